This design comes from an exercise in tuning for small area, a short achievable clock period and few clock cycles per item on the open sky130 flow, not from production work. RTL that was checked went through simulation tests only; none was proved equivalent to the original. Runs are listed by start time; runs that overlapped did not see each other's results, and the first one shown may already differ from the original design. Some runs may be left out. An edit can pass the tests and still lose a function that they never use. No functional check of the RTL was part of runs 5 to 7.

$ cat flow/config.mk
export PLATFORM = sky130hd
export DESIGN_NAME = qr_cordic_top
export DESIGN_NICKNAME = qr_cordic_top
export VERILOG_FILES = /design/flow/design.v
export SDC_FILE = /design/flow/constraint.sdc
export NUM_CORES = 4
export LEC_CHECK = 0
export CAP_MARGIN = 20
export CORE_MARGIN = 2
export CORE_UTILIZATION = 30
export SLEW_MARGIN = 20
$ cat flow/constraint.sdc
create_clock -name core_clock -period 10.0 [get_ports {clk}]
set_input_delay 2.0000 -clock core_clock [delete_from_list [all_inputs] [get_ports {clk}]]
set_output_delay 2.0000 -clock core_clock [all_outputs]
set_load 0.01 [all_outputs]
$ cat flow/design.v
`timescale 1ns/100ps
module givens_cordic (
  input  logic [51:0] pair_q,    
  input  logic [2:0]  iter,
  input  logic        scale,
  output logic [51:0] pair_d
);
  localparam int SAMPLE_W = 13;
  localparam int K_W      = 11;
  localparam int PROD_W   = SAMPLE_W + K_W;    
  localparam int K_FRAC   = 10;
  localparam logic signed [K_W-1:0] CORDIC_K = 11'sd622;    
  logic        [2:0]          iter_b;     
  logic        [1:0]          dir;
  logic signed [SAMPLE_W-1:0] xr0, yr0, xr1, yr1;
  logic signed [SAMPLE_W-1:0] x0_a, y0_a, x0_b, y0_b;
  logic signed [SAMPLE_W-1:0] x1_a, y1_a, x1_b, y1_b;
  logic signed [PROD_W-1:0]   px0, py0, px1, py1;
  assign xr1 = pair_q[51:39];
  assign xr0 = pair_q[38:26];
  assign yr1 = pair_q[25:13];
  assign yr0 = pair_q[12:0];
  assign iter_b = iter + 3'd1;
  assign dir[0] = ~yr0[SAMPLE_W-1];
  assign x0_a   = dir[0] ? (xr0 + (yr0 >>> iter)) : (xr0 - (yr0 >>> iter));
  assign y0_a   = dir[0] ? (yr0 - (xr0 >>> iter)) : (yr0 + (xr0 >>> iter));
  assign dir[1] = ~y0_a[SAMPLE_W-1];
  assign x0_b   = dir[1] ? (x0_a + (y0_a >>> iter_b)) : (x0_a - (y0_a >>> iter_b));
  assign y0_b   = dir[1] ? (y0_a - (x0_a >>> iter_b)) : (y0_a + (x0_a >>> iter_b));
  assign x1_a = dir[0] ? (xr1 + (yr1 >>> iter)) : (xr1 - (yr1 >>> iter));
  assign y1_a = dir[0] ? (yr1 - (xr1 >>> iter)) : (yr1 + (xr1 >>> iter));
  assign x1_b = dir[1] ? (x1_a + (y1_a >>> iter_b)) : (x1_a - (y1_a >>> iter_b));
  assign y1_b = dir[1] ? (y1_a - (x1_a >>> iter_b)) : (y1_a + (x1_a >>> iter_b));
  assign px0 = PROD_W'(xr0) * PROD_W'(CORDIC_K);
  assign py0 = PROD_W'(yr0) * PROD_W'(CORDIC_K);
  assign px1 = PROD_W'(xr1) * PROD_W'(CORDIC_K);
  assign py1 = PROD_W'(yr1) * PROD_W'(CORDIC_K);
  always_comb begin
    if (scale) begin
      pair_d = {px1[PROD_W-1], px1[K_FRAC+SAMPLE_W-2:K_FRAC],
                px0[PROD_W-1], px0[K_FRAC+SAMPLE_W-2:K_FRAC],
                py1[PROD_W-1], py1[K_FRAC+SAMPLE_W-2:K_FRAC],
                py0[PROD_W-1], py0[K_FRAC+SAMPLE_W-2:K_FRAC]};
    end else begin
      pair_d = {x1_b, x0_b, y1_b, y0_b};
    end
  end
endmodule
`timescale 1ns/100ps
module qr_row_store (
  input  logic        clk,
  input  logic        rst_n,
  input  logic        load_en,
  input  logic        wb_en,
  input  logic [2:0]  rw_idx,
  input  logic [2:0]  pair_idx,
  input  logic [25:0] load_row,
  input  logic [51:0] pair_d,
  output logic [51:0] pair_q,
  output logic [25:0] rd_row
);
  localparam int NUM_ROWS = 8;
  logic [25:0] rows [NUM_ROWS];
  logic [2:0]  x_idx;
  assign x_idx = pair_idx - 3'd1;
  always_ff @(posedge clk or negedge rst_n) begin
    if (!rst_n) begin
      for (int r = 0; r < NUM_ROWS; r++) begin
        rows[r] <= '0;
      end
    end else begin
      for (int r = 0; r < NUM_ROWS; r++) begin
        if (load_en && (rw_idx == 3'(r))) begin
          rows[r] <= load_row;
        end else if (wb_en && (x_idx == 3'(r))) begin
          rows[r] <= pair_d[51:26];
        end else if (wb_en && (pair_idx == 3'(r))) begin
          rows[r] <= pair_d[25:0];
        end
      end
    end
  end
  assign pair_q = {rows[x_idx], rows[pair_idx]};
  assign rd_row = rows[rw_idx];
endmodule
`timescale 1ns/100ps
module qr_sequencer (
  input  logic       clk,
  input  logic       rst_n,
  input  logic       valid,
  output logic       load_en,
  output logic       wb_en,
  output logic       scale,
  output logic       out_valid,
  output logic [2:0] rw_idx,
  output logic [2:0] pair_idx,
  output logic [2:0] iter
);
  localparam logic [1:0] QR_IDLE   = 2'd0;
  localparam logic [1:0] QR_CAL    = 2'd1;
  localparam logic [1:0] QR_OUT    = 2'd2;
  localparam logic [2:0] TOP_IDX   = 3'd7;
  localparam logic [2:0] LAST_ITER = 3'd6;    
  logic [1:0] state;
  logic [1:0] state_nxt;
  logic       scale_q;      
  logic       cal_start;
  logic       cal_done;
  logic       out_done;
  assign cal_start = (state == QR_IDLE) && valid && (rw_idx == 3'd0);
  assign cal_done  = (state == QR_CAL) && scale_q && (pair_idx == 3'd1);
  assign out_done  = (state == QR_OUT) && (rw_idx == 3'd0);
  always_comb begin
    state_nxt = state;
    case (state)
      QR_IDLE: begin
        if (cal_start) begin
          state_nxt = QR_CAL;
        end
      end
      QR_CAL: begin
        if (cal_done) begin
          state_nxt = QR_OUT;
        end
      end
      QR_OUT: begin
        if (out_done) begin
          state_nxt = QR_IDLE;
        end
      end
      default: state_nxt = QR_IDLE;
    endcase
  end
  always_ff @(posedge clk or negedge rst_n) begin
    if (!rst_n) begin
      state <= QR_IDLE;
    end else begin
      state <= state_nxt;
    end
  end
  always_ff @(posedge clk or negedge rst_n) begin
    if (!rst_n) begin
      rw_idx <= TOP_IDX;
    end else if (load_en || out_valid) begin
      if (rw_idx == 3'd0) begin
        rw_idx <= TOP_IDX;
      end else begin
        rw_idx <= rw_idx - 3'd1;
      end
    end
  end
  always_ff @(posedge clk or negedge rst_n) begin
    if (!rst_n) begin
      pair_idx <= TOP_IDX;
      iter     <= 3'd0;
      scale_q  <= 1'b0;
    end else if (state == QR_CAL) begin
      if (scale_q) begin
        scale_q <= 1'b0;
        iter    <= 3'd0;
        if (cal_done) begin
          pair_idx <= TOP_IDX;
        end else begin
          pair_idx <= pair_idx - 3'd1;
        end
      end else if (iter == LAST_ITER) begin
        scale_q <= 1'b1;       
      end else begin
        iter <= iter + 3'd2;
      end
    end
  end
  assign load_en   = (state == QR_IDLE) && valid;
  assign wb_en     = (state == QR_CAL);
  assign scale     = wb_en && scale_q;
  assign out_valid = (state == QR_OUT);
endmodule
`timescale 1ns/100ps
module qr_cordic_top (
  input  logic        clk,
  input  logic        rst_n,
  input  logic        valid,
  input  logic [25:0] in_row,      
  output logic        out_valid,
  output logic [25:0] out_row      
);
  logic        load_en;
  logic        wb_en;
  logic        scale;
  logic [2:0]  rw_idx;
  logic [2:0]  pair_idx;
  logic [2:0]  iter;
  logic [51:0] pair_q;
  logic [51:0] pair_d;
  logic [25:0] rd_row;
  qr_sequencer u_seq (
    .clk       (clk),
    .rst_n     (rst_n),
    .valid     (valid),
    .load_en   (load_en),
    .wb_en     (wb_en),
    .scale     (scale),
    .out_valid (out_valid),
    .rw_idx    (rw_idx),
    .pair_idx  (pair_idx),
    .iter      (iter)
  );
  qr_row_store u_store (
    .clk      (clk),
    .rst_n    (rst_n),
    .load_en  (load_en),
    .wb_en    (wb_en),
    .rw_idx   (rw_idx),
    .pair_idx (pair_idx),
    .load_row (in_row),
    .pair_d   (pair_d),
    .pair_q   (pair_q),
    .rd_row   (rd_row)
  );
  givens_cordic u_givens (
    .pair_q (pair_q),
    .iter   (iter),
    .scale  (scale),
    .pair_d (pair_d)
  );
  assign out_row = out_valid ? rd_row : '0;    
endmodule
$ cat flow/run.sh
#!/bin/bash
# synth_recipe.tcl (not shown) runs the flow's synth.tcl, then flattens the netlist and writes it again
# the make line also repeats each setting of config.mk as NAME=value (left out here)
make -C /OpenROAD-flow-scripts/flow DESIGN_CONFIG=/design/flow/config.mk WORK_HOME=/design/flow/orfs CLKGATE_MAP_FILE= SYNTH_SCRIPT=/design/flow/synth_recipe.tcl finish
==> run_results.csv, run 1 <==
group,metric,value,unit
run_status,status,"finished clean",
floorplan,fp.dieW,340,um
synthesis,ys_seq_elements,219,
route,wl_per_cell,27.0,um
cts,cts_tree,"built",
synthesis,syn_area_per_cell,8.14,um^2
cts,numCtsBuffers,26,
route,firstDrtPassIters,10,
setup_path,crit_required,10.44,ns
route,wl_met3,18600,um
final_layout,utilization,34.0,%
timing,fin_tns_setup,0,ns
route,drt_first_iter_violations,5692,
synthesis,synthFlopType,"dfrtp_1",
floorplan,rows,123,
place,post-place-ws,0.106,ns
final_layout,fin_nets,4706,
route,vias,35900,
route,wl_met2,64200,um
timing,worstMarginPinSlew,1.28,ns
timing,clock_skew,0.00958,ns
job,maxCapViolCount,0,
setup_path,path_class,"reg -> reg",
final_layout,layout-drive-gt1-share,12.4,%
timing,setup_viol,0,
synthesis,synth_edf_count,0,
setup_path,crit_arrival,10.16,ns
grt,antenna_found_initial,3,
route,drt_wl_total,154000,um
timing,slew_headroom,14.7,%
floorplan,fp.coreArea,112000,um^2
grt,grt_pass1_vias,34300,
final_layout,syn2layout_area_growth,12.9,%
place,routabilityCongestion,0.987,
floorplan,initial_core_util,30.1,%
synthesis,netlist_top_cells_count,"nor2_1 (432), nand2_1 (380), ha_1 (327)",
cts,clk_transition_reported_paths,0.07,ns
synthesis,yosysMostFrequentCell,"nor2_1",
grt,track_usage,25.6,%
timing,slew_violations,0,
synthesis,yosysSeqAreaShare,16.2,%
cts,cts_buffer_depth,3,
final_layout,diodes,0,
setup_path,cpMostUsedCell,"ha_1",
grt,grt_overflow,0,
synthesis,syn_inst,4156,
cts,htree_levels,1,
final_layout,layoutNonFillerInstCount,5686,
grt,grt_pass1_wl,225000,um
synthesis,synth_cell_type_count,108,
worst_hold_path,hp-class,"reg -> reg",
place,io_buffers,55,
setup_path,path_delay_family,"compound AO/OA/AOI/OAI gates",
floorplan,die_area,115000,um^2
synthesis,synth_top_area_share,15.8,%
synthesis,synth_warnings,4,
route,top_layer,"met5",
place,dpl.hpwl,109000,um
setup_path,crit_path_end_kind,"flip-flop",
synthesis,yosys-top-cells-area,"dfrtp_1 (16%), ha_1 (12%), fa_1 (11%), a22oi_1 (5.2%), nor2_1 (4.8%)",
timing,max_freq,0.103,GHz
synthesis,async_flop_share,100,%
setup_path,crit_buf_inv,6,
setup_path,critPathMaxStageDelay,0.61,ns
timing,fin_crit_sh,97.2,%
timing,rsz0062_at_grt,"true",
place,dp_cells,5625,
timing,hold_viol,0,
route,ant_nets,0,
synthesis,synth_nets,4696,
synthesis,yosys.area.top_type,"dfrtp_1",
cts,cts_root_buffer,"clkbuf_16",
floorplan,num_io_pins,56,
synthesis,synthesis.area,33800,um^2
cts,clk_latency,0.58,ns
timing,setup_ws,0.281,ns
timing,fin_crit,9.72,ns
floorplan,die_h,340,um
route,vias_per_cell,6.32,
grt,grt_max_degree,117,
route,route.detailed.drc,0,
cts,cts.sinks,219,
route,wl_met1,58700,um
setup_path,start_kind,"flip-flop",
setup_path,worstPathMaxFanout,9,
setup_path,crit_path_top_delay_cell,"xnor2_1",
## through the flow
| stage | hold slack (ns) | area (um^2) |
|---|---|---|
| global route | 0.558 | 38200 |
| finish | 0.531 | 38200 |
| floorplan | 0.493 | 33800 |
| CTS | 0.536 | 37800 |
| detailed placement | 0.524 | 36900 |
| global placement | 0.509 | 36900 |
## routing by layer
layer  track usage [%]  vias to the layer above
met5                 0                        -
met4              16.5                        4
met3              6.50                      745
met2              38.2                     2673
met1              32.8                    17100
li1                  -                    15400
## placed cells by master, fill, tap and decap left out, types with 29 or more instances in the layout
cell type / n
a31oi_1: 151
a22oi_1: 233
fa_1: 184
nand2_1: 375
a21o_1: 59
a21oi_1: 257
a222oi_1: 74
ha_1: 318
o21a_1: 29
mux4_2: 29
xnor2_1: 115
mux2_2: 52
dfrtp_1: 211
and3_1: 29
nand2b_1: 34
o21ai_1: 32
buf_4: 217
xor2_1: 59
nor2_1: 416
o21ai_0: 138
clkdlybuf4s50_1: 54
nor3_1: 53
nand3_1: 55
a221oi_1: 68
inv_1: 275
## cells by family after synthesis
kind of cell / count (synthesis) / synth area share, %
DFF: 219 / 16.2
muxes: 107 / 4.44
AOI/OAI and AO/OA: 1389 / 29.2
buffers and inverters: 587 / 6.88
and+or+nand+nor: 1157 / 15.3
adders and majority gates: 512 / 23.0
xor gates and xnor gates: 185 / 4.92
## registers in the layout, summed over array words and instances (netlist names)
| register | flops |
|---|---|
| u_seq.pair_idx | 3 |
| u_store.rows | 208 |
| u_seq.scale_q | 1 |
| u_seq.iter | 2 |
| u_seq.rw_idx | 3 |
| u_seq.state | 2 |
## worst min-delay path, cell delays in order, from the launching register on
cell     delay, ns
dfstp_2       0.39
nor2_1        0.10
a21oi_1       0.05
## repair_timing
action / CTS / global route
endpoints found under the setup margin: 0 / 66
resized for setup: 0 / 57
setup buffers: 0 / 13
hold buffers: 0 / 0
## area by class of cell
class,instances,area [um^2]
fill,11600,74000
multi-input combinational,3350,26500
sequential,219,5500
timing repair buffer,282,2350
tap,1500,1880
inverter,287,1080
clock buffer,37,783
clock inverter,11,135
## path summary, 6_finish.rpt
kind	from	endpoint	slack, ns	cells after the start
max	u_seq.pair_idx[0]$_DFFE_PN1P_	u_store.rows[1][12]$_DFFE_PN0P_	0.28	32
min	u_seq.rw_idx[1]$_DFFE_PN1P_	u_seq.rw_idx[1]$_DFFE_PN1P_	0.53	2
max reg2reg	u_seq.pair_idx[0]$_DFFE_PN1P_	u_store.rows[1][12]$_DFFE_PN0P_	0.28	32
min reg2reg	u_seq.rw_idx[1]$_DFFE_PN1P_	u_seq.rw_idx[1]$_DFFE_PN1P_	0.53	2
max in group asynchronous	rst_n	u_seq.iter[1]$_DFFE_PN0P_	7.06	2
min in group asynchronous	rst_n	u_store.rows[5][11]$_DFFE_PN0P_	1.52	1
Testbench counts, summed over its fixed seeds: cycles 16,320, matrices 320.
Power of run 1 is left out: the tool's default activity adds up to more than one toggle a clock period on the data nets, which glitch-free logic cannot reach.
==> inputs of run 2 (changes only) <==
==> flow/design.v (replaced) <==
`timescale 1ns/100ps
module givens_cordic (
  input  logic [2:0]  ph,       
  input  logic [12:0] x0_i,
  input  logic [12:0] y0_i,
  input  logic [12:0] x1_i,
  input  logic [12:0] y1_i,
  output logic [12:0] x0_o,     
  output logic [12:0] y0_o,
  output logic [12:0] x1_o,
  output logic [12:0] y1_o,
  output logic [12:0] x0_l,     
  output logic [12:0] y0_l,
  output logic [12:0] x1_l,
  output logic [12:0] y1_l
);
  logic signed [12:0] x0 [4];
  logic signed [12:0] y0 [4];
  logic signed [12:0] x1 [4];
  logic signed [12:0] y1 [4];
  assign x0[0] = x0_i;
  assign y0[0] = y0_i;
  assign x1[0] = x1_i;
  assign y1[0] = y1_i;
  logic s0;
  logic [12:0] shx0_0, shy0_0, shx1_0, shy1_0;
  assign s0 = y0[0][12];                    
  assign shy0_0 = ((ph == 3'd0) ? (y0[0] >>> 0) : (ph == 3'd1) ? (y0[0] >>> 3) : (y0[0] >>> 6));
  assign shx0_0 = ((ph == 3'd0) ? (x0[0] >>> 0) : (ph == 3'd1) ? (x0[0] >>> 3) : (x0[0] >>> 6));
  assign shy1_0 = ((ph == 3'd0) ? (y1[0] >>> 0) : (ph == 3'd1) ? (y1[0] >>> 3) : (y1[0] >>> 6));
  assign shx1_0 = ((ph == 3'd0) ? (x1[0] >>> 0) : (ph == 3'd1) ? (x1[0] >>> 3) : (x1[0] >>> 6));
  addsub u_x0_0 (.a(x0[0]), .b(shy0_0), .sub(s0),  .s(x0[1]));
  addsub u_y0_0 (.a(y0[0]), .b(shx0_0), .sub(~s0), .s(y0[1]));
  addsub u_x1_0 (.a(x1[0]), .b(shy1_0), .sub(s0),  .s(x1[1]));
  addsub u_y1_0 (.a(y1[0]), .b(shx1_0), .sub(~s0), .s(y1[1]));
  logic s1;
  logic [12:0] shx0_1, shy0_1, shx1_1, shy1_1;
  assign s1 = y0[1][12];                    
  assign shy0_1 = ((ph == 3'd0) ? (y0[1] >>> 1) : (ph == 3'd1) ? (y0[1] >>> 4) : (y0[1] >>> 7));
  assign shx0_1 = ((ph == 3'd0) ? (x0[1] >>> 1) : (ph == 3'd1) ? (x0[1] >>> 4) : (x0[1] >>> 7));
  assign shy1_1 = ((ph == 3'd0) ? (y1[1] >>> 1) : (ph == 3'd1) ? (y1[1] >>> 4) : (y1[1] >>> 7));
  assign shx1_1 = ((ph == 3'd0) ? (x1[1] >>> 1) : (ph == 3'd1) ? (x1[1] >>> 4) : (x1[1] >>> 7));
  addsub u_x0_1 (.a(x0[1]), .b(shy0_1), .sub(s1),  .s(x0[2]));
  addsub u_y0_1 (.a(y0[1]), .b(shx0_1), .sub(~s1), .s(y0[2]));
  addsub u_x1_1 (.a(x1[1]), .b(shy1_1), .sub(s1),  .s(x1[2]));
  addsub u_y1_1 (.a(y1[1]), .b(shx1_1), .sub(~s1), .s(y1[2]));
  logic s2;
  logic [12:0] shx0_2, shy0_2, shx1_2, shy1_2;
  assign s2 = y0[2][12];                    
  assign shy0_2 = ((ph == 3'd0) ? (y0[2] >>> 2) : (ph == 3'd1) ? (y0[2] >>> 5) : (y0[2] >>> 7));
  assign shx0_2 = ((ph == 3'd0) ? (x0[2] >>> 2) : (ph == 3'd1) ? (x0[2] >>> 5) : (x0[2] >>> 7));
  assign shy1_2 = ((ph == 3'd0) ? (y1[2] >>> 2) : (ph == 3'd1) ? (y1[2] >>> 5) : (y1[2] >>> 7));
  assign shx1_2 = ((ph == 3'd0) ? (x1[2] >>> 2) : (ph == 3'd1) ? (x1[2] >>> 5) : (x1[2] >>> 7));
  addsub u_x0_2 (.a(x0[2]), .b(shy0_2), .sub(s2),  .s(x0[3]));
  addsub u_y0_2 (.a(y0[2]), .b(shx0_2), .sub(~s2), .s(y0[3]));
  addsub u_x1_2 (.a(x1[2]), .b(shy1_2), .sub(s2),  .s(x1[3]));
  addsub u_y1_2 (.a(y1[2]), .b(shx1_2), .sub(~s2), .s(y1[3]));
  assign x0_o = x0[3];
  assign y0_o = y0[3];
  assign x1_o = x1[3];
  assign y1_o = y1[3];
  assign x0_l = x0[2];
  assign y0_l = y0[2];
  assign x1_l = x1[2];
  assign y1_l = y1[2];
endmodule
module addsub (
  input  logic [12:0] a,
  input  logic [12:0] b,
  input  logic        sub,
  output logic [12:0] s
);
  assign s = a + (b ^ {13{sub}}) + {12'd0, sub};
endmodule
module gain (
  input  logic [12:0] v,
  output logic [12:0] g
);
  logic [23:0] ve;
  logic [23:0] p;
  assign ve = {{11{v[12]}}, v};
  assign p  = (ve << 9) + (ve << 7) - (ve << 4) - (ve << 1);    
  assign g  = {p[23], p[21:10]};
endmodule
`timescale 1ns/100ps
module qr_row_store (
  input  logic        clk,
  input  logic        rst_n,
  input  logic        clr,
  input  logic        push,
  input  logic        pop,
  input  logic [25:0] din,
  output logic [25:0] dout,
  output logic        nonempty
);
  logic [25:0]  mem [4];
  logic [1:0] wp;
  logic [1:0] rp;
  logic [2:0]  cnt;
  assign nonempty = (cnt != '0);
  assign dout     = mem[rp];
  always_ff @(posedge clk or negedge rst_n) begin
    if (!rst_n) begin
      wp  <= '0;
      rp  <= '0;
      cnt <= '0;
    end else if (clr) begin
      wp  <= '0;
      rp  <= '0;
      cnt <= '0;
    end else begin
      if (push) begin
        wp <= (wp == 2'd3) ? '0 : wp + 2'd1;
      end
      if (pop) begin
        rp <= (rp == 2'd3) ? '0 : rp + 2'd1;
      end
      if (push && !pop) begin
        cnt <= cnt + 1'b1;
      end else if (pop && !push) begin
        cnt <= cnt - 1'b1;
      end
    end
  end
  always_ff @(posedge clk) begin
    for (int i = 0; i < 4; i++) begin
      if (push && wp == 2'(i)) begin
        mem[i] <= din;
      end
    end
  end
endmodule
`timescale 1ns/100ps
module qr_sequencer (
  input  logic       clk,
  input  logic       rst_n,
  input  logic       valid,
  input  logic       fifo_ne,
  output logic       take7,      
  output logic       take_x,     
  output logic       run,        
  output logic [2:0] ph,         
  output logic       last,       
  output logic       load_x,     
  output logic       from_fifo,  
  output logic       push,       
  output logic       flush,      
  output logic       clr
);
  logic       busy;       
  logic [2:0] cnt;        
  logic [2:0] pairs;      
  logic       fin;        
  logic       free;       
  assign take7  = ~busy && valid && (cnt == 3'd0);
  assign take_x = ~busy && valid && (cnt != 3'd0);
  assign last   = run && (ph == 3'd2);
  assign free   = ~run || last;
  assign from_fifo = free && fifo_ne;
  assign load_x    = free && (fifo_ne || take_x) && ~(last && pairs == 3'd6);
  assign push      = take_x && ~(free && ~fifo_ne);
  assign clr       = fin;
  always_ff @(posedge clk or negedge rst_n) begin
    if (!rst_n) begin
      cnt   <= 3'd0;
      busy  <= 1'b0;
      run   <= 1'b0;
      ph    <= 3'd0;
      pairs <= 3'd0;
      flush <= 1'b0;
      fin   <= 1'b0;
    end else begin
      if (take7 || take_x) begin
        cnt <= cnt + 3'd1;
      end
      if (take_x && cnt == 3'd7) begin
        busy <= 1'b1;
      end else if (fin) begin
        busy <= 1'b0;
      end
      if (load_x) begin
        run <= 1'b1;
        ph  <= 3'd0;
      end else if (last) begin
        run <= 1'b0;
        ph  <= 3'd0;
      end else if (run) begin
        ph  <= ph + 3'd1;
      end
      if (last) begin
        pairs <= (pairs == 3'd6) ? 3'd0 : pairs + 3'd1;
      end
      flush <= last && (pairs == 3'd6);
      fin   <= flush;
    end
  end
endmodule
`timescale 1ns/100ps
module qr_cordic_top (
  input  logic        clk,
  input  logic        rst_n,
  input  logic        valid,
  input  logic [25:0] in_row,      
  output logic        out_valid,
  output logic [25:0] out_row      
);
  logic        take7, take_x, run, last, load_x, from_fifo, push, flush, clr;
  logic        fifo_ne;
  logic [2:0]  ph;
  logic [25:0] fifo_q;
  logic [12:0] x0, y0, x1, y1;            
  logic [12:0] x0_o, y0_o, x1_o, y1_o;
  logic [12:0] x0_l, y0_l, x1_l, y1_l;
  logic [12:0] gx0, gx1, gy0, gy1;
  logic [25:0] x_new;
  qr_sequencer u_seq (
    .clk       (clk),
    .rst_n     (rst_n),
    .valid     (valid),
    .fifo_ne   (fifo_ne),
    .take7     (take7),
    .take_x    (take_x),
    .run       (run),
    .ph        (ph),
    .last      (last),
    .load_x    (load_x),
    .from_fifo (from_fifo),
    .push      (push),
    .flush     (flush),
    .clr       (clr)
  );
  qr_row_store u_store (
    .clk      (clk),
    .rst_n    (rst_n),
    .clr      (clr),
    .push     (push),
    .pop      (from_fifo),
    .din      (in_row),
    .dout     (fifo_q),
    .nonempty (fifo_ne)
  );
  givens_cordic u_givens (
    .ph   (ph),
    .x0_i (x0), .y0_i (y0), .x1_i (x1), .y1_i (y1),
    .x0_o (x0_o), .y0_o (y0_o), .x1_o (x1_o), .y1_o (y1_o),
    .x0_l (x0_l), .y0_l (y0_l), .x1_l (x1_l), .y1_l (y1_l)
  );
  gain u_gx0 (.v(x0_l), .g(gx0));
  gain u_gx1 (.v(x1_l), .g(gx1));
  gain u_gy0 (.v(y0_l), .g(gy0));
  gain u_gy1 (.v(y1_l), .g(gy1));
  assign x_new = from_fifo ? fifo_q : in_row;
  always_ff @(posedge clk) begin
    if (load_x) begin
      {x1, x0} <= x_new;
    end else if (run) begin
      {x1, x0} <= {x1_o, x0_o};
    end
    if (take7) begin
      {y1, y0} <= in_row;
    end else if (last) begin
      {y1, y0} <= {gx1, gx0};
    end else if (run) begin
      {y1, y0} <= {y1_o, y0_o};
    end
  end
  always_ff @(posedge clk or negedge rst_n) begin
    if (!rst_n) begin
      out_valid <= 1'b0;
      out_row   <= '0;
    end else if (last) begin
      out_valid <= 1'b1;
      out_row   <= {gy1, gy0};
    end else if (flush) begin
      out_valid <= 1'b1;
      out_row   <= {y1, y0};
    end else begin
      out_valid <= 1'b0;
      out_row   <= '0;
    end
  end
endmodule
--- a/flow/config.mk
+++ b/flow/config.mk
@@ -9,3 +9,5 @@
 export CORE_MARGIN = 2
 export CORE_UTILIZATION = 30
 export SLEW_MARGIN = 20
+export SYNTH_HIERARCHICAL = 1
+export SYNTH_MINIMUM_KEEP_SIZE = 10
==> run 2 against run 1 <==
Compared with the run above: routed wire length fell by 50%; utilization is 0.53 points lower; final cell count down 29%; critical path type unchanged.
==> run_results.csv, run 2 <==
group,metric,value,unit
setup_path,crit_arrival,9.08,ns
setup_path,crit_buf_inv,2,
timing,slew_violations,0,
grt,track_usage,17.2,%
synthesis,yosysSeqAreaShare,22.9,%
setup_path,cpMostUsedCell,"nand2_1",
synthesis,synth_nets,3228,
floorplan,fp.dieW,296,um
route,route.detailed.drc,0,
synthesis,yosys.area.top_type,"edfxtp_1",
floorplan,die_area,87800,um^2
floorplan,fp.coreArea,84900,um^2
cts,cts.sinks,203,
grt,grt_pass1_wl,119000,um
setup_path,critPathMaxStageDelay,0.97,ns
final_layout,top_regs,"u_store.mem: 104 flops, out_row: 26 flops",
cts,post_cts_buffers,0,
synthesis,synthFlopType,"edfxtp_1",
synthesis,synthesis.area,25600,um^2
synthesis,yosysMostFrequentCell,"ha_1",
run_status,status,"finished clean",
cts,cts_root_buffer,"clkbuf_16",
cts,post_cts_resized,0,
timing,setup_viol,0,
route,wl_per_cell,19.0,um
final_layout,fin_nets,3276,
setup_path,crit_path_end_kind,"flip-flop",
synthesis,synth_cell_type_count,93,
worst_hold_path,worstHoldStart,"u_seq.pairs[1]$_DFFE_PN0P_",
setup_path,start_kind,"flip-flop",
place,routabilityCongestion,0.916,
timing,fin_crit,8.79,ns
synthesis,ys_seq_elements,203,
route,drt_wl_total,76800,um
setup_path,crit_required,10.29,ns
setup_path,r2r-start,"u_seq.ph[0]$_DFFE_PN0P_",
timing,setup_ws,1.21,ns
setup_path,worstPathMaxFanout,51,
worst_hold_path,hp-class,"reg -> reg",
route,vias_per_cell,5.24,
final_layout,fin_area,28400,um^2
cts,cts_tree,"built",
floorplan,initial_core_util,30.2,%
place,place_area,27600,um^2
setup_path,cp.depth,30,
setup_path,worstRegToRegCells,30,
final_layout,final_common_cell,"ha_1",
grt,grt_max_degree,58,
synthesis,syn_inst,2837,
final_layout,largest_reg_flops,104,
grt,grt_overflow,0,
timing,slew_headroom,29.2,%
cts,numCtsBuffers,26,
synthesis,synth_warnings,19,
cts,clk_latency,0.57,ns
route,firstDrtPassIters,6,
place,post-place-ws,1.29,ns
setup_path,path_delay_family,"compound AO/OA/AOI/OAI gates",
setup_path,crit_path_top_delay_cell,"dfrtp_4",
timing,fin_tns_setup,0,ns
timing,fin_crit_sh,87.9,%
job,maxCapViolCount,0,
timing,rsz0062_at_grt,"false",
floorplan,num_io_pins,56,
grt,grt_pass1_vias,20800,
cts,htree_levels,1,
timing,worstMarginPinSlew,1.06,ns
route,ant_nets,0,
setup_path,startpoint,"u_seq.ph[0]$_DFFE_PN0P_",
timing,max_freq,0.114,GHz
synthesis,yosys-top-cells-area,"edfxtp_1 (18%), ha_1 (13%), xor2_1 (7.9%), fa_1 (7.0%), mux2i_1 (6.2%)",
floorplan,rows,107,
final_layout,top_register,"u_store.mem",
synthesis,netlist_top_cells_count,"ha_1 (273), inv_1 (266), xor2_1 (232)",
synthesis,synth_top_area_share,18.3,%
route,vias,21200,
route,drt_first_iter_violations,1489,
timing,hold_slack,0.505,ns
final_layout,syn2layout_area_growth,10.9,%
timing,clock_skew,0.0172,ns
cts,clk_transition_reported_paths,0.06,ns
grt,antenna_found_initial,1,
place,io_buffers,55,
synthesis,async_flop_share,23.2,%
synthesis,syn_area_per_cell,9.03,um^2
final_layout,final_cell_mix,"ha_1 (272), inv_1 (266), xor2_1 (232)",
place,dpl.hpwl,60000,um
worst_hold_path,holdPathStages,1,
floorplan,die_h,296,um
timing,hold_viol,0,
setup_path,path_class,"reg -> reg",
cts,hold_buffers,0,
final_layout,layout-drive-gt1-share,7.92,%
cts,cts_buffer_depth,3,
synthesis,synth_edf_count,156,
run 2: cell count changes after synthesis, moves of 95 or more:
cell and change:
nor2_1 -308, a22oi_1 -220, nand2_1 -191, xor2_1 +170
dfrtp_1 -166, edfxtp_1 +156, clkbuf_1 -145, a31oi_1 -142
mux2i_1 +133, fa_1 -95
run 2: Yosys stat by module (local to each module, per instance):
module,copies in the design,cells inside,flip-flops and latches,area [um^2]
qr_sequencer,1,64,13,689
qr_cordic_top,1,1056,79,9660
givens_cordic,1,367,0,2630
qr_row_store,1,246,111,4340
addsub,12,92,0,693
run 2: final timing paths:
kind,to,slack (ns)
setup reg to reg,y0[11]$_DFFE_PP_,1.21
setup / recovery,y0[11]$_DFFE_PP_,1.21
hold / removal,u_seq.pairs[1]$_DFFE_PN0P_,0.51
max in group asynchronous,u_seq.ph[0]$_DFFE_PN0P_,7.91
min in group asynchronous,out_row[12]$_DFF_PN0_,1.57
hold reg to reg,u_seq.pairs[1]$_DFFE_PN0P_,0.51
run 2: layout make-up:
class | instances | area, um^2
flip-flops and latches | 203 | 5870
well taps | 1144 | 1430
fillers | 8763 | 56400
clock buffers | 28 | 668
inverters | 268 | 1010
clock inverters | 20 | 208
diodes | 1 | 2.50
multi-input cells | 2267 | 18200
repair buffers | 119 | 1030
run 2: cells by family after synthesis:
| kind of cell | Yosys count | synth area share, % |
|---|---|---|
| buffers and inverters | 367 | 6.26 |
| AND/OR/NAND/NOR | 549 | 10.6 |
| AO/OA/AOI/OAI | 848 | 21.6 |
| multiplexers | 172 | 6.90 |
| XOR/XNOR | 336 | 11.5 |
| adder cells (fa/ha/maj) | 362 | 20.3 |
| flip-flops | 203 | 22.9 |
run 2: through the flow:
stage | instances | utilization (%)
final | 4050 | 33.5
after floorplan | 2837 | -
after global routing | 4049 | 33.5
after detailed placement | 4001 | 32.5
after CTS | 4049 | 33.5
after global placement | 4001 | 32.5
run 2: layer usage:
metal | wire, um | vias up | track usage (%) | share of wire, %
met5 | 0 | - | 0 | 0
met4 | 2860 | 0 | 6.21 | 3.7
met3 | 3180 | 140 | 1.18 | 4.1
met2 | 37600 | 572 | 30.3 | 49
met1 | 33200 | 10300 | 22.1 | 43
li1 | - | 10200 | - | -
Testbench counts for the RTL of run 2, summed over its fixed seeds: cycles 8,000, matrices 320.
Power of run 2 is left out for the same reason.
==> inputs of run 3 (changes only) <==
--- a/flow/design.v
+++ b/flow/design.v
@@ -14,10 +14,10 @@
   output logic [12:0] x1_l,
   output logic [12:0] y1_l
 );
-  logic signed [12:0] x0 [4];
-  logic signed [12:0] y0 [4];
-  logic signed [12:0] x1 [4];
-  logic signed [12:0] y1 [4];
+  logic signed [12:0] x0 [3];
+  logic signed [12:0] y0 [3];
+  logic signed [12:0] x1 [3];
+  logic signed [12:0] y1 [3];
   assign x0[0] = x0_i;
   assign y0[0] = y0_i;
   assign x1[0] = x1_i;
@@ -25,10 +25,10 @@
   logic s0;
   logic [12:0] shx0_0, shy0_0, shx1_0, shy1_0;
   assign s0 = y0[0][12];                    
-  assign shy0_0 = ((ph == 3'd0) ? (y0[0] >>> 0) : (ph == 3'd1) ? (y0[0] >>> 3) : (y0[0] >>> 6));
-  assign shx0_0 = ((ph == 3'd0) ? (x0[0] >>> 0) : (ph == 3'd1) ? (x0[0] >>> 3) : (x0[0] >>> 6));
-  assign shy1_0 = ((ph == 3'd0) ? (y1[0] >>> 0) : (ph == 3'd1) ? (y1[0] >>> 3) : (y1[0] >>> 6));
-  assign shx1_0 = ((ph == 3'd0) ? (x1[0] >>> 0) : (ph == 3'd1) ? (x1[0] >>> 3) : (x1[0] >>> 6));
+  assign shy0_0 = ((ph == 3'd0) ? (y0[0] >>> 0) : (ph == 3'd1) ? (y0[0] >>> 2) : (ph == 3'd2) ? (y0[0] >>> 4) : (y0[0] >>> 6));
+  assign shx0_0 = ((ph == 3'd0) ? (x0[0] >>> 0) : (ph == 3'd1) ? (x0[0] >>> 2) : (ph == 3'd2) ? (x0[0] >>> 4) : (x0[0] >>> 6));
+  assign shy1_0 = ((ph == 3'd0) ? (y1[0] >>> 0) : (ph == 3'd1) ? (y1[0] >>> 2) : (ph == 3'd2) ? (y1[0] >>> 4) : (y1[0] >>> 6));
+  assign shx1_0 = ((ph == 3'd0) ? (x1[0] >>> 0) : (ph == 3'd1) ? (x1[0] >>> 2) : (ph == 3'd2) ? (x1[0] >>> 4) : (x1[0] >>> 6));
   addsub u_x0_0 (.a(x0[0]), .b(shy0_0), .sub(s0),  .s(x0[1]));
   addsub u_y0_0 (.a(y0[0]), .b(shx0_0), .sub(~s0), .s(y0[1]));
   addsub u_x1_0 (.a(x1[0]), .b(shy1_0), .sub(s0),  .s(x1[1]));
@@ -36,29 +36,18 @@
   logic s1;
   logic [12:0] shx0_1, shy0_1, shx1_1, shy1_1;
   assign s1 = y0[1][12];                    
-  assign shy0_1 = ((ph == 3'd0) ? (y0[1] >>> 1) : (ph == 3'd1) ? (y0[1] >>> 4) : (y0[1] >>> 7));
-  assign shx0_1 = ((ph == 3'd0) ? (x0[1] >>> 1) : (ph == 3'd1) ? (x0[1] >>> 4) : (x0[1] >>> 7));
-  assign shy1_1 = ((ph == 3'd0) ? (y1[1] >>> 1) : (ph == 3'd1) ? (y1[1] >>> 4) : (y1[1] >>> 7));
-  assign shx1_1 = ((ph == 3'd0) ? (x1[1] >>> 1) : (ph == 3'd1) ? (x1[1] >>> 4) : (x1[1] >>> 7));
+  assign shy0_1 = ((ph == 3'd0) ? (y0[1] >>> 1) : (ph == 3'd1) ? (y0[1] >>> 3) : (ph == 3'd2) ? (y0[1] >>> 5) : (y0[1] >>> 7));
+  assign shx0_1 = ((ph == 3'd0) ? (x0[1] >>> 1) : (ph == 3'd1) ? (x0[1] >>> 3) : (ph == 3'd2) ? (x0[1] >>> 5) : (x0[1] >>> 7));
+  assign shy1_1 = ((ph == 3'd0) ? (y1[1] >>> 1) : (ph == 3'd1) ? (y1[1] >>> 3) : (ph == 3'd2) ? (y1[1] >>> 5) : (y1[1] >>> 7));
+  assign shx1_1 = ((ph == 3'd0) ? (x1[1] >>> 1) : (ph == 3'd1) ? (x1[1] >>> 3) : (ph == 3'd2) ? (x1[1] >>> 5) : (x1[1] >>> 7));
   addsub u_x0_1 (.a(x0[1]), .b(shy0_1), .sub(s1),  .s(x0[2]));
   addsub u_y0_1 (.a(y0[1]), .b(shx0_1), .sub(~s1), .s(y0[2]));
   addsub u_x1_1 (.a(x1[1]), .b(shy1_1), .sub(s1),  .s(x1[2]));
   addsub u_y1_1 (.a(y1[1]), .b(shx1_1), .sub(~s1), .s(y1[2]));
-  logic s2;
-  logic [12:0] shx0_2, shy0_2, shx1_2, shy1_2;
-  assign s2 = y0[2][12];                    
-  assign shy0_2 = ((ph == 3'd0) ? (y0[2] >>> 2) : (ph == 3'd1) ? (y0[2] >>> 5) : (y0[2] >>> 7));
-  assign shx0_2 = ((ph == 3'd0) ? (x0[2] >>> 2) : (ph == 3'd1) ? (x0[2] >>> 5) : (x0[2] >>> 7));
-  assign shy1_2 = ((ph == 3'd0) ? (y1[2] >>> 2) : (ph == 3'd1) ? (y1[2] >>> 5) : (y1[2] >>> 7));
-  assign shx1_2 = ((ph == 3'd0) ? (x1[2] >>> 2) : (ph == 3'd1) ? (x1[2] >>> 5) : (x1[2] >>> 7));
-  addsub u_x0_2 (.a(x0[2]), .b(shy0_2), .sub(s2),  .s(x0[3]));
-  addsub u_y0_2 (.a(y0[2]), .b(shx0_2), .sub(~s2), .s(y0[3]));
-  addsub u_x1_2 (.a(x1[2]), .b(shy1_2), .sub(s2),  .s(x1[3]));
-  addsub u_y1_2 (.a(y1[2]), .b(shx1_2), .sub(~s2), .s(y1[3]));
-  assign x0_o = x0[3];
-  assign y0_o = y0[3];
-  assign x1_o = x1[3];
-  assign y1_o = y1[3];
+  assign x0_o = x0[2];
+  assign y0_o = y0[2];
+  assign x1_o = x1[2];
+  assign y1_o = y1[2];
   assign x0_l = x0[2];
   assign y0_l = y0[2];
   assign x1_l = x1[2];
@@ -93,10 +82,10 @@
   output logic [25:0] dout,
   output logic        nonempty
 );
-  logic [25:0]  mem [4];
-  logic [1:0] wp;
-  logic [1:0] rp;
-  logic [2:0]  cnt;
+  logic [25:0]  mem [5];
+  logic [2:0] wp;
+  logic [2:0] rp;
+  logic [3:0]  cnt;
   assign nonempty = (cnt != '0);
   assign dout     = mem[rp];
   always_ff @(posedge clk or negedge rst_n) begin
@@ -110,10 +99,10 @@
       cnt <= '0;
     end else begin
       if (push) begin
-        wp <= (wp == 2'd3) ? '0 : wp + 2'd1;
+        wp <= (wp == 3'd4) ? '0 : wp + 3'd1;
       end
       if (pop) begin
-        rp <= (rp == 2'd3) ? '0 : rp + 2'd1;
+        rp <= (rp == 3'd4) ? '0 : rp + 3'd1;
       end
       if (push && !pop) begin
         cnt <= cnt + 1'b1;
@@ -123,8 +112,8 @@
     end
   end
   always_ff @(posedge clk) begin
-    for (int i = 0; i < 4; i++) begin
-      if (push && wp == 2'(i)) begin
+    for (int i = 0; i < 5; i++) begin
+      if (push && wp == 3'(i)) begin
         mem[i] <= din;
       end
     end
@@ -154,7 +143,7 @@
   logic       free;       
   assign take7  = ~busy && valid && (cnt == 3'd0);
   assign take_x = ~busy && valid && (cnt != 3'd0);
-  assign last   = run && (ph == 3'd2);
+  assign last   = run && (ph == 3'd3);
   assign free   = ~run || last;
   assign from_fifo = free && fifo_ne;
   assign load_x    = free && (fifo_ne || take_x) && ~(last && pairs == 3'd6);
==> run 3 against run 2 <==
Compared with the run above: highest routed layer unchanged; non-clock buffer count rose by 2; register-to-register slack got worse by 0.62 ns; first-iteration DRC count decreased by 10%; global-route usage shrank 1.1 points; sequential share of layout area is 4.1 points higher; cell area shrank 4.4%; worst setup slack got worse by 0.62 ns; synthesized cell count shrank 8.1%; clock skew increased by 0.015 ns; final cell count decreased by 8.9%; maximum frequency is 6.5% lower; critical path type unchanged; via count shrank 8.0%.
==> run_results.csv, run 3 <==
group,metric,value,unit
run_status,status,"finished clean",
synthesis,yosys-top-cells-area,"edfxtp_1 (22%), ha_1 (12%), fa_1 (6.9%), xor2_1 (5.7%), dfrtp_1 (5.1%)",
synthesis,syn_area_per_cell,9.50,um^2
setup_path,crit_path_end_kind,"flip-flop",
timing,slew_headroom,27.3,%
route,firstDrtPassIters,5,
synthesis,yosysMostFrequentCell,"inv_1",
worst_hold_path,worstHoldStart,"u_seq.pairs[1]$_DFFE_PN0P_",
cts,htree_levels,1,
timing,slew_violations,0,
synthesis,async_flop_share,21.6,%
final_layout,syn2layout_area_growth,9.80,%
route,wl_per_cell,19.2,um
synthesis,synth_top_area_share,22.1,%
timing,clock_skew,0.0323,ns
final_layout,top_register,"u_store.mem",
cts,numCtsBuffers,26,
synthesis,synth_nets,2953,
setup_path,crit_required,10.31,ns
floorplan,rows,105,
synthesis,synth_cell_type_count,97,
final_layout,largest_reg_flops,130,
setup_path,path_delay_family,"compound AO/OA/AOI/OAI gates",
final_layout,fin_nets,2945,
place,io_buffers,55,
setup_path,r2r-start,"u_seq.ph[0]$_DFFE_PN0P_",
route,drt_wl_total,70900,um
route,top_layer,"met4",
timing,setup_viol,0,
setup_path,path_class,"reg -> reg",
place,dpl.hpwl,53900,um
synthesis,yosys.area.top_type,"edfxtp_1",
final_layout,fillers,8348,
setup_path,startpoint,"u_seq.ph[0]$_DFFE_PN0P_",
setup_path,worstPathMaxFanout,83,
synthesis,syn_inst,2607,
floorplan,num_io_pins,56,
timing,max_freq,0.106,GHz
synthesis,synth_edf_count,182,
route,drt_first_iter_violations,1336,
worst_hold_path,hp-class,"reg -> reg",
floorplan,die_area,84800,um^2
grt,antenna_found_initial,0,
synthesis,yosysSeqAreaShare,27.1,%
setup_path,critPathMaxStageDelay,0.51,ns
floorplan,fp.dieW,291,um
place,routabilityCongestion,0.936,
final_layout,final_cell_mix,"inv_1 (264), ha_1 (232), nand2_1 (186)",
cts,clk_latency,0.58,ns
timing,rsz0062_at_grt,"false",
cts,cts_root_buffer,"clkbuf_16",
grt,grt_pass1_wl,109000,um
grt,track_usage,16.2,%
route,wl_met3,3120,um
synthesis,ys_seq_elements,232,
cts,clk_transition_reported_paths,0.06,ns
route,ant_nets,0,
setup_path,crit_arrival,9.72,ns
final_layout,fin_area,27200,um^2
final_layout,final_common_cell,"inv_1",
setup_path,cpMostUsedCell,"fa_1",
cts,cts.sinks,232,
grt,grt_max_degree,119,
place,place_area,26300,um^2
final_layout,top_regs,"u_store.mem: 130 flops, out_row: 26 flops",
timing,fin_crit_sh,94.1,%
cts,cts_tree,"built",
grt,grt_overflow,0,
timing,fin_tns_setup,0,ns
setup_path,crit_path_top_delay_cell,"a221oi_1",
route,vias_per_cell,5.29,
cts,cts_buffer_depth,3,
timing,fin_crit,9.41,ns
grt,grt_pass1_vias,18700,
route,wl_met1,30900,um
floorplan,fp.coreArea,81800,um^2
synthesis,synth_warnings,19,
setup_path,crit_buf_inv,4,
job,maxCapViolCount,0,
floorplan,die_h,291,um
synthesis,synthFlopType,"edfxtp_1",
cts,post_cts_buffers,0,
route,wl_met2,34100,um
floorplan,initial_core_util,30.2,%
synthesis,synthesis.area,24800,um^2
timing,worstMarginPinSlew,1.08,ns
final_layout,diodes,0,
route,vias,19500,
setup_path,start_kind,"flip-flop",
route,route.detailed.drc,0,
timing,hold_viol,0,
synthesis,netlist_top_cells_count,"inv_1 (264), ha_1 (232), nand2_1 (187)",
final_layout,layout-drive-gt1-share,9.55,%
## run 3: worst register-to-register path: cells and delay by family (launching register included)
family                     cells  cell delay (ns)
AOI/OAI and AO/OA             11             3.11
xor gates and xnor gates       4             1.31
adders and majority gates      5             2.14
buffers and inverters          4             0.69
DFF                            1             0.50
muxes                          3             0.78
and+or+nand+nor                4             0.62
## run 3: repair_timing
item | in CTS | in global routing
endpoints found under the hold margin | 0 | 0
hold buffers | 0 | 0
endpoints found under the setup margin | 0 | 9
resized for setup | 0 | 8
## run 3: Yosys stat by module (local to each module, per instance)
module | cells inside | cell area, um^2 | copies in the design | flip-flops and latches
qr_cordic_top | 1056 | 9660 | 1 | 79
qr_row_store | 338 | 5730 | 1 | 140
givens_cordic | 418 | 3160 | 1 | 0
addsub | 92 | 693 | 8 | 0
qr_sequencer | 59 | 659 | 1 | 13
## run 3: final cells by class
| type | count | area [um^2] | area share [%] |
|---|---|---|---|
| clock inverters | 21 | 208 | 0.764 |
| inverters | 266 | 998 | 3.67 |
| flip-flops and latches | 232 | 6720 | 24.7 |
| multi-input cells | 1952 | 16200 | 59.5 |
| well taps | 1070 | 1340 | 4.93 |
| clock buffers | 27 | 654 | 2.41 |
| repair buffers | 121 | 1090 | 4.02 |
## run 3: metrics by stage
step | std cells | hold slack [ns] | util [%] | worst slack (ns)
floorplan | 2607 | 0.399 | - | 1.39
global route | 3689 | 0.551 | 33.2 | 0.0243
global placement | 3639 | 0.485 | 32.0 | 0.130
CTS | 3688 | 0.501 | 33.1 | 0.111
finish | 3689 | 0.500 | 33.2 | 0.592
detailed placement | 3640 | 0.490 | 32.1 | 0.149
## run 3: kinds of logic (layout without fill, tap and decap cells)
| family | count (synthesis) | in the layout | share of synthesized area [%] |
|---|---|---|---|
| DFF | 232 | 232 | 27.1 |
| AOI/OAI and AO/OA | 725 | 725 | 21.0 |
| adders and majority gates | 317 | 317 | 18.6 |
| muxes | 151 | 151 | 6.67 |
| buffers and inverters | 424 | 435 | 7.95 |
| xor gates and xnor gates | 240 | 240 | 8.49 |
| and+or+nand+nor | 518 | 519 | 10.2 |
## run 3: path summary, 6_finish.rpt
path / to / slack (ns) / depth (start not counted)
worst max-delay path: y0[8]$_DFFE_PP_ / 0.59 / 31
worst min-delay path: u_seq.pairs[1]$_DFFE_PN0P_ / 0.50 / 1
worst max register to register: y0[8]$_DFFE_PP_ / 0.59 / 31
worst min register to register: u_seq.pairs[1]$_DFFE_PN0P_ / 0.50 / 1
max in group asynchronous: u_seq.ph[0]$_DFFE_PN0P_ / 7.73 / 2
min in group asynchronous: out_valid$_DFF_PN0_ / 1.62 / 2
## run 3: per-layer routing
layer  GRT usage, %  vias up
met5              0        -
met4           6.71        0
met2           27.3      495
met1           21.2     9520
li1               -     9378
met3           1.39      115
Testbench counts for the RTL of run 3, summed over its fixed seeds: cycles 10,240, matrices 320.
Power of run 3 is left out for the same reason.
==> inputs of run 4 (changes only) <==
==> flow/design.v: back to that of run 2 <==
--- a/flow/config.mk
+++ b/flow/config.mk
@@ -8,6 +8,7 @@
 export CAP_MARGIN = 20
 export CORE_MARGIN = 2
 export CORE_UTILIZATION = 30
+export SETUP_SLACK_MARGIN = 3
 export SLEW_MARGIN = 20
 export SYNTH_HIERARCHICAL = 1
 export SYNTH_MINIMUM_KEEP_SIZE = 10
==> run 4 against run 3 <==
Compared with the run above: final cell count increased by 18%; still clean; utilization increased by 8.3 points; critical path type unchanged; routed wire length increased by 24%; critical path depth increased by 3; count of clock-buffer cells in the layout decreased by 2; critical endpoint is now out_row[12]$_DFF_PN0_; synthesized cell count increased by 8.8%.
==> run_results.csv, run 4 <==
group,metric,value,unit
worst_hold_path,holdPathStages,1,
cts,hold_buffers,0,
cts,cts.sinks,203,
route,ant_nets,0,
worst_hold_path,hp-class,"reg -> reg",
setup_path,critPathMaxStageDelay,0.51,ns
route,drt_wl_total,87700,um
synthesis,synthesis.area,25600,um^2
timing,slew_headroom,30.2,%
cts,clk_transition_reported_paths,0.06,ns
synthesis,synth_edf_count,156,
final_layout,layout-drive-gt1-share,31.9,%
final_layout,final_cell_mix,"buf_4 (289), inv_1 (237), ha_1 (194)",
final_layout,diodes,0,
grt,grt_overflow,0,
timing,setup_ws,2.47,ns
route,drt_first_iter_violations,2037,
timing,fin_crit,7.53,ns
synthesis,syn_inst,2837,
final_layout,final_common_cell,"buf_4",
synthesis,synth_warnings,19,
grt,track_usage,18.7,%
floorplan,rows,107,
route,vias_per_cell,5.36,
cts,cts_tree,"built",
job,maxCapViolCount,0,
timing,clock_skew,0.0169,ns
final_layout,largest_reg_flops,104,
cts,clk_latency,0.56,ns
floorplan,die_area,87800,um^2
route,wl_per_cell,20.1,um
place,dpl.hpwl,58900,um
floorplan,die_h,296,um
timing,worstMarginPinSlew,1.05,ns
synthesis,synthFlopType,"edfxtp_1",
timing,rsz0062_at_grt,"true",
place,post-place-ws,1.33,ns
setup_path,start_kind,"flip-flop",
setup_path,worstRegToRegCells,34,
synthesis,yosys.area.top_type,"edfxtp_1",
synthesis,async_flop_share,23.2,%
timing,hold_slack,0.499,ns
synthesis,synth_cell_type_count,93,
floorplan,num_io_pins,56,
synthesis,synth_top_area_share,18.3,%
route,firstDrtPassIters,6,
timing,hold_viol,0,
timing,setup_viol,0,
run_status,status,"finished clean",
synthesis,yosys-top-cells-area,"edfxtp_1 (18%), ha_1 (13%), xor2_1 (7.9%), fa_1 (7.0%), mux2i_1 (6.2%)",
synthesis,syn_area_per_cell,9.03,um^2
synthesis,netlist_top_cells_count,"ha_1 (273), inv_1 (266), xor2_1 (232)",
route,route.detailed.drc,0,
final_layout,top_register,"u_store.mem",
floorplan,fp.dieW,296,um
synthesis,yosysMostFrequentCell,"ha_1",
grt,antenna_found_initial,0,
setup_path,worstPathMaxFanout,6,
setup_path,rrSetupSlack,2.47,ns
place,io_buffers,55,
setup_path,crit_arrival,7.97,ns
setup_path,rr_endpoint,"out_row[12]$_DFF_PN0_",
timing,fin_crit_sh,75.3,%
setup_path,crit_required,10.45,ns
timing,max_freq,0.133,GHz
cts,htree_levels,1,
synthesis,ys_seq_elements,203,
grt,grt_max_degree,74,
setup_path,path_class,"reg -> reg",
synthesis,synth_nets,3228,
place,routabilityCongestion,0.897,
synthesis,yosysSeqAreaShare,22.9,%
worst_hold_path,holdPathEnd,"u_seq.pairs[1]$_DFFE_PN0P_",
final_layout,top_regs,"u_store.mem: 104 flops, out_row: 26 flops",
timing,fin_tns_setup,0,ns
setup_path,crit_path_top_delay_cell,"dfrtp_4",
final_layout,syn2layout_area_growth,37.4,%
timing,slew_violations,0,
floorplan,fp.coreArea,84900,um^2
grt,grt_pass1_wl,130000,um
grt,grt_pass1_vias,22700,
worst_hold_path,worstHoldStart,"u_seq.pairs[1]$_DFFE_PN0P_",
final_layout,fin_nets,3587,
setup_path,crit_path_end_kind,"flip-flop",
setup_path,r2r-start,"u_seq.ph[0]$_DFFE_PN0P_",
floorplan,initial_core_util,30.2,%
cts,cts_root_buffer,"clkbuf_16",
route,vias,23400,
cts,numCtsBuffers,23,
cts,cts_buffer_depth,3,
## run 4: cells by family (layout without fill, tap and decap cells)
| group | Yosys count | count (layout) | synth area share [%] |
|---|---|---|---|
| buffers and inverters | 367 | 742 | 6.26 |
| DFF | 203 | 203 | 22.9 |
| muxes | 172 | 172 | 6.90 |
| xor gates and xnor gates | 336 | 336 | 11.5 |
| AOI/OAI and AO/OA | 848 | 848 | 21.6 |
| adders and majority gates | 362 | 362 | 20.3 |
| and+or+nand+nor | 549 | 550 | 10.6 |
## run 4: Yosys stat by module (local to each module, per instance)
module | flip-flops and latches | times used
addsub | 0 | 12
qr_row_store | 111 | 1
givens_cordic | 0 | 1
qr_cordic_top | 79 | 1
qr_sequencer | 13 | 1
## run 4: worst max path at each step
stage | slack (ns) | from | end | depth (start not counted)
after global routing | 2.13 | u_seq.ph[0]$_DFFE_PN0P_ | out_row[12]$_DFF_PN0_ | 35
final | 2.47 | u_seq.ph[0]$_DFFE_PN0P_ | out_row[12]$_DFF_PN0_ | 34
after CTS | 2.63 | u_seq.ph[0]$_DFFE_PN0P_ | y1[9]$_DFFE_PP_ | 34
after detailed placement | 1.33 | u_seq.ph[0]$_DFFE_PN0P_ | out_row[7]$_DFF_PN0_ | 31
after floorplan | 2.84 | u_seq.ph[2]$_DFFE_PN0P_ | y1[11]$_DFFE_PP_ | 32
after global placement | 1.53 | u_seq.ph[0]$_DFFE_PN0P_ | out_row[11]$_DFF_PN0_ | 32
## run 4: layout make-up
class                      count  area [um^2]
multi-input combinational   2268        22000
clock inverter                17          128
tap                         1144         1430
inverter                     268         1050
timing repair buffer         431         4110
clock buffer                  25          583
sequential                   203         5870
timing repair inverter         1         7.51
fill                        7987        49700
## run 4: per-stage QoR
step / instance area (um^2) / util (%) / std cells
floorplan: 26300 / - / 2837
global placement: 27900 / 32.9 / 3976
detailed placement: 27900 / 32.9 / 3976
CTS: 32600 / 38.4 / 4237
global route: 35200 / 41.5 / 4357
finish: 35200 / 41.5 / 4357
## run 4: layer usage
metal | part of all wire [%] | vias up | wire length (um) | track usage [%]
met5 | 0 | - | 0 | 0
met4 | 4.9 | 0 | 4330 | 7.56
met3 | 5.3 | 243 | 4660 | 1.44
met2 | 49 | 782 | 42900 | 32.3
met1 | 41 | 11500 | 35800 | 24.2
li1 | - | 10800 | - | -
## run 4: repair_timing
item / 4_1_cts / 5_1_grt
setup endpoints to repair: 76 / 73
gates resized for setup: 428 / 341
pin swaps: 183 / 253
setup buffers: 210 / 117
cloned: 9 / 3
## run 4: critical path: cells and delay by family (launching register included)
kind	cells	cell delay (ns)
mux	1	0.18
fa+ha+maj	5	2.13
compound gates	15	2.72
flops	1	0.51
xor+xnor	4	0.87
simple gates	3	0.26
buf+inv	6	0.73
Testbench counts for the RTL of run 4, summed over its fixed seeds: cycles 8,000, matrices 320.
Power of run 4 is left out for the same reason.
==> inputs of run 5 (changes only) <==
--- a/flow/design.v
+++ b/flow/design.v
@@ -76,11 +76,19 @@
   input  logic [12:0] v,
   output logic [12:0] g
 );
-  logic [23:0] ve;
-  logic [23:0] p;
-  assign ve = {{11{v[12]}}, v};
-  assign p  = (ve << 9) + (ve << 7) - (ve << 4) - (ve << 1);    
-  assign g  = {p[23], p[21:10]};
+  logic [21:0] ve, ta, tb, tc, td;
+  logic [21:0] s1, k1, s2, k2, q;
+  assign ve = {{9{v[12]}}, v};
+  assign ta = ve << 8;
+  assign tb = ve << 6;
+  assign tc = ~(ve << 3);
+  assign td = ~ve;
+  assign s1 = ta ^ tb ^ tc;
+  assign k1 = {(ta[20:0] & tb[20:0]) | (ta[20:0] & tc[20:0]) | (tb[20:0] & tc[20:0]), 1'b1};
+  assign s2 = s1 ^ k1 ^ td;
+  assign k2 = {(s1[20:0] & k1[20:0]) | (s1[20:0] & td[20:0]) | (k1[20:0] & td[20:0]), 1'b1};
+  assign q  = s2 + k2;
+  assign g  = q[21:9];
 endmodule
 `timescale 1ns/100ps
 module qr_row_store (
==> run 5 against run 4 <==
Compared with the run above: still clean on timing, DRC and antenna; synthesized cell count is 2.6% higher; routed wire length down 3.2%; sequential share of layout area fell by 0.18 points; synthesized area up 4.7%; first-iteration DRC count down 4.2%; critical path depth shrank 1.
==> run_results.csv, run 5 <==
group,metric,value,unit
setup_path,crit_required,10.24,ns
setup_path,path_class,"reg -> reg",
worst_hold_path,worstHoldStart,"u_seq.pairs[1]$_DFFE_PN0P_",
setup_path,r2r-start,"u_seq.ph[0]$_DFFE_PN0P_",
timing,fin_crit,7.42,ns
synthesis,syn_area_per_cell,9.22,um^2
place,dpl.hpwl,59600,um
synthesis,netlist_top_cells_count,"ha_1 (273), xor2_1 (232), inv_1 (218)",
synthesis,ys_seq_elements,203,
synthesis,synth_nets,3297,
timing,max_freq,0.135,GHz
setup_path,start_kind,"flip-flop",
grt,grt_overflow,0,
synthesis,synth_top_area_share,17.5,%
setup_path,worstRegToRegCells,33,
final_layout,layout-drive-gt1-share,32.5,%
synthesis,synth_cell_type_count,82,
floorplan,die_h,303,um
run_status,status,"finished clean",
final_layout,diodes,0,
cts,cts_root_buffer,"clkbuf_16",
route,firstDrtPassIters,7,
final_layout,top_register,"u_store.mem",
cts,cts_buffer_depth,3,
timing,setup_viol,0,
timing,rsz0062_at_grt,"true",
worst_hold_path,holdPathStages,1,
timing,clock_skew,0.0208,ns
synthesis,synthFlopType,"edfxtp_1",
grt,grt_pass1_wl,127000,um
final_layout,final_cell_mix,"buf_4 (316), inv_1 (183), ha_1 (183)",
cts,htree_levels,1,
setup_path,rr_endpoint,"y0[8]$_DFFE_PP_",
synthesis,yosys.area.top_type,"edfxtp_1",
setup_path,crit_path_top_delay_cell,"dfrtp_4",
synthesis,syn_inst,2910,
timing,slew_violations,0,
setup_path,worstPathMaxFanout,8,
grt,grt_max_degree,58,
floorplan,num_io_pins,56,
cts,clk_latency,0.54,ns
grt,grt_pass1_vias,22300,
route,route.detailed.drc,0,
setup_path,crit_path_end_kind,"flip-flop",
route,vias_per_cell,5.30,
floorplan,rows,109,
place,routabilityCongestion,0.913,
job,maxCapViolCount,0,
floorplan,initial_core_util,30.3,%
floorplan,die_area,91900,um^2
worst_hold_path,hp-class,"reg -> reg",
floorplan,fp.dieW,303,um
grt,track_usage,17.3,%
route,ant_nets,0,
final_layout,top_regs,"u_store.mem: 104 flops, out_row: 26 flops",
route,wl_per_cell,19.1,um
cts,cts.sinks,203,
floorplan,fp.coreArea,88500,um^2
timing,worstMarginPinSlew,0.758,ns
final_layout,syn2layout_area_growth,32.5,%
route,drt_wl_total,84900,um
final_layout,largest_reg_flops,104,
cts,hold_buffers,0,
synthesis,synthesis.area,26800,um^2
cts,numCtsBuffers,21,
synthesis,synth_warnings,19,
setup_path,critPathMaxStageDelay,0.54,ns
timing,slew_headroom,49.3,%
setup_path,crit_arrival,7.66,ns
setup_path,rrSetupSlack,2.58,ns
place,io_buffers,55,
timing,fin_crit_sh,74.2,%
worst_hold_path,holdPathEnd,"u_seq.pairs[1]$_DFFE_PN0P_",
grt,antenna_found_initial,3,
cts,cts_tree,"built",
synthesis,yosys-top-cells-area,"edfxtp_1 (17%), ha_1 (13%), xor2_1 (7.6%), mux2i_1 (6.9%), fa_1 (6.3%)",
route,vias,23500,
timing,fin_tns_setup,0,ns
route,drt_first_iter_violations,1951,
cts,clk_transition_reported_paths,0.08,ns
synthesis,synth_edf_count,156,
synthesis,yosysMostFrequentCell,"ha_1",
final_layout,fin_nets,3646,
synthesis,yosysSeqAreaShare,21.8,%
synthesis,async_flop_share,23.2,%
final_layout,final_common_cell,"buf_4",
timing,hold_viol,0,
## run 5: worst max-delay path by stage
stage                                       end                     from  depth (start not counted)  slack, ns
after floorplan           out_row[12]$_DFF_PN0_  u_seq.ph[1]$_DFFE_PN0P_                         35       2.65
after global placement         y0[12]$_DFFE_PP_  u_seq.ph[1]$_DFFE_PN0P_                         31       1.33
after detailed placement       y0[12]$_DFFE_PP_  u_seq.ph[1]$_DFFE_PN0P_                         34       1.25
after CTS                      y0[10]$_DFFE_PP_  u_seq.ph[0]$_DFFE_PN0P_                         35       2.63
after global routing           y0[11]$_DFFE_PP_  u_seq.ph[0]$_DFFE_PN0P_                         35       2.23
final                           y0[8]$_DFFE_PP_  u_seq.ph[0]$_DFFE_PN0P_                         33       2.58
## run 5: through the flow
step / instances / worst slack [ns] / utilization (%) / instance area (um^2) / hold slack, ns
after floorplan: 2910 / 2.65 / - / 27300 / 0.359
after global placement: 4065 / 1.33 / 32.6 / 28900 / 0.486
after detailed placement: 4065 / 1.25 / 32.6 / 28900 / 0.501
after CTS: 4310 / 2.63 / 37.4 / 33100 / 0.512
after global routing: 4438 / 2.23 / 40.2 / 35600 / 0.535
final: 4438 / 2.58 / 40.2 / 35600 / 0.512
## run 5: per-layer routing
layer  up-vias  routed length (um)  GRT usage [%]
li1      11100                   -              -
met1     11500               39400           25.6
met2       767               37900           26.8
met3       102                6000           2.88
met4         4                1510           2.60
met5         -                  24              0
## run 5: final cells by class
type | instances | area (um^2)
clock buffers | 24 | 537
clock inverters | 13 | 121
fillers | 8452 | 53000
inverters | 219 | 873
multi-input cells | 2375 | 22700
flip-flops and latches | 203 | 5870
well taps | 1165 | 1460
repair buffers | 437 | 4010
repair inverters | 2 | 27.5
## run 5: modules after synthesis (local to each module, per instance)
module         area [um^2]  copies in the design
addsub                 693                    12
gain                  1810                     4
givens_cordic         2630                     1
qr_cordic_top         3640                     1
qr_row_store          4340                     1
qr_sequencer           689                     1
## run 5: timing repair
item | 4_1_cts | 5_1_grt
pin swaps | 174 | 201
setup buffers | 199 | 126
setup endpoints to repair | 76 | 70
cloned | 9 | 2
gates resized for setup | 358 | 300
## run 5: cell families after synthesis
group / synth area share (%)
flops: 21.8
compound gates: 21.8
buf+inv: 5.95
simple gates: 11.5
mux: 7.73
fa+ha+maj: 19.1
xor+xnor: 12.1
## run 5: critical path, delay by kind of cell (launching register included)
kind	cells	cell delay (ns)
adders and majority gates	4	1.52
DFF	1	0.54
AOI/OAI and AO/OA	9	1.47
and+or+nand+nor	6	1.03
xor gates and xnor gates	6	1.13
buffers and inverters	6	0.97
muxes	2	0.44
Power of run 5 is left out for the same reason.
==> inputs of run 6 (changes only) <==
==> flow/design.v (replaced) <==
`timescale 1ns/100ps
module givens_cordic (
  input  logic        clk,
  input  logic        rst_n,
  input  logic [2:0]  ph,       
  input  logic [2:0]  ph_d,     
  input  logic        sgn,      
  input  logic [12:0] x0_i,
  input  logic [12:0] x1_i,
  input  logic [12:0] ys0_i,    
  input  logic [12:0] ys1_i,
  input  logic [12:0] yc0_i,
  input  logic [12:0] yc1_i,
  input  logic        yk0_i,
  input  logic        yk1_i,
  output logic [12:0] x0_o,     
  output logic [12:0] y0_o,
  output logic [12:0] x1_o,
  output logic [12:0] y1_o,
  output logic [12:0] x0_l,     
  output logic [12:0] y0_l,
  output logic [12:0] x1_l,
  output logic [12:0] y1_l
);
  logic signed [12:0] x0 [4];
  logic signed [12:0] y0 [4];
  logic signed [12:0] x1 [4];
  logic signed [12:0] y1 [4];
  assign x0[0] = x0_i;
  assign y0[0] = ys0_i;
  assign x1[0] = x1_i;
  assign y1[0] = ys1_i;
  logic s0;
  logic [2:0] ph0;
  assign ph0 = ph;
  logic [12:0] shx0_0, shy0_0, shx1_0, shy1_0;
  assign shy0_0 = (({13{ph0[0]}} & 13'(y0[0] >>> 0)) | ({13{ph0[1]}} & 13'(y0[0] >>> 3)) | ({13{ph0[2]}} & 13'(y0[0] >>> 6)));
  assign shx0_0 = (({13{ph0[0]}} & 13'(x0[0] >>> 0)) | ({13{ph0[1]}} & 13'(x0[0] >>> 3)) | ({13{ph0[2]}} & 13'(x0[0] >>> 6)));
  assign shy1_0 = (({13{ph0[0]}} & 13'(y1[0] >>> 0)) | ({13{ph0[1]}} & 13'(y1[0] >>> 3)) | ({13{ph0[2]}} & 13'(y1[0] >>> 6)));
  assign shx1_0 = (({13{ph0[0]}} & 13'(x1[0] >>> 0)) | ({13{ph0[1]}} & 13'(x1[0] >>> 3)) | ({13{ph0[2]}} & 13'(x1[0] >>> 6)));
  assign s0 = ph0[0] ? sgn : y0[0][12];       
  add3 u_x0_0 (.a(x0[0]), .b(shy0_0 ^ {13{s0}}), .c(yc0_i ^ {13{s0}}), .ci1(s0), .ci2(yk0_i ^ s0), .s(x0[1]));
  add3 u_y0_0 (.a(y0[0]), .b(shx0_0 ^ {13{~s0}}), .c(yc0_i), .ci1(~s0), .ci2(yk0_i), .s(y0[1]));
  add3 u_x1_0 (.a(x1[0]), .b(shy1_0 ^ {13{s0}}), .c(yc1_i ^ {13{s0}}), .ci1(s0), .ci2(yk1_i ^ s0), .s(x1[1]));
  add3 u_y1_0 (.a(y1[0]), .b(shx1_0 ^ {13{~s0}}), .c(yc1_i), .ci1(~s0), .ci2(yk1_i), .s(y1[1]));
  logic s1;
  logic [2:0] ph1;
  logic [2:0] phn1;
  phase_reg_n #(.P(3)) u_ph1 (.clk(clk), .rst_n(rst_n), .d_n(~ph_d), .q_n(phn1));
  assign ph1 = ~phn1;
  logic [12:0] shx0_1, shy0_1, shx1_1, shy1_1;
  assign shy0_1 = (({13{ph1[0]}} & 13'(y0[1] >>> 1)) | ({13{ph1[1]}} & 13'(y0[1] >>> 4)) | ({13{ph1[2]}} & 13'(y0[1] >>> 7)));
  assign shx0_1 = (({13{ph1[0]}} & 13'(x0[1] >>> 1)) | ({13{ph1[1]}} & 13'(x0[1] >>> 4)) | ({13{ph1[2]}} & 13'(x0[1] >>> 7)));
  assign shy1_1 = (({13{ph1[0]}} & 13'(y1[1] >>> 1)) | ({13{ph1[1]}} & 13'(y1[1] >>> 4)) | ({13{ph1[2]}} & 13'(y1[1] >>> 7)));
  assign shx1_1 = (({13{ph1[0]}} & 13'(x1[1] >>> 1)) | ({13{ph1[1]}} & 13'(x1[1] >>> 4)) | ({13{ph1[2]}} & 13'(x1[1] >>> 7)));
  assign s1 = y0[1][12];                    
  addsub u_x0_1 (.a(x0[1]), .b(shy0_1), .sub(s1),  .s(x0[2]));
  addsub u_y0_1 (.a(y0[1]), .b(shx0_1), .sub(~s1), .s(y0[2]));
  addsub u_x1_1 (.a(x1[1]), .b(shy1_1), .sub(s1),  .s(x1[2]));
  addsub u_y1_1 (.a(y1[1]), .b(shx1_1), .sub(~s1), .s(y1[2]));
  logic s2;
  logic [2:0] ph2;
  assign ph2 = ph;
  logic [12:0] shx0_2, shy0_2, shx1_2, shy1_2;
  assign shy0_2 = (({13{ph2[0]}} & 13'(y0[2] >>> 2)) | ({13{ph2[1]}} & 13'(y0[2] >>> 5)));
  assign shx0_2 = (({13{ph2[0]}} & 13'(x0[2] >>> 2)) | ({13{ph2[1]}} & 13'(x0[2] >>> 5)));
  assign shy1_2 = (({13{ph2[0]}} & 13'(y1[2] >>> 2)) | ({13{ph2[1]}} & 13'(y1[2] >>> 5)));
  assign shx1_2 = (({13{ph2[0]}} & 13'(x1[2] >>> 2)) | ({13{ph2[1]}} & 13'(x1[2] >>> 5)));
  assign s2 = y0[2][12];                    
  addsub u_x0_2 (.a(x0[2]), .b(shy0_2), .sub(s2),  .s(x0[3]));
  addsub u_y0_2 (.a(y0[2]), .b(shx0_2), .sub(~s2), .s(y0[3]));
  addsub u_x1_2 (.a(x1[2]), .b(shy1_2), .sub(s2),  .s(x1[3]));
  addsub u_y1_2 (.a(y1[2]), .b(shx1_2), .sub(~s2), .s(y1[3]));
  assign x0_o = x0[3];
  assign y0_o = y0[3];
  assign x1_o = x1[3];
  assign y1_o = y1[3];
  assign x0_l = x0[2];
  assign y0_l = y0[2];
  assign x1_l = x1[2];
  assign y1_l = y1[2];
endmodule
module addsub (
  input  logic [12:0] a,
  input  logic [12:0] b,
  input  logic        sub,
  output logic [12:0] s
);
  assign s = a + (b ^ {13{sub}}) + {12'd0, sub};
endmodule
module add3 (
  input  logic [12:0] a,
  input  logic [12:0] b,
  input  logic [12:0] c,
  input  logic        ci1,
  input  logic        ci2,
  output logic [12:0] s
);
  logic [12:0] sw, cw;
  assign sw = a ^ b ^ c;
  assign cw = {(a[11:0] & b[11:0]) | (a[11:0] & c[11:0]) | (b[11:0] & c[11:0]), ci1};
  assign s  = sw + cw + {12'd0, ci2};
endmodule
module gain_cs (
  input  logic [12:0] v,
  output logic [12:0] hi_s,
  output logic [12:0] hi_c,
  output logic        k
);
  logic [21:0] ve, ta, tb, tc, td, s1, k1, s2, k2;
  logic [9:0]  lo;
  assign ve = {{9{v[12]}}, v};
  assign ta = ve << 8;
  assign tb = ve << 6;
  assign tc = ~(ve << 3);
  assign td = ~ve;
  assign s1 = ta ^ tb ^ tc;
  assign k1 = {(ta[20:0] & tb[20:0]) | (ta[20:0] & tc[20:0]) | (tb[20:0] & tc[20:0]), 1'b1};
  assign s2 = s1 ^ k1 ^ td;
  assign k2 = {(s1[20:0] & k1[20:0]) | (s1[20:0] & td[20:0]) | (k1[20:0] & td[20:0]), 1'b1};
  assign lo   = {1'b0, s2[8:0]} + {1'b0, k2[8:0]};
  assign hi_s = s2[21:9];
  assign hi_c = k2[21:9];
  assign k    = lo[9];
endmodule
module gain (
  input  logic [12:0] v,
  output logic [12:0] g
);
  logic [21:0] ve, ta, tb, tc, td;
  logic [21:0] s1, k1, s2, k2, q;
  assign ve = {{9{v[12]}}, v};
  assign ta = ve << 8;
  assign tb = ve << 6;
  assign tc = ~(ve << 3);
  assign td = ~ve;
  assign s1 = ta ^ tb ^ tc;
  assign k1 = {(ta[20:0] & tb[20:0]) | (ta[20:0] & tc[20:0]) | (tb[20:0] & tc[20:0]), 1'b1};
  assign s2 = s1 ^ k1 ^ td;
  assign k2 = {(s1[20:0] & k1[20:0]) | (s1[20:0] & td[20:0]) | (k1[20:0] & td[20:0]), 1'b1};
  assign q  = s2 + k2;
  assign g  = q[21:9];
endmodule
module phase_reg_n #(
  parameter int P = 3
) (
  input  logic         clk,
  input  logic         rst_n,
  input  logic [P-1:0] d_n,
  output logic [P-1:0] q_n
);
  always_ff @(posedge clk or negedge rst_n) begin
    if (!rst_n) begin
      q_n <= '1;
    end else begin
      q_n <= d_n;
    end
  end
endmodule
`timescale 1ns/100ps
module qr_row_store (
  input  logic        clk,
  input  logic        rst_n,
  input  logic        clr,
  input  logic        push,
  input  logic        pop,
  input  logic [25:0] din,
  output logic [25:0] dout,     
  output logic        nonempty
);
  logic [19:0]  mem [4];
  logic [19:0]  rd;
  logic [1:0] wp;
  logic [1:0] rp;
  logic [2:0]  cnt;
  assign nonempty = (cnt != '0);
  assign rd       = mem[rp];
  assign dout     = {{3{rd[19]}}, rd[19:10], {3{rd[9]}}, rd[9:0]};
  always_ff @(posedge clk or negedge rst_n) begin
    if (!rst_n) begin
      wp  <= '0;
      rp  <= '0;
      cnt <= '0;
    end else if (clr) begin
      wp  <= '0;
      rp  <= '0;
      cnt <= '0;
    end else begin
      if (push) begin
        wp <= (wp == 2'd3) ? '0 : wp + 2'd1;
      end
      if (pop) begin
        rp <= (rp == 2'd3) ? '0 : rp + 2'd1;
      end
      if (push && !pop) begin
        cnt <= cnt + 1'b1;
      end else if (pop && !push) begin
        cnt <= cnt - 1'b1;
      end
    end
  end
  always_ff @(posedge clk) begin
    for (int i = 0; i < 4; i++) begin
      if (push && wp == 2'(i)) begin
        mem[i] <= {din[22:13], din[9:0]};
      end
    end
  end
endmodule
`timescale 1ns/100ps
module qr_sequencer (
  input  logic       clk,
  input  logic       rst_n,
  input  logic       valid,
  input  logic       fifo_ne,
  output logic       take7,      
  output logic       take_x,     
  output logic       run,        
  output logic [2:0] ph,         
  output logic [2:0] ph_d,       
  output logic       last,       
  output logic       load_x,     
  output logic       from_fifo,  
  output logic       push,       
  output logic       flush,      
  output logic       clr
);
  logic       busy;       
  logic [2:0] cnt;        
  logic [2:0] pairs;      
  logic       fin;        
  logic       free;       
  assign take7     = ~busy && valid && (cnt == 3'd0);
  assign take_x    = ~busy && valid && (cnt != 3'd0);
  assign run       = |ph;
  assign last      = ph[2];
  assign free      = ~run || last;
  assign from_fifo = free && fifo_ne;
  assign load_x    = free && (fifo_ne || take_x) && ~(last && pairs == 3'd6);
  assign push      = take_x && ~(free && ~fifo_ne);
  assign clr       = fin;
  assign ph_d      = load_x ? 3'd1 : {ph[1:0], 1'b0};
  always_ff @(posedge clk or negedge rst_n) begin
    if (!rst_n) begin
      cnt   <= 3'd0;
      busy  <= 1'b0;
      ph    <= '0;
      pairs <= 3'd0;
      flush <= 1'b0;
      fin   <= 1'b0;
    end else begin
      if (take7 || take_x) begin
        cnt <= cnt + 3'd1;
      end
      if (take_x && cnt == 3'd7) begin
        busy <= 1'b1;
      end else if (fin) begin
        busy <= 1'b0;
      end
      ph <= ph_d;
      if (last) begin
        pairs <= (pairs == 3'd6) ? 3'd0 : pairs + 3'd1;
      end
      flush <= last && (pairs == 3'd6);
      fin   <= flush;
    end
  end
endmodule
`timescale 1ns/100ps
module qr_cordic_top (
  input  logic        clk,
  input  logic        rst_n,
  input  logic        valid,
  input  logic [25:0] in_row,      
  output logic        out_valid,
  output logic [25:0] out_row      
);
  logic        take7, take_x, run, last, load_x, from_fifo, push, flush, clr;
  logic        fifo_ne;
  logic [2:0]  ph, ph_d;
  logic [25:0] fifo_q;
  logic [25:0] x_new;
  logic [12:0] x0, x1;                    
  logic [12:0] ys0, ys1, yc0, yc1;        
  logic        yk0, yk1;
  logic        sgn;                       
  logic [12:0] x0_o, y0_o, x1_o, y1_o;
  logic [12:0] x0_l, y0_l, x1_l, y1_l;
  logic [12:0] gs0, gs1, gc0, gc1;
  logic        gk0, gk1;
  logic [25:0] out_q;                     
  qr_sequencer u_seq (
    .clk       (clk),
    .rst_n     (rst_n),
    .valid     (valid),
    .fifo_ne   (fifo_ne),
    .take7     (take7),
    .take_x    (take_x),
    .run       (run),
    .ph        (ph),
    .ph_d      (ph_d),
    .last      (last),
    .load_x    (load_x),
    .from_fifo (from_fifo),
    .push      (push),
    .flush     (flush),
    .clr       (clr)
  );
  qr_row_store u_store (
    .clk      (clk),
    .rst_n    (rst_n),
    .clr      (clr),
    .push     (push),
    .pop      (from_fifo),
    .din      (in_row),
    .dout     (fifo_q),
    .nonempty (fifo_ne)
  );
  givens_cordic u_givens (
    .clk   (clk),
    .rst_n (rst_n),
    .ph    (ph),
    .ph_d  (ph_d),
    .sgn   (sgn),
    .x0_i  (x0),  .x1_i  (x1),
    .ys0_i (ys0), .ys1_i (ys1),
    .yc0_i (yc0), .yc1_i (yc1),
    .yk0_i (yk0), .yk1_i (yk1),
    .x0_o  (x0_o), .y0_o (y0_o), .x1_o (x1_o), .y1_o (y1_o),
    .x0_l  (x0_l), .y0_l (y0_l), .x1_l (x1_l), .y1_l (y1_l)
  );
  gain_cs u_gx0 (.v(x0_l), .hi_s(gs0), .hi_c(gc0), .k(gk0));
  gain_cs u_gx1 (.v(x1_l), .hi_s(gs1), .hi_c(gc1), .k(gk1));
  assign x_new = from_fifo ? fifo_q : in_row;
  always_ff @(posedge clk) begin
    if (load_x) begin
      {x1, x0} <= x_new;
    end else if (last) begin
      {x1, x0} <= {x1_l, x0_l};
    end else if (run) begin
      {x1, x0} <= {x1_o, x0_o};
    end
    if (take7) begin
      {ys1, ys0} <= in_row;
      {yc1, yc0} <= '0;
      {yk1, yk0} <= 2'b00;
      sgn          <= in_row[12];
    end else if (last) begin
      {ys1, ys0} <= {gs1, gs0};
      {yc1, yc0} <= {gc1, gc0};
      {yk1, yk0} <= {gk1, gk0};
      sgn          <= x0_l[12];
    end else if (run) begin
      {ys1, ys0} <= {y1_o, y0_o};
      {yc1, yc0} <= '0;
      {yk1, yk0} <= 2'b00;
    end
  end
  always_ff @(posedge clk or negedge rst_n) begin
    if (!rst_n) begin
      out_valid <= 1'b0;
      out_q     <= '0;
    end else if (last) begin
      out_valid <= 1'b1;
      out_q     <= {y1_l, y0_l};
    end else if (flush) begin
      out_valid <= 1'b1;
      out_q     <= {x1, x0};
    end else begin
      out_valid <= 1'b0;
      out_q     <= '0;
    end
  end
  gain u_gy0 (.v(out_q[12:0]),  .g(out_row[12:0]));
  gain u_gy1 (.v(out_q[25:13]), .g(out_row[25:13]));
endmodule
--- a/flow/config.mk
+++ b/flow/config.mk
@@ -8,7 +8,6 @@
 export CAP_MARGIN = 20
 export CORE_MARGIN = 2
 export CORE_UTILIZATION = 30
-export SETUP_SLACK_MARGIN = 3
 export SLEW_MARGIN = 20
 export SYNTH_HIERARCHICAL = 1
 export SYNTH_MINIMUM_KEEP_SIZE = 10
==> run 6 against run 5 <==
Compared with the run above: flip-flop and latch count rose by 7; critical path depth decreased by 1; maximum frequency down 15%; critical path type unchanged; routed wire length is 11% lower; utilization decreased by 7.0 points; still clean on timing, DRC and antenna; highest routed layer is now met4; first-iteration DRC count decreased by 15%; die area down 2.5%; hold slack got worse by 0.039 ns; count of clock-buffer cells in the layout grew 7; final cell count decreased by 11%; synthesized cell count down 5.4%; cell area shrank 19%.
==> run_results.csv, run 6 <==
group,metric,value,unit
run_status,status,"finished clean",
grt,antenna_found_initial,0,
synthesis,ys_seq_elements,210,
cts,numCtsBuffers,26,
synthesis,synthesis.area,26200,um^2
grt,grt_pass1_vias,20000,
cts,cts_root_buffer,"clkbuf_16",
timing,clock_skew,0.0150,ns
floorplan,fp.dieW,299,um
route,wl_per_cell,19.3,um
synthesis,synth_edf_count,133,
timing,hold_viol,0,
timing,slew_headroom,23.4,%
timing,fin_crit_sh,87.0,%
final_layout,layout-drive-gt1-share,8.65,%
worst_hold_path,hp-class,"reg -> reg",
setup_path,crit_arrival,9.00,ns
synthesis,synth_warnings,20,
synthesis,yosys-top-cells-area,"edfxtp_1 (15%), ha_1 (12%), fa_1 (10%), xor2_1 (6.1%), xnor2_1 (6.0%)",
timing,slew_violations,0,
place,routabilityCongestion,0.945,
cts,post_cts_buffers,0,
final_layout,fin_nets,3174,
cts,cts_buffer_depth,3,
cts,htree_levels,1,
synthesis,synthFlopType,"edfxtp_1",
synthesis,yosysSeqAreaShare,22.1,%
cts,cts.sinks,210,
timing,setup_viol,0,
place,place_area,27800,um^2
setup_path,start_kind,"flip-flop",
synthesis,async_flop_share,23.3,%
timing,rsz0062_at_grt,"false",
synthesis,yosys.area.top_type,"edfxtp_1",
place,io_buffers,55,
route,ant_nets,0,
setup_path,crit_path_end_kind,"flip-flop",
final_layout,syn2layout_area_growth,10.0,%
route,firstDrtPassIters,8,
floorplan,rows,108,
floorplan,initial_core_util,30.2,%
final_layout,final_common_cell,"inv_1",
final_layout,top_register,"u_store.mem",
cts,hold_buffers,0,
route,drt_first_iter_violations,1668,
cts,clk_transition_reported_paths,0.06,ns
final_layout,diodes,0,
route,drt_wl_total,75900,um
final_layout,final_cell_mix,"inv_1 (267), ha_1 (241), nand2_1 (213)",
timing,fin_tns_setup,0,ns
grt,grt_overflow,0,
job,maxCapViolCount,0,
grt,track_usage,16.5,%
synthesis,netlist_top_cells_count,"inv_1 (267), ha_1 (241), nand2_1 (213)",
final_layout,fin_area,28800,um^2
final_layout,fillers,8890,
floorplan,die_area,89500,um^2
grt,grt_pass1_wl,117000,um
route,vias_per_cell,5.21,
timing,worstMarginPinSlew,1.14,ns
synthesis,syn_inst,2752,
final_layout,top_regs,"u_store.mem: 80 flops, out_q: 26 flops",
floorplan,die_h,299,um
setup_path,critPathMaxStageDelay,0.79,ns
synthesis,synth_nets,3159,
final_layout,largest_reg_flops,80,
synthesis,yosysMostFrequentCell,"inv_1",
floorplan,fp.coreArea,86600,um^2
synthesis,syn_area_per_cell,9.50,um^2
setup_path,worstPathMaxFanout,49,
cts,clk_latency,0.58,ns
route,vias,20500,
cts,cts_tree,"built",
cts,post_cts_resized,0,
grt,grt_max_degree,57,
timing,fin_crit,8.70,ns
setup_path,crit_required,10.30,ns
setup_path,path_class,"reg -> reg",
place,dpl.hpwl,60100,um
synthesis,synth_top_area_share,15.3,%
timing,max_freq,0.115,GHz
setup_path,crit_path_top_delay_cell,"dfrtp_4",
route,route.detailed.drc,0,
floorplan,num_io_pins,56,
synthesis,synth_cell_type_count,91,
-- run 6: final cells by class --
| class | instances | area (um^2) | area share, % |
|---|---|---|---|
| clock buffer | 31 | 679 | 2.36 |
| clock inverter | 16 | 233 | 0.809 |
| inverter | 270 | 1010 | 3.52 |
| multi-input combinational | 2149 | 18600 | 64.8 |
| sequential | 210 | 5790 | 20.1 |
| tap | 1155 | 1450 | 5.02 |
| timing repair buffer | 110 | 973 | 3.38 |
-- run 6: logic make-up (layout without fill, tap and decap cells) --
kind of cell,Yosys count,after routing,share of synthesized area [%]
AOI/OAI and AO/OA,698,698,19.8
xor gates and xnor gates,368,368,12.5
adders and majority gates,378,378,22.0
buffers and inverters,393,427,6.85
DFF,210,210,22.1
muxes,154,154,6.15
and+or+nand+nor,551,551,10.5
-- run 6: path summary, 6_finish.rpt --
check	start	endpoint	slack, ns	depth (start not counted)
max	u_seq.ph[0]$_DFF_PN0_	ys1[8]$_DFFE_PP_	1.30	32
min	u_seq.flush$_DFF_PN0_	u_seq.fin$_DFF_PN0_	0.47	0
max reg2reg	u_seq.ph[0]$_DFF_PN0_	ys1[8]$_DFFE_PP_	1.30	32
min reg2reg	u_seq.flush$_DFF_PN0_	u_seq.fin$_DFF_PN0_	0.47	0
max in group asynchronous	rst_n	u_seq.ph[2]$_DFF_PN0_	7.83	2
min in group asynchronous	rst_n	u_seq.ph[0]$_DFF_PN0_	1.60	2
-- run 6: critical path: cells and delay by family, from the launching register on --
kind | cells | cell delay [ns]
multiplexers | 3 | 0.58
AND/OR/NAND/NOR | 4 | 0.69
buffers and inverters | 4 | 0.81
adder cells (fa/ha/maj) | 5 | 1.85
flip-flops | 1 | 0.79
XOR/XNOR | 5 | 1.58
AO/OA/AOI/OAI | 11 | 2.08
-- run 6: per-module statistics from Yosys (local to each module, per instance) --
| module | copies in the design | cells inside |
|---|---|---|
| givens_cordic | 1 | 371 |
| gain | 2 | 219 |
| qr_row_store | 1 | 206 |
| addsub | 8 | 92 |
| add3 | 4 | 104 |
| gain_cs | 2 | 88 |
| qr_sequencer | 1 | 52 |
| qr_cordic_top | 1 | 357 |
-- run 6: routing by layer --
metal	share of wire (%)	GRT usage, %
met5	0	0
met3	8.1	3.59
met1	46	23.4
met4	2.4	3.76
met2	43	25.7
-- run 6: through the flow --
stage | std cells | hold WS [ns] | utilization, % | worst slack (ns)
3_5_place_dp | 3893 | 0.466 | 32.1 | 1.39
5_1_grt | 3941 | 0.512 | 33.2 | 0.657
6_report | 3941 | 0.473 | 33.2 | 1.30
3_3_place_gp | 3892 | 0.472 | 32.1 | 1.40
2_1_floorplan | 2752 | 0.359 | - | 1.37
4_1_cts | 3940 | 0.507 | 33.2 | 1.34
Power of run 6 is left out for the same reason.
==> inputs of run 7 (changes only) <==
--- a/flow/design.v
+++ b/flow/design.v
@@ -5,6 +5,7 @@
   input  logic [2:0]  ph,       
   input  logic [2:0]  ph_d,     
   input  logic        sgn,      
+  input  logic        sgn_n,    
   input  logic [12:0] x0_i,
   input  logic [12:0] x1_i,
   input  logic [12:0] ys0_i,    
@@ -38,11 +39,11 @@
   assign shx0_0 = (({13{ph0[0]}} & 13'(x0[0] >>> 0)) | ({13{ph0[1]}} & 13'(x0[0] >>> 3)) | ({13{ph0[2]}} & 13'(x0[0] >>> 6)));
   assign shy1_0 = (({13{ph0[0]}} & 13'(y1[0] >>> 0)) | ({13{ph0[1]}} & 13'(y1[0] >>> 3)) | ({13{ph0[2]}} & 13'(y1[0] >>> 6)));
   assign shx1_0 = (({13{ph0[0]}} & 13'(x1[0] >>> 0)) | ({13{ph0[1]}} & 13'(x1[0] >>> 3)) | ({13{ph0[2]}} & 13'(x1[0] >>> 6)));
-  assign s0 = ph0[0] ? sgn : y0[0][12];       
+  assign s0 = sgn;                            
   add3 u_x0_0 (.a(x0[0]), .b(shy0_0 ^ {13{s0}}), .c(yc0_i ^ {13{s0}}), .ci1(s0), .ci2(yk0_i ^ s0), .s(x0[1]));
-  add3 u_y0_0 (.a(y0[0]), .b(shx0_0 ^ {13{~s0}}), .c(yc0_i), .ci1(~s0), .ci2(yk0_i), .s(y0[1]));
+  add3 u_y0_0 (.a(y0[0]), .b(shx0_0 ^ {13{sgn_n}}), .c(yc0_i), .ci1(sgn_n), .ci2(yk0_i), .s(y0[1]));
   add3 u_x1_0 (.a(x1[0]), .b(shy1_0 ^ {13{s0}}), .c(yc1_i ^ {13{s0}}), .ci1(s0), .ci2(yk1_i ^ s0), .s(x1[1]));
-  add3 u_y1_0 (.a(y1[0]), .b(shx1_0 ^ {13{~s0}}), .c(yc1_i), .ci1(~s0), .ci2(yk1_i), .s(y1[1]));
+  add3 u_y1_0 (.a(y1[0]), .b(shx1_0 ^ {13{sgn_n}}), .c(yc1_i), .ci1(sgn_n), .ci2(yk1_i), .s(y1[1]));
   logic s1;
   logic [2:0] ph1;
   logic [2:0] phn1;
@@ -60,7 +61,7 @@
   addsub u_y1_1 (.a(y1[1]), .b(shx1_1), .sub(~s1), .s(y1[2]));
   logic s2;
   logic [2:0] ph2;
-  assign ph2 = ph;
+  phase_reg_nr #(.P(3)) u_ph2 (.clk(clk), .d(ph_d), .q(ph2));
   logic [12:0] shx0_2, shy0_2, shx1_2, shy1_2;
   assign shy0_2 = (({13{ph2[0]}} & 13'(y0[2] >>> 2)) | ({13{ph2[1]}} & 13'(y0[2] >>> 5)));
   assign shx0_2 = (({13{ph2[0]}} & 13'(x0[2] >>> 2)) | ({13{ph2[1]}} & 13'(x0[2] >>> 5)));
@@ -141,6 +142,17 @@
   assign q  = s2 + k2;
   assign g  = q[21:9];
 endmodule
+module phase_reg_nr #(
+  parameter int P = 3
+) (
+  input  logic         clk,
+  input  logic [P-1:0] d,
+  output logic [P-1:0] q
+);
+  always_ff @(posedge clk) begin
+    q <= d;
+  end
+endmodule
 module phase_reg_n #(
   parameter int P = 3
 ) (
@@ -283,7 +295,7 @@
   logic [12:0] x0, x1;                    
   logic [12:0] ys0, ys1, yc0, yc1;        
   logic        yk0, yk1;
-  logic        sgn;                       
+  logic        sgn, sgn_n;                
   logic [12:0] x0_o, y0_o, x1_o, y1_o;
   logic [12:0] x0_l, y0_l, x1_l, y1_l;
   logic [12:0] gs0, gs1, gc0, gc1;
@@ -322,6 +334,7 @@
     .ph    (ph),
     .ph_d  (ph_d),
     .sgn   (sgn),
+    .sgn_n (sgn_n),
     .x0_i  (x0),  .x1_i  (x1),
     .ys0_i (ys0), .ys1_i (ys1),
     .yc0_i (yc0), .yc1_i (yc1),
@@ -344,18 +357,28 @@
       {ys1, ys0} <= in_row;
       {yc1, yc0} <= '0;
       {yk1, yk0} <= 2'b00;
-      sgn          <= in_row[12];
     end else if (last) begin
       {ys1, ys0} <= {gs1, gs0};
       {yc1, yc0} <= {gc1, gc0};
       {yk1, yk0} <= {gk1, gk0};
-      sgn          <= x0_l[12];
     end else if (run) begin
       {ys1, ys0} <= {y1_o, y0_o};
       {yc1, yc0} <= '0;
       {yk1, yk0} <= 2'b00;
     end
   end
+  always_ff @(posedge clk) begin
+    if (take7) begin
+      sgn   <= in_row[12];
+      sgn_n <= ~in_row[12];
+    end else if (last) begin
+      sgn   <= x0_l[12];
+      sgn_n <= ~x0_l[12];
+    end else if (run) begin
+      sgn   <= y0_o[12];
+      sgn_n <= ~y0_o[12];
+    end
+  end
   always_ff @(posedge clk or negedge rst_n) begin
     if (!rst_n) begin
       out_valid <= 1'b0;
==> run 7 against run 6 <==
Compared with the run above: register-to-register slack better by 0.14 ns; via count is 0.56% lower; maximum frequency is 1.6% higher; cell area is 0.48% lower; hold slack worse by 0.056 ns; synthesized area is 0.38% lower; routed wire length is 1.2% lower; global-route usage is 0.14 points lower; still clean on timing, DRC and antenna; flip-flop and latch count is 3 higher.
==> run_results.csv, run 7 <==
group,metric,value,unit
job,maxCapViolCount,0,
cts,clk_transition_reported_paths,0.06,ns
setup_path,crit_arrival,8.86,ns
grt,grt.busiest_layer,"met2",
floorplan,fp.dieW,299,um
place,io_buffers,55,
synthesis,yosys.area.top_type,"edfxtp_1",
floorplan,die_area,89200,um^2
timing,fin_tns_setup,0,ns
floorplan,num_io_pins,56,
synthesis,synth_top_area_share,15.4,%
route,ant_nets,0,
cts,cts_tree,"built",
synthesis,syn_area_per_cell,9.49,um^2
synthesis,synth_edf_count,134,
grt,grt_max_degree,55,
synthesis,synth_cell_type_count,86,
route,drt_first_iter_violations,1744,
timing,fin_crit,8.56,ns
timing,slew_violations,0,
run_status,status,"finished clean",
timing,clock_skew,0.0232,ns
synthesis,synth-xor-area-share,12.7,%
route,firstDrtPassIters,11,
synthesis,yosys-top-cells-area,"edfxtp_1 (15%), ha_1 (12%), fa_1 (11%), xor2_1 (6.5%), xnor2_1 (5.8%)",
floorplan,fp.coreArea,86300,um^2
route,vias,20400,
timing,hold_viol,0,
final_layout,final_cell_mix,"inv_1 (264), ha_1 (241), nand2_1 (210)",
setup_path,worstPathMaxFanout,50,
synthesis,synth_warnings,21,
final_layout,top_regs,"u_store.mem: 80 flops, out_q: 26 flops",
setup_path,critPathMaxStageDelay,0.82,ns
grt,globalRouteMet3Util,1.95,%
synthesis,yosysSeqAreaShare,22.5,%
synthesis,yosysMostFrequentCell,"inv_1",
cts,hold_buffers,0,
synthesis,syn_inst,2745,
setup_path,path_class,"reg -> reg",
floorplan,rows,108,
grt,grt_overflow,0,
grt,antenna_found_initial,0,
synthesis,synthMuxAreaShare,5.96,%
worst_hold_path,hp-class,"reg -> reg",
route,drt_wl_total,75000,um
cts,cts.sinks,213,
grt,track_usage,16.4,%
final_layout,syn2layout_area_growth,9.89,%
synthesis,synth_fa_ha_area_share,22.1,%
final_layout,fin_nets,3164,
floorplan,initial_core_util,30.2,%
setup_path,crit_required,10.30,ns
cts,cts_buffer_depth,3,
synthesis,ys_seq_elements,213,
place,routabilityCongestion,0.909,
synthesis,synth_compound_area_share,19.9,%
synthesis,yosys.area_share.simple,10.4,%
place,dpl.hpwl,59300,um
timing,worstMarginPinSlew,1.09,ns
final_layout,diodes,0,
setup_path,start_kind,"flip-flop",
route,vias_per_cell,5.19,
cts,numCtsBuffers,26,
setup_path,path_delay_family,"compound AO/OA/AOI/OAI gates",
synthesis,synth_comb_area_leader,"adder cells",
setup_path,cpMostUsedCell,"xor2_1",
floorplan,die_h,299,um
synthesis,netlist_top_cells_count,"inv_1 (264), ha_1 (241), nand2_1 (210)",
cts,post_cts_buffers,0,
route,wl_per_cell,19.1,um
route,route.detailed.drc,0,
synthesis,synthesis.area,26100,um^2
setup_path,crit_path_end_kind,"flip-flop",
grt,grt_pass1_vias,19800,
final_layout,final_common_cell,"inv_1",
synthesis,synthFlopType,"edfxtp_1",
final_layout,layout-drive-gt1-share,8.35,%
grt,grt_use_met1,24.0,%
timing,setup_viol,0,
setup_path,crit_path_top_delay_cell,"dfrtp_4",
grt,grt_pass1_wl,117000,um
timing,slew_headroom,27.4,%
cts,htree_levels,1,
synthesis,async_flop_share,23.0,%
setup_path,crit_buf_inv,4,
synthesis,synth_nets,3152,
timing,fin_crit_sh,85.6,%
grt,met2_usage,25.8,%
cts,cts_root_buffer,"clkbuf_16",
timing,rsz0062_at_grt,"false",
cts,post_cts_resized,0,
cts,clk_latency,0.59,ns
timing,max_freq,0.117,GHz
final_layout,top_register,"u_store.mem",
final_layout,largest_reg_flops,80,
-- run 7: per-stage QoR --
stage	std cells	setup WS [ns]	hold WS (ns)	utilization [%]	cell area, um^2
floorplan	2745	1.40	0.360	-	26100
global placement	3884	1.56	0.392	32.2	27800
detailed placement	3884	1.54	0.399	32.2	27800
CTS	3932	1.52	0.432	33.2	28600
global route	3932	0.762	0.463	33.2	28600
finish	3932	1.44	0.417	33.2	28600
-- run 7: worst paths after layout --
path                            cells past startpoint             startpoint                   endpoint  slack (ns)
max in group asynchronous                           2                  rst_n      u_seq.ph[2]$_DFF_PN0_        7.83
min in group asynchronous                           2                  rst_n  u_store.rp[1]$_DFFE_PN0P_        1.56
worst max-delay path                               33  u_seq.ph[2]$_DFF_PN0_          ys1[11]$_DFFE_PP_        1.44
worst min-delay path                                0  u_seq.flush$_DFF_PN0_        u_seq.fin$_DFF_PN0_        0.42
worst max register to register                     33  u_seq.ph[2]$_DFF_PN0_          ys1[11]$_DFFE_PP_        1.44
worst min register to register                      0  u_seq.flush$_DFF_PN0_        u_seq.fin$_DFF_PN0_        0.42
-- run 7: final cells by class --
type	count	area (um^2)
Multi-Input combinational cell	2144	18600
Clock inverter	16	151
Fill cell	8749	57700
Sequential cell	213	5860
Inverter	267	1000
Clock buffer	32	693
Tap cell	1155	1450
Timing Repair Buffer	105	921
-- run 7: kinds of logic after synthesis --
group,count (synthesis)
flops,213
buf+inv,388
simple gates,545
xor+xnor,371
mux,150
compound gates,700
fa+ha+maj,378
-- run 7: per-layer routing --
| metal | vias up | wire length (um) |
|---|---|---|
| met2 | 596 | 33100 |
| li1 | 9804 | - |
| met3 | 100 | 4690 |
| met5 | - | 0 |
| met4 | 0 | 1700 |
| met1 | 9923 | 35500 |
-- run 7: worst register-to-register path, delay by kind of cell (launching register included) --
family,cells,cell delay [ns]
AO/OA/AOI/OAI,15,2.68
flip-flops,1,0.82
buffers and inverters,4,0.77
XOR/XNOR,5,1.66
AND/OR/NAND/NOR,3,0.48
multiplexers,1,0.13
adder cells (fa/ha/maj),5,1.73
-- run 7: modules after synthesis (local to each module, per instance) --
module | flops+latches | area (um^2)
add3 | 0 | 920
addsub | 0 | 693
gain | 0 | 1740
gain_cs | 0 | 905
givens_cordic | 5 | 2540
qr_cordic_top | 109 | 4870
qr_row_store | 87 | 3500
qr_sequencer | 12 | 641
Power of run 7 is left out for the same reason.
==> inputs of run 8 (changes only) <==
--- a/flow/design.v
+++ b/flow/design.v
@@ -33,12 +33,15 @@
   assign y1[0] = ys1_i;
   logic s0;
   logic [2:0] ph0;
-  assign ph0 = ph;
+  logic [2:0] ph0_0;
+  phase_nr #(.P(3)) u_ph0_0 (.clk(clk), .rst_n(rst_n), .d(ph_d), .q(ph0_0));
+  logic [2:0] ph0_1;
+  phase_nr_n #(.P(3)) u_ph0_1 (.clk(clk), .rst_n(rst_n), .d(ph_d), .q(ph0_1));
   logic [12:0] shx0_0, shy0_0, shx1_0, shy1_0;
-  assign shy0_0 = (({13{ph0[0]}} & 13'(y0[0] >>> 0)) | ({13{ph0[1]}} & 13'(y0[0] >>> 3)) | ({13{ph0[2]}} & 13'(y0[0] >>> 6)));
-  assign shx0_0 = (({13{ph0[0]}} & 13'(x0[0] >>> 0)) | ({13{ph0[1]}} & 13'(x0[0] >>> 3)) | ({13{ph0[2]}} & 13'(x0[0] >>> 6)));
-  assign shy1_0 = (({13{ph0[0]}} & 13'(y1[0] >>> 0)) | ({13{ph0[1]}} & 13'(y1[0] >>> 3)) | ({13{ph0[2]}} & 13'(y1[0] >>> 6)));
-  assign shx1_0 = (({13{ph0[0]}} & 13'(x1[0] >>> 0)) | ({13{ph0[1]}} & 13'(x1[0] >>> 3)) | ({13{ph0[2]}} & 13'(x1[0] >>> 6)));
+  assign shy0_0 = (({13{ph0_0[0]}} & 13'(y0[0] >>> 0)) | ({13{ph0_0[1]}} & 13'(y0[0] >>> 3)) | ({13{ph0_0[2]}} & 13'(y0[0] >>> 6)));
+  assign shx0_0 = (({13{ph0_0[0]}} & 13'(x0[0] >>> 0)) | ({13{ph0_0[1]}} & 13'(x0[0] >>> 3)) | ({13{ph0_0[2]}} & 13'(x0[0] >>> 6)));
+  assign shy1_0 = (({13{ph0_1[0]}} & 13'(y1[0] >>> 0)) | ({13{ph0_1[1]}} & 13'(y1[0] >>> 3)) | ({13{ph0_1[2]}} & 13'(y1[0] >>> 6)));
+  assign shx1_0 = (({13{ph0_1[0]}} & 13'(x1[0] >>> 0)) | ({13{ph0_1[1]}} & 13'(x1[0] >>> 3)) | ({13{ph0_1[2]}} & 13'(x1[0] >>> 6)));
   assign s0 = sgn;                            
   add3 u_x0_0 (.a(x0[0]), .b(shy0_0 ^ {13{s0}}), .c(yc0_i ^ {13{s0}}), .ci1(s0), .ci2(yk0_i ^ s0), .s(x0[1]));
   add3 u_y0_0 (.a(y0[0]), .b(shx0_0 ^ {13{sgn_n}}), .c(yc0_i), .ci1(sgn_n), .ci2(yk0_i), .s(y0[1]));
@@ -46,14 +49,15 @@
   add3 u_y1_0 (.a(y1[0]), .b(shx1_0 ^ {13{sgn_n}}), .c(yc1_i), .ci1(sgn_n), .ci2(yk1_i), .s(y1[1]));
   logic s1;
   logic [2:0] ph1;
-  logic [2:0] phn1;
-  phase_reg_n #(.P(3)) u_ph1 (.clk(clk), .rst_n(rst_n), .d_n(~ph_d), .q_n(phn1));
-  assign ph1 = ~phn1;
+  logic [2:0] ph1_0;
+  phase_s_n #(.P(3)) u_ph1_0 (.clk(clk), .rst_n(rst_n), .d(ph_d), .q(ph1_0));
+  logic [2:0] ph1_1;
+  phase_r_n #(.P(3)) u_ph1_1 (.clk(clk), .rst_n(rst_n), .d(ph_d), .q(ph1_1));
   logic [12:0] shx0_1, shy0_1, shx1_1, shy1_1;
-  assign shy0_1 = (({13{ph1[0]}} & 13'(y0[1] >>> 1)) | ({13{ph1[1]}} & 13'(y0[1] >>> 4)) | ({13{ph1[2]}} & 13'(y0[1] >>> 7)));
-  assign shx0_1 = (({13{ph1[0]}} & 13'(x0[1] >>> 1)) | ({13{ph1[1]}} & 13'(x0[1] >>> 4)) | ({13{ph1[2]}} & 13'(x0[1] >>> 7)));
-  assign shy1_1 = (({13{ph1[0]}} & 13'(y1[1] >>> 1)) | ({13{ph1[1]}} & 13'(y1[1] >>> 4)) | ({13{ph1[2]}} & 13'(y1[1] >>> 7)));
-  assign shx1_1 = (({13{ph1[0]}} & 13'(x1[1] >>> 1)) | ({13{ph1[1]}} & 13'(x1[1] >>> 4)) | ({13{ph1[2]}} & 13'(x1[1] >>> 7)));
+  assign shy0_1 = (({13{ph1_0[0]}} & 13'(y0[1] >>> 1)) | ({13{ph1_0[1]}} & 13'(y0[1] >>> 4)) | ({13{ph1_0[2]}} & 13'(y0[1] >>> 7)));
+  assign shx0_1 = (({13{ph1_0[0]}} & 13'(x0[1] >>> 1)) | ({13{ph1_0[1]}} & 13'(x0[1] >>> 4)) | ({13{ph1_0[2]}} & 13'(x0[1] >>> 7)));
+  assign shy1_1 = (({13{ph1_1[0]}} & 13'(y1[1] >>> 1)) | ({13{ph1_1[1]}} & 13'(y1[1] >>> 4)) | ({13{ph1_1[2]}} & 13'(y1[1] >>> 7)));
+  assign shx1_1 = (({13{ph1_1[0]}} & 13'(x1[1] >>> 1)) | ({13{ph1_1[1]}} & 13'(x1[1] >>> 4)) | ({13{ph1_1[2]}} & 13'(x1[1] >>> 7)));
   assign s1 = y0[1][12];                    
   addsub u_x0_1 (.a(x0[1]), .b(shy0_1), .sub(s1),  .s(x0[2]));
   addsub u_y0_1 (.a(y0[1]), .b(shx0_1), .sub(~s1), .s(y0[2]));
@@ -61,12 +65,15 @@
   addsub u_y1_1 (.a(y1[1]), .b(shx1_1), .sub(~s1), .s(y1[2]));
   logic s2;
   logic [2:0] ph2;
-  phase_reg_nr #(.P(3)) u_ph2 (.clk(clk), .d(ph_d), .q(ph2));
+  logic [2:0] ph2_0;
+  phase_s #(.P(3)) u_ph2_0 (.clk(clk), .rst_n(rst_n), .d(ph_d), .q(ph2_0));
+  logic [2:0] ph2_1;
+  assign ph2_1 = ph;
   logic [12:0] shx0_2, shy0_2, shx1_2, shy1_2;
-  assign shy0_2 = (({13{ph2[0]}} & 13'(y0[2] >>> 2)) | ({13{ph2[1]}} & 13'(y0[2] >>> 5)));
-  assign shx0_2 = (({13{ph2[0]}} & 13'(x0[2] >>> 2)) | ({13{ph2[1]}} & 13'(x0[2] >>> 5)));
-  assign shy1_2 = (({13{ph2[0]}} & 13'(y1[2] >>> 2)) | ({13{ph2[1]}} & 13'(y1[2] >>> 5)));
-  assign shx1_2 = (({13{ph2[0]}} & 13'(x1[2] >>> 2)) | ({13{ph2[1]}} & 13'(x1[2] >>> 5)));
+  assign shy0_2 = (({13{ph2_0[0]}} & 13'(y0[2] >>> 2)) | ({13{ph2_0[1]}} & 13'(y0[2] >>> 5)));
+  assign shx0_2 = (({13{ph2_0[0]}} & 13'(x0[2] >>> 2)) | ({13{ph2_0[1]}} & 13'(x0[2] >>> 5)));
+  assign shy1_2 = (({13{ph2_1[0]}} & 13'(y1[2] >>> 2)) | ({13{ph2_1[1]}} & 13'(y1[2] >>> 5)));
+  assign shx1_2 = (({13{ph2_1[0]}} & 13'(x1[2] >>> 2)) | ({13{ph2_1[1]}} & 13'(x1[2] >>> 5)));
   assign s2 = y0[2][12];                    
   addsub u_x0_2 (.a(x0[2]), .b(shy0_2), .sub(s2),  .s(x0[3]));
   addsub u_y0_2 (.a(y0[2]), .b(shx0_2), .sub(~s2), .s(y0[3]));
@@ -98,9 +105,11 @@
   output logic [12:0] s
 );
   logic [12:0] sw, cw;
+  logic [13:0] t;
   assign sw = a ^ b ^ c;
   assign cw = {(a[11:0] & b[11:0]) | (a[11:0] & c[11:0]) | (b[11:0] & c[11:0]), ci1};
-  assign s  = sw + cw + {12'd0, ci2};
+  assign t  = {sw, 1'b1} + {cw, ci2};
+  assign s  = t[13:1];
 endmodule
 module gain_cs (
   input  logic [12:0] v,
@@ -124,48 +133,51 @@
   assign hi_c = k2[21:9];
   assign k    = lo[9];
 endmodule
-module gain (
-  input  logic [12:0] v,
-  output logic [12:0] g
-);
-  logic [21:0] ve, ta, tb, tc, td;
-  logic [21:0] s1, k1, s2, k2, q;
-  assign ve = {{9{v[12]}}, v};
-  assign ta = ve << 8;
-  assign tb = ve << 6;
-  assign tc = ~(ve << 3);
-  assign td = ~ve;
-  assign s1 = ta ^ tb ^ tc;
-  assign k1 = {(ta[20:0] & tb[20:0]) | (ta[20:0] & tc[20:0]) | (tb[20:0] & tc[20:0]), 1'b1};
-  assign s2 = s1 ^ k1 ^ td;
-  assign k2 = {(s1[20:0] & k1[20:0]) | (s1[20:0] & td[20:0]) | (k1[20:0] & td[20:0]), 1'b1};
-  assign q  = s2 + k2;
-  assign g  = q[21:9];
-endmodule
-module phase_reg_nr #(
-  parameter int P = 3
-) (
-  input  logic         clk,
-  input  logic [P-1:0] d,
-  output logic [P-1:0] q
-);
+module phase_nr #(parameter int P = 3) (
+  input  logic clk, input logic rst_n, input logic [P-1:0] d, output logic [P-1:0] q);
   always_ff @(posedge clk) begin
     q <= d;
   end
 endmodule
-module phase_reg_n #(
-  parameter int P = 3
-) (
-  input  logic         clk,
-  input  logic         rst_n,
-  input  logic [P-1:0] d_n,
-  output logic [P-1:0] q_n
-);
+module phase_nr_n #(parameter int P = 3) (
+  input  logic clk, input logic rst_n, input logic [P-1:0] d, output logic [P-1:0] q);
+  logic [P-1:0] qn;
+  always_ff @(posedge clk) begin
+    qn <= ~d;
+  end
+  assign q = ~qn;
+endmodule
+module phase_s_n #(parameter int P = 3) (
+  input  logic clk, input logic rst_n, input logic [P-1:0] d, output logic [P-1:0] q);
+  logic [P-1:0] qn;
   always_ff @(posedge clk or negedge rst_n) begin
     if (!rst_n) begin
-      q_n <= '1;
+      qn <= '1;
     end else begin
-      q_n <= d_n;
+      qn <= ~d;
+    end
+  end
+  assign q = ~qn;
+endmodule
+module phase_r_n #(parameter int P = 3) (
+  input  logic clk, input logic rst_n, input logic [P-1:0] d, output logic [P-1:0] q);
+  logic [P-1:0] qn;
+  always_ff @(posedge clk or negedge rst_n) begin
+    if (!rst_n) begin
+      qn <= '0;
+    end else begin
+      qn <= ~d;
+    end
+  end
+  assign q = ~qn;
+endmodule
+module phase_s #(parameter int P = 3) (
+  input  logic clk, input logic rst_n, input logic [P-1:0] d, output logic [P-1:0] q);
+  always_ff @(posedge clk or negedge rst_n) begin
+    if (!rst_n) begin
+      q <= '1;
+    end else begin
+      q <= d;
     end
   end
 endmodule
@@ -296,11 +308,18 @@
   logic [12:0] ys0, ys1, yc0, yc1;        
   logic        yk0, yk1;
   logic        sgn, sgn_n;                
+  logic        mid;
+  logic [25:0] ys_d, yc_d;
+  logic [1:0]  yk_d;
   logic [12:0] x0_o, y0_o, x1_o, y1_o;
   logic [12:0] x0_l, y0_l, x1_l, y1_l;
   logic [12:0] gs0, gs1, gc0, gc1;
   logic        gk0, gk1;
-  logic [25:0] out_q;                     
+  logic [25:0] out_s, out_c;              
+  logic [1:0]  out_k;
+  logic [13:0] out_t0, out_t1;
+  logic [12:0] os0, os1, oc0, oc1;
+  logic        ok0, ok1;
   qr_sequencer u_seq (
     .clk       (clk),
     .rst_n     (rst_n),
@@ -348,23 +367,19 @@
   always_ff @(posedge clk) begin
     if (load_x) begin
       {x1, x0} <= x_new;
-    end else if (last) begin
-      {x1, x0} <= {x1_l, x0_l};
-    end else if (run) begin
+    end else begin
       {x1, x0} <= {x1_o, x0_o};
     end
-    if (take7) begin
-      {ys1, ys0} <= in_row;
-      {yc1, yc0} <= '0;
-      {yk1, yk0} <= 2'b00;
-    end else if (last) begin
-      {ys1, ys0} <= {gs1, gs0};
-      {yc1, yc0} <= {gc1, gc0};
-      {yk1, yk0} <= {gk1, gk0};
-    end else if (run) begin
-      {ys1, ys0} <= {y1_o, y0_o};
-      {yc1, yc0} <= '0;
-      {yk1, yk0} <= 2'b00;
+  end
+  assign mid    = run && !last;
+  assign ys_d   = ({26{take7}} & in_row) | ({26{last}} & {gs1, gs0}) | ({26{mid}} & {y1_o, y0_o});
+  assign yc_d   = {26{last}} & {gc1, gc0};
+  assign yk_d   = {2{last}} & {gk1, gk0};
+  always_ff @(posedge clk) begin
+    if (take7 || run) begin
+      {ys1, ys0} <= ys_d;
+      {yc1, yc0} <= yc_d;
+      {yk1, yk0} <= yk_d;
     end
   end
   always_ff @(posedge clk) begin
@@ -379,21 +394,32 @@
       sgn_n <= ~y0_o[12];
     end
   end
+  gain_cs u_gy0 (.v(y0_l), .hi_s(os0), .hi_c(oc0), .k(ok0));
+  gain_cs u_gy1 (.v(y1_l), .hi_s(os1), .hi_c(oc1), .k(ok1));
   always_ff @(posedge clk or negedge rst_n) begin
     if (!rst_n) begin
       out_valid <= 1'b0;
-      out_q     <= '0;
+      out_s     <= '0;
+      out_c     <= '0;
+      out_k     <= 2'b00;
     end else if (last) begin
       out_valid <= 1'b1;
-      out_q     <= {y1_l, y0_l};
+      out_s     <= {os1, os0};
+      out_c     <= {oc1, oc0};
+      out_k     <= {ok1, ok0};
     end else if (flush) begin
       out_valid <= 1'b1;
-      out_q     <= {x1, x0};
+      out_s     <= {ys1, ys0};
+      out_c     <= {yc1, yc0};
+      out_k     <= {yk1, yk0};
     end else begin
       out_valid <= 1'b0;
-      out_q     <= '0;
+      out_s     <= '0;
+      out_c     <= '0;
+      out_k     <= 2'b00;
     end
   end
-  gain u_gy0 (.v(out_q[12:0]),  .g(out_row[12:0]));
-  gain u_gy1 (.v(out_q[25:13]), .g(out_row[25:13]));
+  assign out_t0         = {out_s[12:0], 1'b1}  + {out_c[12:0], out_k[0]};
+  assign out_t1         = {out_s[25:13], 1'b1} + {out_c[25:13], out_k[1]};
+  assign out_row        = {out_t1[13:1], out_t0[13:1]};
 endmodule
--- a/flow/config.mk
+++ b/flow/config.mk
@@ -6,8 +6,12 @@
 export NUM_CORES = 4
 export LEC_CHECK = 0
 export CAP_MARGIN = 20
+export CELL_PAD_IN_SITES_DETAIL_PLACEMENT = 1
+export CELL_PAD_IN_SITES_GLOBAL_PLACEMENT = 1
 export CORE_MARGIN = 2
 export CORE_UTILIZATION = 30
+export SETUP_SLACK_MARGIN = 4
 export SLEW_MARGIN = 20
 export SYNTH_HIERARCHICAL = 1
 export SYNTH_MINIMUM_KEEP_SIZE = 10
+export TNS_END_PERCENT = 0
==> run 8 against run 7 <==
Compared with the run above: routed wire length increased by 25%; critical endpoint unchanged; register-to-register slack improved by 1.4 ns; largest cell class unchanged; die area increased by 1.1%; synthesized cell count increased by 0.47%; worst setup slack improved by 1.4 ns.
==> run_results.csv, run 8 <==
group,metric,value,unit
timing,worstMarginPinSlew,1.10,ns
setup_path,crit_path_end_kind,"flip-flop",
final_layout,fin_nets,3332,
route,ant_nets,0,
grt,track_usage,20.3,%
route,vias_per_cell,5.32,
synthesis,synth_warnings,24,
final_layout,final_cell_mix,"inv_1 (246), ha_1 (188), nand2_1 (182)",
route,drt_first_iter_violations,1419,
worst_hold_path,hp-class,"reg -> reg",
place,dpl.hpwl,70100,um
setup_path,start_kind,"flip-flop",
floorplan,rows,108,
setup_path,path_class,"reg -> reg",
synthesis,syn_inst,2758,
place,io_buffers,55,
cts,clk_transition_reported_paths,0.06,ns
setup_path,cp.depth,31,
setup_path,worstRegToRegCells,31,
floorplan,fp.dieW,300,um
place,routabilityCongestion,0.904,
grt,grt_overflow,0,
job,maxCapViolCount,0,
final_layout,diodes,0,
timing,fin_tns_setup,0,ns
grt,grt_max_degree,82,
cts,cts.sinks,250,
final_layout,largest_reg_flops,80,
floorplan,num_io_pins,56,
cts,numCtsBuffers,29,
grt,grt_pass1_vias,23400,
timing,max_freq,0.140,GHz
timing,fin_crit_sh,71.5,%
timing,fin_crit,7.15,ns
route,drt_wl_total,93600,um
run_status,status,"finished clean",
route,firstDrtPassIters,7,
setup_path,worstPathMaxFanout,7,
cts,cts_buffer_depth,3,
setup_path,critPathMaxStageDelay,0.49,ns
grt,grt_pass1_wl,142000,um
setup_path,crit_buf_inv,5,
timing,rsz0062_at_grt,"true",
final_layout,final_common_cell,"inv_1",
floorplan,die_h,300,um
worst_hold_path,holdPathStages,1,
timing,hold_viol,0,
cts,cts_root_buffer,"clkbuf_16",
cts,cts_tree,"built",
setup_path,path_delay_family,"compound AO/OA/AOI/OAI gates",
synthesis,syn_area_per_cell,9.55,um^2
route,route.detailed.drc,0,
setup_path,crit_arrival,7.45,ns
synthesis,synthesis.area,26300,um^2
timing,slew_headroom,26.9,%
setup_path,crit_required,10.31,ns
final_layout,layout-drive-gt1-share,21.4,%
final_layout,syn2layout_area_growth,23.4,%
timing,slew_violations,0,
cts,htree_levels,1,
route,vias,21900,
cts,clk_latency,0.60,ns
timing,setup_viol,0,
timing,clock_skew,0.0388,ns
grt,antenna_found_initial,2,
floorplan,die_area,90200,um^2
floorplan,fp.coreArea,86900,um^2
route,wl_per_cell,22.8,um
synthesis,synth_nets,3161,
final_layout,top_regs,"u_store.mem: 80 flops, out_c: 26 flops, out_s: 26 flops",
setup_path,crit_path_top_delay_cell,"fa_1",
floorplan,initial_core_util,30.3,%
final_layout,top_register,"u_store.mem",
run 8: layout make-up:
cell class | instances | area [um^2]
repair buffers | 255 | 2280
well taps | 1155 | 1450
inverters | 263 | 1020
fillers | 9686 | 54400
clock buffers | 32 | 767
clock inverters | 22 | 280
flip-flops and latches | 250 | 6820
multi-input cells | 2126 | 19800
repair inverters | 4 | 31.3
run 8: per-layer routing:
layer	global-route usage, %	routed length, um
met5	0	0
met4	4.98	2970
met3	2.02	3720
met2	32.6	42200
met1	29.1	44700
run 8: worst reg2reg max path, delay by kind of cell (launching register included):
family | cells | cell delay [ns]
adders and majority gates | 4 | 1.44
xor gates and xnor gates | 4 | 0.74
AOI/OAI and AO/OA | 14 | 2.93
DFF | 1 | 0.37
and+or+nand+nor | 4 | 0.63
buffers and inverters | 5 | 0.74
run 8: timing repair:
item	4_1_cts	5_1_grt
hold buffers	0	0
resized for setup	283	96
setup buffers	117	40
setup endpoints to repair	136	136
pin swaps	108	113
hold endpoints to repair	0	0
cloned	6	1
run 8: final timing paths:
path / start / end / slack (ns)
min in group asynchronous: rst_n / u_store.wp[1]$_DFFE_PN0P_ / 1.26
worst min-delay path: u_seq.cnt[0]$_DFFE_PN0P_ / u_seq.cnt[0]$_DFFE_PN0P_ / 0.51
worst max register to register: x0[6]$_DFF_P_ / ys1[11]$_DFFE_PP_ / 2.85
worst min register to register: u_seq.cnt[0]$_DFFE_PN0P_ / u_seq.cnt[0]$_DFFE_PN0P_ / 0.51
worst max-delay path: x0[6]$_DFF_P_ / ys1[11]$_DFFE_PP_ / 2.85
max in group asynchronous: rst_n / u_seq.ph[2]$_DFF_PN0_ / 7.54
run 8: metrics by stage:
step	worst slack [ns]	hold WS, ns	instance area [um^2]	util [%]	std cells
global placement	1.89	0.495	28100	32.4	3889
floorplan	2.85	0.380	26400	-	2758
global route	2.60	0.547	32500	37.4	4107
CTS	2.99	0.520	31600	36.4	4066
detailed placement	1.68	0.506	28100	32.4	3889
finish	2.85	0.510	32500	37.4	4107
Testbench counts for the RTL of run 8, summed over its fixed seeds: cycles 8,000, matrices 320.
Power of run 8 is left out for the same reason.
==> inputs of run 9 (changes only) <==
--- a/flow/design.v
+++ b/flow/design.v
@@ -105,11 +105,9 @@
   output logic [12:0] s
 );
   logic [12:0] sw, cw;
-  logic [13:0] t;
   assign sw = a ^ b ^ c;
   assign cw = {(a[11:0] & b[11:0]) | (a[11:0] & c[11:0]) | (b[11:0] & c[11:0]), ci1};
-  assign t  = {sw, 1'b1} + {cw, ci2};
-  assign s  = t[13:1];
+  assign s  = sw + cw + {12'd0, ci2};
 endmodule
 module gain_cs (
   input  logic [12:0] v,
@@ -133,6 +131,24 @@
   assign hi_c = k2[21:9];
   assign k    = lo[9];
 endmodule
+module gain (
+  input  logic [12:0] v,
+  output logic [12:0] g
+);
+  logic [21:0] ve, ta, tb, tc, td;
+  logic [21:0] s1, k1, s2, k2, q;
+  assign ve = {{9{v[12]}}, v};
+  assign ta = ve << 8;
+  assign tb = ve << 6;
+  assign tc = ~(ve << 3);
+  assign td = ~ve;
+  assign s1 = ta ^ tb ^ tc;
+  assign k1 = {(ta[20:0] & tb[20:0]) | (ta[20:0] & tc[20:0]) | (tb[20:0] & tc[20:0]), 1'b1};
+  assign s2 = s1 ^ k1 ^ td;
+  assign k2 = {(s1[20:0] & k1[20:0]) | (s1[20:0] & td[20:0]) | (k1[20:0] & td[20:0]), 1'b1};
+  assign q  = s2 + k2;
+  assign g  = q[21:9];
+endmodule
 module phase_nr #(parameter int P = 3) (
   input  logic clk, input logic rst_n, input logic [P-1:0] d, output logic [P-1:0] q);
   always_ff @(posedge clk) begin
@@ -308,18 +324,11 @@
   logic [12:0] ys0, ys1, yc0, yc1;        
   logic        yk0, yk1;
   logic        sgn, sgn_n;                
-  logic        mid;
-  logic [25:0] ys_d, yc_d;
-  logic [1:0]  yk_d;
   logic [12:0] x0_o, y0_o, x1_o, y1_o;
   logic [12:0] x0_l, y0_l, x1_l, y1_l;
   logic [12:0] gs0, gs1, gc0, gc1;
   logic        gk0, gk1;
-  logic [25:0] out_s, out_c;              
-  logic [1:0]  out_k;
-  logic [13:0] out_t0, out_t1;
-  logic [12:0] os0, os1, oc0, oc1;
-  logic        ok0, ok1;
+  logic [25:0] out_q;                     
   qr_sequencer u_seq (
     .clk       (clk),
     .rst_n     (rst_n),
@@ -367,19 +376,23 @@
   always_ff @(posedge clk) begin
     if (load_x) begin
       {x1, x0} <= x_new;
-    end else begin
+    end else if (last) begin
+      {x1, x0} <= {x1_l, x0_l};
+    end else if (run) begin
       {x1, x0} <= {x1_o, x0_o};
     end
-  end
-  assign mid    = run && !last;
-  assign ys_d   = ({26{take7}} & in_row) | ({26{last}} & {gs1, gs0}) | ({26{mid}} & {y1_o, y0_o});
-  assign yc_d   = {26{last}} & {gc1, gc0};
-  assign yk_d   = {2{last}} & {gk1, gk0};
-  always_ff @(posedge clk) begin
-    if (take7 || run) begin
-      {ys1, ys0} <= ys_d;
-      {yc1, yc0} <= yc_d;
-      {yk1, yk0} <= yk_d;
+    if (take7) begin
+      {ys1, ys0} <= in_row;
+      {yc1, yc0} <= '0;
+      {yk1, yk0} <= 2'b00;
+    end else if (last) begin
+      {ys1, ys0} <= {gs1, gs0};
+      {yc1, yc0} <= {gc1, gc0};
+      {yk1, yk0} <= {gk1, gk0};
+    end else if (run) begin
+      {ys1, ys0} <= {y1_o, y0_o};
+      {yc1, yc0} <= '0;
+      {yk1, yk0} <= 2'b00;
     end
   end
   always_ff @(posedge clk) begin
@@ -394,32 +407,21 @@
       sgn_n <= ~y0_o[12];
     end
   end
-  gain_cs u_gy0 (.v(y0_l), .hi_s(os0), .hi_c(oc0), .k(ok0));
-  gain_cs u_gy1 (.v(y1_l), .hi_s(os1), .hi_c(oc1), .k(ok1));
   always_ff @(posedge clk or negedge rst_n) begin
     if (!rst_n) begin
       out_valid <= 1'b0;
-      out_s     <= '0;
-      out_c     <= '0;
-      out_k     <= 2'b00;
+      out_q     <= '0;
     end else if (last) begin
       out_valid <= 1'b1;
-      out_s     <= {os1, os0};
-      out_c     <= {oc1, oc0};
-      out_k     <= {ok1, ok0};
+      out_q     <= {y1_l, y0_l};
     end else if (flush) begin
       out_valid <= 1'b1;
-      out_s     <= {ys1, ys0};
-      out_c     <= {yc1, yc0};
-      out_k     <= {yk1, yk0};
+      out_q     <= {x1, x0};
     end else begin
       out_valid <= 1'b0;
-      out_s     <= '0;
-      out_c     <= '0;
-      out_k     <= 2'b00;
+      out_q     <= '0;
     end
   end
-  assign out_t0         = {out_s[12:0], 1'b1}  + {out_c[12:0], out_k[0]};
-  assign out_t1         = {out_s[25:13], 1'b1} + {out_c[25:13], out_k[1]};
-  assign out_row        = {out_t1[13:1], out_t0[13:1]};
+  gain u_gy0 (.v(out_q[12:0]),  .g(out_row[12:0]));
+  gain u_gy1 (.v(out_q[25:13]), .g(out_row[25:13]));
 endmodule
--- a/flow/config.mk
+++ b/flow/config.mk
@@ -6,8 +6,6 @@
 export NUM_CORES = 4
 export LEC_CHECK = 0
 export CAP_MARGIN = 20
-export CELL_PAD_IN_SITES_DETAIL_PLACEMENT = 1
-export CELL_PAD_IN_SITES_GLOBAL_PLACEMENT = 1
 export CORE_MARGIN = 2
 export CORE_UTILIZATION = 30
 export SETUP_SLACK_MARGIN = 4
==> run 9 against run 8 <==
Compared with the run above: clock skew decreased by 0.016 ns; first-iteration DRC count grew 40%; synthesized area is 0.26% lower; routed wire length fell by 14%; maximum frequency fell by 0.52%; flip-flop and latch count decreased by 28; hold slack worse by 0.050 ns; non-clock buffer count increased by 21; via count is 0.58% lower; final cell count rose by 0.32%; highest routed layer unchanged.
==> run_results.csv, run 9 <==
group,metric,value,unit
final_layout,final_cell_mix,"inv_1 (252), ha_1 (212), nand2_1 (201)",
route,route.detailed.drc,0,
timing,clock_skew,0.0228,ns
floorplan,fp.dieW,300,um
cts,htree_levels,1,
final_layout,top_register,"u_store.mem",
synthesis,syn_area_per_cell,9.53,um^2
final_layout,top_regs,"u_store.mem: 80 flops, out_q: 26 flops",
job,maxCapViolCount,0,
setup_path,path_delay_family,"compound AO/OA/AOI/OAI gates",
timing,slew_headroom,27.9,%
grt,grt_overflow,0,
floorplan,die_h,300,um
route,vias_per_cell,5.27,
cts,hold_buffers,0,
timing,hold_viol,0,
final_layout,syn2layout_area_growth,22.3,%
cts,clk_transition_reported_paths,0.06,ns
timing,fin_crit,7.18,ns
place,routabilityCongestion,0.910,
synthesis,synth_nets,3163,
cts,cts_root_buffer,"clkbuf_16",
floorplan,fp.coreArea,86800,um^2
worst_hold_path,worstHoldStart,"u_seq.flush$_DFF_PN0_",
timing,setup_viol,0,
setup_path,crit_arrival,7.47,ns
timing,max_freq,0.139,GHz
grt,grt_max_degree,55,
setup_path,worstPathMaxFanout,18,
cts,cts.sinks,222,
final_layout,layout-drive-gt1-share,21.6,%
place,dpl.hpwl,58500,um
setup_path,crit_required,10.29,ns
setup_path,crit_path_end_kind,"flip-flop",
route,firstDrtPassIters,7,
synthesis,synth_warnings,24,
cts,cts_buffer_depth,3,
floorplan,num_io_pins,56,
grt,grt_pass1_vias,20900,
final_layout,final_common_cell,"inv_1",
grt,grt_pass1_wl,122000,um
synthesis,synthesis.area,26300,um^2
grt,antenna_found_initial,2,
timing,rsz0062_at_grt,"true",
setup_path,crit_path_top_delay_cell,"a222oi_1",
grt,track_usage,17.2,%
setup_path,critPathMaxStageDelay,0.44,ns
route,vias,21700,
route,ant_nets,0,
final_layout,fin_nets,3353,
final_layout,largest_reg_flops,80,
setup_path,start_kind,"flip-flop",
timing,fin_tns_setup,0,ns
route,wl_per_cell,19.6,um
worst_hold_path,hp-class,"reg -> reg",
setup_path,startpoint,"u_givens.u_ph0_1.qn[1]$_DFF_P_",
synthesis,syn_inst,2756,
timing,slew_violations,0,
cts,clk_latency,0.55,ns
cts,cts_tree,"built",
place,io_buffers,55,
cts,numCtsBuffers,24,
route,drt_first_iter_violations,1987,
floorplan,initial_core_util,30.3,%
setup_path,r2r-start,"u_givens.u_ph0_1.qn[1]$_DFF_P_",
floorplan,die_area,89900,um^2
timing,hold_slack,0.460,ns
timing,fin_crit_sh,71.8,%
floorplan,rows,108,
setup_path,crit_buf_inv,8,
timing,worstMarginPinSlew,1.08,ns
setup_path,path_class,"reg -> reg",
run_status,status,"finished clean",
route,drt_wl_total,80900,um
run 9: stage by stage:
step	util, %	instance area (um^2)	setup WS [ns]	cells
after detailed placement	32.2	28000	1.46	3885
final	37.0	32100	2.82	4120
after global placement	32.2	28000	1.54	3885
after floorplan	-	26400	2.91	2756
after CTS	35.5	30800	2.93	4059
after global routing	37.0	32100	2.53	4120
run 9: repair_timing:
item                       CTS  global route
pin swaps                  116           170
resized for setup          185           160
setup buffers              124            59
gates cloned                 6             0
setup endpoints to repair  119           107
run 9: cell type report:
class,count,area [um^2]
antenna,1,2.50
clock buffer,28,626
clock inverter,16,216
fill,8674,54600
inverter,270,1050
multi-input combinational,2149,20200
sequential,222,6090
tap,1155,1450
timing repair buffer,276,2420
timing repair inverter,3,27.5
run 9: final timing paths:
kind	to	slack [ns]	cells after the start
worst max register to register	x1[7]$_DFFE_PP_	2.82	34
worst max-delay path	x1[7]$_DFFE_PP_	2.82	34
max in group asynchronous	u_seq.ph[2]$_DFF_PN0_	7.80	2
worst min register to register	u_seq.fin$_DFF_PN0_	0.46	0
min in group asynchronous	u_seq.pairs[0]$_DFFE_PN0P_	1.59	2
worst min-delay path	u_seq.fin$_DFF_PN0_	0.46	0
run 9: metal layers:
metal / track usage [%] / up-vias / wire (um)
met4: 5.33 / 0 / 2060
met3: 3.23 / 132 / 6300
met5: 0 / - / 0
met2: 26.0 / 811 / 35700
met1: 24.7 / 10600 / 36800
li1: - / 10200 / -
Testbench counts for the RTL of run 9, summed over its fixed seeds: cycles 8,000, matrices 320.
Power of run 9 is left out for the same reason.
==> inputs of run 10 (changes only) <==
--- a/flow/design.v
+++ b/flow/design.v
@@ -37,16 +37,21 @@
   phase_nr #(.P(3)) u_ph0_0 (.clk(clk), .rst_n(rst_n), .d(ph_d), .q(ph0_0));
   logic [2:0] ph0_1;
   phase_nr_n #(.P(3)) u_ph0_1 (.clk(clk), .rst_n(rst_n), .d(ph_d), .q(ph0_1));
+  logic signed [12:0] y0v, x0v, y1v, x1v;       
+  assign y0v = y0[0] ^ {13{sgn}};
+  assign x0v = x0[0] ^ {13{sgn_n}};
+  assign y1v = y1[0] ^ {13{sgn}};
+  assign x1v = x1[0] ^ {13{sgn_n}};
   logic [12:0] shx0_0, shy0_0, shx1_0, shy1_0;
-  assign shy0_0 = (({13{ph0_0[0]}} & 13'(y0[0] >>> 0)) | ({13{ph0_0[1]}} & 13'(y0[0] >>> 3)) | ({13{ph0_0[2]}} & 13'(y0[0] >>> 6)));
-  assign shx0_0 = (({13{ph0_0[0]}} & 13'(x0[0] >>> 0)) | ({13{ph0_0[1]}} & 13'(x0[0] >>> 3)) | ({13{ph0_0[2]}} & 13'(x0[0] >>> 6)));
-  assign shy1_0 = (({13{ph0_1[0]}} & 13'(y1[0] >>> 0)) | ({13{ph0_1[1]}} & 13'(y1[0] >>> 3)) | ({13{ph0_1[2]}} & 13'(y1[0] >>> 6)));
-  assign shx1_0 = (({13{ph0_1[0]}} & 13'(x1[0] >>> 0)) | ({13{ph0_1[1]}} & 13'(x1[0] >>> 3)) | ({13{ph0_1[2]}} & 13'(x1[0] >>> 6)));
+  assign shy0_0 = (({13{ph0_0[0]}} & 13'(y0v >>> 0)) | ({13{ph0_0[1]}} & 13'(y0v >>> 3)) | ({13{ph0_0[2]}} & 13'(y0v >>> 6)));
+  assign shx0_0 = (({13{ph0_0[0]}} & 13'(x0v >>> 0)) | ({13{ph0_0[1]}} & 13'(x0v >>> 3)) | ({13{ph0_0[2]}} & 13'(x0v >>> 6)));
+  assign shy1_0 = (({13{ph0_1[0]}} & 13'(y1v >>> 0)) | ({13{ph0_1[1]}} & 13'(y1v >>> 3)) | ({13{ph0_1[2]}} & 13'(y1v >>> 6)));
+  assign shx1_0 = (({13{ph0_1[0]}} & 13'(x1v >>> 0)) | ({13{ph0_1[1]}} & 13'(x1v >>> 3)) | ({13{ph0_1[2]}} & 13'(x1v >>> 6)));
   assign s0 = sgn;                            
-  add3 u_x0_0 (.a(x0[0]), .b(shy0_0 ^ {13{s0}}), .c(yc0_i ^ {13{s0}}), .ci1(s0), .ci2(yk0_i ^ s0), .s(x0[1]));
-  add3 u_y0_0 (.a(y0[0]), .b(shx0_0 ^ {13{sgn_n}}), .c(yc0_i), .ci1(sgn_n), .ci2(yk0_i), .s(y0[1]));
-  add3 u_x1_0 (.a(x1[0]), .b(shy1_0 ^ {13{s0}}), .c(yc1_i ^ {13{s0}}), .ci1(s0), .ci2(yk1_i ^ s0), .s(x1[1]));
-  add3 u_y1_0 (.a(y1[0]), .b(shx1_0 ^ {13{sgn_n}}), .c(yc1_i), .ci1(sgn_n), .ci2(yk1_i), .s(y1[1]));
+  add3 u_x0_0 (.a(x0[0]), .b(shy0_0), .c(yc0_i ^ {13{s0}}), .ci1(s0), .ci2(yk0_i ^ s0), .s(x0[1]));
+  add3 u_y0_0 (.a(y0[0]), .b(shx0_0), .c(yc0_i), .ci1(sgn_n), .ci2(yk0_i), .s(y0[1]));
+  add3 u_x1_0 (.a(x1[0]), .b(shy1_0), .c(yc1_i ^ {13{s0}}), .ci1(s0), .ci2(yk1_i ^ s0), .s(x1[1]));
+  add3 u_y1_0 (.a(y1[0]), .b(shx1_0), .c(yc1_i), .ci1(sgn_n), .ci2(yk1_i), .s(y1[1]));
   logic s1;
   logic [2:0] ph1;
   logic [2:0] ph1_0;
@@ -105,9 +110,11 @@
   output logic [12:0] s
 );
   logic [12:0] sw, cw;
+  logic [13:0] t;
   assign sw = a ^ b ^ c;
   assign cw = {(a[11:0] & b[11:0]) | (a[11:0] & c[11:0]) | (b[11:0] & c[11:0]), ci1};
-  assign s  = sw + cw + {12'd0, ci2};
+  assign t  = {sw, 1'b1} + {cw, ci2};
+  assign s  = t[13:1];
 endmodule
 module gain_cs (
   input  logic [12:0] v,
@@ -131,24 +138,6 @@
   assign hi_c = k2[21:9];
   assign k    = lo[9];
 endmodule
-module gain (
-  input  logic [12:0] v,
-  output logic [12:0] g
-);
-  logic [21:0] ve, ta, tb, tc, td;
-  logic [21:0] s1, k1, s2, k2, q;
-  assign ve = {{9{v[12]}}, v};
-  assign ta = ve << 8;
-  assign tb = ve << 6;
-  assign tc = ~(ve << 3);
-  assign td = ~ve;
-  assign s1 = ta ^ tb ^ tc;
-  assign k1 = {(ta[20:0] & tb[20:0]) | (ta[20:0] & tc[20:0]) | (tb[20:0] & tc[20:0]), 1'b1};
-  assign s2 = s1 ^ k1 ^ td;
-  assign k2 = {(s1[20:0] & k1[20:0]) | (s1[20:0] & td[20:0]) | (k1[20:0] & td[20:0]), 1'b1};
-  assign q  = s2 + k2;
-  assign g  = q[21:9];
-endmodule
 module phase_nr #(parameter int P = 3) (
   input  logic clk, input logic rst_n, input logic [P-1:0] d, output logic [P-1:0] q);
   always_ff @(posedge clk) begin
@@ -324,11 +313,18 @@
   logic [12:0] ys0, ys1, yc0, yc1;        
   logic        yk0, yk1;
   logic        sgn, sgn_n;                
+  logic        mid;
+  logic [25:0] ys_d, yc_d;
+  logic [1:0]  yk_d;
   logic [12:0] x0_o, y0_o, x1_o, y1_o;
   logic [12:0] x0_l, y0_l, x1_l, y1_l;
   logic [12:0] gs0, gs1, gc0, gc1;
   logic        gk0, gk1;
-  logic [25:0] out_q;                     
+  logic [25:0] out_s, out_c;              
+  logic [1:0]  out_k;
+  logic [13:0] out_t0, out_t1;
+  logic [12:0] os0, os1, oc0, oc1;
+  logic        ok0, ok1;
   qr_sequencer u_seq (
     .clk       (clk),
     .rst_n     (rst_n),
@@ -376,23 +372,19 @@
   always_ff @(posedge clk) begin
     if (load_x) begin
       {x1, x0} <= x_new;
-    end else if (last) begin
-      {x1, x0} <= {x1_l, x0_l};
-    end else if (run) begin
+    end else begin
       {x1, x0} <= {x1_o, x0_o};
     end
-    if (take7) begin
-      {ys1, ys0} <= in_row;
-      {yc1, yc0} <= '0;
-      {yk1, yk0} <= 2'b00;
-    end else if (last) begin
-      {ys1, ys0} <= {gs1, gs0};
-      {yc1, yc0} <= {gc1, gc0};
-      {yk1, yk0} <= {gk1, gk0};
-    end else if (run) begin
-      {ys1, ys0} <= {y1_o, y0_o};
-      {yc1, yc0} <= '0;
-      {yk1, yk0} <= 2'b00;
+  end
+  assign mid    = run && !last;
+  assign ys_d   = ({26{take7}} & in_row) | ({26{last}} & {gs1, gs0}) | ({26{mid}} & {y1_o, y0_o});
+  assign yc_d   = {26{last}} & {gc1, gc0};
+  assign yk_d   = {2{last}} & {gk1, gk0};
+  always_ff @(posedge clk) begin
+    if (take7 || run) begin
+      {ys1, ys0} <= ys_d;
+      {yc1, yc0} <= yc_d;
+      {yk1, yk0} <= yk_d;
     end
   end
   always_ff @(posedge clk) begin
@@ -407,21 +399,32 @@
       sgn_n <= ~y0_o[12];
     end
   end
+  gain_cs u_gy0 (.v(y0_l), .hi_s(os0), .hi_c(oc0), .k(ok0));
+  gain_cs u_gy1 (.v(y1_l), .hi_s(os1), .hi_c(oc1), .k(ok1));
   always_ff @(posedge clk or negedge rst_n) begin
     if (!rst_n) begin
       out_valid <= 1'b0;
-      out_q     <= '0;
+      out_s     <= '0;
+      out_c     <= '0;
+      out_k     <= 2'b00;
     end else if (last) begin
       out_valid <= 1'b1;
-      out_q     <= {y1_l, y0_l};
+      out_s     <= {os1, os0};
+      out_c     <= {oc1, oc0};
+      out_k     <= {ok1, ok0};
     end else if (flush) begin
       out_valid <= 1'b1;
-      out_q     <= {x1, x0};
+      out_s     <= {ys1, ys0};
+      out_c     <= {yc1, yc0};
+      out_k     <= {yk1, yk0};
     end else begin
       out_valid <= 1'b0;
-      out_q     <= '0;
+      out_s     <= '0;
+      out_c     <= '0;
+      out_k     <= 2'b00;
     end
   end
-  gain u_gy0 (.v(out_q[12:0]),  .g(out_row[12:0]));
-  gain u_gy1 (.v(out_q[25:13]), .g(out_row[25:13]));
+  assign out_t0         = {out_s[12:0], 1'b1}  + {out_c[12:0], out_k[0]};
+  assign out_t1         = {out_s[25:13], 1'b1} + {out_c[25:13], out_k[1]};
+  assign out_row        = {out_t1[13:1], out_t0[13:1]};
 endmodule
--- a/flow/config.mk
+++ b/flow/config.mk
@@ -6,6 +6,8 @@
 export NUM_CORES = 4
 export LEC_CHECK = 0
 export CAP_MARGIN = 20
+export CELL_PAD_IN_SITES_DETAIL_PLACEMENT = 1
+export CELL_PAD_IN_SITES_GLOBAL_PLACEMENT = 1
 export CORE_MARGIN = 2
 export CORE_UTILIZATION = 30
 export SETUP_SLACK_MARGIN = 4
==> run 10 against run 9 <==
Compared with the run above: maximum frequency down 0.57%; clock skew up 0.025 ns; via count up 5.5%; hold slack better by 0.053 ns; sequential share of layout area up 1.4 points; utilization up 0.21 points; first-iteration DRC count down 24%; non-clock buffer count down 14; worst setup slack worse by 0.041 ns; die area up 2.8%; synthesized area up 2.9%.
==> run_results.csv, run 10 <==
group,metric,value,unit
run_status,status,"finished clean",
worst_hold_path,holdPathStages,1,
timing,slew_headroom,26.2,%
setup_path,worstPathMaxFanout,14,
setup_path,crit_path_top_delay_cell,"fa_1",
setup_path,crit_required,10.31,ns
place,routabilityCongestion,0.912,
final_layout,diodes,0,
route,wl_per_cell,22.8,um
setup_path,start_kind,"flip-flop",
route,ant_nets,0,
timing,rsz0062_at_grt,"true",
cts,cts.sinks,250,
setup_path,worstRegToRegCells,34,
timing,setup_viol,0,
timing,worstMarginPinSlew,1.11,ns
place,post-place-ws,1.05,ns
final_layout,top_register,"u_store.mem",
synthesis,syn_area_per_cell,9.45,um^2
setup_path,r2r-start,"sgn$_DFFE_PP_",
floorplan,fp.dieW,304,um
grt,grt_pass1_wl,147000,um
grt,grt_max_degree,67,
final_layout,fin_nets,3418,
final_layout,fillers,10000,
grt,grt_pass1_vias,24200,
cts,cts_root_buffer,"clkbuf_16",
timing,slew_violations,0,
cts,cts_buffer_depth,3,
route,route.detailed.drc,0,
setup_path,cpMostUsedCell,"buf_4",
worst_hold_path,worstHoldStart,"u_seq.cnt[0]$_DFFE_PN0P_",
timing,setup_ws,2.78,ns
route,drt_wl_total,96000,um
route,firstDrtPassIters,5,
synthesis,synthesis.area,27000,um^2
final_layout,top_regs,"u_store.mem: 80 flops, out_c: 26 flops, out_s: 26 flops",
timing,clock_skew,0.0477,ns
synthesis,synth_nets,3262,
floorplan,num_io_pins,56,
setup_path,crit_path_end_kind,"flip-flop",
timing,max_freq,0.138,GHz
setup_path,rrSetupSlack,2.78,ns
grt,track_usage,20.1,%
cts,cts_tree,"built",
setup_path,rr_endpoint,"sgn_n$_DFFE_PP_",
floorplan,rows,110,
job,maxCapViolCount,0,
floorplan,fp.coreArea,89600,um^2
setup_path,critPathMaxStageDelay,0.54,ns
cts,htree_levels,1,
floorplan,die_area,92500,um^2
final_layout,final_cell_mix,"inv_1 (239), ha_1 (184), nand2_1 (181)",
final_layout,utilization,37.2,%
route,vias,22900,
grt,antenna_found_initial,1,
cts,clk_transition_reported_paths,0.07,ns
place,dpl.hpwl,72000,um
final_layout,final_common_cell,"inv_1",
worst_hold_path,hp-class,"reg -> reg",
final_layout,layout-drive-gt1-share,21.5,%
setup_path,path_class,"reg -> reg",
timing,fin_tns_setup,0,ns
cts,clk_latency,0.60,ns
timing,fin_crit_sh,72.2,%
timing,hold_viol,0,
place,io_buffers,55,
setup_path,crit_arrival,7.54,ns
grt,grt_overflow,0,
timing,fin_crit,7.22,ns
final_layout,largest_reg_flops,80,
synthesis,synth_warnings,24,
final_layout,syn2layout_area_growth,23.5,%
floorplan,die_h,304,um
worst_hold_path,holdPathEnd,"u_seq.cnt[0]$_DFFE_PN0P_",
route,drt_first_iter_violations,1510,
floorplan,initial_core_util,30.2,%
cts,numCtsBuffers,27,
route,vias_per_cell,5.44,
synthesis,syn_inst,2859,
## run 10: metal layers
layer  vias up  track usage (%)  part of all wire [%]
met2       564             32.2                    46
met3       141             2.11                   4.9
met1     11700             28.9                    47
met4         0             4.63                   2.8
met5         -                0                     0
li1      10500                -                     -
## run 10: metrics by stage
stage	area [um^2]	hold WS (ns)	instances
floorplan	27100	0.380	2859
global placement	28800	0.492	4004
detailed placement	28800	0.508	4004
CTS	32500	0.520	4181
global route	33400	0.535	4210
finish	33400	0.513	4210
## run 10: area by class of cell
| cell class | instances | area, um^2 | share of cell area, % |
|---|---|---|---|
| multi-input combinational | 2215 | 20700 | 62.1 |
| tap | 1176 | 1470 | 4.41 |
| timing repair inverter | 1 | 8.76 | 0.0263 |
| timing repair buffer | 262 | 2460 | 7.39 |
| sequential | 250 | 6800 | 20.4 |
| inverter | 258 | 1000 | 3.01 |
| clock buffer | 37 | 776 | 2.33 |
| clock inverter | 11 | 104 | 0.311 |
## run 10: worst max path at each step
stage                         start              end  slack, ns  cells past startpoint
floorplan           sgn_n$_DFFE_PP_  sgn_n$_DFFE_PP_       2.77                     32
global placement    sgn_n$_DFFE_PP_  sgn_n$_DFFE_PP_       1.32                     30
detailed placement  sgn_n$_DFFE_PP_  sgn_n$_DFFE_PP_       1.05                     30
CTS                 sgn_n$_DFFE_PP_  sgn_n$_DFFE_PP_       2.95                     34
global route          sgn$_DFFE_PP_  sgn_n$_DFFE_PP_       2.42                     34
finish                sgn$_DFFE_PP_  sgn_n$_DFFE_PP_       2.78                     34
## run 10: worst max-delay path: cells and delay by family, from the launching register on
family          cells  cell delay (ns)
compound gates     13             2.51
fa+ha+maj           4             1.62
mux                 1             0.11
simple gates        5             0.68
buf+inv             7             0.91
flops               1             0.39
xor+xnor            4             0.71
## run 10: what timing repair did
item,4_1_cts,5_1_grt
setup buffers,120,29
hold endpoints to repair,0,0
pin swaps,112,77
cloned,9,0
setup endpoints to repair,136,136
gates resized for setup,301,125
hold buffers,0,0
Testbench counts for the RTL of run 10, summed over its fixed seeds: cycles 8,000, matrices 320.
Power of run 10 is left out for the same reason.
==> inputs of run 11 (changes only) <==
--- a/flow/design.v
+++ b/flow/design.v
@@ -37,21 +37,16 @@
   phase_nr #(.P(3)) u_ph0_0 (.clk(clk), .rst_n(rst_n), .d(ph_d), .q(ph0_0));
   logic [2:0] ph0_1;
   phase_nr_n #(.P(3)) u_ph0_1 (.clk(clk), .rst_n(rst_n), .d(ph_d), .q(ph0_1));
-  logic signed [12:0] y0v, x0v, y1v, x1v;       
-  assign y0v = y0[0] ^ {13{sgn}};
-  assign x0v = x0[0] ^ {13{sgn_n}};
-  assign y1v = y1[0] ^ {13{sgn}};
-  assign x1v = x1[0] ^ {13{sgn_n}};
   logic [12:0] shx0_0, shy0_0, shx1_0, shy1_0;
-  assign shy0_0 = (({13{ph0_0[0]}} & 13'(y0v >>> 0)) | ({13{ph0_0[1]}} & 13'(y0v >>> 3)) | ({13{ph0_0[2]}} & 13'(y0v >>> 6)));
-  assign shx0_0 = (({13{ph0_0[0]}} & 13'(x0v >>> 0)) | ({13{ph0_0[1]}} & 13'(x0v >>> 3)) | ({13{ph0_0[2]}} & 13'(x0v >>> 6)));
-  assign shy1_0 = (({13{ph0_1[0]}} & 13'(y1v >>> 0)) | ({13{ph0_1[1]}} & 13'(y1v >>> 3)) | ({13{ph0_1[2]}} & 13'(y1v >>> 6)));
-  assign shx1_0 = (({13{ph0_1[0]}} & 13'(x1v >>> 0)) | ({13{ph0_1[1]}} & 13'(x1v >>> 3)) | ({13{ph0_1[2]}} & 13'(x1v >>> 6)));
+  assign shy0_0 = (({13{ph0_0[0]}} & 13'(y0[0] >>> 0)) | ({13{ph0_0[1]}} & 13'(y0[0] >>> 3)) | ({13{ph0_0[2]}} & 13'(y0[0] >>> 6)));
+  assign shx0_0 = (({13{ph0_0[0]}} & 13'(x0[0] >>> 0)) | ({13{ph0_0[1]}} & 13'(x0[0] >>> 3)) | ({13{ph0_0[2]}} & 13'(x0[0] >>> 6)));
+  assign shy1_0 = (({13{ph0_1[0]}} & 13'(y1[0] >>> 0)) | ({13{ph0_1[1]}} & 13'(y1[0] >>> 3)) | ({13{ph0_1[2]}} & 13'(y1[0] >>> 6)));
+  assign shx1_0 = (({13{ph0_1[0]}} & 13'(x1[0] >>> 0)) | ({13{ph0_1[1]}} & 13'(x1[0] >>> 3)) | ({13{ph0_1[2]}} & 13'(x1[0] >>> 6)));
   assign s0 = sgn;                            
-  add3 u_x0_0 (.a(x0[0]), .b(shy0_0), .c(yc0_i ^ {13{s0}}), .ci1(s0), .ci2(yk0_i ^ s0), .s(x0[1]));
-  add3 u_y0_0 (.a(y0[0]), .b(shx0_0), .c(yc0_i), .ci1(sgn_n), .ci2(yk0_i), .s(y0[1]));
-  add3 u_x1_0 (.a(x1[0]), .b(shy1_0), .c(yc1_i ^ {13{s0}}), .ci1(s0), .ci2(yk1_i ^ s0), .s(x1[1]));
-  add3 u_y1_0 (.a(y1[0]), .b(shx1_0), .c(yc1_i), .ci1(sgn_n), .ci2(yk1_i), .s(y1[1]));
+  add3 u_x0_0 (.a(x0[0]), .b(shy0_0 ^ {13{s0}}), .c(yc0_i ^ {13{s0}}), .ci1(s0), .ci2(yk0_i ^ s0), .s(x0[1]));
+  add3 u_y0_0 (.a(y0[0]), .b(shx0_0 ^ {13{sgn_n}}), .c(yc0_i), .ci1(sgn_n), .ci2(yk0_i), .s(y0[1]));
+  add3 u_x1_0 (.a(x1[0]), .b(shy1_0 ^ {13{s0}}), .c(yc1_i ^ {13{s0}}), .ci1(s0), .ci2(yk1_i ^ s0), .s(x1[1]));
+  add3 u_y1_0 (.a(y1[0]), .b(shx1_0 ^ {13{sgn_n}}), .c(yc1_i), .ci1(sgn_n), .ci2(yk1_i), .s(y1[1]));
   logic s1;
   logic [2:0] ph1;
   logic [2:0] ph1_0;
--- a/flow/config.mk
+++ b/flow/config.mk
@@ -6,8 +6,6 @@
 export NUM_CORES = 4
 export LEC_CHECK = 0
 export CAP_MARGIN = 20
-export CELL_PAD_IN_SITES_DETAIL_PLACEMENT = 1
-export CELL_PAD_IN_SITES_GLOBAL_PLACEMENT = 1
 export CORE_MARGIN = 2
 export CORE_UTILIZATION = 30
 export SETUP_SLACK_MARGIN = 4
==> run 11 against run 10 <==
Compared with the run above: register-to-register slack better by 0.14 ns; first-iteration DRC count is 34% higher; synthesized area is 2.5% lower; worst setup slack better by 0.14 ns; utilization is 0.97 points lower; final cell count is 3.2% lower; non-clock buffer count is 32 lower; cell area is 5.6% lower; flip-flop and latch count stayed put; critical path depth is 1 lower; count of clock-buffer cells in the layout is 10 lower; via count is 7.3% lower; largest cell class unchanged; highest routed layer unchanged.
==> run_results.csv, run 11 <==
group,metric,value,unit
run_status,status,"finished clean",
floorplan,fp.dieW,300,um
synthesis,synthesis.area,26300,um^2
setup_path,worstPathMaxFanout,13,
setup_path,crit_required,10.32,ns
final_layout,layoutNonFillerInstCount,4076,
cts,cts_root_buffer,"clkbuf_16",
timing,fin_crit_sh,70.8,%
floorplan,initial_core_util,30.3,%
synthesis,syn_area_per_cell,9.55,um^2
cts,cts_tree,"built",
timing,rsz0062_at_grt,"true",
cts,clk_transition_reported_paths,0.07,ns
route,drt_first_iter_violations,2029,
final_layout,top_regs,"u_store.mem: 80 flops, out_c: 26 flops, out_s: 26 flops",
timing,hold_slack,0.508,ns
cts,cts_buffer_depth,3,
setup_path,crit_path_top_delay_cell,"fa_1",
cts,clk_latency,0.57,ns
final_layout,fin_area,31500,um^2
synthesis,synth_nets,3161,
timing,max_freq,0.141,GHz
synthesis,synth_warnings,24,
place,dp_cells,3887,
final_layout,fin_nets,3303,
floorplan,die_h,300,um
final_layout,syn2layout_area_growth,19.6,%
grt,grt_overflow,0,
final_layout,final_common_cell,"inv_1",
timing,slew_violations,0,
route,firstDrtPassIters,8,
setup_path,crit_arrival,7.40,ns
grt,grt_pass1_wl,119000,um
floorplan,num_io_pins,56,
floorplan,die_area,90200,um^2
grt,antenna_found_initial,0,
final_layout,largest_reg_flops,80,
final_layout,layout-drive-gt1-share,17.3,%
floorplan,rows,108,
place,place_area,28100,um^2
setup_path,path_class,"reg -> reg",
job,maxCapViolCount,0,
final_layout,final_cell_mix,"inv_1 (249), ha_1 (212), nand2_1 (186)",
timing,slew_headroom,26.7,%
timing,fin_tns_setup,0,ns
timing,fin_crit,7.08,ns
route,drt_wl_total,77200,um
route,ant_nets,0,
cts,numCtsBuffers,26,
cts,cts.sinks,250,
route,vias,21200,
setup_path,crit_path_end_kind,"flip-flop",
grt,track_usage,16.7,%
route,route.detailed.drc,0,
timing,hold_viol,0,
setup_path,r2r-start,"u_givens.u_ph0_0.q[1]$_DFF_P_",
setup_path,critPathMaxStageDelay,0.45,ns
synthesis,syn_inst,2758,
grt,grt_max_degree,92,
timing,clock_skew,0.0153,ns
worst_hold_path,worstHoldStart,"u_seq.cnt[0]$_DFFE_PN0P_",
route,wl_per_cell,18.9,um
grt,grt_pass1_vias,20100,
floorplan,fp.coreArea,86900,um^2
setup_path,startpoint,"u_givens.u_ph0_0.q[1]$_DFF_P_",
place,dpl.hpwl,58000,um
place,io_buffers,55,
timing,worstMarginPinSlew,1.09,ns
timing,setup_viol,0,
place,routabilityCongestion,0.924,
worst_hold_path,hp-class,"reg -> reg",
final_layout,top_register,"u_store.mem",
setup_path,start_kind,"flip-flop",
route,vias_per_cell,5.21,
cts,htree_levels,1,
==> run 11: critical path, delay by kind of cell (launching register included) <==
| kind | cells | cell delay [ns] |
|---|---|---|
| muxes | 1 | 0.09 |
| buffers and inverters | 7 | 0.82 |
| and+or+nand+nor | 6 | 0.81 |
| AOI/OAI and AO/OA | 10 | 2.31 |
| DFF | 1 | 0.39 |
| xor gates and xnor gates | 5 | 0.83 |
| adders and majority gates | 4 | 1.57 |
==> run 11: stage by stage <==
step / util, % / setup WS (ns)
after floorplan: - / 2.85
after global placement: 32.4 / 1.78
after detailed placement: 32.4 / 1.67
after CTS: 35.4 / 3.03
after global routing: 36.3 / 2.62
final: 36.3 / 2.92
==> run 11: routing by layer <==
layer | part of all wire, % | vias up | global-route usage [%]
met1 | 49 | 10400 | 26.0
met4 | 2.0 | 0 | 3.05
met5 | 0 | - | 0
met3 | 7.9 | 81 | 2.93
li1 | - | 10100 | -
met2 | 41 | 722 | 24.0
==> run 11: layout make-up <==
type / count / area (um^2)
clock buffers: 27 / 664
repair inverters: 3 / 23.8
flip-flops and latches: 250 / 6820
repair buffers: 230 / 2150
clock inverters: 21 / 245
diodes: 1 / 2.50
multi-input cells: 2126 / 19100
inverters: 263 / 1010
fillers: 8618 / 55400
well taps: 1155 / 1450
==> run 11: repair_timing <==
item / CTS / global route
pin swaps: 93 / 67
cloned: 6 / 0
endpoints found under the setup margin: 136 / 135
setup buffers: 95 / 38
hold buffers: 0 / 0
gates resized for setup: 178 / 71
==> run 11: worst paths after layout <==
kind / cells past startpoint / slack [ns] / to
max: 33 / 2.92 / sgn_n$_DFFE_PP_
min: 1 / 0.51 / u_seq.cnt[0]$_DFFE_PN0P_
max reg2reg: 33 / 2.92 / sgn_n$_DFFE_PP_
min reg2reg: 1 / 0.51 / u_seq.cnt[0]$_DFFE_PN0P_
max in group asynchronous: 2 / 7.53 / u_seq.ph[2]$_DFF_PN0_
min in group asynchronous: 1 / 1.28 / u_store.wp[1]$_DFFE_PN0P_
Testbench counts for the RTL of run 11, summed over its fixed seeds: cycles 8,000, matrices 320.
Power of run 11 is left out for the same reason.
==> inputs of run 12 (changes only) <==
--- a/flow/config.mk
+++ b/flow/config.mk
@@ -7,7 +7,7 @@
 export LEC_CHECK = 0
 export CAP_MARGIN = 20
 export CORE_MARGIN = 2
-export CORE_UTILIZATION = 30
+export CORE_UTILIZATION = 45
 export SETUP_SLACK_MARGIN = 4
 export SLEW_MARGIN = 20
 export SYNTH_HIERARCHICAL = 1
==> run 12 against run 11 <==
Compared with the run above: highest routed layer unchanged; largest cell class unchanged; non-clock buffer count is 23 higher; final cell count shrank 9.0%; hold slack barely moved; clock skew rose by 0.026 ns; flip-flop and latch count unchanged; critical path depth decreased by 1; via count rose by 1.8%; register-to-register slack better by 0.02 ns; synthesized cell count stayed put; critical endpoint is now ys1[11]$_DFFE_PP_; utilization increased by 19 points.
==> run_results.csv, run 12 <==
group,metric,value,unit
floorplan,rows,88,
job,maxCapViolCount,0,
cts,clk_latency,0.58,ns
setup_path,crit_path_end_kind,"flip-flop",
timing,clock_skew,0.0416,ns
grt,grt_pass1_vias,20700,
final_layout,fin_nets,3327,
route,ant_nets,0,
route,firstDrtPassIters,7,
route,route.detailed.drc,0,
final_layout,final_cell_mix,"inv_1 (245), ha_1 (193), nand2_1 (187)",
place,dpl.hpwl,59300,um
timing,slew_violations,0,
grt,antenna_found_initial,0,
final_layout,syn2layout_area_growth,20.2,%
setup_path,crit_arrival,7.36,ns
cts,cts.sinks,250,
timing,fin_crit,7.07,ns
cts,htree_levels,1,
final_layout,top_regs,"u_store.mem: 80 flops, out_c: 26 flops, out_s: 26 flops",
timing,fin_tns_setup,0,ns
setup_path,critPathMaxStageDelay,0.54,ns
timing,setup_viol,0,
setup_path,crit_required,10.29,ns
cts,numCtsBuffers,27,
grt,grt_max_degree,84,
synthesis,synthesis.area,26300,um^2
synthesis,synth_nets,3161,
setup_path,worstPathMaxFanout,18,
floorplan,num_io_pins,56,
grt,track_usage,25.6,%
timing,max_freq,0.142,GHz
timing,fin_crit_sh,70.7,%
setup_path,crit_path_top_delay_cell,"fa_1",
route,wl_per_cell,21.4,um
setup_path,cpMostUsedCell,"nand2_1",
cts,hold_buffers,0,
cts,cts_tree,"built",
grt,grt_pass1_wl,121000,um
timing,hold_viol,0,
cts,cts_buffer_depth,3,
final_layout,top_register,"u_store.mem",
timing,worstMarginPinSlew,1.08,ns
floorplan,die_area,60500,um^2
worst_hold_path,hp-class,"reg -> reg",
final_layout,diodes,0,
place,routabilityCongestion,0.949,
synthesis,syn_area_per_cell,9.55,um^2
route,drt_first_iter_violations,2076,
timing,slew_headroom,28.0,%
grt,grt_overflow,0,
setup_path,start_kind,"flip-flop",
synthesis,syn_inst,2758,
final_layout,largest_reg_flops,80,
setup_path,path_class,"reg -> reg",
cts,cts_root_buffer,"clkbuf_16",
synthesis,synth_warnings,24,
route,vias_per_cell,5.83,
run_status,status,"finished clean",
route,vias,21600,
route,drt_wl_total,79400,um
floorplan,initial_core_util,45.6,%
floorplan,die_h,246,um
floorplan,fp.coreArea,57800,um^2
floorplan,fp.dieW,246,um
timing,rsz0062_at_grt,"true",
final_layout,final_common_cell,"inv_1",
final_layout,layout-drive-gt1-share,19.6,%
place,io_buffers,55,
cts,clk_transition_reported_paths,0.06,ns
## run 12: repair_timing
action                                  CTS  global route
cloned                                    5             1
endpoints found under the setup margin  136           135
resized for setup                       160           160
pin swaps                                70           130
setup buffers                            87            70
## run 12: final timing paths
kind                                           startpoint  cells past startpoint                        to  slack, ns
max                        u_givens.u_ph0_1.qn[1]$_DFF_P_                     32         ys1[11]$_DFFE_PP_       2.93
min                              u_seq.cnt[0]$_DFFE_PN0P_                      1  u_seq.cnt[0]$_DFFE_PN0P_       0.51
max reg2reg                u_givens.u_ph0_1.qn[1]$_DFF_P_                     32         ys1[11]$_DFFE_PP_       2.93
min reg2reg                      u_seq.cnt[0]$_DFFE_PN0P_                      1  u_seq.cnt[0]$_DFFE_PN0P_       0.51
max in group asynchronous                           rst_n                      2     u_seq.ph[2]$_DFF_PN0_       7.55
min in group asynchronous                           rst_n                      1  u_seq.cnt[1]$_DFFE_PN0P_       1.27
## run 12: through the flow
step	util, %	setup WS [ns]	hold WS [ns]	cells	cell area (um^2)
global placement	47.9	1.60	0.492	3495	27700
floorplan	-	2.85	0.380	2758	26400
finish	54.8	2.93	0.507	3710	31700
CTS	52.2	2.94	0.506	3638	30200
global route	54.8	2.63	0.522	3710	31700
detailed placement	47.9	1.52	0.493	3496	27700
## run 12: per-layer routing
layer	vias to the layer above	wire length, um	GRT usage [%]
met5	-	0	0
met4	0	1800	5.06
met3	110	5000	3.07
met2	752	35400	39.5
met1	10600	37200	38.4
li1	10100	-	-
## run 12: area by class of cell
cell class	instances	area [um^2]
Fill cell	5140	26200
Multi-Input combinational cell	2126	19700
Sequential cell	250	6820
Timing Repair Buffer	253	2270
Inverter	263	1010
Tap cell	765	957
Clock buffer	33	741
Clock inverter	17	163
Timing Repair inverter	3	21.3
## run 12: worst max-delay path: cells and delay by family, from the launching register on
family | cells | cell delay (ns)
AO/OA/AOI/OAI | 13 | 2.89
adder cells (fa/ha/maj) | 4 | 1.57
AND/OR/NAND/NOR | 7 | 0.84
XOR/XNOR | 4 | 0.67
buffers and inverters | 4 | 0.44
flip-flops | 1 | 0.38
Power of run 12 is left out for the same reason.
==> inputs of run 13 (changes only) <==
--- a/flow/config.mk
+++ b/flow/config.mk
@@ -5,9 +5,10 @@
 export SDC_FILE = /design/flow/constraint.sdc
 export NUM_CORES = 4
 export LEC_CHECK = 0
+export ABC_AREA = 1
 export CAP_MARGIN = 20
 export CORE_MARGIN = 2
-export CORE_UTILIZATION = 45
+export CORE_UTILIZATION = 30
 export SETUP_SLACK_MARGIN = 4
 export SLEW_MARGIN = 20
 export SYNTH_HIERARCHICAL = 1
==> run 13 against run 12 <==
Compared with the run above: still clean on timing, DRC and antenna; critical path depth rose by 10; hold slack improved by 0.020 ns; sequential share of layout area decreased by 2.0 points; die area increased by 69%; final cell count rose by 55%; cell area grew 9.9%; register-to-register slack gained 0.96 ns; synthesized cell count grew 58%; via count increased by 27%; clock skew up 0.014 ns; count of clock-buffer cells in the layout is 6 higher; synthesized area up 13%; critical path type unchanged.
==> run_results.csv, run 13 <==
group,metric,value,unit
route,drt_wl_total,93300,um
cts,clk_transition_reported_paths,0.07,ns
setup_path,crit_path_end_kind,"flip-flop",
setup_path,crit_buf_inv,11,
timing,fin_tns_setup,0,ns
route,route.detailed.drc,0,
setup_path,crit_arrival,6.42,ns
final_layout,utilization,35.3,%
synthesis,syn_inst,4352,
setup_path,path_class,"reg -> reg",
timing,setup_viol,0,
final_layout,syn2layout_area_growth,16.4,%
worst_hold_path,hp-class,"reg -> reg",
cts,cts_tree,"built",
cts,numCtsBuffers,30,
route,drt_first_iter_violations,2090,
grt,grt_pass1_wl,145000,um
place,dpl.hpwl,74000,um
timing,fin_crit,6.11,ns
route,wl_per_cell,16.2,um
route,ant_nets,0,
setup_path,path_delay_family,"simple AND/OR/NAND/NOR gates",
final_layout,layout-drive-gt1-share,13.1,%
cts,cts_root_buffer,"clkbuf_16",
grt,grt_max_degree,62,
place,io_buffers,55,
timing,hold_viol,0,
setup_path,worstPathMaxFanout,9,
floorplan,die_h,320,um
floorplan,rows,115,
route,vias,27400,
floorplan,fp.coreArea,98600,um^2
grt,track_usage,18.0,%
timing,rsz0062_at_grt,"true",
setup_path,crit_path_top_delay_cell,"fa_1",
grt,grt_overflow,0,
route,firstDrtPassIters,5,
setup_path,rrSetupSlack,3.89,ns
setup_path,crit_required,10.32,ns
cts,cts_buffer_depth,3,
timing,worstMarginPinSlew,1.08,ns
floorplan,initial_core_util,30.3,%
synthesis,synth_warnings,24,
synthesis,synthesis.area,29900,um^2
floorplan,fp.dieW,320,um
setup_path,cpMostUsedCell,"nand2_1",
final_layout,layoutNonFillerInstCount,5767,
final_layout,largest_reg_flops,80,
worst_hold_path,holdPathEnd,"u_seq.pairs[2]$_DFFE_PN0P_",
route,vias_per_cell,4.75,
place,dp_cells,5600,
timing,slew_headroom,27.7,%
synthesis,syn_area_per_cell,6.86,um^2
setup_path,worstRegToRegCells,42,
cts,clk_latency,0.61,ns
grt,antenna_found_initial,3,
cts,htree_levels,1,
final_layout,final_cell_mix,"nand2_1 (1541), inv_1 (690), nand3_1 (315)",
timing,max_freq,0.164,GHz
final_layout,top_register,"u_store.mem",
timing,fin_crit_sh,61.1,%
worst_hold_path,worstHoldStart,"u_seq.pairs[2]$_DFFE_PN0P_",
setup_path,critPathMaxStageDelay,0.53,ns
setup_path,startpoint,"sgn_n$_DFFE_PP_",
synthesis,synth_nets,4755,
timing,hold_slack,0.528,ns
run_status,status,"finished clean",
job,maxCapViolCount,0,
cts,cts.sinks,250,
floorplan,die_area,102000,um^2
grt,grt_pass1_vias,26100,
setup_path,start_kind,"flip-flop",
final_layout,final_common_cell,"nand2_1",
final_layout,fin_nets,4856,
final_layout,top_regs,"u_store.mem: 80 flops, out_c: 26 flops, out_s: 26 flops",
floorplan,num_io_pins,56,
cts,hold_buffers,0,
timing,clock_skew,0.0558,ns
setup_path,rr_endpoint,"ys0[11]$_DFFE_PP_",
setup_path,r2r-start,"sgn_n$_DFFE_PP_",
timing,slew_violations,0,
place,routabilityCongestion,0.935,
worst_hold_path,holdPathStages,2,
[run 13: worst max-delay path by stage]
stage                    endpoint  depth (start not counted)
6_report        ys0[11]$_DFFE_PP_                         42
5_1_grt             sgn$_DFFE_PP_                         44
4_1_cts            x1[11]$_DFF_P_                         40
3_5_place_dp   out_k[1]$_DFF_PN0_                         32
3_3_place_gp   out_k[1]$_DFF_PN0_                         30
2_1_floorplan   ys0[12]$_DFFE_PP_                         38
[run 13: tightest hold or removal path, delay by kind of cell, from the launching register on]
| family | cells | cell delay (ns) |
|---|---|---|
| flops | 1 | 0.36 |
| compound gates | 1 | 0.09 |
| buf+inv | 1 | 0.05 |
[run 13: cell type report]
cell class / count / area [um^2]
Fill cell: 10300 / 63800
Multi-Input combinational cell: 3251 / 20800
Sequential cell: 250 / 6810
Inverter: 730 / 2790
Timing Repair Buffer: 190 / 1850
Tap cell: 1287 / 1610
Clock buffer: 39 / 825
Clock inverter: 17 / 136
Antenna cell: 3 / 7.51
[run 13: layer usage]
metal | wire [um] | global-route usage (%) | share of wire (%) | up-vias
met2 | 43200 | 30.1 | 46 | 766
met3 | 5200 | 1.69 | 5.6 | 137
met5 | 0 | 0 | 0 | -
li1 | - | - | - | 13700
met4 | 2510 | 4.61 | 2.7 | 0
met1 | 42400 | 24.7 | 45 | 12800
[run 13: through the flow]
step	setup slack, ns	instance area (um^2)
after floorplan	4.07	29900
after global placement	2.47	31400
after detailed placement	2.44	31400
after CTS	3.98	34500
after global routing	3.53	34800
final	3.89	34800
[run 13: what timing repair did]
item / 4_1_cts / 5_1_grt
endpoints found under the hold margin: 0 / 0
resized for setup: 257 / 38
cloned: 5 / 1
pin swaps: 82 / 21
endpoints found under the setup margin: 129 / 68
setup buffers: 88 / 14
Power of run 13 is not shown: the default activity estimate is doubtful for this run.
==> inputs of run 14 (changes only) <==
--- a/flow/design.v
+++ b/flow/design.v
@@ -37,16 +37,21 @@
   phase_nr #(.P(3)) u_ph0_0 (.clk(clk), .rst_n(rst_n), .d(ph_d), .q(ph0_0));
   logic [2:0] ph0_1;
   phase_nr_n #(.P(3)) u_ph0_1 (.clk(clk), .rst_n(rst_n), .d(ph_d), .q(ph0_1));
+  logic signed [12:0] y0v, x0v, y1v, x1v;       
+  assign y0v = y0[0] ^ {13{sgn}};
+  assign x0v = x0[0] ^ {13{sgn_n}};
+  assign y1v = y1[0] ^ {13{sgn}};
+  assign x1v = x1[0] ^ {13{sgn_n}};
   logic [12:0] shx0_0, shy0_0, shx1_0, shy1_0;
-  assign shy0_0 = (({13{ph0_0[0]}} & 13'(y0[0] >>> 0)) | ({13{ph0_0[1]}} & 13'(y0[0] >>> 3)) | ({13{ph0_0[2]}} & 13'(y0[0] >>> 6)));
-  assign shx0_0 = (({13{ph0_0[0]}} & 13'(x0[0] >>> 0)) | ({13{ph0_0[1]}} & 13'(x0[0] >>> 3)) | ({13{ph0_0[2]}} & 13'(x0[0] >>> 6)));
-  assign shy1_0 = (({13{ph0_1[0]}} & 13'(y1[0] >>> 0)) | ({13{ph0_1[1]}} & 13'(y1[0] >>> 3)) | ({13{ph0_1[2]}} & 13'(y1[0] >>> 6)));
-  assign shx1_0 = (({13{ph0_1[0]}} & 13'(x1[0] >>> 0)) | ({13{ph0_1[1]}} & 13'(x1[0] >>> 3)) | ({13{ph0_1[2]}} & 13'(x1[0] >>> 6)));
+  assign shy0_0 = (({13{ph0_0[0]}} & 13'(y0v >>> 0)) | ({13{ph0_0[1]}} & 13'(y0v >>> 3)) | ({13{ph0_0[2]}} & 13'(y0v >>> 6)));
+  assign shx0_0 = (({13{ph0_0[0]}} & 13'(x0v >>> 0)) | ({13{ph0_0[1]}} & 13'(x0v >>> 3)) | ({13{ph0_0[2]}} & 13'(x0v >>> 6)));
+  assign shy1_0 = (({13{ph0_1[0]}} & 13'(y1v >>> 0)) | ({13{ph0_1[1]}} & 13'(y1v >>> 3)) | ({13{ph0_1[2]}} & 13'(y1v >>> 6)));
+  assign shx1_0 = (({13{ph0_1[0]}} & 13'(x1v >>> 0)) | ({13{ph0_1[1]}} & 13'(x1v >>> 3)) | ({13{ph0_1[2]}} & 13'(x1v >>> 6)));
   assign s0 = sgn;                            
-  add3 u_x0_0 (.a(x0[0]), .b(shy0_0 ^ {13{s0}}), .c(yc0_i ^ {13{s0}}), .ci1(s0), .ci2(yk0_i ^ s0), .s(x0[1]));
-  add3 u_y0_0 (.a(y0[0]), .b(shx0_0 ^ {13{sgn_n}}), .c(yc0_i), .ci1(sgn_n), .ci2(yk0_i), .s(y0[1]));
-  add3 u_x1_0 (.a(x1[0]), .b(shy1_0 ^ {13{s0}}), .c(yc1_i ^ {13{s0}}), .ci1(s0), .ci2(yk1_i ^ s0), .s(x1[1]));
-  add3 u_y1_0 (.a(y1[0]), .b(shx1_0 ^ {13{sgn_n}}), .c(yc1_i), .ci1(sgn_n), .ci2(yk1_i), .s(y1[1]));
+  add3 u_x0_0 (.a(x0[0]), .b(shy0_0), .c(yc0_i ^ {13{s0}}), .ci1(s0), .ci2(yk0_i ^ s0), .s(x0[1]));
+  add3 u_y0_0 (.a(y0[0]), .b(shx0_0), .c(yc0_i), .ci1(sgn_n), .ci2(yk0_i), .s(y0[1]));
+  add3 u_x1_0 (.a(x1[0]), .b(shy1_0), .c(yc1_i ^ {13{s0}}), .ci1(s0), .ci2(yk1_i ^ s0), .s(x1[1]));
+  add3 u_y1_0 (.a(y1[0]), .b(shx1_0), .c(yc1_i), .ci1(sgn_n), .ci2(yk1_i), .s(y1[1]));
   logic s1;
   logic [2:0] ph1;
   logic [2:0] ph1_0;
==> run 14 against run 13 <==
Compared with the run above: critical path type unchanged; critical endpoint is now out_k[0]$_DFF_PN0_; die area decreased by 0.12%; register-to-register slack got worse by 0.15 ns; count of clock-buffer cells in the layout decreased by 9; still clean on timing, DRC and antenna.
==> run_results.csv, run 14 <==
group,metric,value,unit
run_status,status,"finished clean",
job,maxCapViolCount,0,
synthesis,synthesis.area,29800,um^2
worst_hold_path,hp-class,"reg -> reg",
cts,clk_transition_reported_paths,0.06,ns
timing,fin_crit_sh,62.6,%
floorplan,rows,115,
cts,hold_buffers,0,
floorplan,num_io_pins,56,
setup_path,critPathMaxStageDelay,0.57,ns
cts,htree_levels,1,
setup_path,crit_arrival,6.73,ns
floorplan,initial_core_util,30.3,%
setup_path,crit_path_end_kind,"flip-flop",
final_layout,diodes,0,
timing,fin_tns_setup,0,ns
place,io_buffers,55,
place,routabilityCongestion,0.929,
grt,grt_pass1_wl,142000,um
floorplan,fp.coreArea,98400,um^2
floorplan,die_area,102000,um^2
setup_path,cp.depth,33,
place,dpl.hpwl,72500,um
grt,grt_pass1_vias,25700,
grt,grt_max_degree,72,
final_layout,top_regs,"u_store.mem: 80 flops, out_c: 26 flops, out_s: 26 flops",
route,wl_per_cell,16.1,um
timing,slew_violations,0,
setup_path,crit_buf_inv,8,
final_layout,layout-drive-gt1-share,16.5,%
floorplan,die_h,319,um
timing,worstMarginPinSlew,0.989,ns
worst_hold_path,holdPathStages,0,
final_layout,top_register,"u_store.mem",
grt,grt_overflow,0,
route,route.detailed.drc,0,
setup_path,cpMostUsedCell,"nand2_1",
final_layout,fin_area,35800,um^2
cts,numCtsBuffers,25,
setup_path,start_kind,"flip-flop",
synthesis,synth_nets,4755,
timing,slew_headroom,34.1,%
route,vias,27600,
cts,cts.sinks,250,
timing,hold_viol,0,
timing,fin_crit,6.26,ns
place,place_area,31400,um^2
setup_path,path_delay_family,"adder cells",
synthesis,syn_inst,4352,
setup_path,crit_path_top_delay_cell,"fa_1",
final_layout,syn2layout_area_growth,20.0,%
place,post-place-ws,1.59,ns
cts,cts_buffer_depth,3,
route,drt_first_iter_violations,2290,
grt,track_usage,17.6,%
timing,setup_viol,0,
timing,clock_skew,0.0364,ns
floorplan,fp.dieW,319,um
timing,max_freq,0.160,GHz
setup_path,crit_required,10.48,ns
setup_path,worstRegToRegCells,33,
route,firstDrtPassIters,9,
final_layout,final_common_cell,"nand2_1",
cts,clk_latency,0.57,ns
final_layout,final_cell_mix,"nand2_1 (1382), inv_1 (738), nand3_1 (354)",
final_layout,fin_nets,4885,
grt,antenna_found_initial,1,
setup_path,worstPathMaxFanout,14,
route,vias_per_cell,4.76,
timing,rsz0062_at_grt,"true",
route,drt_wl_total,93400,um
route,ant_nets,0,
setup_path,path_class,"reg -> reg",
timing,setup_ws,3.74,ns
synthesis,syn_area_per_cell,6.85,um^2
cts,cts_root_buffer,"clkbuf_16",
timing,hold_slack,0.473,ns
cts,cts_tree,"built",
final_layout,largest_reg_flops,80,
synthesis,synth_warnings,24,
-- run 14: repair_timing --
item                                    CTS  global route
pin swaps                                75           155
gates cloned                              4             3
endpoints found under the setup margin  136            99
setup buffers                            80            58
gates resized for setup                 227           249
-- run 14: worst reg2reg max path, delay by kind of cell, from the launching register on --
| kind | cells | cell delay [ns] |
|---|---|---|
| buf+inv | 8 | 1.07 |
| flops | 1 | 0.50 |
| fa+ha+maj | 6 | 2.33 |
| xor+xnor | 3 | 0.83 |
| simple gates | 16 | 1.46 |
-- run 14: cell type report --
cell class	count	area, um^2
fillers	10400	62600
multi-input cells	3201	21400
flip-flops and latches	250	6800
inverters	781	2990
repair buffers	221	2110
well taps	1287	1610
clock buffers	30	654
clock inverters	16	174
repair inverters	2	20.0
-- run 14: worst paths after layout --
kind | start | endpoint | slack (ns)
worst max register to register | sgn$_DFFE_PP_ | out_k[0]$_DFF_PN0_ | 3.74
worst min register to register | u_seq.flush$_DFF_PN0_ | u_seq.fin$_DFF_PN0_ | 0.47
worst max-delay path | sgn$_DFFE_PP_ | out_k[0]$_DFF_PN0_ | 3.74
max in group asynchronous | rst_n | u_seq.ph[2]$_DFF_PN0_ | 7.47
worst min-delay path | u_seq.flush$_DFF_PN0_ | u_seq.fin$_DFF_PN0_ | 0.47
min in group asynchronous | rst_n | u_store.wp[1]$_DFFE_PN0P_ | 1.28
-- run 14: metal layers --
metal	track usage, %	wire length [um]
met3	2.53	6830
met1	25.6	43600
met5	0	0
met4	4.19	2520
met2	27.2	40500
-- run 14: stage by stage --
step | cells | util [%]
2_1_floorplan | 4352 | -
3_3_place_gp | 5597 | 32.0
3_5_place_dp | 5597 | 32.0
4_1_cts | 5727 | 34.7
5_1_grt | 5788 | 36.4
6_report | 5788 | 36.4
Testbench counts for the RTL of run 14, summed over its fixed seeds: cycles 8,000, matrices 320.
Power of run 14 is not shown: the default activity estimate is doubtful for this run.
==> inputs of run 15 (changes only) <==
--- a/flow/design.v
+++ b/flow/design.v
@@ -37,21 +37,16 @@
   phase_nr #(.P(3)) u_ph0_0 (.clk(clk), .rst_n(rst_n), .d(ph_d), .q(ph0_0));
   logic [2:0] ph0_1;
   phase_nr_n #(.P(3)) u_ph0_1 (.clk(clk), .rst_n(rst_n), .d(ph_d), .q(ph0_1));
-  logic signed [12:0] y0v, x0v, y1v, x1v;       
-  assign y0v = y0[0] ^ {13{sgn}};
-  assign x0v = x0[0] ^ {13{sgn_n}};
-  assign y1v = y1[0] ^ {13{sgn}};
-  assign x1v = x1[0] ^ {13{sgn_n}};
   logic [12:0] shx0_0, shy0_0, shx1_0, shy1_0;
-  assign shy0_0 = (({13{ph0_0[0]}} & 13'(y0v >>> 0)) | ({13{ph0_0[1]}} & 13'(y0v >>> 3)) | ({13{ph0_0[2]}} & 13'(y0v >>> 6)));
-  assign shx0_0 = (({13{ph0_0[0]}} & 13'(x0v >>> 0)) | ({13{ph0_0[1]}} & 13'(x0v >>> 3)) | ({13{ph0_0[2]}} & 13'(x0v >>> 6)));
-  assign shy1_0 = (({13{ph0_1[0]}} & 13'(y1v >>> 0)) | ({13{ph0_1[1]}} & 13'(y1v >>> 3)) | ({13{ph0_1[2]}} & 13'(y1v >>> 6)));
-  assign shx1_0 = (({13{ph0_1[0]}} & 13'(x1v >>> 0)) | ({13{ph0_1[1]}} & 13'(x1v >>> 3)) | ({13{ph0_1[2]}} & 13'(x1v >>> 6)));
+  assign shy0_0 = (({13{ph0_0[0]}} & 13'(y0[0] >>> 0)) | ({13{ph0_0[1]}} & 13'(y0[0] >>> 3)) | ({13{ph0_0[2]}} & 13'(y0[0] >>> 6)));
+  assign shx0_0 = (({13{ph0_0[0]}} & 13'(x0[0] >>> 0)) | ({13{ph0_0[1]}} & 13'(x0[0] >>> 3)) | ({13{ph0_0[2]}} & 13'(x0[0] >>> 6)));
+  assign shy1_0 = (({13{ph0_1[0]}} & 13'(y1[0] >>> 0)) | ({13{ph0_1[1]}} & 13'(y1[0] >>> 3)) | ({13{ph0_1[2]}} & 13'(y1[0] >>> 6)));
+  assign shx1_0 = (({13{ph0_1[0]}} & 13'(x1[0] >>> 0)) | ({13{ph0_1[1]}} & 13'(x1[0] >>> 3)) | ({13{ph0_1[2]}} & 13'(x1[0] >>> 6)));
   assign s0 = sgn;                            
-  add3 u_x0_0 (.a(x0[0]), .b(shy0_0), .c(yc0_i ^ {13{s0}}), .ci1(s0), .ci2(yk0_i ^ s0), .s(x0[1]));
-  add3 u_y0_0 (.a(y0[0]), .b(shx0_0), .c(yc0_i), .ci1(sgn_n), .ci2(yk0_i), .s(y0[1]));
-  add3 u_x1_0 (.a(x1[0]), .b(shy1_0), .c(yc1_i ^ {13{s0}}), .ci1(s0), .ci2(yk1_i ^ s0), .s(x1[1]));
-  add3 u_y1_0 (.a(y1[0]), .b(shx1_0), .c(yc1_i), .ci1(sgn_n), .ci2(yk1_i), .s(y1[1]));
+  add3 u_x0_0 (.a(x0[0]), .b(shy0_0 ^ {13{s0}}), .c(yc0_i ^ {13{s0}}), .ci1(s0), .ci2(yk0_i ^ s0), .s(x0[1]));
+  add3 u_y0_0 (.a(y0[0]), .b(shx0_0 ^ {13{sgn_n}}), .c(yc0_i), .ci1(sgn_n), .ci2(yk0_i), .s(y0[1]));
+  add3 u_x1_0 (.a(x1[0]), .b(shy1_0 ^ {13{s0}}), .c(yc1_i ^ {13{s0}}), .ci1(s0), .ci2(yk1_i ^ s0), .s(x1[1]));
+  add3 u_y1_0 (.a(y1[0]), .b(shx1_0 ^ {13{sgn_n}}), .c(yc1_i), .ci1(sgn_n), .ci2(yk1_i), .s(y1[1]));
   logic s1;
   logic [2:0] ph1;
   logic [2:0] ph1_0;
--- a/flow/config.mk
+++ b/flow/config.mk
@@ -9,7 +9,7 @@
 export CAP_MARGIN = 20
 export CORE_MARGIN = 2
 export CORE_UTILIZATION = 30
-export SETUP_SLACK_MARGIN = 4
+export SETUP_SLACK_MARGIN = 3
 export SLEW_MARGIN = 20
 export SYNTH_HIERARCHICAL = 1
 export SYNTH_MINIMUM_KEEP_SIZE = 10
==> run 15 against run 14 <==
Compared with the run above: die area up 0.12%; worst setup slack worse by 0.41 ns; hold slack better by 0.046 ns; maximum frequency down 6.2%; first-iteration DRC count down 13%; routed wire length down 3.6%; register-to-register slack worse by 0.41 ns; highest routed layer unchanged; critical endpoint is now yk1$_DFFE_PP_; flip-flop and latch count unchanged; utilization down 3.1 points; count of clock-buffer cells in the layout up 5; critical path type unchanged.
==> run_results.csv, run 15 <==
group,metric,value,unit
grt,grt_max_degree,76,
cts,cts_tree,"built",
timing,max_freq,0.150,GHz
grt,track_usage,17.6,%
route,route.detailed.drc,0,
setup_path,crit_arrival,7.05,ns
floorplan,initial_core_util,30.3,%
floorplan,fp.coreArea,98600,um^2
route,drt_wl_total,90000,um
route,drt_first_iter_violations,1987,
place,place_area,31400,um^2
setup_path,startpoint,"sgn_n$_DFFE_PP_",
final_layout,fin_area,32800,um^2
final_layout,syn2layout_area_growth,9.71,%
cts,numCtsBuffers,30,
synthesis,syn_inst,4352,
final_layout,diodes,0,
timing,setup_viol,0,
route,firstDrtPassIters,6,
setup_path,crit_path_end_kind,"flip-flop",
cts,clk_transition_reported_paths,0.06,ns
synthesis,syn_area_per_cell,6.86,um^2
cts,hold_buffers,0,
grt,grt_pass1_vias,25700,
timing,hold_viol,0,
floorplan,rows,115,
final_layout,utilization,33.2,%
cts,clk_latency,0.62,ns
floorplan,fp.dieW,320,um
final_layout,fin_nets,4753,
route,wl_per_cell,15.9,um
run_status,status,"finished clean",
synthesis,synth_warnings,24,
final_layout,largest_reg_flops,80,
timing,worstMarginPinSlew,1.09,ns
timing,fin_tns_setup,0,ns
timing,slew_violations,0,
worst_hold_path,hp-class,"reg -> reg",
cts,htree_levels,1,
setup_path,path_class,"reg -> reg",
worst_hold_path,worstHoldStart,"u_seq.fin$_DFF_PN0_",
grt,grt_overflow,0,
final_layout,final_cell_mix,"nand2_1 (1566), inv_1 (696), nand3_1 (324)",
floorplan,num_io_pins,56,
route,ant_nets,0,
cts,cts.sinks,250,
place,routabilityCongestion,0.943,
place,dpl.hpwl,72600,um
route,vias_per_cell,4.71,
cts,cts_buffer_depth,3,
route,vias,26700,
final_layout,final_common_cell,"nand2_1",
cts,cts_root_buffer,"clkbuf_16",
setup_path,crit_required,10.38,ns
synthesis,synth_nets,4755,
timing,slew_headroom,27.5,%
grt,grt_pass1_wl,143000,um
synthesis,synthesis.area,29900,um^2
place,io_buffers,55,
final_layout,top_regs,"u_store.mem: 80 flops, out_c: 26 flops, out_s: 26 flops",
setup_path,start_kind,"flip-flop",
timing,fin_crit_sh,66.7,%
floorplan,die_h,320,um
timing,rsz0062_at_grt,"true",
timing,clock_skew,0.0392,ns
timing,fin_crit,6.67,ns
setup_path,r2r-start,"sgn_n$_DFFE_PP_",
setup_path,crit_path_top_delay_cell,"fa_1",
final_layout,layout-drive-gt1-share,7.41,%
floorplan,die_area,102000,um^2
setup_path,worstPathMaxFanout,16,
grt,antenna_found_initial,0,
job,maxCapViolCount,0,
setup_path,critPathMaxStageDelay,0.55,ns
final_layout,top_register,"u_store.mem",
setup_path,cpMostUsedCell,"inv_1",
## run 15: cell types whose count changed in the layout (fill, tap and decap cells not counted), sizes merged
cell | before | now
nand3 | 432 | 339
clkbuf | 32 | 36
nand4 | 60 | 96
inv | 778 | 732
buf | 163 | 32
clkinv | 14 | 10
clkinvlp | 4 | 6
o21ai | 44 | 46
bufbuf | 2 | 0
nand2 | 1560 | 1671
nor2 | 233 | 228
or2 | 6 | 5
## run 15: critical path: cells and delay by family, from the launching register on
kind	cells	cell delay, ns
flops	1	0.46
simple gates	13	1.34
buf+inv	8	1.01
fa+ha+maj	6	2.74
compound gates	1	0.14
xor+xnor	2	0.78
## run 15: final timing paths
| kind | slack [ns] | cells after the start | end |
|---|---|---|---|
| worst max-delay path | 3.33 | 30 | yk1$_DFFE_PP_ |
| worst min-delay path | 0.52 | 1 | u_seq.busy$_DFFE_PN0P_ |
| worst max register to register | 3.33 | 30 | yk1$_DFFE_PP_ |
| worst min register to register | 0.52 | 1 | u_seq.busy$_DFFE_PN0P_ |
| max in group asynchronous | 7.54 | 2 | out_s[19]$_DFF_PN0_ |
| min in group asynchronous | 1.36 | 1 | u_seq.cnt[0]$_DFFE_PN0P_ |
## run 15: stage by stage
step / instances / hold slack [ns] / setup WS [ns]
after global routing: 5661 / 0.539 / 2.89
final: 5661 / 0.519 / 3.33
after floorplan: 4352 / 0.349 / 3.94
after CTS: 5652 / 0.525 / 2.90
after detailed placement: 5594 / 0.514 / 1.88
after global placement: 5594 / 0.493 / 1.89
## run 15: layer usage
layer  up-vias  share of wire [%]  GRT usage, %
met5         -                  0             0
met4         0                3.1          4.63
met3       134                4.4          1.58
met2       600                 47          30.1
met1     12400                 46          23.6
li1      13500                  -             -
## run 15: repair_timing
action / CTS / global route
pin swaps: 0 / 2
setup endpoints to repair: 100 / 53
setup buffers: 2 / 8
gates cloned: 0 / 1
resized for setup: 10 / 49
## run 15: area by class of cell
cell class / count / area (um^2)
Fill cell: 10600 / 65800
Multi-Input combinational cell: 3251 / 19700
Sequential cell: 250 / 6800
Inverter: 730 / 2760
Tap cell: 1287 / 1610
Timing Repair Buffer: 87 / 850
Clock buffer: 35 / 779
Clock inverter: 21 / 253
Testbench counts for the RTL of run 15, summed over its fixed seeds: cycles 8,000, matrices 320.
Power of run 15 is not shown: the default activity estimate is doubtful for this run.
==> inputs of run 16 (changes only) <==
--- a/flow/config.mk
+++ b/flow/config.mk
@@ -9,8 +9,6 @@
 export CAP_MARGIN = 20
 export CORE_MARGIN = 2
 export CORE_UTILIZATION = 30
-export SETUP_SLACK_MARGIN = 3
+export SETUP_SLACK_MARGIN = 4
 export SLEW_MARGIN = 20
-export SYNTH_HIERARCHICAL = 1
-export SYNTH_MINIMUM_KEEP_SIZE = 10
 export TNS_END_PERCENT = 0
==> run 16 against run 15 <==
Compared with the run above: utilization rose by 4.2 points; critical path depth rose by 11; synthesized area fell by 15%; flip-flop and latch count did not move; highest routed layer unchanged; largest cell class unchanged; critical endpoint is now ys1[10]$_DFFE_PP_; register-to-register slack got worse by 0.61 ns; still clean on timing, DRC and antenna; synthesized cell count fell by 25%; clock skew fell by 0.015 ns.
==> run_results.csv, run 16 <==
group,metric,value,unit
timing,fin_crit,7.28,ns
grt,grt_max_degree,64,
grt,grt_pass1_vias,21800,
setup_path,start_kind,"flip-flop",
timing,slew_violations,0,
synthesis,yosysMostFrequentCell,"nand2_1",
synthesis,yosysSeqAreaShare,26.6,%
synthesis,async_flop_share,32.8,%
final_layout,syn2layout_area_growth,23.1,%
synthesis,synthesis.area,25500,um^2
cts,numCtsBuffers,28,
synthesis,synth_cell_type_count,59,
floorplan,fp.coreArea,84000,um^2
floorplan,die_area,87400,um^2
setup_path,crit_path_end_kind,"flip-flop",
final_layout,diodes,0,
route,wl_per_cell,19.0,um
floorplan,rows,106,
final_layout,regArea,6810,um^2
timing,worstMarginPinSlew,0.849,ns
final_layout,final_cell_mix,"nand2_1 (663), inv_1 (477), ha_1 (213)",
timing,clock_skew,0.0238,ns
setup_path,worstRegToRegCells,41,
final_layout,largest_reg_flops,80,
setup_path,crit_required,10.31,ns
timing,slew_headroom,43.1,%
final_layout,fillers,8491,
synthesis,syn_inst,3250,
cts,cts_buffer_depth,3,
final_layout,layout-drive-gt1-share,17.3,%
synthesis,ys_seq_elements,250,
run_status,status,"finished clean",
timing,hold_viol,0,
timing,rsz0062_at_grt,"true",
synthesis,syn_area_per_cell,7.85,um^2
floorplan,initial_core_util,30.4,%
route,firstDrtPassIters,6,
setup_path,path_class,"reg -> reg",
place,io_buffers,55,
final_layout,multiInputGateArea,18100,um^2
place,dpl.hpwl,66900,um
worst_hold_path,hp-class,"reg -> reg",
timing,setup_viol,0,
setup_path,worstPathMaxFanout,18,
final_layout,top_regs,"u_store.mem: 80 flops, out_c: 26 flops, out_s: 26 flops",
cts,htree_levels,1,
worst_hold_path,holdPathStages,2,
grt,antenna_found_initial,0,
synthesis,synthFlopType,"edfxtp_1",
cts,clk_transition_reported_paths,0.06,ns
cts,cts_tree,"built",
grt,grt_pass1_wl,131000,um
setup_path,crit_path_top_delay_cell,"fa_1",
grt,grt_overflow,0,
synthesis,yosys-top-cells-area,"edfxtp_1 (16%), ha_1 (12%), nand2_1 (11%), fa_1 (10%), dfrtp_1 (7.5%)",
grt,track_usage,19.5,%
synthesis,synth_warnings,18,
place,routabilityCongestion,0.994,
floorplan,die_h,296,um
route,drt_wl_total,87400,um
synthesis,yosys.area.top_type,"edfxtp_1",
final_layout,top_register,"u_store.mem",
setup_path,critPathMaxStageDelay,0.57,ns
route,drt_first_iter_violations,2025,
route,vias,23100,
final_layout,final_common_cell,"nand2_1",
route,ant_nets,0,
timing,max_freq,0.137,GHz
cts,cts.sinks,250,
job,maxCapViolCount,0,
synthesis,netlist_top_cells_count,"nand2_1 (735), inv_1 (511), ha_1 (246)",
cts,cts_root_buffer,"clkbuf_16",
timing,fin_tns_setup,0,ns
final_layout,fin_nets,3846,
floorplan,num_io_pins,56,
synthesis,synth_nets,3658,
synthesis,synth_edf_count,136,
synthesis,synth_top_area_share,16.0,%
floorplan,fp.dieW,296,um
setup_path,crit_arrival,7.59,ns
timing,fin_crit_sh,72.8,%
cts,clk_latency,0.59,ns
setup_path,cpMostUsedCell,"a21oi_2",
route,vias_per_cell,5.04,
route,route.detailed.drc,0,
run 16: stage by stage:
| stage | instances | setup slack [ns] | utilization [%] | cell area (um^2) | hold WS [ns] |
|---|---|---|---|---|---|
| 2_1_floorplan | 3250 | 3.47 | - | 25900 | 0.432 |
| 3_3_place_gp | 4385 | 1.85 | 33.0 | 27700 | 0.508 |
| 3_5_place_dp | 4385 | 1.78 | 33.0 | 27700 | 0.504 |
| 4_1_cts | 4517 | 2.84 | 35.8 | 30100 | 0.517 |
| 5_1_grt | 4594 | 2.32 | 37.4 | 31400 | 0.581 |
| 6_report | 4594 | 2.72 | 37.4 | 31400 | 0.521 |
run 16: area by class of cell:
type                       instances  area share (%)
clock inverter                    23           0.812
timing repair buffer             239            6.70
clock buffer                      29            2.24
inverter                         521            6.44
multi-input combinational       2395            57.6
tap                             1134            4.51
sequential                       250            21.7
timing repair inverter             3          0.0756
run 16: worst max-delay path, delay by kind of cell (launching register included):
kind | cells | cell delay, ns
compound gates | 14 | 1.94
fa+ha+maj | 4 | 1.39
buf+inv | 9 | 1.30
xor+xnor | 5 | 0.92
simple gates | 9 | 0.91
flops | 1 | 0.51
run 16: timing repair:
action | CTS | global route
pin swaps | 88 | 172
hold endpoints to repair | 0 | 0
resized for setup | 175 | 210
setup buffers | 76 | 77
gates cloned | 4 | 0
hold buffers | 0 | 0
endpoints found under the setup margin | 134 | 130
run 16: final timing paths:
| check | slack [ns] | startpoint | to |
|---|---|---|---|
| max | 2.72 | sgn$_DFFE_PP_ | ys1[10]$_DFFE_PP_ |
| min | 0.52 | u_seq.cnt[2]$_DFFE_PN0P_ | u_seq.cnt[2]$_DFFE_PN0P_ |
| max reg2reg | 2.72 | sgn$_DFFE_PP_ | ys1[10]$_DFFE_PP_ |
| min reg2reg | 0.52 | u_seq.cnt[2]$_DFFE_PN0P_ | u_seq.cnt[2]$_DFFE_PN0P_ |
| max in group asynchronous | 7.47 | rst_n | out_c[2]$_DFF_PN0_ |
| min in group asynchronous | 1.32 | rst_n | u_store.wp[1]$_DFFE_PN0P_ |
run 16: cell families after synthesis:
family	after synthesis	synth area share (%)
fa+ha+maj	379	22.5
xor+xnor	260	9.01
simple gates	1129	18.3
flops	250	26.6
compound gates	626	14.5
buf+inv	606	9.10
run 16: per-layer routing:
metal	part of all wire [%]	GRT usage, %	wire length, um
met2	42	29.0	36800
met5	0	0	0
met3	8.0	3.34	7020
met1	48	29.2	41500
met4	2.4	4.18	2060
Power of run 16 is not shown: the default activity estimate is doubtful for this run.

port drivers added, routing unchanged:
The flow's constraints put no driver on any port. The routed layouts listed below were extracted and timed again, unchanged, in two steps. Step 1 (the two cells are an assumption about what drives the block):
set clk [get_ports {clk}]
set_driving_cell -lib_cell sky130_fd_sc_hd__clkbuf_16 $clk
set_driving_cell -lib_cell sky130_fd_sc_hd__buf_2 [delete_from_list [all_inputs] $clk]
Step 2 adds t to the input delays and takes it off the output delays; t is the mean of the earliest and latest rising clock arrival at the registers after step 1. Input paths then give back, and output paths get back, about the clock's delay inside the block. a / b / c = ideal ports / drivers / drivers and shift; a / b = the first two.
| run | t (ns) | setup slack, ns | worst data-port slew with drivers (ns) |
|---|---|---|---|
| run 1 | 0.637 | 0.281 / 0.281 / 0.281 | 0.12 |
| run 2 | 0.617 | 1.207 / 1.207 / 1.207 | 0.07 |
| run 3 | 0.625 | 0.592 / 0.592 / 0.592 | 0.06 |
| run 4 | 0.607 | 2.473 / 2.473 / 2.473 | 0.06 |
| run 5 | 0.583 | 2.580 / 2.580 / 2.580 | 0.09 |
| run 6 | 0.629 | 1.303 / 1.303 / 1.303 | 0.05 |
| run 7 | 0.631 | 1.441 / 1.441 / 1.441 | 0.04 |
| run 8 | 0.634 | 2.855 / 2.855 / 2.855 | 0.05 |
| run 9 | 0.599 | 2.818 / 2.818 / 2.818 | 0.09 |
| run 10 | 0.633 | 2.777 / 2.777 / 2.777 | 0.06 |
| run 11 | 0.615 | 2.919 / 2.919 / 2.919 | 0.06 |
| run 12 | 0.612 | 2.934 / 2.934 / 2.934 | 0.04 |
| run 13 | 0.647 | 3.893 / 3.893 / 3.893 | 0.11 |
| run 14 | 0.615 | 3.741 / 3.741 / 3.741 | 0.06 |
| run 15 | 0.657 | 3.329 / 3.329 / 3.329 | 0.04 |
| run 16 | 0.636 | 2.723 / 2.723 / 2.723 | 0.06 |
After both steps setup and hold are still met in every run listed.
